This design comes from an exercise in tuning for small area, a short achievable clock period and few clock cycles per item on the open sky130 flow, not from production work. RTL that was checked went through simulation tests only; none was proved equivalent to the original. Order is by start time. A run may have started before the one above it ended, and the first run may already hold edits. Some runs may be left out. An edit can pass the tests and still lose a function that they never use. No functional check of the RTL was part of runs 5 to 12, 15 to 17 and 25. Power and IR drop assume default switching activity.

--- flow/run.sh ---
#!/bin/bash
# synth_recipe.tcl (not shown) runs the flow's synth.tcl, then flattens the netlist and writes it again
# the make line also repeats each setting of config.mk as NAME=value (left out here)
make -C /OpenROAD-flow-scripts/flow DESIGN_CONFIG=/design/flow/config.mk WORK_HOME=/design/flow/orfs CLKGATE_MAP_FILE= SYNTH_SCRIPT=/design/flow/synth_recipe.tcl finish
--- flow/config.mk ---
export PLATFORM = sky130hd
export DESIGN_NAME = gps_synced_time_of_day_clock_top
export DESIGN_NICKNAME = gps_synced_time_of_day_clock_top
export VERILOG_FILES = /design/flow/design.v
export SDC_FILE = /design/flow/constraint.sdc
export NUM_CORES = 4
export LEC_CHECK = 0
export CAP_MARGIN = 20
export CORE_MARGIN = 2
export CORE_UTILIZATION = 40
export SLEW_MARGIN = 20
--- flow/constraint.sdc ---
create_clock -name core_clock -period 7.0 [get_ports {clk}]
set_input_delay 1.4000 -clock core_clock [delete_from_list [all_inputs] [get_ports {clk}]]
set_output_delay 1.4000 -clock core_clock [all_outputs]
set_load 0.01 [all_outputs]
--- flow/design.v ---
`timescale 1ns / 1ps
`default_nettype none
package gtod_pkg;
  typedef enum logic [1:0] {
    OP_TICK = 2'd0,
    OP_PPS  = 2'd1,
    OP_BYTE = 2'd2
  } op_t;
  typedef struct packed {
    logic [4:0] hours;
    logic [5:0] minutes;
    logic [5:0] seconds;
  } hms_t;
  typedef struct packed {
    logic valid;
    hms_t tod;
  } load_t;
  localparam logic [9:0] MS_TOP      = 10'd999;
  localparam logic [5:0] MIN_SEC_TOP = 6'd59;
  localparam logic [4:0] HOUR_TOP    = 5'd23;
  localparam logic [31:0] MS_PER_PPS = 32'd1000;
  localparam logic [7:0] CHAR_G     = 8'h47;
  localparam logic [7:0] CHAR_A     = 8'h41;
  localparam logic [7:0] CHAR_COMMA = 8'h2C;
  localparam logic REG_UTC_OFFSET      = 1'b0;
  localparam logic REG_REPORT_INTERVAL = 1'b1;
  localparam logic [4:0] UTC_OFFSET_RESET      = 5'd1;
  localparam logic [7:0] REPORT_INTERVAL_RESET = 8'd5;
endpackage
`default_nettype wire
`timescale 1ns / 1ps
`default_nettype none
module gtod_nmea_parser (
  input  wire logic           clk,
  input  wire logic           rst_n,
  input  wire logic           byte_valid,
  input  wire logic [7:0]     rx_byte,
  input  wire logic [4:0]     utc_offset,
  output gtod_pkg::load_t     load
);
  logic [2:0][7:0] recent_r;
  logic [2:0][7:0] recent_nxt;
  logic [5:0][7:0] digit_r;
  logic [5:0][7:0] digit_nxt;
  logic       capturing_r, capturing_nxt;
  logic [2:0] idx_r, idx_nxt;
  logic       synced_r, synced_nxt;
  logic [5:0] hh_pair;
  logic [4:0] hh_raw;
  logic [6:0] h_sum;
  logic [4:0] hh;
  function automatic logic [5:0] pair_value(input logic [7:0] d0, input logic [7:0] d1,
                                             input logic [5:0] top);
    logic signed [12:0] v;
    logic [5:0] res;
    v = ($signed({5'b0, d0}) - 13'sd48) * 13'sd10 + ($signed({5'b0, d1}) - 13'sd48);
    if (v < 13'sd0) begin
      res = 6'd0;
    end else if (v > $signed({7'b0, top})) begin
      res = top;
    end else begin
      res = v[5:0];
    end
    pair_value = res;
  endfunction
  always_comb begin
    hh_pair = pair_value(digit_r[0], digit_r[1], {1'b0, gtod_pkg::HOUR_TOP});
    hh_raw  = hh_pair[4:0];
    h_sum   = {2'b0, hh_raw} + {{2{utc_offset[4]}}, utc_offset} + 7'd24;
    if (h_sum >= 7'd48) begin
      hh = 5'(h_sum - 7'd48);
    end else if (h_sum >= 7'd24) begin
      hh = 5'(h_sum - 7'd24);
    end else begin
      hh = h_sum[4:0];
    end
  end
  always_comb begin
    recent_nxt    = recent_r;
    digit_nxt     = digit_r;
    capturing_nxt = capturing_r;
    idx_nxt       = idx_r;
    synced_nxt    = synced_r;
    load.valid    = 1'b0;
    load.tod.hours   = hh;
    load.tod.minutes = pair_value(digit_r[2], digit_r[3], gtod_pkg::MIN_SEC_TOP);
    load.tod.seconds = pair_value(digit_r[4], digit_r[5], gtod_pkg::MIN_SEC_TOP);
    if (byte_valid && !synced_r) begin
      if (idx_r > 3'd5) begin
        idx_nxt    = 3'd0;
        synced_nxt = 1'b1;
        load.valid = 1'b1;
      end else if (capturing_r) begin
        if (rx_byte == gtod_pkg::CHAR_COMMA) begin
          capturing_nxt = 1'b0;
        end
        for (int i = 0; i < 6; i++) begin
          if (idx_r == 3'(i)) begin
            digit_nxt[i] = rx_byte;
          end
        end
        idx_nxt = idx_r + 3'd1;
      end else begin
        recent_nxt[0] = recent_r[1];
        recent_nxt[1] = recent_r[2];
        recent_nxt[2] = rx_byte;
        if (recent_r[1] == gtod_pkg::CHAR_G && recent_r[2] == gtod_pkg::CHAR_A &&
            rx_byte == gtod_pkg::CHAR_COMMA) begin
          capturing_nxt = 1'b1;
          idx_nxt       = 3'd0;
          recent_nxt[0] = 8'd0;
          recent_nxt[1] = 8'd0;
          recent_nxt[2] = 8'd0;
        end
      end
    end
  end
  always_ff @(posedge clk) begin
    if (!rst_n) begin
      for (int i = 0; i < 3; i++) begin
        recent_r[i] <= 8'd0;
      end
      for (int i = 0; i < 6; i++) begin
        digit_r[i] <= 8'd0;
      end
      capturing_r <= 1'b0;
      idx_r       <= 3'd0;
      synced_r    <= 1'b0;
    end else begin
      recent_r    <= recent_nxt;
      digit_r     <= digit_nxt;
      capturing_r <= capturing_nxt;
      idx_r       <= idx_nxt;
      synced_r    <= synced_nxt;
    end
  end
endmodule
`default_nettype wire
`timescale 1ns / 1ps
`default_nettype none
module gtod_clock_core (
  input  wire logic             clk,
  input  wire logic             rst_n,
  input  wire logic             evt_valid,
  input  wire gtod_pkg::op_t    evt_op,
  input  wire gtod_pkg::load_t  load,
  input  wire logic [7:0]       report_interval,
  output logic                  slot_free,
  output logic                  res_valid,
  input  wire logic             res_ready,
  output logic [79:0]           res_data
);
  logic            running_r, running_nxt;
  gtod_pkg::hms_t  board_r, board_nxt;
  logic [9:0]      board_ms_r, board_ms_nxt;
  gtod_pkg::hms_t  gps_r, gps_nxt;
  logic [31:0]     board_cnt_r, board_cnt_nxt;
  logic [31:0]     gps_cnt_r, gps_cnt_nxt;
  logic [31:0]     last_diff_r, last_diff_nxt;
  logic [7:0]      phase_r, phase_nxt;
  logic [7:0]      interval;
  logic [8:0]      phase_sum;
  logic [31:0]     diff;
  logic            res_valid_r, res_valid_nxt;
  gtod_pkg::hms_t  res_board_r, res_board_nxt;
  logic [9:0]      res_ms_r, res_ms_nxt;
  gtod_pkg::hms_t  res_gps_r, res_gps_nxt;
  logic [31:0]     res_drift_r, res_drift_nxt;
  function automatic gtod_pkg::hms_t add_second(input gtod_pkg::hms_t t);
    gtod_pkg::hms_t r;
    r = t;
    if (t.seconds >= gtod_pkg::MIN_SEC_TOP) begin
      r.seconds = 6'd0;
      if (t.minutes >= gtod_pkg::MIN_SEC_TOP) begin
        r.minutes = 6'd0;
        if (t.hours >= gtod_pkg::HOUR_TOP) begin
          r.hours = 5'd0;
        end else begin
          r.hours = t.hours + 5'd1;
        end
      end else begin
        r.minutes = t.minutes + 6'd1;
      end
    end else begin
      r.seconds = t.seconds + 6'd1;
    end
    add_second = r;
  endfunction
  assign slot_free = !res_valid_r || res_ready;
  assign res_valid = res_valid_r;
  assign res_data  = {4'b0, res_drift_r, res_gps_r.seconds, res_gps_r.minutes,
                      res_gps_r.hours, res_ms_r, res_board_r.seconds,
                      res_board_r.minutes, res_board_r.hours};
  assign interval  = (report_interval == 8'd0) ? 8'd1 : report_interval;
  assign phase_sum = {1'b0, phase_r} + 9'd1;
  always_comb begin
    running_nxt   = running_r;
    board_nxt     = board_r;
    board_ms_nxt  = board_ms_r;
    gps_nxt       = gps_r;
    board_cnt_nxt = board_cnt_r;
    gps_cnt_nxt   = gps_cnt_r;
    last_diff_nxt = last_diff_r;
    phase_nxt     = phase_r;
    res_valid_nxt = res_ready ? 1'b0 : res_valid_r;
    res_board_nxt = res_board_r;
    res_ms_nxt    = res_ms_r;
    res_gps_nxt   = res_gps_r;
    res_drift_nxt = res_drift_r;
    diff          = 32'd0;
    if (evt_valid) begin
      case (evt_op)
        gtod_pkg::OP_TICK: begin
          if (running_r) begin
            board_cnt_nxt = board_cnt_r + 32'd1;
            if (board_ms_r >= gtod_pkg::MS_TOP) begin
              board_ms_nxt = 10'd0;
              board_nxt    = add_second(board_r);
            end else begin
              board_ms_nxt = board_ms_r + 10'd1;
            end
          end
        end
        gtod_pkg::OP_PPS: begin
          if (!running_r) begin
            running_nxt = 1'b1;
          end else begin
            gps_cnt_nxt = gps_cnt_r + gtod_pkg::MS_PER_PPS;
          end
          gps_nxt = add_second(gps_r);
          diff    = gps_cnt_nxt - board_cnt_r;
          if (phase_r == 8'd0) begin
            res_valid_nxt = 1'b1;
            res_board_nxt = board_r;
            res_ms_nxt    = board_ms_r;
            res_gps_nxt   = gps_nxt;
            res_drift_nxt = diff - last_diff_r;
            last_diff_nxt = diff;
          end
          phase_nxt = (phase_sum >= {1'b0, interval}) ? 8'd0 : phase_sum[7:0];
        end
        gtod_pkg::OP_BYTE: begin
          if (load.valid) begin
            board_nxt = load.tod;
            gps_nxt   = load.tod;
          end
        end
        default: begin
        end
      endcase
    end
  end
  always_ff @(posedge clk) begin
    if (!rst_n) begin
      running_r   <= 1'b0;
      board_r     <= '0;
      board_ms_r  <= 10'd0;
      gps_r       <= '0;
      board_cnt_r <= 32'd0;
      gps_cnt_r   <= 32'd0;
      last_diff_r <= 32'd0;
      phase_r     <= 8'd0;
      res_valid_r <= 1'b0;
    end else begin
      running_r   <= running_nxt;
      board_r     <= board_nxt;
      board_ms_r  <= board_ms_nxt;
      gps_r       <= gps_nxt;
      board_cnt_r <= board_cnt_nxt;
      gps_cnt_r   <= gps_cnt_nxt;
      last_diff_r <= last_diff_nxt;
      phase_r     <= phase_nxt;
      res_valid_r <= res_valid_nxt;
    end
  end
  always_ff @(posedge clk) begin
    res_board_r <= res_board_nxt;
    res_ms_r    <= res_ms_nxt;
    res_gps_r   <= res_gps_nxt;
    res_drift_r <= res_drift_nxt;
  end
endmodule
`default_nettype wire
`timescale 1ns / 1ps
`default_nettype none
module gps_synced_time_of_day_clock_top (
  input  wire logic        clk,
  input  wire logic        rst_n,
  input  wire logic        in_tvalid,
  output logic             in_tready,
  input  wire logic [7:0]  in_tdata,    
  input  wire logic [1:0]  in_tuser,    
  output logic             out_tvalid,
  input  wire logic        out_tready,
  output logic [79:0]      out_tdata,
  input  wire logic        cfg_psel,
  input  wire logic        cfg_penable,
  input  wire logic        cfg_pwrite,
  input  wire logic [2:0]  cfg_paddr,
  input  wire logic [31:0] cfg_pwdata,
  output logic [31:0]      cfg_prdata,
  output logic             cfg_pready
);
  logic            in_valid_r;
  gtod_pkg::op_t   in_op_r;
  logic [7:0]      in_byte_r;
  logic [4:0]      utc_offset_r;
  logic [7:0]      report_interval_r;
  logic            slot_free;
  logic            advance;
  logic            cfg_wr;
  gtod_pkg::load_t load;
  assign cfg_pready = 1'b1;
  assign cfg_wr     = cfg_psel && cfg_penable && cfg_pwrite && cfg_pready;
  assign advance    = in_valid_r && slot_free;
  assign in_tready  = !in_valid_r || slot_free;
  always_comb begin
    case (cfg_paddr[2])
      gtod_pkg::REG_UTC_OFFSET:      cfg_prdata = {27'd0, utc_offset_r};
      gtod_pkg::REG_REPORT_INTERVAL: cfg_prdata = {24'd0, report_interval_r};
      default:                       cfg_prdata = 32'd0;
    endcase
  end
  always_ff @(posedge clk) begin
    if (!rst_n) begin
      utc_offset_r      <= gtod_pkg::UTC_OFFSET_RESET;
      report_interval_r <= gtod_pkg::REPORT_INTERVAL_RESET;
    end else if (cfg_wr) begin
      if (cfg_paddr[2] == gtod_pkg::REG_UTC_OFFSET) begin
        utc_offset_r <= cfg_pwdata[4:0];
      end else begin
        report_interval_r <= cfg_pwdata[7:0];
      end
    end
  end
  always_ff @(posedge clk) begin
    if (!rst_n) begin
      in_valid_r <= 1'b0;
    end else if (in_tvalid && in_tready) begin
      in_valid_r <= 1'b1;
    end else if (advance) begin
      in_valid_r <= 1'b0;
    end
  end
  always_ff @(posedge clk) begin
    if (in_tvalid && in_tready) begin
      in_op_r   <= gtod_pkg::op_t'(in_tuser);
      in_byte_r <= in_tdata;
    end
  end
  gtod_nmea_parser u_parser (
    .clk        (clk),
    .rst_n      (rst_n),
    .byte_valid (advance && in_op_r == gtod_pkg::OP_BYTE),
    .rx_byte    (in_byte_r),
    .utc_offset (utc_offset_r),
    .load       (load)
  );
  gtod_clock_core u_core (
    .clk             (clk),
    .rst_n           (rst_n),
    .evt_valid       (advance),
    .evt_op          (in_op_r),
    .load            (load),
    .report_interval (report_interval_r),
    .slot_free       (slot_free),
    .res_valid       (out_tvalid),
    .res_ready       (out_tready),
    .res_data        (out_tdata)
  );
endmodule
`default_nettype wire
==> reports/results.tsv, run 1 <==
metric	value	unit
largest net degree at the start of global routing	96	
CTS tree	built	
clock buffer depth	3	
CP Launch Type	flip-flop	
Max Cap Violations	0	
Seq cells post-synth	316	
Routability Congestion	0.8575	
WL/cell	14.50	µm
worst hold path class	reg2reg	
Critical Path RT	7.49	ns
DR vias	15930	
Critical Path Max Stage Delay	0.50	ns
Setup Fix Bufs, Post-CTS	0	
CTS root buf	clkbuf_16	
worst slack, placed	0.4922	ns
CP Class	reg2reg	
Total Wirelength	44.80	mm
row count	82	
# diodes	0	
minimum clock period	6.513	ns
core area	0.05038	mm²
Post-route DRC	0	
IO Count	167	
Ys Warns	3	
syn_area_per_cell	8.877	µm²
clock latency (worst-skew pair)	0.55	ns
Die X	230.4	µm
hold path startpoint	u_core.last_diff_r[17]$_SDFFE_PN0P_	
slew margin rel.	0.3471	
first-iteration detailed-routing DRC count	868	
# hold bufs at CTS	0	
most frequent CP cell	ha_1	
GRT Util Overall	0.1659	
antenna violation net count after detailed routing	0	
Slowest cell on crit path	a311oi_1	
setup violators final	0	
hpwl dp	32.98	mm
clock sinks	316	
hold_ws	0.4507	ns
Crit Reg-Reg Startpoint	u_parser.digit_r[4]$_SDFFE_PN0P_	
Max Freq	153.5	MHz
first-pass iteration count of the detailed router	6	
share of layout cells above drive strength 1	0.04427	
synth unique cells	93	
first-pass GRT wire length	73.91	mm
Final nets	2628	
crit path capture type	flip-flop	
Die ar.	0.05307	mm²
Syn Std Cell Area	0.02050	mm²
initial antenna violation count	0	
Initial Util	0.4069	
die span in y	230.4	µm
CTS Buf Count	38	
Max FO, Critical Path	7	
status	timing/DRC/antenna clean	
vias in the first global route	15220	
WP data arrival	7.00	ns
number of H-tree levels	2	
top cell family by delay on the critical path	compound AO/OA/AOI/OAI gates	
# fillers	4708	
TNS Setup	0	ns
cells after synthesis	2309	
I/O Buffers	111	
clock-pin slew on the worst setup and hold paths	0.06	ns
fin worst setup slack	0.4869	ns
Area Growth Syn to Fin	13.90	%
total grt overflow	0	
RSZ-0062 raised after global routing	no	
crit path from	u_parser.digit_r[4]$_SDFFE_PN0P_	
Leak	0.009002	µW
predominant post-synthesis flop cell	dfxtp_1	
number of vias per cell	5.157	
Seq/Total Area, Yosys	0.3506	
post_cts resized	0	
Cell Pwr Density	196.5	mW/mm²
Post-synth EDFFs	86	
Setup Skew	0.01254	ns
final hold viol count	0	
Worst IR Drop VDD	0.1999	mV
Max Slew Vio Count	0	
Synth async-reset ratio	0	
CP Buf/Inv Count	0	
fin crit share	0.9304	
worst slew pin tran	0.9793	ns
## where the power goes
part	internal [µW]	switching [µW]	leakage [µW]
Combinational	290	351	0.00579
Sequential	1930	25.6	0.00259
Clock	1190	791	0.000615
Total	3420	1170	0.00900
## metal layers
layer / track usage / wire length, µm
met1: 0.2068 / 20660
met2: 0.2911 / 21410
met3: 0.02186 / 1465
met4: 0.06190 / 1260
met5: 0 / 0
## cell usage in the layout, fill, tap and decap left out, types with 45 or more instances in the layout
cell type          n
nor2_1           143
a21boi_1          45
clkdlybuf4s50_1  110
and2_1            68
xnor2_1          144
nor2b_1           85
edfxtp_1          86
ha_1             180
dfxtp_1          230
o21ai_0           93
a21oi_1          117
nand2_1          228
inv_1            133
mux2i_1           59
xor2_1            64
nand3_1           52
## registers in the layout, summed over array words and instances (netlist names), 10 cells and up
name and count:
u_core.gps_r 17, u_core.board_cnt_r 32, u_core.res_drift_r 32, u_core.res_board_r 17
u_core.res_gps_r 17, u_core.board_r 17, u_core.board_ms_r 10, u_core.gps_cnt_r 29
u_parser.recent_r 16, u_parser.digit_r 48, u_core.last_diff_r 32, u_core.res_ms_r 10
## stage by stage
| step | cells | utilization | power, µW | instance area [µm²] |
|---|---|---|---|---|
| floorplan | 2336 | - | 2494 | 20600 |
| global placement | 3020 | 0.4386 | 2629 | 22090 |
| detailed placement | 3020 | 0.4386 | 2641 | 22090 |
| CTS | 3089 | 0.4633 | 4660 | 23340 |
| global route | 3089 | 0.4634 | 4793 | 23350 |
| finish | 3089 | 0.4634 | 4588 | 23350 |
## worst min-delay path, cell delays in order (launching register included)
cell and delay (ns):
dfxtp_1 0.30, nand2_1 0.05, a21boi_1 0.05
## area by class of cell
type                            instances  area, µm²  area share
Clock buffer                           49       1033     0.04427
Clock inverter                         20      211.5    0.009057
Inverter                              137      516.7     0.02213
Multi-Input combinational cell       1775      12380      0.5303
Sequential cell                       316       7187      0.3078
Tap cell                              672      840.8     0.03601
Timing Repair Buffer                  120       1176     0.05038
## logic make-up (layout without fill, tap and decap cells)
kind of cell,count (synthesis),in the layout,share of synthesized area
mux,65,65,0.03211
xor+xnor,211,211,0.09156
other cells,2,29,0.0003664
simple gates,768,768,0.1910
compound gates,514,514,0.1660
flops,316,316,0.3506
buf+inv,245,326,0.05067
fa+ha+maj,188,188,0.1177
## synth_stat cells (6+ instances only)
| cell | n | area (µm²) |
|---|---|---|
| a21o_1 | 37 | 277.8 |
| or3_1 | 17 | 106.4 |
| a211oi_1 | 30 | 225.2 |
| nand2b_1 | 19 | 118.9 |
| a21oi_1 | 117 | 585.6 |
| o21a_1 | 26 | 195.2 |
| o211ai_1 | 12 | 90.09 |
| nor3b_1 | 6 | 45.04 |
| o21ai_1 | 23 | 115.1 |
| mux2i_1 | 59 | 590.6 |
| and3_1 | 26 | 162.7 |
| buf_2 | 8 | 40.04 |
| nand3b_1 | 6 | 45.04 |
| xnor2_1 | 144 | 1261 |
| nor2_1 | 144 | 540.5 |
| nand4_1 | 29 | 181.4 |
| o21bai_1 | 17 | 127.6 |
| clkbuf_1 | 68 | 255.2 |
| and2_1 | 68 | 425.4 |
| nor3_1 | 40 | 200.2 |
| edfxtp_1 | 86 | 2582 |
| nand3_1 | 52 | 260.3 |
| nand2_1 | 228 | 855.8 |
| o31ai_1 | 6 | 45.04 |
| ha_1 | 180 | 2252 |
| fa_1 | 8 | 160.2 |
| mux2_2 | 6 | 67.56 |
| buf_4 | 29 | 217.7 |
| xor2_1 | 64 | 560.5 |
| nor4_1 | 8 | 50.05 |
| nor2b_1 | 85 | 531.8 |
| inv_1 | 134 | 503.0 |
| a21boi_0 | 20 | 150.1 |
| o21ai_0 | 93 | 465.5 |
| a31oi_1 | 16 | 100.1 |
| dfxtp_1 | 230 | 4604 |
| a21boi_1 | 45 | 337.8 |
| a22oi_1 | 7 | 52.55 |
## final timing paths
check / cells past startpoint / endpoint / slack [ns]
worst max-delay path: 28 / u_core.board_r[16]$_SDFFE_PN0P_ / 0.49
worst max register to register: 28 / u_core.board_r[16]$_SDFFE_PN0P_ / 0.49
worst min register to register: 2 / u_core.last_diff_r[17]$_SDFFE_PN0P_ / 0.45
worst min-delay path: 2 / u_core.last_diff_r[17]$_SDFFE_PN0P_ / 0.45
Testbench counts, summed over its fixed seeds: cycles 78,362, items 78,338.
==> inputs of run 2 (changes only) <==
==> flow/design.v (replaced) <==
`timescale 1ns / 1ps
`default_nettype none
package gtod_pkg;
  typedef enum logic [1:0] {
    OP_TICK = 2'd0,
    OP_PPS  = 2'd1,
    OP_BYTE = 2'd2
  } op_t;
  typedef struct packed {
    logic [4:0] hours;
    logic [5:0] minutes;
    logic [5:0] seconds;
  } hms_t;
  typedef struct packed {
    logic valid;
    hms_t tod;
  } load_t;
  localparam logic [7:0] CHAR_G     = 8'h47;
  localparam logic [7:0] CHAR_A     = 8'h41;
  localparam logic [7:0] CHAR_COMMA = 8'h2C;
  localparam logic [4:0] UTC_OFFSET_RESET      = 5'd1;
  localparam logic [7:0] REPORT_INTERVAL_RESET = 8'd5;
endpackage
`default_nettype wire
`timescale 1ns / 1ps
`default_nettype none
module gtod_nmea_parser (
  input  wire logic           clk,
  input  wire logic           rst_n,
  input  wire logic           byte_valid,
  input  wire logic [7:0]     rx_byte,
  input  wire logic [4:0]     utc_offset,
  output gtod_pkg::load_t     load
);
  localparam logic [1:0] ST_SCAN = 2'd0;   
  localparam logic [1:0] ST_G    = 2'd1;   
  localparam logic [1:0] ST_GA   = 2'd2;   
  localparam logic [1:0] ST_CAPT = 2'd3;   
  logic [2:0] idx_r;    
  logic [1:0] st_r;
  logic [4:0] vh_r;     
  logic [5:0] vm_r;
  logic [5:0] vs_r;
  logic       is_comma;
  logic [5:0] tens;
  logic [5:0] pair_in;
  logic [9:0] psum;
  logic [5:0] pair_top;
  logic [5:0] pair;
  logic [6:0] h_sum;
  logic [4:0] hh;
  assign is_comma = rx_byte == gtod_pkg::CHAR_COMMA;
  always_comb begin
    if (rx_byte < 8'd27) begin
      tens = 6'd0;
    end else if (rx_byte > 8'd59) begin
      tens = 6'd32;
    end else begin
      tens = 6'(rx_byte - 8'd27);
    end
  end
  always_comb begin
    case (idx_r[2:1])
      2'd0:    pair_in = {1'b0, vh_r};
      2'd1:    pair_in = vm_r;
      default: pair_in = vs_r;
    endcase
    pair_top = (idx_r[2:1] == 2'd0) ? 6'd23 : 6'd59;
    psum     = {pair_in, 3'b0} + {2'b0, pair_in, 1'b0} + {2'b0, rx_byte};
    if (psum < 10'd258) begin
      pair = 6'd0;
    end else if (psum > 10'd258 + {4'b0, pair_top}) begin
      pair = pair_top;
    end else begin
      pair = 6'(psum - 10'd258);
    end
  end
  always_comb begin
    h_sum = {2'b0, vh_r} + {{2{utc_offset[4]}}, utc_offset} + 7'd24;
    if (h_sum >= 7'd48) begin
      hh = 5'(h_sum - 7'd48);
    end else if (h_sum >= 7'd24) begin
      hh = 5'(h_sum - 7'd24);
    end else begin
      hh = h_sum[4:0];
    end
  end
  assign load.valid       = byte_valid && idx_r == 3'd6;
  assign load.tod.hours   = hh;
  assign load.tod.minutes = vm_r;
  assign load.tod.seconds = vs_r;
  always_ff @(posedge clk) begin
    if (!rst_n) begin
      idx_r <= 3'd0;
      st_r  <= ST_SCAN;
    end else if (byte_valid && idx_r != 3'd7) begin
      if (idx_r == 3'd6) begin
        idx_r <= 3'd7;
      end else if (st_r == ST_CAPT) begin
        if (is_comma) begin
          st_r <= ST_SCAN;
        end
        idx_r <= idx_r + 3'd1;
      end else if (st_r == ST_GA && is_comma) begin
        st_r  <= ST_CAPT;
        idx_r <= 3'd0;
      end else if (rx_byte == gtod_pkg::CHAR_G) begin
        st_r <= ST_G;
      end else if (st_r == ST_G && rx_byte == gtod_pkg::CHAR_A) begin
        st_r <= ST_GA;
      end else begin
        st_r <= ST_SCAN;
      end
    end
  end
  always_ff @(posedge clk) begin
    if (byte_valid && idx_r[2:1] != 2'd3 && st_r == ST_CAPT) begin
      case (idx_r)
        3'd0: vh_r <= tens[5] ? 5'd31 : tens[4:0];
        3'd1: vh_r <= pair[4:0];
        3'd2: vm_r <= tens;
        3'd3: vm_r <= pair;
        3'd4: vs_r <= tens;
        3'd5: vs_r <= pair;
        default: begin
        end
      endcase
    end
  end
endmodule
`default_nettype wire
`timescale 1ns / 1ps
`default_nettype none
module gtod_clock_core (
  input  wire logic             clk,
  input  wire logic             rst_n,
  input  wire logic             evt_valid,
  input  wire gtod_pkg::op_t    evt_op,
  input  wire gtod_pkg::load_t  load,
  input  wire logic [7:0]       report_interval,
  output logic                  res_valid,
  input  wire logic             res_ready,
  output logic [79:0]           res_data
);
  logic            running_r;
  gtod_pkg::hms_t  board_r;
  logic [9:0]      board_ms_r;
  gtod_pkg::hms_t  gps_r;
  logic [31:0]     acc_r;       
  logic [7:0]      phase_r;
  logic            pend_r;
  logic            tick;
  logic            pps;
  logic            ms_wrap;
  logic            take;
  function automatic gtod_pkg::hms_t add_second(input gtod_pkg::hms_t t);
    gtod_pkg::hms_t r;
    logic s_top, m_top, h_top;
    s_top = &{t.seconds[5:3], t.seconds[1:0]};
    m_top = &{t.minutes[5:3], t.minutes[1:0]};
    h_top = t.hours[4] && (&t.hours[2:0]);
    r.seconds = s_top ? 6'd0 : t.seconds + 6'd1;
    r.minutes = !s_top ? t.minutes : m_top ? 6'd0 : t.minutes + 6'd1;
    r.hours   = !(s_top && m_top) ? t.hours : h_top ? 5'd0 : t.hours + 5'd1;
    add_second = r;
  endfunction
  assign tick    = evt_valid && evt_op == gtod_pkg::OP_TICK && running_r;
  assign pps     = evt_valid && evt_op == gtod_pkg::OP_PPS;
  assign ms_wrap = &{board_ms_r[9:5], board_ms_r[2:0]};
  assign take    = pend_r && res_ready;
  assign res_valid = pend_r;
  assign res_data  = {4'b0, acc_r, gps_r.seconds, gps_r.minutes, gps_r.hours, board_ms_r,
                      board_r.seconds, board_r.minutes, board_r.hours};
  always_ff @(posedge clk) begin
    if (!rst_n) begin
      running_r  <= 1'b0;
      board_r    <= '0;
      board_ms_r <= 10'd0;
      gps_r      <= '0;
      acc_r      <= 32'd0;
      phase_r    <= 8'd0;
      pend_r     <= 1'b0;
    end else begin
      if (tick) begin
        board_ms_r <= ms_wrap ? 10'd0 : board_ms_r + 10'd1;
        if (ms_wrap) begin
          board_r <= add_second(board_r);
        end
      end
      if (tick) begin
        acc_r <= acc_r - 32'd1;
      end else if (pps && running_r) begin
        acc_r <= acc_r + 32'd1000;
      end else if (take) begin
        acc_r <= 32'd0;
      end
      if (pps) begin
        running_r <= 1'b1;
        gps_r     <= add_second(gps_r);
        phase_r   <= ({1'b0, phase_r} + 9'd1 >= {1'b0, report_interval}) ? 8'd0
                                                                       : phase_r + 8'd1;
      end
      if (pps && phase_r == 8'd0) begin
        pend_r <= 1'b1;
      end else if (take) begin
        pend_r <= 1'b0;
      end
      if (load.valid) begin
        board_r <= load.tod;
        gps_r   <= load.tod;
      end
    end
  end
endmodule
`default_nettype wire
`timescale 1ns / 1ps
`default_nettype none
module gps_synced_time_of_day_clock_top (
  input  wire logic        clk,
  input  wire logic        rst_n,
  input  wire logic        in_tvalid,
  output logic             in_tready,
  input  wire logic [7:0]  in_tdata,    
  input  wire logic [1:0]  in_tuser,    
  output logic             out_tvalid,
  input  wire logic        out_tready,
  output logic [79:0]      out_tdata,
  input  wire logic        cfg_psel,
  input  wire logic        cfg_penable,
  input  wire logic        cfg_pwrite,
  input  wire logic [2:0]  cfg_paddr,
  input  wire logic [31:0] cfg_pwdata,
  output logic [31:0]      cfg_prdata,
  output logic             cfg_pready
);
  logic            in_valid_r;
  gtod_pkg::op_t   in_op_r;
  logic [7:0]      in_byte_r;
  logic [4:0]      utc_offset_r;
  logic [7:0]      report_interval_r;
  logic            rd_sel_r;
  logic            advance;
  logic            cfg_wr;
  gtod_pkg::load_t load;
  assign cfg_pready = 1'b1;
  assign cfg_wr     = cfg_psel && cfg_penable && cfg_pwrite;
  assign advance    = in_valid_r && !out_tvalid;
  assign in_tready  = !in_valid_r || !out_tvalid;
  always_ff @(posedge clk) begin
    rd_sel_r <= cfg_paddr[2];
  end
  assign cfg_prdata = rd_sel_r ? {24'd0, report_interval_r} : {27'd0, utc_offset_r};
  always_ff @(posedge clk) begin
    if (!rst_n) begin
      utc_offset_r      <= gtod_pkg::UTC_OFFSET_RESET;
      report_interval_r <= gtod_pkg::REPORT_INTERVAL_RESET;
    end else if (cfg_wr) begin
      if (!cfg_paddr[2]) begin
        utc_offset_r <= cfg_pwdata[4:0];
      end else begin
        report_interval_r <= cfg_pwdata[7:0];
      end
    end
  end
  always_ff @(posedge clk) begin
    if (!rst_n) begin
      in_valid_r <= 1'b0;
    end else if (in_tready) begin
      in_valid_r <= in_tvalid;
    end
  end
  always_ff @(posedge clk) begin
    if (in_tready) begin
      in_op_r   <= gtod_pkg::op_t'(in_tuser);
      in_byte_r <= in_tdata;
    end
  end
  gtod_nmea_parser u_parser (
    .clk        (clk),
    .rst_n      (rst_n),
    .byte_valid (advance && in_op_r == gtod_pkg::OP_BYTE),
    .rx_byte    (in_byte_r),
    .utc_offset (utc_offset_r),
    .load       (load)
  );
  gtod_clock_core u_core (
    .clk             (clk),
    .rst_n           (rst_n),
    .evt_valid       (advance),
    .evt_op          (in_op_r),
    .load            (load),
    .report_interval (report_interval_r),
    .res_valid       (out_tvalid),
    .res_ready       (out_tready),
    .res_data        (out_tdata)
  );
endmodule
`default_nettype wire
==> reports/results.tsv, run 2 <==
metric	value	unit
status	timing/DRC/antenna clean	
setup violators final	0	
sw frac	0.2353	
DR vias	8439	
Final nets	1330	
CP Buf/Inv Count	2	
cells after synthesis	1128	
Critical Path Max Stage Delay	0.65	ns
Die X	154.3	µm
hpwl dp	17.76	mm
post_cts resized	0	
WP depth	16	
GRT Util Overall	0.2059	
share of layout cells above drive strength 1	0.06031	
number of vias per cell	5.600	
CTS root buf	clkbuf_16	
clock sinks	133	
Synth top cells by count	nand2_1 (136), nor2_1 (117), dfxtp_1 (106)	
Seq. cell area	0.002933	mm²
Synth async-reset ratio	0	
predominant post-synthesis flop cell	dfxtp_1	
Psw	448.6	µW
multi-input logic area	0.005562	mm²
commonest cells after routing, fill and taps aside	nand2_1 (136), nor2_1 (116), clkdlybuf4s50_1 (111)	
Post-route DRC	0	
syn_area_per_cell	8.012	µm²
Total Wirelength	24.48	mm
largest reg by FF count	u_core.acc_r	
Ys Warns	3	
IO Count	167	
worst hold path class	reg2reg	
antenna violation net count after detailed routing	0	
hold path depth	2	
Max Freq	196.3	MHz
CP Launch Type	flip-flop	
first-iteration detailed-routing DRC count	547	
Max FO, Critical Path	11	
WL/cell	16.24	µm
Max Cap Violations	0	
number of H-tree levels	4	
CP Class	reg2reg	
post-synth top area share	0.2348	
crit path capture type	flip-flop	
Worst IR Drop VDD	0.1626	mV
CTS tree	built	
Slowest cell on crit path	dfxtp_1	
top cell family by delay on the critical path	compound AO/OA/AOI/OAI gates	
first-pass GRT wire length	40.50	mm
Max Slew Vio Count	0	
max reg flops	32	
dominant cell type by area after synthesis	dfxtp_1	
total grt overflow	0	
Area Growth Syn to Fin	19.91	%
row count	54	
clock buffer depth	2	
Leak	0.004136	µW
top cells by area, synth	dfxtp_1 (23%), edfxtp_1 (9.0%), ha_1 (7.8%)	
fin worst setup slack	1.905	ns
worst slew pin tran	0.8203	ns
final hold viol count	0	
Clk pwr share	0.487	
Largest regs	u_core.acc_r x32, u_core.board_r x17, u_core.gps_r x17	
slew margin rel.	0.4489	
Seq cells post-synth	133	
clock latency (worst-skew pair)	0.42	ns
Seq/Total Area, Yosys	0.3245	
RSZ-0062 raised after global routing	no	
worst r2r path cells	16	
vias in the first global route	7809	
Routability Congestion	0.9573	
minimum clock period	5.095	ns
# diodes	0	
Setup Skew	0.008049	ns
fin crit share	0.7279	
power share of the sequential group	0.420	
worst slack, placed	1.913	ns
Initial Util	0.4103	
die span in y	154.3	µm
Syn Std Cell Area	0.009037	mm²
Die ar.	0.02381	mm²
Setup Fix Bufs, Post-CTS	0	
I/O Buffers	111	
Critical Path RT	7.24	ns
Comb pwr share	0.093	
Post-synth EDFFs	27	
CTS Buf Count	17	
# hold bufs at CTS	0	
commonest non-fill, non-tap cell in the layout	nand2_1	
largest net degree at the start of global routing	53	
# fillers	2161	
Cell Pwr Density	175.9	mW/mm²
initial antenna violation count	0	
WP data arrival	5.34	ns
TNS Setup	0	ns
clock-pin slew on the worst setup and hold paths	0.06	ns
core area	0.02203	mm²
internal power	1458	µW
synth unique cells	89	
first-pass iteration count of the detailed router	6	
CP cell instances	mux2i_1 > o21ai_0 > inv_1 > fa_1 > inv_1 > ha_1 > a211o_1 > o21ai_0 > xnor2_1 > ha_1 > nor3b_1 > o21a_1 > o22ai_1 > a31oi_2 > mux2_2 > o22ai_1	
cell with the most instances after synthesis	nand2_1	
-- run 2: changes by cell type in the layout (fill, tap and decap cells not counted), moves of 49 or more --
cell	previous run	this run
xnor2_1	144	14
dfxtp_1	230	106
ha_1	180	56
nand2_1	228	136
inv_1	133	54
nor2b_1	85	8
edfxtp_1	86	27
and2_1	68	12
xor2_1	64	15
-- run 2: final cells by class --
class                   count  share of cell area
multi-input cells         889              0.5132
clock buffers              22             0.04480
flip-flops and latches    133              0.2706
inverters                  55             0.01905
well taps                 280             0.03233
repair buffers            120              0.1088
clock inverters             8             0.01120
-- run 2: power by group through the flow --
stage	sequential (µW)	combinational, µW	clock [µW]
floorplan	813	138	0
global placement	817	175	0
detailed placement	817	176	0
CTS	801	177	946
global route	803	198	978
finish	801	177	928
-- run 2: metrics by stage --
stage / total power (µW) / cell area (µm²) / std cells / hold WS [ns] / util
floorplan: 950.4 / 9139 / 1155 / 0.4447 / -
global placement: 991.8 / 10230 / 1477 / 0.4591 / 0.4644
detailed placement: 993.2 / 10230 / 1477 / 0.4638 / 0.4644
CTS: 1924 / 10840 / 1507 / 0.4723 / 0.4920
global route: 1979 / 10840 / 1507 / 0.4994 / 0.4920
finish: 1906 / 10840 / 1507 / 0.4733 / 0.4920
-- run 2: worst min-delay path, delay by kind of cell, from the launching register on --
kind	cells	cell delay (ns)
compound gates	1	0.05
flops	1	0.32
simple gates	1	0.06
-- run 2: logic make-up (layout without fill, tap and decap cells) --
kind of cell,count (synthesis),count (layout),synth area share
AOI/OAI and AO/OA,301,301,0.2121
xor gates and xnor gates,29,29,0.02811
adders and majority gates,62,62,0.09082
buffers and inverters,133,205,0.07158
DFF,133,133,0.3245
muxes,19,19,0.02201
other,2,29,0.0008310
and+or+nand+nor,449,449,0.2500
-- run 2: final timing paths --
path / from / slack, ns / endpoint
worst max-delay path: u_parser.idx_r[1]$_SDFFE_PN0P_ / 1.90 / u_parser.vh_r[2]$_DFFE_PP_
worst max register to register: u_parser.idx_r[1]$_SDFFE_PN0P_ / 1.90 / u_parser.vh_r[2]$_DFFE_PP_
worst min register to register: report_interval_r[7]$_SDFFE_PN0P_ / 0.47 / report_interval_r[7]$_SDFFE_PN0P_
worst min-delay path: report_interval_r[7]$_SDFFE_PN0P_ / 0.47 / report_interval_r[7]$_SDFFE_PN0P_
-- run 2: per-layer routing --
metal	routed length (µm)	vias to the layer above	part of all wire	track usage
li1	-	4210	-	-
met1	11910	3981	0.49	0.2892
met2	10950	218	0.45	0.3220
met3	1258	30	0.051	0.04203
met4	350	0	0.014	0.05732
met5	0	-	0	0
Testbench counts for the RTL of run 2, summed over its fixed seeds: cycles 78,422, items 78,338.
==> inputs of run 3 (changes only) <==
--- a/flow/config.mk
+++ b/flow/config.mk
@@ -6,6 +6,8 @@
 export NUM_CORES = 4
 export LEC_CHECK = 0
+export ABC_CLOCK_PERIOD_IN_PS = 2800
 export CAP_MARGIN = 20
 export CORE_MARGIN = 2
 export CORE_UTILIZATION = 40
+export SETUP_SLACK_MARGIN = 4.2
 export SLEW_MARGIN = 20
==> reports/results.tsv, run 3 <==
metric	value	unit
status	timing/DRC/antenna clean	
share of layout cells above drive strength 1	0.1774	
syn_area_per_cell	8.012	µm²
cells after synthesis	1128	
fin worst setup slack	3.078	ns
Critical Path Max Stage Delay	0.50	ns
clock sinks	133	
worst slew pin tran	0.9487	ns
IO Count	167	
row count	54	
Initial Util	0.4103	
FF-to-FF setup slack	3.08	ns
DR vias	8578	
adder-cell share of the synthesized area	0.09082	
xor/xnor share of the synthesized area	0.02810	
Post-route DRC	0	
final hold viol count	0	
WL/cell	16.53	µm
dominant cell type by area after synthesis	dfxtp_1	
largest reg by FF count	u_core.acc_r	
Synth top cells by count	nand2_1 (136), nor2_1 (117), dfxtp_1 (106)	
crit path capture type	flip-flop	
first-pass iteration count of the detailed router	5	
worst r2r path cells	19	
first-pass GRT wire length	40.78	mm
top cell family by delay on the critical path	compound AO/OA/AOI/OAI gates	
clock buffer depth	2	
commonest non-fill, non-tap cell in the layout	nand2_1	
Max Freq	254.9	MHz
predominant post-synthesis flop cell	dfxtp_1	
Leak	0.004940	µW
Largest regs	u_core.acc_r x32, u_core.board_r x17, u_core.gps_r x17	
Die X	154.3	µm
hold path startpoint	report_interval_r[1]$_SDFFE_PN0P_	
Seq. cell area	0.003023	mm²
hold path depth	2	
r2r endpoint	u_parser.vs_r[3]$_DFFE_PP_	
Area Growth Syn to Fin	29.03	%
Total Wirelength	25.51	mm
post-route design area	0.01166	mm²
Synth async-reset ratio	0	
setup violators final	0	
Worst IR Drop VDD	0.1406	mV
WP data arrival	4.08	ns
Max Cap Violations	0	
CP Launch Type	flip-flop	
Slowest cell on crit path	fa_1	
Seq/Total Area, Yosys	0.3245	
Max FO, Critical Path	6	
total grt overflow	0	
commonest cells after routing, fill and taps aside	nand2_1 (132), nor2_1 (110), a21oi_1 (72)	
Worst Hold Path EP	report_interval_r[1]$_SDFFE_PN0P_	
slew margin rel.	0.3626	
number of vias per cell	5.559	
# fillers	2097	
core area	0.02203	mm²
number of H-tree levels	4	
# diodes	0	
CP Class	reg2reg	
Syn Std Cell Area	0.009037	mm²
DP Area	0.01027	mm²
die span in y	154.3	µm
CTS tree	built	
CP Buf/Inv Count	5	
post-synthesis compound-gate area fraction	0.2121	
CTS Buf Count	17	
post-synthesis mux area share	0.02201	
Max Slew Vio Count	0	
top cells by area, synth	dfxtp_1 (23%), edfxtp_1 (9.0%), ha_1 (7.8%)	
largest net degree at the start of global routing	37	
worst hold path class	reg2reg	
Setup Skew	0.01197	ns
Crit Reg-Reg Startpoint	u_parser.idx_r[1]$_SDFFE_PN0P_	
Simple-Gate Fraction of Synth Area	0.2500	
antenna violation net count after detailed routing	0	
first-iteration detailed-routing DRC count	492	
CP cell instances	buf_4 > mux2i_1 > o21ai_2 > inv_2 > fa_1 > inv_1 > ha_4 > a211o_1 > o21ai_4 > xnor2_2 > ha_1 > nor3b_4 > a31oi_1 > o22ai_2 > a31oi_4 > buf_4 > buf_6 > nor2_4 > o22ai_2	
I/O Buffers	111	
clock latency (worst-skew pair)	0.43	ns
post-synth top area share	0.2348	
hold_ws	0.4774	ns
CTS root buf	clkbuf_16	
max reg flops	32	
RSZ-0062 raised after global routing	yes	
largest family of logic cells by synthesized area	simple AND/OR/NAND/NOR gates	
multi-input logic area	0.006012	mm²
synth unique cells	89	
initial antenna violation count	0	
cell with the most instances after synthesis	nand2_1	
Cell Pwr Density	162.6	mW/mm²
GRT Util Overall	0.2100	
Ys Warns	3	
Critical Path RT	7.15	ns
worst slack, placed	2.746	ns
clock-pin slew on the worst setup and hold paths	0.06	ns
hpwl dp	17.91	mm
Die ar.	0.02381	mm²
Seq cells post-synth	133	
fin crit share	0.5603	
minimum clock period	3.922	ns
Routability Congestion	0.8972	
Final nets	1364	
TNS Setup	0	ns
vias in the first global route	7839	
Post-synth EDFFs	27	
-- run 3: cell counts after synthesis --
Identical to the previous run, type by type.
-- run 3: repair_timing --
item | in CTS | in global routing
hold buffers | 0 | 0
cloned | 0 | 1
setup endpoints to repair | 143 | 67
pin swaps | 14 | 18
setup buffers | 20 | 13
endpoints found under the hold margin | 0 | 0
resized for setup | 163 | 67
-- run 3: logic make-up (layout without fill, tap and decap cells) --
| family | after synthesis | count (layout) |
|---|---|---|
| xor+xnor | 29 | 29 |
| other cells | 2 | 29 |
| flops | 133 | 133 |
| mux | 19 | 19 |
| buf+inv | 133 | 241 |
| compound gates | 301 | 301 |
| fa+ha+maj | 62 | 62 |
| simple gates | 449 | 449 |
-- run 3: where the power goes --
part	internal (µW)	switching (µW)	total, µW
Combinational	101	128	229
Clock	512	358	870
Sequential	785	12.3	797
-- run 3: how the worst max path moves through the flow --
stage / to / startpoint / cells past startpoint
floorplan: u_parser.vh_r[2]$_DFFE_PP_ / u_parser.idx_r[1]$_SDFFE_PN0P_ / 17
global placement: u_parser.vh_r[2]$_DFFE_PP_ / u_parser.idx_r[1]$_SDFFE_PN0P_ / 16
detailed placement: u_parser.vh_r[2]$_DFFE_PP_ / u_parser.idx_r[1]$_SDFFE_PN0P_ / 16
CTS: u_parser.vh_r[3]$_DFFE_PP_ / u_parser.idx_r[1]$_SDFFE_PN0P_ / 16
global route: u_parser.vh_r[3]$_DFFE_PP_ / u_parser.idx_r[1]$_SDFFE_PN0P_ / 16
finish: u_parser.vs_r[3]$_DFFE_PP_ / u_parser.idx_r[1]$_SDFFE_PN0P_ / 19
-- run 3: layout make-up --
| type | instances | share of cell area |
|---|---|---|
| timing repair buffer | 154 | 0.1278 |
| tap | 280 | 0.03004 |
| sequential | 133 | 0.2592 |
| multi-input combinational | 889 | 0.5156 |
| inverter | 55 | 0.01813 |
| clock inverter | 13 | 0.01030 |
| clock buffer | 19 | 0.03895 |
-- run 3: per-layer routing --
layer | routed length, µm | up-vias | GRT usage
li1 | - | 4294 | -
met1 | 12290 | 4046 | 0.2916
met2 | 11610 | 202 | 0.3321
met3 | 1135 | 36 | 0.03839
met4 | 484 | 0 | 0.06658
met5 | 0 | - | 0
-- run 3: metrics by stage --
step           total power [µW]    util  cells
2_1_floorplan             956.4       -   1155
3_3_place_gp              997.0  0.4665   1477
3_5_place_dp              998.7  0.4665   1477
4_1_cts                    1892  0.5112   1529
5_1_grt                    1975  0.5294   1543
6_report                   1897  0.5294   1543
-- run 3: worst min-delay path, cell delays in order, from the launching register on --
cell and delay [ns]:
dfxtp_1 0.32, nand2_1 0.06, a21oi_1 0.05
==> inputs of run 4 (changes only) <==
--- a/flow/config.mk
+++ b/flow/config.mk
@@ -6,5 +6,4 @@
 export NUM_CORES = 4
 export LEC_CHECK = 0
-export ABC_CLOCK_PERIOD_IN_PS = 2800
 export CAP_MARGIN = 20
 export CORE_MARGIN = 2
==> reports/results.tsv, run 4 <==
metric	value	unit
hold_ws	0.4774	ns
CP Launch Type	flip-flop	
clock sinks	133	
DR vias	8578	
Seq cells post-synth	133	
WL/cell	16.53	µm
number of H-tree levels	4	
RSZ-0062 raised after global routing	yes	
first-pass iteration count of the detailed router	5	
commonest non-fill, non-tap cell in the layout	nand2_1	
hold path depth	2	
Routability Congestion	0.8972	
crit path from	u_parser.idx_r[1]$_SDFFE_PN0P_	
Syn Std Cell Area	0.009037	mm²
Slowest cell on crit path	fa_1	
Ys Warns	3	
Area Growth Syn to Fin	29.03	%
cell with the most instances after synthesis	nand2_1	
minimum clock period	3.922	ns
Leak	0.004940	µW
clock buffer depth	2	
hold path startpoint	report_interval_r[1]$_SDFFE_PN0P_	
total grt overflow	0	
CP cell instances	buf_4 > mux2i_1 > o21ai_2 > inv_2 > fa_1 > inv_1 > ha_4 > a211o_1 > o21ai_4 > xnor2_2 > ha_1 > nor3b_4 > a31oi_1 > o22ai_2 > a31oi_4 > buf_4 > buf_6 > nor2_4 > o22ai_2	
Worst Hold Path EP	report_interval_r[1]$_SDFFE_PN0P_	
r2r endpoint	u_parser.vs_r[3]$_DFFE_PP_	
IO Count	167	
clock-pin slew on the worst setup and hold paths	0.06	ns
worst r2r path cells	19	
# hold bufs at CTS	0	
Synth async-reset ratio	0	
post-synth top area share	0.2348	
Synth top cells by count	nand2_1 (136), nor2_1 (117), dfxtp_1 (106)	
Max FO, Critical Path	6	
multi-input logic area	0.006012	mm²
cells after synthesis	1128	
top cells by area, synth	dfxtp_1 (23%), edfxtp_1 (9.0%), ha_1 (7.8%)	
largest reg by FF count	u_core.acc_r	
CTS tree	built	
die span in y	154.3	µm
vias in the first global route	7839	
Final nets	1364	
GRT Util Overall	0.2100	
slew margin rel.	0.3626	
CP Buf/Inv Count	5	
top cell family by delay on the critical path	compound AO/OA/AOI/OAI gates	
I/O Buffers	111	
status	timing/DRC/antenna clean	
max reg flops	32	
Seq/Total Area, Yosys	0.3245	
met1 Use GR	0.2916	
Initial Util	0.4103	
FF-to-FF setup slack	3.08	ns
first-pass GRT wire length	40.78	mm
CTS Buf Count	17	
Largest regs	u_core.acc_r x32, u_core.board_r x17, u_core.gps_r x17	
TNS Setup	0	ns
worst slew pin tran	0.9487	ns
# fillers	2097	
# diodes	0	
number of vias per cell	5.559	
grt met2 use	0.3321	
Post-route DRC	0	
row count	54	
CTS root buf	clkbuf_16	
Critical Path RT	7.15	ns
Max Cap Violations	0	
Total Wirelength	25.51	mm
final hold viol count	0	
Seq. cell area	0.003023	mm²
first-iteration detailed-routing DRC count	492	
commonest cells after routing, fill and taps aside	nand2_1 (132), nor2_1 (110), a21oi_1 (72)	
largest net degree at the start of global routing	37	
worst hold path class	reg2reg	
setup violators final	0	
antenna violation net count after detailed routing	0	
Finished Core Util	0.5294	
CP Class	reg2reg	
Worst IR Drop VDD	0.1406	mV
Crit Reg-Reg Startpoint	u_parser.idx_r[1]$_SDFFE_PN0P_	
grt met3 use	0.03839	
predominant post-synthesis flop cell	dfxtp_1	
Max Freq	254.9	MHz
Post-synth EDFFs	27	
crit path capture type	flip-flop	
WP data arrival	4.08	ns
clock latency (worst-skew pair)	0.43	ns
synth unique cells	89	
fin crit share	0.5603	
hpwl dp	17.91	mm
Setup Skew	0.01197	ns
Max Slew Vio Count	0	
gr busiest metal	met2	
Die ar.	0.02381	mm²
dominant cell type by area after synthesis	dfxtp_1	
Die X	154.3	µm
Critical Path Max Stage Delay	0.50	ns
syn_area_per_cell	8.012	µm²
share of layout cells above drive strength 1	0.1774	
Cell Pwr Density	162.6	mW/mm²
core area	0.02203	mm²
initial antenna violation count	0	
-- run 4: cell counts after synthesis --
No cell type changed its count.
-- run 4: routing by layer --
| layer | vias up | part of all wire | wire, µm |
|---|---|---|---|
| met4 | 0 | 0.019 | 484 |
| met3 | 36 | 0.044 | 1135 |
| met5 | - | 0 | 0 |
| li1 | 4294 | - | - |
| met1 | 4046 | 0.48 | 12290 |
| met2 | 202 | 0.45 | 11610 |
-- run 4: layout make-up --
type / instances / share of cell area
Clock inverter: 13 / 0.01030
Clock buffer: 19 / 0.03895
Multi-Input combinational cell: 889 / 0.5156
Sequential cell: 133 / 0.2592
Timing Repair Buffer: 154 / 0.1278
Tap cell: 280 / 0.03004
Inverter: 55 / 0.01813
-- run 4: how the worst max path moves through the flow --
stage,endpoint,slack (ns),cells past startpoint
5_1_grt,u_parser.vh_r[3]$_DFFE_PP_,2.93,16
2_1_floorplan,u_parser.vh_r[2]$_DFFE_PP_,3.26,17
3_5_place_dp,u_parser.vh_r[2]$_DFFE_PP_,2.75,16
6_report,u_parser.vs_r[3]$_DFFE_PP_,3.08,19
4_1_cts,u_parser.vh_r[3]$_DFFE_PP_,3.05,16
3_3_place_gp,u_parser.vh_r[2]$_DFFE_PP_,2.79,16
-- run 4: what timing repair did --
action                                  4_1_cts  5_1_grt
gates cloned                                  0        1
endpoints found under the setup margin      143       67
setup buffers                                20       13
pin swaps                                    14       18
gates resized for setup                     163       67
-- run 4: report_power, final --
part / internal, µW / total [µW] / switching (µW) / leakage (µW)
clock network: 512 / 870 / 358 / 0.000272
logic: 101 / 229 / 128 / 0.00353
registers: 785 / 797 / 12.3 / 0.00114
total: 1400 / 1900 / 498 / 0.00494
-- run 4: cells by family (layout without fill, tap and decap cells) --
logic type	after synthesis	count (layout)	share of synthesized area
DFF	133	133	0.3245
xor gates and xnor gates	29	29	0.02811
other	2	29	0.0008310
buffers and inverters	133	241	0.07158
adders and majority gates	62	62	0.09082
muxes	19	19	0.02201
and+or+nand+nor	449	449	0.2500
AOI/OAI and AO/OA	301	301	0.2121
-- run 4: per-stage QoR --
| step | instance area (µm²) | setup slack, ns | std cells | total power [µW] |
|---|---|---|---|---|
| 2_1_floorplan | 9214 | 3.258 | 1155 | 956.4 |
| 3_3_place_gp | 10270 | 2.786 | 1477 | 997.0 |
| 3_5_place_dp | 10270 | 2.746 | 1477 | 998.7 |
| 4_1_cts | 11260 | 3.047 | 1529 | 1892 |
| 5_1_grt | 11660 | 2.931 | 1543 | 1975 |
| 6_report | 11660 | 3.078 | 1543 | 1897 |
-- run 4: tightest hold or removal path, stage by stage (launching register included) --
cell and delay, ns:
dfxtp_1 0.32, nand2_1 0.06, a21oi_1 0.05
==> inputs of run 5 (changes only) <==
--- a/flow/design.v
+++ b/flow/design.v
@@ -39,10 +39,9 @@
   logic [2:0] idx_r;    
   logic [1:0] st_r;
-  logic [4:0] vh_r;     
-  logic [5:0] vm_r;
-  logic [5:0] vs_r;
+  logic [4:0] p0_r;     
+  logic [5:0] p1_r;     
+  logic [5:0] p2_r;     
   logic       is_comma;
   logic [5:0] tens;
-  logic [5:0] pair_in;
   logic [9:0] psum;
   logic [5:0] pair_top;
@@ -61,11 +60,6 @@
   end
   always_comb begin
-    case (idx_r[2:1])
-      2'd0:    pair_in = {1'b0, vh_r};
-      2'd1:    pair_in = vm_r;
-      default: pair_in = vs_r;
-    endcase
     pair_top = (idx_r[2:1] == 2'd0) ? 6'd23 : 6'd59;
-    psum     = {pair_in, 3'b0} + {2'b0, pair_in, 1'b0} + {2'b0, rx_byte};
+    psum     = {1'b0, p2_r, 3'b0} + {3'b0, p2_r, 1'b0} + {2'b0, rx_byte};
     if (psum < 10'd258) begin
       pair = 6'd0;
@@ -77,5 +71,5 @@
   end
   always_comb begin
-    h_sum = {2'b0, vh_r} + {{2{utc_offset[4]}}, utc_offset} + 7'd24;
+    h_sum = {2'b0, p0_r} + {{2{utc_offset[4]}}, utc_offset} + 7'd24;
     if (h_sum >= 7'd48) begin
       hh = 5'(h_sum - 7'd48);
@@ -88,6 +82,6 @@
   assign load.valid       = byte_valid && idx_r == 3'd6;
   assign load.tod.hours   = hh;
-  assign load.tod.minutes = vm_r;
-  assign load.tod.seconds = vs_r;
+  assign load.tod.minutes = p1_r;
+  assign load.tod.seconds = p2_r;
   always_ff @(posedge clk) begin
     if (!rst_n) begin
@@ -116,14 +110,11 @@
   always_ff @(posedge clk) begin
     if (byte_valid && idx_r[2:1] != 2'd3 && st_r == ST_CAPT) begin
-      case (idx_r)
-        3'd0: vh_r <= tens[5] ? 5'd31 : tens[4:0];
-        3'd1: vh_r <= pair[4:0];
-        3'd2: vm_r <= tens;
-        3'd3: vm_r <= pair;
-        3'd4: vs_r <= tens;
-        3'd5: vs_r <= pair;
-        default: begin
-        end
-      endcase
+      if (!idx_r[0]) begin
+        p0_r <= p1_r[4:0];
+        p1_r <= p2_r;
+        p2_r <= tens;
+      end else begin
+        p2_r <= pair;
+      end
     end
   end
@@ -140,4 +131,5 @@
   input  wire logic [7:0]       report_interval,
   output logic                  res_valid,
+  output logic                  res_valid_nxt,
   input  wire logic             res_ready,
   output logic [79:0]           res_data
@@ -170,4 +162,5 @@
   assign take    = pend_r && res_ready;
   assign res_valid = pend_r;
+  assign res_valid_nxt = rst_n && (pps && phase_r == 8'd0 || pend_r && !res_ready);
   assign res_data  = {4'b0, acc_r, gps_r.seconds, gps_r.minutes, gps_r.hours, board_ms_r,
                       board_r.seconds, board_r.minutes, board_r.hours};
@@ -201,9 +194,5 @@
                                                                        : phase_r + 8'd1;
       end
-      if (pps && phase_r == 8'd0) begin
-        pend_r <= 1'b1;
-      end else if (take) begin
-        pend_r <= 1'b0;
-      end
+      pend_r <= res_valid_nxt;
       if (load.valid) begin
         board_r <= load.tod;
@@ -241,4 +230,6 @@
   logic            rd_sel_r;
   logic            advance;
+  logic            in_valid_nxt;
+  logic            out_valid_nxt;
   logic            cfg_wr;
   gtod_pkg::load_t load;
@@ -246,5 +237,8 @@
   assign cfg_wr     = cfg_psel && cfg_penable && cfg_pwrite;
   assign advance    = in_valid_r && !out_tvalid;
-  assign in_tready  = !in_valid_r || !out_tvalid;
+  assign in_valid_nxt = rst_n && (in_tvalid || !in_tready);
+  always_ff @(posedge clk) begin
+    in_tready <= !(in_valid_nxt && out_valid_nxt);
+  end
   always_ff @(posedge clk) begin
     rd_sel_r <= cfg_paddr[2];
@@ -264,9 +258,5 @@
   end
   always_ff @(posedge clk) begin
-    if (!rst_n) begin
-      in_valid_r <= 1'b0;
-    end else if (in_tready) begin
-      in_valid_r <= in_tvalid;
-    end
+    in_valid_r <= in_valid_nxt;
   end
   always_ff @(posedge clk) begin
@@ -292,4 +282,5 @@
     .report_interval (report_interval_r),
     .res_valid       (out_tvalid),
+    .res_valid_nxt   (out_valid_nxt),
     .res_ready       (out_tready),
     .res_data        (out_tdata)
--- a/flow/config.mk
+++ b/flow/config.mk
@@ -9,4 +9,4 @@
 export CORE_MARGIN = 2
 export CORE_UTILIZATION = 40
-export SETUP_SLACK_MARGIN = 4.2
+export SETUP_SLACK_MARGIN = 4.5
 export SLEW_MARGIN = 20
==> reports/results.tsv, run 5 <==
metric	value	unit
fin worst setup slack	3.489	ns
Initial Util	0.4096	
total grt overflow	0	
post-synth top area share	0.2480	
CP cell instances	fa_1 > ha_1 > a211oi_2 > o21bai_1 > nand2_1 > inv_1 > ha_1 > nand2b_1 > nor3_1 > o22ai_4 > buf_4 > o31ai_2 > mux2_2 > o2bb2ai_2	
WP data arrival	3.79	ns
core area	0.02109	mm²
predominant post-synthesis flop cell	dfxtp_1	
Synth async-reset ratio	0	
cell with the most instances after synthesis	nand2_1	
Area Growth Syn to Fin	32.59	%
Seq cells post-synth	134	
CP Class	reg2reg	
commonest cells after routing, fill and taps aside	nand2_1 (112), nor2_1 (90), a21oi_1 (67)	
CTS Buf Count	17	
status	timing/DRC/antenna clean	
Final nets	1309	
crit path from	u_parser.p2_r[2]$_DFFE_PP_	
Die X	150.9	µm
Crit Reg-Reg Startpoint	u_parser.p2_r[2]$_DFFE_PP_	
number of H-tree levels	4	
Leak	0.004476	µW
share of layout cells above drive strength 1	0.2609	
vias in the first global route	7548	
Setup Skew	0.008742	ns
Worst setup endpoint	u_parser.p2_r[5]$_DFFE_PP_	
largest net degree at the start of global routing	33	
max reg flops	32	
fin crit share	0.5016	
minimum clock period	3.511	ns
dominant cell type by area after synthesis	dfxtp_1	
initial antenna violation count	0	
post-route design area	0.01145	mm²
commonest non-fill, non-tap cell in the layout	nand2_1	
first-pass iteration count of the detailed router	5	
first-iteration detailed-routing DRC count	481	
Ys Warns	3	
slew margin rel.	0.3371	
cells after synthesis	1042	
I/O Buffers	111	
Critical Path RT	7.28	ns
RSZ-0062 raised after global routing	yes	
FF-to-FF setup slack	3.49	ns
DP Area	0.01003	mm²
Slowest cell on crit path	fa_1	
final hold viol count	0	
Largest regs	u_core.acc_r x32, u_core.board_r x17, u_core.gps_r x17	
number of vias per cell	5.604	
crit path capture type	flip-flop	
Max Freq	284.8	MHz
WP depth	14	
setup violators final	0	
clock sinks	134	
placed insts	1393	
die span in y	150.9	µm
Total Wirelength	25.60	mm
hpwl dp	16.99	mm
largest reg by FF count	u_core.acc_r	
most frequent CP cell	ha_1	
TNS Setup	0	ns
CTS tree	built	
Synth top cells by count	nand2_1 (116), dfxtp_1 (107), nor2_1 (93)	
clock buffer depth	2	
Finished Core Util	0.5431	
post-route non-filler standard cell count	1486	
worst hold path class	reg2reg	
Max FO, Critical Path	3	
clock latency (worst-skew pair)	0.43	ns
top cells by area, synth	dfxtp_1 (25%), edfxtp_1 (9.4%), ha_1 (7.7%)	
syn_area_per_cell	8.289	µm²
antenna violation net count after detailed routing	0	
CTS root buf	clkbuf_16	
CP Buf/Inv Count	2	
CP Launch Type	flip-flop	
worst r2r path cells	14	
Routability Congestion	0.8639	
top cell family by delay on the critical path	adder cells	
Post-route DRC	0	
r2r endpoint	u_parser.p2_r[5]$_DFFE_PP_	
worst slack, placed	3.309	ns
GRT Util Overall	0.2205	
DR vias	8328	
worst slew pin tran	0.9853	ns
synth unique cells	84	
Seq/Total Area, Yosys	0.3419	
IO Count	167	
Max Cap Violations	0	
Post-synth EDFFs	27	
Critical Path Max Stage Delay	0.54	ns
clock-pin slew on the worst setup and hold paths	0.06	ns
WL/cell	17.23	µm
# diodes	0	
Max Slew Vio Count	0	
Cell Pwr Density	174.9	mW/mm²
Die ar.	0.02278	mm²
Worst IR Drop VDD	0.1464	mV
Syn Std Cell Area	0.008637	mm²
first-pass GRT wire length	39.50	mm
row count	53	
## run 5: cell types whose count changed after synthesis, sizes merged, moves of 5 or more
| cell | before | now |
|---|---|---|
| clkbuf | 39 | 32 |
| o211ai | 6 | 18 |
| nand2 | 136 | 116 |
| a22oi | 14 | 9 |
| o2111ai | 0 | 5 |
| o21ai | 79 | 60 |
| inv | 55 | 48 |
| o22ai | 15 | 5 |
| nor2 | 117 | 93 |
| nand4 | 9 | 26 |
| a21oi | 79 | 68 |
| xnor2 | 14 | 29 |
## run 5: worst min-delay path by stage
stage,start,cells past startpoint,slack (ns),end
after CTS,u_parser.p1_r[3]$_DFFE_PP_,0,0.47,u_parser.p0_r[3]$_DFFE_PP_
after global placement,u_parser.p1_r[1]$_DFFE_PP_,0,0.43,u_parser.p0_r[1]$_DFFE_PP_
after floorplan,u_parser.p1_r[1]$_DFFE_PP_,0,0.43,u_parser.p0_r[1]$_DFFE_PP_
final,u_parser.p1_r[3]$_DFFE_PP_,0,0.46,u_parser.p0_r[3]$_DFFE_PP_
after global routing,u_parser.p1_r[1]$_DFFE_PP_,0,0.47,u_parser.p0_r[1]$_DFFE_PP_
after detailed placement,u_parser.p1_r[3]$_DFFE_PP_,0,0.45,u_parser.p0_r[3]$_DFFE_PP_
## run 5: cell type report
class | instances | area, µm²
multi-input cells | 818 | 5693
fillers | 1976 | 9635
clock inverters | 15 | 210.2
repair inverters | 1 | 8.758
flip-flops and latches | 134 | 3118
repair buffers | 178 | 1456
clock buffers | 17 | 425.4
inverters | 48 | 196.4
well taps | 275 | 344.1
## run 5: logic make-up after synthesis
kind of cell    Yosys count  synth area share
fa+ha+maj                59           0.09069
flops                   134            0.3419
xor+xnor                 47           0.04766
mux                      15           0.01840
compound gates          253            0.1877
simple gates            414            0.2464
buf+inv                 118           0.06635
other cells               2         0.0008695
## run 5: power breakdown
| part | switching [µW] | internal (µW) |
|---|---|---|
| registers | 15.9 | 787 |
| clock network | 348 | 627 |
| logic | 126 | 99.1 |
## run 5: routing by layer
layer | up-vias | GRT usage | wire length (µm)
met5 | - | 0 | 0
met4 | 0 | 0.05701 | 323
met3 | 31 | 0.05151 | 1625
met2 | 265 | 0.3498 | 11780
met1 | 3953 | 0.3027 | 11870
li1 | 4079 | - | -
## run 5: what timing repair did
item | CTS | global route
pin swaps | 19 | 12
cloned | 2 | 0
resized for setup | 311 | 114
hold buffers | 0 | 0
setup buffers | 29 | 30
endpoints found under the setup margin | 148 | 111
## run 5: per-stage QoR
stage	power [µW]	hold WS, ns
floorplan	968.2	0.4262
global placement	1010	0.4329
detailed placement	1012	0.4514
CTS	2006	0.4656
global route	2080	0.4660
finish	2003	0.4635
==> inputs of run 6 (changes only) <==
--- a/flow/config.mk
+++ b/flow/config.mk
@@ -6,4 +6,5 @@
 export NUM_CORES = 4
 export LEC_CHECK = 0
+export ABC_AREA = 1
 export CAP_MARGIN = 20
 export CORE_MARGIN = 2
==> reports/results.tsv, run 6 <==
metric	value	unit
GRT Util Overall	0.2152	
core area	0.02203	mm²
Worst Hold Path EP	u_parser.p0_r[1]$_DFFE_PP_	
Post-synth EDFFs	27	
Syn Std Cell Area	0.009032	mm²
WP data arrival	3.15	ns
minimum clock period	2.978	ns
CTS tree	built	
initial antenna violation count	0	
Final nets	1551	
FF-to-FF setup slack	4.02	ns
status	timing/DRC/antenna clean	
worst slew pin tran	0.8538	ns
first-iteration detailed-routing DRC count	736	
CP Launch Type	flip-flop	
dominant cell type by area after synthesis	dfxtp_1	
internal power	1413	µW
Max Freq	335.8	MHz
WL/cell	15.05	µm
Synth async-reset ratio	0	
cell with the most instances after synthesis	nand2_1	
Clk pwr share	0.470	
max reg flops	32	
commonest non-fill, non-tap cell in the layout	nand2_1	
hold path depth	0	
row count	54	
Area Growth Syn to Fin	30.28	%
CP Class	reg2reg	
Die X	154.3	µm
largest reg by FF count	u_core.acc_r	
clock-pin slew on the worst setup and hold paths	0.07	ns
I/O Buffers	111	
vias in the first global route	8229	
Routability Congestion	0.9247	
clock latency (worst-skew pair)	0.42	ns
hpwl dp	18.95	mm
# diodes	0	
sw frac	0.2706	
syn_area_per_cell	6.975	µm²
IO Count	167	
worst r2r path cells	15	
Crit Reg-Reg Startpoint	u_parser.p2_r[2]$_DFFE_PP_	
die span in y	154.3	µm
Initial Util	0.4101	
DR vias	8928	
synth unique cells	50	
r2r endpoint	u_parser.p2_r[5]$_DFFE_PP_	
power share of the sequential group	0.411	
total grt overflow	0	
RSZ-0062 raised after global routing	yes	
predominant post-synthesis flop cell	dfxtp_1	
Seq cells post-synth	134	
worst slack, placed	2.856	ns
cells after synthesis	1295	
first-pass GRT wire length	41.49	mm
Die ar.	0.02380	mm²
Seq/Total Area, Yosys	0.3269	
TNS Setup	0	ns
largest net degree at the start of global routing	49	
Psw	524.1	µW
commonest cells after routing, fill and taps aside	nand2_1 (239), inv_1 (164), nor2_1 (118)	
fin worst setup slack	4.022	ns
Setup Skew	0.009030	ns
Max FO, Critical Path	5	
Finished Core Util	0.5343	
number of H-tree levels	4	
worst hold path class	reg2reg	
Cell Pwr Density	164.6	mW/mm²
Total Wirelength	26.08	mm
slew margin rel.	0.4234	
fin crit share	0.4255	
clock buffer depth	2	
Synth top cells by count	nand2_1 (260), inv_1 (176), nor2_1 (127)	
final hold viol count	0	
Ys Warns	3	
Post-route DRC	0	
Comb pwr share	0.119	
top cells by area, synth	dfxtp_1 (24%), nand2_1 (11%), edfxtp_1 (9.0%)	
Max Cap Violations	0	
number of vias per cell	5.152	
post-synth top area share	0.2372	
Leak	0.005297	µW
crit path from	u_parser.p2_r[2]$_DFFE_PP_	
antenna violation net count after detailed routing	0	
setup violators final	0	
Worst IR Drop VDD	0.1666	mV
Critical Path RT	7.17	ns
crit path capture type	flip-flop	
CTS Buf Count	17	
CTS root buf	clkbuf_16	
Largest regs	u_core.acc_r x32, u_core.board_r x17, u_core.gps_r x17	
Max Slew Vio Count	0	
clock sinks	134	
share of layout cells above drive strength 1	0.2127	
first-pass iteration count of the detailed router	5	
hold path startpoint	u_parser.p1_r[1]$_DFFE_PP_	
==> run 6: how the worst max path moves through the flow <==
stage	to	slack (ns)	cells after the start
4_1_cts	u_parser.p2_r[2]$_DFFE_PP_	4.01	15
5_1_grt	u_parser.p2_r[4]$_DFFE_PP_	3.90	14
2_1_floorplan	u_parser.p2_r[5]$_DFFE_PP_	4.27	15
6_report	u_parser.p2_r[5]$_DFFE_PP_	4.02	15
3_5_place_dp	u_core.acc_r[5]$_SDFFE_PN0P_	2.86	7
3_3_place_gp	u_core.acc_r[6]$_SDFFE_PN0P_	2.83	7
==> run 6: what timing repair did <==
item                       4_1_cts  5_1_grt
gates cloned                     0        0
hold endpoints to repair         0        0
pin swaps                       10       40
gates resized for setup        280      138
setup endpoints to repair      159      104
hold buffers                     0        0
setup buffers                   26       18
==> run 6: kinds of logic (layout without fill, tap and decap cells) <==
kind of cell | after synthesis | after routing | synth area share
AND/OR/NAND/NOR | 585 | 585 | 0.2890
buffers and inverters | 242 | 373 | 0.1137
AO/OA/AOI/OAI | 227 | 227 | 0.1382
flip-flops | 134 | 134 | 0.3269
adder cells (fa/ha/maj) | 59 | 59 | 0.08672
XOR/XNOR | 46 | 46 | 0.04460
other | 2 | 29 | 0.0008315
==> run 6: layout make-up <==
class | instances | area, µm²
Clock inverter | 11 | 113.9
Clock buffer | 21 | 483.0
Inverter | 185 | 706.9
Tap cell | 280 | 350.3
Sequential cell | 134 | 3115
Timing Repair Buffer | 156 | 1355
Multi-Input combinational cell | 946 | 5643
Fill cell | 2176 | 10260
==> run 6: power by group through the flow <==
stage / clock network, µW / registers, µW / logic (µW)
finish: 910 / 797 / 230
global route: 967 / 798 / 256
CTS: 932 / 799 / 208
detailed placement: 0 / 824 / 186
global placement: 0 / 824 / 184
floorplan: 0 / 820 / 140
==> run 6: worst max-delay path, cell delays in order (launching register included) <==
cell and delay (ns):
edfxtp_1 0.49, fa_2 0.65, ha_4 0.21, nand3_2 0.06, nand3_2 0.09, xor2_2 0.17
ha_1 0.29, nand2_2 0.06, o21bai_1 0.14, nand3_1 0.10, nand2_2 0.09, nand2_4 0.09
nand2_8 0.09, nand2_4 0.05, nand3_2 0.08, nand2_2 0.05
==> run 6: routing by layer <==
layer,track usage,up-vias,wire (µm),part of all wire
li1,-,4534,-,-
met1,0.3055,4152,12730,0.49
met2,0.3380,220,11700,0.45
met3,0.04035,22,1390,0.053
met4,0.05467,0,262,0.010
met5,0,-,0,0
==> run 6: metrics by stage <==
stage | hold WS [ns] | std cells | area [µm²] | total power, µW
final | 0.4686 | 1733 | 11770 | 1937
after global routing | 0.4913 | 1733 | 11770 | 2021
after CTS | 0.4742 | 1715 | 11330 | 1938
after detailed placement | 0.4573 | 1657 | 10320 | 1010
after global placement | 0.4496 | 1657 | 10320 | 1008
after floorplan | 0.4264 | 1322 | 9180 | 960.2
==> inputs of run 7 (changes only) <==
--- a/flow/design.v
+++ b/flow/design.v
@@ -41,7 +41,7 @@
   logic [4:0] p0_r;     
   logic [5:0] p1_r;     
-  logic [5:0] p2_r;     
+  logic [8:0] p2_r;     
   logic       is_comma;
-  logic [5:0] tens;
+  logic [8:0] tens;
   logic [9:0] psum;
   logic [5:0] pair_top;
@@ -49,23 +49,24 @@
   logic [6:0] h_sum;
   logic [4:0] hh;
+  logic [4:0] hload_r;  
   assign is_comma = rx_byte == gtod_pkg::CHAR_COMMA;
   always_comb begin
-    if (rx_byte < 8'd27) begin
-      tens = 6'd0;
-    end else if (rx_byte > 8'd59) begin
-      tens = 6'd32;
-    end else begin
-      tens = 6'(rx_byte - 8'd27);
+    if (rx_byte <= 8'd27) begin
+      tens = 9'd0;
+    end else if (rx_byte >= 8'd59) begin
+      tens = 9'd318;
+    end else begin
+      tens = 9'({rx_byte, 3'b0} + {1'b0, rx_byte, 1'b0} - 11'd272);
     end
   end
   always_comb begin
     pair_top = (idx_r[2:1] == 2'd0) ? 6'd23 : 6'd59;
-    psum     = {1'b0, p2_r, 3'b0} + {3'b0, p2_r, 1'b0} + {2'b0, rx_byte};
-    if (psum < 10'd258) begin
+    psum     = {1'b0, p2_r} + {2'b0, rx_byte};
+    if (psum[9:8] == 2'd0) begin
       pair = 6'd0;
-    end else if (psum > 10'd258 + {4'b0, pair_top}) begin
+    end else if (psum[9] || psum[7:0] > {2'b0, pair_top}) begin
       pair = pair_top;
     end else begin
-      pair = 6'(psum - 10'd258);
+      pair = psum[5:0];
     end
   end
@@ -81,7 +82,10 @@
   end
   assign load.valid       = byte_valid && idx_r == 3'd6;
-  assign load.tod.hours   = hh;
+  always_ff @(posedge clk) begin
+    hload_r <= hh;
+  end
+  assign load.tod.hours   = hload_r;
   assign load.tod.minutes = p1_r;
-  assign load.tod.seconds = p2_r;
+  assign load.tod.seconds = p2_r[5:0];
   always_ff @(posedge clk) begin
     if (!rst_n) begin
@@ -112,8 +116,8 @@
       if (!idx_r[0]) begin
         p0_r <= p1_r[4:0];
-        p1_r <= p2_r;
+        p1_r <= p2_r[5:0];
         p2_r <= tens;
       end else begin
-        p2_r <= pair;
+        p2_r <= {3'b0, pair};
       end
     end
@@ -229,4 +233,5 @@
   logic [7:0]      report_interval_r;
   logic            rd_sel_r;
+  logic            wrote_r;
   logic            advance;
   logic            in_valid_nxt;
@@ -236,8 +241,9 @@
   assign cfg_pready = 1'b1;
   assign cfg_wr     = cfg_psel && cfg_penable && cfg_pwrite;
-  assign advance    = in_valid_r && !out_tvalid;
+  assign advance    = in_valid_r && !out_tvalid && !wrote_r;
   assign in_valid_nxt = rst_n && (in_tvalid || !in_tready);
   always_ff @(posedge clk) begin
-    in_tready <= !(in_valid_nxt && out_valid_nxt);
+    in_tready <= !(in_valid_nxt && (out_valid_nxt || cfg_wr));
+    wrote_r   <= cfg_wr;
   end
   always_ff @(posedge clk) begin
==> reports/results.tsv, run 7 <==
metric	value	unit
status	timing/DRC/antenna clean	
worst hold path class	reg2reg	
hpwl dp	19.59	mm
CP Launch Type	flip-flop	
Post-route DRC	0	
commonest non-fill, non-tap cell in the layout	nand2_1	
DP Area	0.01096	mm²
Cell Pwr Density	164.3	mW/mm²
internal power	1496	µW
Worst IR Drop VDD	0.1277	mV
# hold bufs at CTS	0	
first-pass iteration count of the detailed router	6	
Max Freq	374.1	MHz
Seq cells post-synth	143	
Syn Std Cell Area	0.009686	mm²
WL/cell	14.95	µm
Comb pwr share	0.116	
CTS tree	built	
share of layout cells above drive strength 1	0.1966	
post-synthesis compound-gate area fraction	0.1226	
largest reg by FF count	u_core.acc_r	
syn_area_per_cell	6.811	µm²
antenna violation net count after detailed routing	0	
core area	0.02361	mm²
commonest cells after routing, fill and taps aside	nand2_1 (307), nor2_1 (176), inv_1 (171)	
worst slew pin tran	0.6991	ns
# diodes	0	
Ys Warns	3	
Routability Congestion	0.9033	
Initial Util	0.4102	
fin worst setup slack	4.327	ns
Simple-Gate Fraction of Synth Area	0.3201	
dominant cell type by area after synthesis	dfxtp_1	
Die X	159.6	µm
synth unique cells	50	
hold path startpoint	u_parser.p1_r[0]$_DFFE_PP_	
Leak	0.005690	µW
clock sinks	143	
vias in the first global route	8956	
first-iteration detailed-routing DRC count	692	
r2r endpoint	u_parser.p2_r[4]$_DFFE_PP_	
Max FO, Critical Path	5	
Crit Reg-Reg Startpoint	in_byte_r[1]$_DFFE_PP_	
Final nets	1676	
DR vias	9656	
Largest regs	u_core.acc_r x32, u_core.board_r x17, u_core.gps_r x17	
WP data arrival	1.27	ns
IO Count	167	
Area Growth Syn to Fin	27.46	%
post-route design area	0.01235	mm²
cells after synthesis	1422	
GRT Util Overall	0.2137	
RSZ-0062 raised after global routing	yes	
Clk pwr share	0.461	
post-synth top area share	0.2336	
largest family of logic cells by synthesized area	simple AND/OR/NAND/NOR gates	
max reg flops	32	
largest net degree at the start of global routing	66	
crit path capture type	primary output	
TNS Setup	0	ns
Critical Path RT	5.60	ns
minimum clock period	2.673	ns
post-synthesis mux area share	0	
adder-cell share of the synthesized area	0.07983	
Total Wirelength	28.35	mm
clock-pin slew on the worst setup and hold paths	0.06	ns
cell with the most instances after synthesis	nand2_1	
slew margin rel.	0.5304	
Psw	532.7	µW
FF-to-FF setup slack	4.33	ns
I/O Buffers	111	
sw frac	0.2626	
Worst Hold Path EP	u_parser.p0_r[0]$_DFFE_PP_	
power share of the sequential group	0.423	
clock buffer depth	2	
Post-synth EDFFs	30	
hold path depth	0	
Setup Skew	0.01319	ns
clock latency (worst-skew pair)	0.43	ns
crit path from	rd_sel_r$_DFF_P_	
first-pass GRT wire length	44.85	mm
row count	56	
Synth async-reset ratio	0	
setup violators final	0	
Synth top cells by count	nand2_1 (324), inv_1 (180), nor2_1 (180)	
Max Slew Vio Count	0	
predominant post-synthesis flop cell	dfxtp_1	
fin crit share	0.3819	
CTS root buf	clkbuf_16	
Max Cap Violations	0	
number of vias per cell	5.093	
final hold viol count	0	
worst slack, placed	3.985	ns
xor/xnor share of the synthesized area	0.03617	
Seq/Total Area, Yosys	0.3266	
CTS Buf Count	17	
initial antenna violation count	1	
CP Class	reg2out	
Die ar.	0.02547	mm²
worst r2r path cells	14	
top cells by area, synth	dfxtp_1 (23%), nand2_1 (13%), edfxtp_1 (9.3%)	
total grt overflow	0	
number of H-tree levels	4	
die span in y	159.6	µm
[run 7: critical path, stage by stage (launching register included)]
cell and delay (ns):
dfxtp_4 0.39, buf_6 0.10, nor2_1 0.03, a21oi_1 0.16, buf_2 0.17
[run 7: cells by family (layout without fill, tap and decap cells)]
family	Yosys count	after routing
fa+ha+maj	60	60
other cells	2	29
compound gates	222	222
xor+xnor	40	40
buf+inv	252	376
flops	143	143
simple gates	703	707
[run 7: metrics by stage]
| stage | hold slack (ns) | std cells | total power [µW] | utilization |
|---|---|---|---|---|
| detailed placement | 0.4473 | 1825 | 1076 | 0.4643 |
| CTS | 0.4611 | 1874 | 2019 | 0.5049 |
| global route | 0.4675 | 1896 | 2107 | 0.5228 |
| global placement | 0.4354 | 1825 | 1074 | 0.4643 |
| finish | 0.4603 | 1896 | 2028 | 0.5228 |
| floorplan | 0.4264 | 1449 | 1029 | - |
[run 7: power by group through the flow]
stage	Clock [µW]	Sequential [µW]	Combinational, µW
after global routing	984	859	263
final	935	858	235
after detailed placement	0	886	189
after CTS	952	860	207
after global placement	0	886	188
after floorplan	0	881	147
[run 7: how the worst max path moves through the flow]
stage / slack [ns] / to / depth (start not counted)
after detailed placement: 3.98 / in_tready$_DFF_P_ / 6
after global routing: 4.27 / u_parser.p2_r[0]$_SDFFCE_PN0P_ / 14
final: 4.33 / cfg_prdata[2] / 4
after global placement: 3.95 / u_core.board_ms_r[6]$_SDFFE_PN0P_ / 6
after floorplan: 4.51 / u_parser.p2_r[1]$_DFFE_PP_ / 14
after CTS: 4.31 / cfg_prdata[2] / 4
[run 7: area by class of cell]
cell class	instances	area (µm²)
inverters	195	754.5
well taps	319	399.1
clock inverters	9	96.34
flip-flops and latches	143	3322
multi-input cells	1058	5944
clock buffers	23	510.5
repair buffers	149	1319
fillers	2360	11270
[run 7: timing repair]
action,4_1_cts,5_1_grt
endpoints found under the hold margin,0,0
pin swaps,17,25
setup buffers,17,18
endpoints found under the setup margin,109,122
gates resized for setup,296,130
cloned,0,4
[run 7: routing by layer]
metal,track usage,vias to the layer above,part of all wire
li1,-,4880,-
met1,0.2986,4429,0.48
met2,0.3388,318,0.44
met3,0.04116,29,0.072
met4,0.05372,0,0.013
met5,0,-,0
==> inputs of run 8 (changes only) <==
==> flow/flow/run.sh (new file) <==
#!/bin/bash
# Standard layout, with plain buffers on the ports instead of the default delay buffers.
set -euo pipefail
export BUFFER_PORTS_ARGS="-buffer_cell sky130_fd_sc_hd__buf_1"
bash standard.sh > standard.log 2>&1
==> flow/standard.sh (new file) <==
#!/bin/bash
# synth_recipe.tcl (not shown) runs the flow's synth.tcl, then flattens the netlist and writes it again
# the make line also repeats each setting of config.mk as NAME=value (left out here)
make -C /OpenROAD-flow-scripts/flow DESIGN_CONFIG=/design/flow/config.mk WORK_HOME=/design/flow/orfs CLKGATE_MAP_FILE= SYNTH_SCRIPT=/design/flow/synth_recipe.tcl "${@:-finish}"
removed: flow/run.sh
==> reports/results.tsv, run 8 <==
metric	value	unit
status	timing/DRC/antenna clean	
clock latency (worst-skew pair)	0.42	ns
top cell family by delay on the critical path	simple AND/OR/NAND/NOR gates	
cell with the most instances after synthesis	nand2_1	
number of H-tree levels	4	
Critical Path Max Stage Delay	0.45	ns
Setup Skew	0.01204	ns
CP Class	reg2reg	
first-iteration detailed-routing DRC count	707	
Leak	0.005185	µW
crit path capture type	flip-flop	
sw frac	0.2721	
TNS Setup	0	ns
Synth top cells by count	nand2_1 (324), inv_1 (180), nor2_1 (180)	
clock-pin slew on the worst setup and hold paths	0.06	ns
worst r2r path cells	14	
Syn Std Cell Area	0.009686	mm²
share of layout cells above drive strength 1	0.1305	
hpwl dp	19.41	mm
first-pass iteration count of the detailed router	13	
Worst IR Drop VDD	0.1418	mV
row count	56	
Slowest cell on crit path	edfxtp_1	
I/O Buffers	111	
Ys Warns	3	
RSZ-0062 raised after global routing	yes	
Cell Pwr Density	170.8	mW/mm²
WP depth	14	
fin crit share	0.3808	
initial antenna violation count	0	
GRT Util Overall	0.2062	
top cells by area, synth	dfxtp_1 (23%), nand2_1 (13%), edfxtp_1 (9.3%)	
Seq. cell area	0.003217	mm²
Max FO, Critical Path	5	
first-pass GRT wire length	43.15	mm
Largest regs	u_core.acc_r x32, u_core.board_r x17, u_core.gps_r x17	
antenna violation net count after detailed routing	0	
vias in the first global route	8563	
worst slew pin tran	0.7023	ns
Max Slew Vio Count	0	
clock sinks	143	
clock buffer depth	2	
# diodes	0	
CTS Buf Count	17	
crit path from	in_byte_r[1]$_DFFE_PP_	
CP Launch Type	flip-flop	
hold path startpoint	u_parser.p1_r[4]$_DFFE_PP_	
Seq/Total Area, Yosys	0.3266	
WL/cell	14.70	µm
setup violators final	0	
synth unique cells	50	
post-synth top area share	0.2336	
Initial Util	0.4102	
DR vias	9505	
Final nets	1655	
Critical Path RT	7.16	ns
# fillers	2389	
post-route non-filler standard cell count	1875	
CTS root buf	clkbuf_16	
commonest non-fill, non-tap cell in the layout	nand2_1	
DP Area	0.01028	mm²
Area Growth Syn to Fin	17.87	%
power consumption	1949	µW
hold path depth	0	
WP data arrival	2.83	ns
Crit Reg-Reg Startpoint	in_byte_r[1]$_DFFE_PP_	
Comb pwr share	0.108	
largest net degree at the start of global routing	66	
post-route design area	0.01142	mm²
placed insts	1825	
CP Buf/Inv Count	1	
Total Wirelength	27.56	mm
dominant cell type by area after synthesis	dfxtp_1	
internal power	1419	µW
Post-route DRC	0	
CTS tree	built	
number of vias per cell	5.069	
Max Cap Violations	0	
Synth async-reset ratio	0	
largest reg by FF count	u_core.acc_r	
Max Freq	375.1	MHz
core area	0.02361	mm²
predominant post-synthesis flop cell	dfxtp_1	
Seq cells post-synth	143	
commonest cells after routing, fill and taps aside	nand2_1 (313), nor2_1 (175), inv_1 (173)	
power share of the sequential group	0.445	
final hold viol count	0	
CP cell instances	ha_1 > nand3_2 > nand3_4 > a21oi_2 > xor2_1 > inv_1 > ha_4 > nand3_2 > nand2_2 > nand2_2 > nor2_4 > nand2_4 > o21ai_2 > nand2_1	
Psw	530.5	µW
syn_area_per_cell	6.811	µm²
Die X	159.6	µm
# hold bufs at CTS	0	
multi-input logic area	0.005882	mm²
total grt overflow	0	
minimum clock period	2.666	ns
die span in y	159.6	µm
IO Count	167	
worst hold path class	reg2reg	
Post-synth EDFFs	30	
Routability Congestion	0.9280	
Die ar.	0.02547	mm²
slew margin rel.	0.5283	
cells after synthesis	1422	
Clk pwr share	0.447	
max reg flops	32	
run 8: cell type report:
cell class                 instances  area share
clock buffer                      19     0.04066
clock inverter                    13    0.008768
inverter                         195     0.06543
multi-input combinational       1057      0.5152
sequential                       143      0.2818
tap                              319     0.03496
timing repair buffer             129     0.05316
run 8: logic make-up (layout without fill, tap and decap cells):
kind of cell,count (synthesis),in the layout,share of synthesized area
fa+ha+maj,60,60,0.07983
buf+inv,252,356,0.1139
flops,143,143,0.3266
other cells,2,29,0.0007754
simple gates,703,706,0.3201
compound gates,222,222,0.1226
xor+xnor,40,40,0.03617
run 8: power groups by stage:
stage	logic [µW]	clock network [µW]	registers, µW
2_1_floorplan	147	0	881
3_5_place_dp	177	0	886
4_1_cts	192	895	867
6_report	211	871	867
3_3_place_gp	174	0	886
5_1_grt	238	934	868
run 8: repair_timing:
action	4_1_cts	5_1_grt
hold endpoints to repair	0	0
setup buffers	8	7
endpoints found under the setup margin	45	74
resized for setup	54	87
pin swaps	16	27
gates cloned	0	3
run 8: metrics by stage:
step	utilization	setup slack, ns	hold WS (ns)
after global routing	0.4835	4.169	0.4827
after floorplan	-	4.514	0.4264
after detailed placement	0.4352	3.939	0.4324
after CTS	0.4685	4.396	0.4467
after global placement	0.4352	3.964	0.4319
final	0.4835	4.334	0.4445
run 8: final timing paths:
kind                                end  slack (ns)
max          u_parser.p2_r[1]$_DFFE_PP_        4.33
min          u_parser.p0_r[4]$_DFFE_PP_        0.44
max reg2reg  u_parser.p2_r[1]$_DFFE_PP_        4.33
min reg2reg  u_parser.p0_r[4]$_DFFE_PP_        0.44
run 8: routing by layer:
metal	track usage	routed length, µm
met1	0.2953	13500
met2	0.3274	12360
met3	0.03569	1499
met4	0.03884	205
met5	0	0
==> inputs of run 9 (changes only) <==
--- a/flow/config.mk
+++ b/flow/config.mk
@@ -10,4 +10,7 @@
 export CORE_MARGIN = 2
 export CORE_UTILIZATION = 40
+export CTS_BUF_LIST = sky130_fd_sc_hd__clkbuf_8
+export CTS_CLUSTER_DIAMETER = 100
+export CTS_CLUSTER_SIZE = 40
 export SETUP_SLACK_MARGIN = 4.5
 export SLEW_MARGIN = 20
==> reports/results.tsv, run 9 <==
metric	value	unit
predominant post-synthesis flop cell	dfxtp_1	
# diodes	0	
Routability Congestion	0.9280	
Die X	159.6	µm
TNS Setup	0	ns
first-pass iteration count of the detailed router	6	
WP data arrival	2.92	ns
total grt overflow	0	
Cell Pwr Density	153.1	mW/mm²
Post-route DRC	0	
top cell family by delay on the critical path	simple AND/OR/NAND/NOR gates	
vias in the first global route	8602	
slew margin rel.	0.5260	
Max Slew Vio Count	0	
Setup Skew	0.02194	ns
DR vias	9586	
clock-pin slew on the worst setup and hold paths	0.09	ns
Die ar.	0.02547	mm²
max reg flops	32	
clock buffer depth	2	
clock latency (worst-skew pair)	0.46	ns
power consumption	1732	µW
Worst IR Drop VDD	0.1258	mV
Leak	0.005169	µW
share of layout cells above drive strength 1	0.1567	
Seq cells post-synth	143	
commonest non-fill, non-tap cell in the layout	nand2_1	
Max Cap Violations	0	
first-iteration detailed-routing DRC count	732	
GRT Util Overall	0.2070	
placed insts	1825	
clock sinks	143	
status	timing/DRC/antenna clean	
CP Class	reg2reg	
CTS root buf	clkbuf_8	
row count	56	
CTS Buf Count	17	
Crit Reg-Reg Startpoint	in_byte_r[1]$_DFFE_PP_	
post-route design area	0.01131	mm²
CP Buf/Inv Count	2	
die span in y	159.6	µm
worst slew pin tran	0.7056	ns
largest net degree at the start of global routing	66	
Post-synth EDFFs	30	
minimum clock period	2.720	ns
hpwl dp	19.41	mm
CTS tree	built	
Critical Path Max Stage Delay	0.46	ns
Synth async-reset ratio	0	
I/O Buffers	111	
Area Growth Syn to Fin	16.75	%
Critical Path RT	7.20	ns
CP cell instances	ha_1 > nand3_2 > nand3_4 > a21oi_2 > xor2_1 > inv_1 > ha_4 > nand3_2 > nand2_2 > nand2_2 > nor2_4 > buf_4 > nand3_2 > nand3_2 > nand2_2	
worst hold path class	reg2reg	
number of vias per cell	5.094	
final hold viol count	0	
Syn Std Cell Area	0.009686	mm²
post-synth top area share	0.2336	
largest reg by FF count	u_core.acc_r	
Initial Util	0.4102	
CP Launch Type	flip-flop	
cell with the most instances after synthesis	nand2_1	
Largest regs	u_core.acc_r x32, u_core.board_r x17, u_core.gps_r x17	
DP Area	0.01028	mm²
Max FO, Critical Path	4	
synth unique cells	50	
number of H-tree levels	4	
crit path from	in_byte_r[1]$_DFFE_PP_	
Final nets	1662	
commonest cells after routing, fill and taps aside	nand2_1 (311), nor2_1 (175), inv_1 (173)	
Ys Warns	3	
post-route non-filler standard cell count	1882	
most frequent CP cell	nand3_2	
first-pass GRT wire length	43.33	mm
hold path startpoint	u_parser.p1_r[4]$_DFFE_PP_	
cells after synthesis	1422	
Finished Core Util	0.4789	
setup violators final	0	
crit path capture type	flip-flop	
initial antenna violation count	0	
antenna violation net count after detailed routing	0	
top cells by area, synth	dfxtp_1 (23%), nand2_1 (13%), edfxtp_1 (9.3%)	
syn_area_per_cell	6.811	µm²
Max Freq	367.7	MHz
fin crit share	0.3885	
WL/cell	14.83	µm
dominant cell type by area after synthesis	dfxtp_1	
core area	0.02361	mm²
Synth top cells by count	nand2_1 (324), inv_1 (180), nor2_1 (180)	
RSZ-0062 raised after global routing	yes	
Total Wirelength	27.92	mm
Seq/Total Area, Yosys	0.3266	
Slowest cell on crit path	edfxtp_1	
IO Count	167	
==> run 9: cell counts after synthesis <==
Identical to the previous run, type by type.
==> run 9: stage by stage <==
step | hold slack [ns] | worst slack [ns]
finish | 0.4497 | 4.280
floorplan | 0.4264 | 4.514
CTS | 0.4522 | 4.360
detailed placement | 0.4324 | 3.939
global placement | 0.4319 | 3.964
global route | 0.4828 | 4.140
==> run 9: layer usage <==
layer  vias to the layer above  share of wire  global-route usage
li1                       4857              -                   -
met1                      4385           0.48              0.2965
met2                       318           0.44              0.3278
met3                        26          0.071             0.03282
met4                         0          0.010             0.04545
met5                         -              0                   0
==> run 9: what timing repair did <==
item                       in CTS  in global routing
gates cloned                    0                  3
hold buffers                    0                  0
setup endpoints to repair      61                 86
setup buffers                  11                 11
pin swaps                      19                 20
gates resized for setup        80                 98
==> run 9: worst reg2reg max path, delay by kind of cell (launching register included) <==
kind / cells / cell delay (ns)
AND/OR/NAND/NOR: 9 / 0.76
adder cells (fa/ha/maj): 2 / 0.63
flip-flops: 1 / 0.46
buffers and inverters: 2 / 0.25
XOR/XNOR: 1 / 0.24
AO/OA/AOI/OAI: 1 / 0.14
==> run 9: layout make-up <==
class	instances	area, µm²
Tap cell	319	399.1
Sequential cell	143	3254
Fill cell	2414	12300
Inverter	195	747.0
Clock buffer	18	247.7
Multi-Input combinational cell	1057	5873
Timing Repair Buffer	136	656.9
Clock inverter	14	130.1
==> run 9: final timing paths <==
kind                            slack (ns)  depth (start not counted)                         end
worst max-delay path                  4.28                         15  u_parser.p2_r[2]$_DFFE_PP_
worst min-delay path                  0.45                          0  u_parser.p0_r[4]$_DFFE_PP_
worst max register to register        4.28                         15  u_parser.p2_r[2]$_DFFE_PP_
worst min register to register        0.45                          0  u_parser.p0_r[4]$_DFFE_PP_
==> run 9: cell families after synthesis <==
kind of cell | share of synthesized area
flops | 0.3266
other cells | 0.0007754
fa+ha+maj | 0.07983
simple gates | 0.3201
xor+xnor | 0.03617
compound gates | 0.1226
buf+inv | 0.1139
==> run 9: report_power, final <==
group	internal, µW	total, µW	switching (µW)
clock	296	653	357
combinational	78.3	216	137
sequential	850	863	12.9
total	1220	1730	507
==> inputs of run 10 (changes only) <==
--- a/flow/design.v
+++ b/flow/design.v
@@ -232,5 +232,5 @@
   logic [4:0]      utc_offset_r;
   logic [7:0]      report_interval_r;
-  logic            rd_sel_r;
+  logic [7:0]      rdata_r;
   logic            wrote_r;
   logic            advance;
@@ -248,7 +248,7 @@
   end
   always_ff @(posedge clk) begin
-    rd_sel_r <= cfg_paddr[2];
-  end
-  assign cfg_prdata = rd_sel_r ? {24'd0, report_interval_r} : {27'd0, utc_offset_r};
+    rdata_r <= cfg_paddr[2] ? report_interval_r : {3'd0, utc_offset_r};
+  end
+  assign cfg_prdata = {24'd0, rdata_r};
   always_ff @(posedge clk) begin
     if (!rst_n) begin
--- a/flow/config.mk
+++ b/flow/config.mk
@@ -10,7 +10,4 @@
 export CORE_MARGIN = 2
 export CORE_UTILIZATION = 40
-export CTS_BUF_LIST = sky130_fd_sc_hd__clkbuf_8
-export CTS_CLUSTER_DIAMETER = 100
-export CTS_CLUSTER_SIZE = 40
 export SETUP_SLACK_MARGIN = 4.5
 export SLEW_MARGIN = 20
==> reports/results.tsv, run 10 <==
metric	value	unit
WP data arrival	2.82	ns
Max Cap Violations	0	
Max Slew Vio Count	0	
worst slack, placed	4.133	ns
max reg flops	32	
clock buffer depth	2	
hpwl dp	19.74	mm
Area Growth Syn to Fin	18.11	%
Final nets	1659	
# diodes	0	
minimum clock period	2.638	ns
share of layout cells above drive strength 1	0.1237	
hold_ws	0.4277	ns
Ys Warns	3	
CP Launch Type	flip-flop	
Critical Path RT	7.19	ns
final hold viol count	0	
commonest non-fill, non-tap cell in the layout	nand2_1	
Post-synth EDFFs	30	
first-iteration detailed-routing DRC count	909	
Max FO, Critical Path	5	
TNS Setup	0	ns
largest net degree at the start of global routing	62	
Syn Std Cell Area	0.009784	mm²
worst hold path class	reg2reg	
Worst IR Drop VDD	0.1399	mV
fin worst setup slack	4.362	ns
CP Class	reg2reg	
CTS Buf Count	17	
CTS root buf	clkbuf_16	
predominant post-synthesis flop cell	dfxtp_1	
top cells by area, synth	dfxtp_1 (25%), nand2_1 (12%), edfxtp_1 (9.2%)	
Total Wirelength	28.15	mm
crit path capture type	flip-flop	
syn_area_per_cell	6.944	µm²
antenna violation net count after detailed routing	0	
Leak	0.005256	µW
Die ar.	0.02573	mm²
vias in the first global route	8670	
DR vias	9572	
IO Count	167	
Post-route DRC	0	
commonest cells after routing, fill and taps aside	nand2_1 (316), inv_1 (174), nor2_1 (157)	
die span in y	160.4	µm
core area	0.02418	mm²
number of vias per cell	5.081	
Max Freq	379.1	MHz
# fillers	2495	
WL/cell	14.94	µm
first-pass iteration count of the detailed router	8	
row count	57	
total grt overflow	0	
Setup Skew	0.01086	ns
clock sinks	150	
Initial Util	0.4047	
Finished Core Util	0.4780	
first-pass GRT wire length	44.39	mm
number of H-tree levels	4	
Routability Congestion	0.9615	
cell with the most instances after synthesis	nand2_1	
I/O Buffers	111	
synth unique cells	56	
GRT Util Overall	0.2141	
Largest regs	u_core.acc_r x32, u_core.board_r x17, u_core.gps_r x17	
fin crit share	0.3769	
Seq cells post-synth	150	
post-synth top area share	0.2455	
initial antenna violation count	0	
largest reg by FF count	u_core.acc_r	
Seq/Total Area, Yosys	0.3376	
CTS tree	built	
status	timing/DRC/antenna clean	
multi-input logic area	0.005766	mm²
Synth async-reset ratio	0	
Die X	160.4	µm
slew margin rel.	0.4515	
Synth top cells by count	nand2_1 (324), inv_1 (180), nor2_1 (157)	
cells after synthesis	1409	
Cell Pwr Density	176.6	mW/mm²
RSZ-0062 raised after global routing	yes	
dominant cell type by area after synthesis	dfxtp_1	
clock-pin slew on the worst setup and hold paths	0.07	ns
setup violators final	0	
clock latency (worst-skew pair)	0.44	ns
worst slew pin tran	0.8216	ns
Seq. cell area	0.003337	mm²
-- run 10: changes by cell type in the layout (fill, tap and decap cells not counted), sizes merged, moves of 3 or more --
| cell | before | now |
|---|---|---|
| nand3b | 5 | 2 |
| o31ai | 0 | 3 |
| nor2 | 197 | 168 |
| nand4 | 29 | 40 |
| o21ai | 112 | 98 |
| nand3 | 101 | 106 |
| nor3 | 30 | 33 |
| dfxtp | 113 | 120 |
| a31oi | 12 | 16 |
| xnor2 | 9 | 4 |
| buf | 129 | 145 |
| a21oi | 73 | 69 |
-- run 10: path summary, 6_finish.rpt --
| check | from | end | slack [ns] | cells after the start |
|---|---|---|---|---|
| worst max-delay path | u_parser.p2_r[2]$_DFFE_PP_ | u_parser.p2_r[5]$_DFFE_PP_ | 4.36 | 14 |
| worst min-delay path | report_interval_r[6]$_SDFFE_PN0P_ | rdata_r[6]$_SDFF_PN0_ | 0.43 | 2 |
| worst max register to register | u_parser.p2_r[2]$_DFFE_PP_ | u_parser.p2_r[5]$_DFFE_PP_ | 4.36 | 14 |
| worst min register to register | report_interval_r[6]$_SDFFE_PN0P_ | rdata_r[6]$_SDFF_PN0_ | 0.43 | 2 |
-- run 10: power breakdown --
part	leakage [µW]	switching [µW]	internal (µW)
combinational	0.00370	128	78.7
clock	0.000292	420	508
sequential	0.00127	12.1	894
-- run 10: logic make-up after synthesis --
logic type	Yosys count	share of synthesized area
and+or+nand+nor	694	0.3134
other	2	0.0007675
AOI/OAI and AO/OA	217	0.1243
adders and majority gates	60	0.07903
DFF	150	0.3376
buffers and inverters	252	0.1144
xor gates and xnor gates	34	0.03043
-- run 10: per-layer routing --
metal  track usage  vias to the layer above  share of wire
li1              -                     4866              -
met1        0.3003                     4376           0.48
met2        0.3397                      295           0.45
met3       0.04106                       35          0.060
met4       0.05364                        0          0.014
met5             0                        -              0
-- run 10: critical path, cell delays in order (launching register included) --
cell and delay, ns:
edfxtp_1 0.44, ha_4 0.27, or2_4 0.22, and2_4 0.18, xor2_2 0.18, inv_2 0.08
ha_4 0.27, a21o_1 0.10, nand4_1 0.08, nand2_1 0.11, nand2_2 0.11, nand3_4 0.14
nand2_2 0.09, nand3_2 0.08, nand2_1 0.06
-- run 10: cell type report --
cell class | instances | area share
Inverter | 192 | 0.06356
Timing Repair Buffer | 150 | 0.06291
Tap cell | 324 | 0.03508
Multi-Input combinational cell | 1036 | 0.4989
Clock buffer | 18 | 0.03714
Sequential cell | 150 | 0.2888
Clock inverter | 14 | 0.01364
-- run 10: stage by stage --
step | cells | cell area, µm² | power (µW)
floorplan | 1436 | 9911 | 1059
global placement | 1814 | 10370 | 1090
detailed placement | 1814 | 10380 | 1092
CTS | 1868 | 11250 | 2039
global route | 1884 | 11560 | 2125
finish | 1884 | 11560 | 2041
-- run 10: timing repair --
action / CTS / global route
hold buffers: 0 / 0
cloned: 1 / 1
setup endpoints to repair: 82 / 80
gates resized for setup: 39 / 48
pin swaps: 13 / 22
setup buffers: 21 / 15
==> inputs of run 11 (changes only) <==
--- a/flow/design.v
+++ b/flow/design.v
@@ -57,5 +57,5 @@
       tens = 9'd318;
     end else begin
-      tens = 9'({rx_byte, 3'b0} + {1'b0, rx_byte, 1'b0} - 11'd272);
+      tens = 9'({rx_byte[5:0], 3'b0} + {2'b0, rx_byte[5:0], 1'b0} - 9'd272);
     end
   end
==> flow/flow/run.sh (replaced) <==
#!/bin/bash
# Standard layout with two changes: plain buf_1 cells as port buffers (instead of the
# default delay buffers), and a clock tree of clkbuf_8 cells without dummy loads.
set -euo pipefail
export BUFFER_PORTS_ARGS="-buffer_cell sky130_fd_sc_hd__buf_1"
export CTS_ARGS="-sink_clustering_enable -repair_clock_nets -dont_use_dummy_load -buf_list sky130_fd_sc_hd__clkbuf_8"
bash standard.sh > standard.log 2>&1
--- a/flow/config.mk
+++ b/flow/config.mk
@@ -10,4 +10,5 @@
 export CORE_MARGIN = 2
 export CORE_UTILIZATION = 40
+export CTS_BUF_LIST = sky130_fd_sc_hd__clkbuf_8
 export SETUP_SLACK_MARGIN = 4.5
 export SLEW_MARGIN = 20
==> reports/results.tsv, run 11 <==
metric	value	unit
status	timing/DRC/antenna clean	
TNS Setup	0	ns
CTS tree	built	
CTS root buf	clkbuf_8	
total grt overflow	0	
cell with the most instances after synthesis	nand2_1	
DP Area	0.01036	mm²
clock sinks	150	
worst r2r path cells	15	
DR vias	9311	
Seq/Total Area, Yosys	0.3365	
Post-route DRC	0	
commonest non-fill, non-tap cell in the layout	nand2_1	
Total Wirelength	26.85	mm
die span in y	160.7	µm
first-iteration detailed-routing DRC count	554	
WP data arrival	2.73	ns
hpwl dp	19.06	mm
WL/cell	14.64	µm
Seq cells post-synth	150	
final hold viol count	0	
syn_area_per_cell	7.072	µm²
row count	57	
crit path capture type	flip-flop	
sw frac	0.2657	
vias in the first global route	8328	
cells after synthesis	1388	
dominant cell type by area after synthesis	dfxtp_1	
post-route design area	0.01112	mm²
hold path startpoint	report_interval_r[6]$_SDFFE_PN0P_	
Initial Util	0.4060	
GRT Util Overall	0.2014	
xor/xnor share of the synthesized area	0.02855	
post-synthesis compound-gate area fraction	0.1330	
gr busiest metal	met2	
Final nets	1627	
Psw	426.3	µW
slew margin rel.	0.6530	
CP Launch Type	flip-flop	
internal power	1178	µW
I/O Buffers	111	
worst hold path class	reg2reg	
Die X	160.7	µm
Comb pwr share	0.121	
# hold bufs at CTS	0	
CTS Buf Count	17	
CP cell instances	ha_4 > nand3_4 > nand3_4 > nand2_2 > nand2_2 > xor2_2 > inv_2 > ha_4 > nand3_2 > nand2_2 > nand2_2 > nor2_4 > nand3_4 > o21ai_1 > nand2_1	
Finished Core Util	0.4600	
top cell family by delay on the critical path	simple AND/OR/NAND/NOR gates	
max reg flops	32	
Setup Skew	0.03471	ns
post-synthesis mux area share	0	
largest reg by FF count	u_core.acc_r	
worst slew pin tran	0.5205	ns
power share of the sequential group	0.564	
Max FO, Critical Path	5	
Critical Path RT	7.18	ns
clock buffer depth	2	
initial antenna violation count	0	
antenna violation net count after detailed routing	0	
Largest regs	u_core.acc_r x32, u_core.board_r x17, u_core.gps_r x17	
power consumption	1604	µW
crit path from	in_byte_r[2]$_DFFE_PP_	
share of layout cells above drive strength 1	0.1305	
synth unique cells	57	
Ys Warns	3	
clock-pin slew on the worst setup and hold paths	0.08	ns
CP Buf/Inv Count	1	
largest net degree at the start of global routing	63	
CP Class	reg2reg	
post-synth top area share	0.2447	
Syn Std Cell Area	0.009816	mm²
core area	0.02418	mm²
Worst IR Drop VDD	0.08376	mV
predominant post-synthesis flop cell	dfxtp_1	
r2r endpoint	u_parser.p2_r[4]$_DFFE_PP_	
Simple-Gate Fraction of Synth Area	0.3044	
adder-cell share of the synthesized area	0.08260	
top cells by area, synth	dfxtp_1 (24%), nand2_1 (12%), edfxtp_1 (9.2%)	
grt met2 use	0.3137	
Post-synth EDFFs	30	
most frequent CP cell	nand2_2	
fin crit share	0.3646	
Max Cap Violations	0	
hold path depth	2	
clock latency (worst-skew pair)	0.45	ns
IO Count	167	
Clk pwr share	0.315	
Slowest cell on crit path	edfxtp_1	
number of H-tree levels	4	
grt met3 use	0.04029	
Leak	0.005062	µW
Synth top cells by count	nand2_1 (306), inv_1 (175), nor2_1 (145)	
Routability Congestion	0.8928	
first-pass iteration count of the detailed router	5	
Max Freq	391.8	MHz
minimum clock period	2.552	ns
number of vias per cell	5.077	
# diodes	0	
FF-to-FF setup slack	4.45	ns
setup violators final	0	
first-pass GRT wire length	42.22	mm
Max Slew Vio Count	0	
commonest cells after routing, fill and taps aside	nand2_1 (300), inv_1 (169), nor2_1 (145)	
Crit Reg-Reg Startpoint	in_byte_r[2]$_DFFE_PP_	
RSZ-0062 raised after global routing	yes	
met1 Use GR	0.2895	
largest family of logic cells by synthesized area	simple AND/OR/NAND/NOR gates	
Die ar.	0.02581	mm²
Cell Pwr Density	144.2	mW/mm²
Area Growth Syn to Fin	13.31	%
Critical Path Max Stage Delay	0.48	ns
Synth async-reset ratio	0	
Worst Hold Path EP	rdata_r[6]$_SDFF_PN0_	
==> run 11: worst min-delay path, cell delays in order (launching register included) <==
cell,delay (ns)
dfxtp_1,0.32
nand2_1,0.05
inv_1,0.03
==> run 11: how the worst max path moves through the flow <==
stage,endpoint,slack [ns],cells after the start
floorplan,u_parser.p2_r[1]$_DFFE_PP_,4.51,15
global placement,in_tready$_DFF_P_,3.87,5
detailed placement,in_tready$_DFF_P_,3.84,5
CTS,u_parser.p2_r[1]$_DFFE_PP_,4.40,15
global route,u_parser.p2_r[4]$_DFFE_PP_,4.29,15
finish,u_parser.p2_r[4]$_DFFE_PP_,4.45,15
==> run 11: final cells by class <==
class                   instances  area (µm²)
inverters                     189       721.9
repair buffers                136       618.1
multi-input cells            1018        5756
well taps                     324       405.4
flip-flops and latches        150        3387
fillers                      2478       13060
clock buffers                  17       234.0
==> run 11: logic make-up after synthesis <==
group / after synthesis
buf+inv: 250
flops: 150
xor+xnor: 32
compound gates: 231
fa+ha+maj: 63
simple gates: 660
other cells: 2
==> run 11: layer usage <==
layer | wire [µm] | up-vias
li1 | - | 4779
met1 | 13060 | 4247
met2 | 11920 | 271
met3 | 1691 | 14
met4 | 180 | 0
met5 | 0 | -
==> run 11: power by group through the flow <==
stage	logic [µW]	registers [µW]	clock network, µW
final	194	905	505
after global routing	220	906	555
after CTS	181	906	527
after detailed placement	161	927	0
after global placement	160	927	0
after floorplan	135	924	0
==> run 11: per-stage QoR <==
step                hold slack (ns)  setup slack (ns)  std cells
finish                       0.4281             4.448       1834
global route                 0.4471             4.285       1834
CTS                          0.4324             4.402       1825
detailed placement           0.4203             3.836       1792
global placement             0.4148             3.873       1792
floorplan                    0.4071             4.507       1415
==> run 11: timing repair <==
action,in CTS,in global routing
pin swaps,20,21
endpoints found under the hold margin,0,0
setup endpoints to repair,70,72
setup buffers,14,8
cloned,2,1
gates resized for setup,58,60
==> inputs of run 12 (changes only) <==
--- a/flow/config.mk
+++ b/flow/config.mk
@@ -6,5 +6,4 @@
 export NUM_CORES = 4
 export LEC_CHECK = 0
-export ABC_AREA = 1
 export CAP_MARGIN = 20
 export CORE_MARGIN = 2
==> reports/results.tsv, run 12 <==
metric	value	unit
hold path startpoint	u_parser.p1_r[4]$_DFFE_PP_	
top cells by area, synth	dfxtp_1 (28%), edfxtp_1 (10%), ha_1 (8.6%)	
r2r endpoint	u_parser.p2_r[1]$_DFFE_PP_	
total grt overflow	0	
hpwl dp	15.87	mm
Max FO, Critical Path	4	
Seq cells post-synth	150	
status	timing/DRC/antenna clean	
Post-Route M1 WL	10.90	mm
core area	0.02115	mm²
FF-to-FF setup slack	4.22	ns
internal power	1180	µW
Max Cap Violations	0	
largest reg by FF count	u_core.acc_r	
# hold bufs at CTS	0	
Clk pwr share	0.316	
Max Freq	359.1	MHz
final hold viol count	0	
post-synth top area share	0.2761	
slew margin rel.	0.5238	
Seq/Total Area, Yosys	0.3796	
CTS root buf	clkbuf_8	
CTS Buf Count	17	
I/O Buffers	111	
worst slew pin tran	0.7125	ns
post-route design area	0.01061	mm²
worst r2r path cells	11	
power share of the sequential group	0.570	
Max Slew Vio Count	0	
largest net degree at the start of global routing	61	
Post-route DRC	0	
clock latency (worst-skew pair)	0.46	ns
clock buffer depth	2	
crit path capture type	flip-flop	
setup violators final	0	
# diodes	0	
WL/cell	15.87	µm
first-pass iteration count of the detailed router	5	
clock-pin slew on the worst setup and hold paths	0.08	ns
cell with the most instances after synthesis	dfxtp_1	
multi-input logic area	0.005494	mm²
Syn Std Cell Area	0.008702	mm²
commonest non-fill, non-tap cell in the layout	nand2_1	
Crit Reg-Reg Startpoint	in_byte_r[1]$_DFFE_PP_	
post-route non-filler standard cell count	1461	
syn_area_per_cell	8.457	µm²
CP cell instances	ha_4 > a211oi_4 > o21bai_1 > a21oi_1 > xnor2_1 > ha_1 > nand4_1 > nor3b_2 > o21ba_2 > a31oi_1 > or2_4	
first-pass GRT wire length	35.91	mm
fin crit share	0.3979	
Routability Congestion	0.8677	
Ys Warns	3	
number of vias per cell	5.420	
Total Wirelength	23.18	mm
IO Count	167	
sw frac	0.2582	
Psw	410.5	µW
share of layout cells above drive strength 1	0.2049	
clock sinks	150	
Comb pwr share	0.114	
Post-synth EDFFs	30	
DR vias	7918	
initial antenna violation count	0	
first-iteration detailed-routing DRC count	474	
WP data arrival	2.98	ns
Setup Skew	0.03132	ns
synth unique cells	78	
worst hold path class	reg2reg	
commonest cells after routing, fill and taps aside	nand2_1 (110), nor2_1 (108), buf_1 (94)	
Worst IR Drop VDD	0.1051	mV
DP Area	0.009376	mm²
met3 wire len	1.009	mm
Critical Path Max Stage Delay	0.47	ns
CP Class	reg2reg	
CTS tree	built	
Die X	151.5	µm
Slowest cell on crit path	edfxtp_1	
vias in the first global route	7271	
Seq. cell area	0.003374	mm²
row count	53	
TNS Setup	0	ns
CP Launch Type	flip-flop	
Die ar.	0.02295	mm²
predominant post-synthesis flop cell	dfxtp_1	
Critical Path RT	7.20	ns
dominant cell type by area after synthesis	dfxtp_1	
Leak	0.004076	µW
# fillers	2093	
antenna violation net count after detailed routing	0	
placed insts	1388	
top sig layer	met4	
RSZ-0062 raised after global routing	yes	
cells after synthesis	1029	
Worst Hold Path EP	u_parser.p0_r[4]$_DFFE_PP_	
met2 wire length	10.79	mm
Area Growth Syn to Fin	21.91	%
Synth async-reset ratio	0	
hold path depth	0	
hold_ws	0.4584	ns
GRT Util Overall	0.1967	
minimum clock period	2.785	ns
Synth top cells by count	dfxtp_1 (120), nand2_1 (115), nor2_1 (110)	
Cell Pwr Density	149.9	mW/mm²
Largest regs	u_core.acc_r x32, u_core.board_r x17, u_core.gps_r x17	
Initial Util	0.4114	
number of H-tree levels	4	
die span in y	151.5	µm
Final nets	1303	
max reg flops	32	
==> run 12: cell count changes after synthesis, sizes merged, moves of 15 or more <==
cell and delta:
clkbuf +20, o21ai -37, nand2 -204, buf -20
xnor2 +17, nand4 -20, nand3 -62, and2 +15
nor2 -44, inv -136
==> run 12: worst max path at each step <==
| stage | from | endpoint | slack [ns] | cells after the start |
|---|---|---|---|---|
| after floorplan | in_byte_r[1]$_DFFE_PP_ | u_parser.p2_r[1]$_DFFE_PP_ | 4.45 | 11 |
| after global placement | out_tready | u_core.acc_r[12]$_SDFFE_PN0P_ | 3.89 | 8 |
| after detailed placement | out_tready | u_core.acc_r[12]$_SDFFE_PN0P_ | 3.91 | 8 |
| after CTS | in_byte_r[1]$_DFFE_PP_ | u_parser.p2_r[1]$_DFFE_PP_ | 4.29 | 11 |
| after global routing | in_byte_r[1]$_DFFE_PP_ | u_parser.p2_r[1]$_DFFE_PP_ | 4.12 | 11 |
| final | in_byte_r[1]$_DFFE_PP_ | u_parser.p2_r[1]$_DFFE_PP_ | 4.22 | 11 |
==> run 12: layout make-up <==
cell class,instances,area share
Timing Repair Buffer,173,0.09046
Multi-Input combinational cell,792,0.5179
Sequential cell,150,0.3181
Clock buffer,17,0.02205
Tap cell,275,0.03243
Inverter,54,0.01911
==> run 12: power by group through the flow <==
stage / clock network [µW] / logic, µW / registers [µW]
floorplan: 0 / 126 / 924
global placement: 0 / 150 / 928
detailed placement: 0 / 152 / 929
CTS: 519 / 167 / 908
global route: 554 / 202 / 908
finish: 502 / 181 / 907
==> run 12: routing by layer <==
layer  vias to the layer above  track usage
met5                         -            0
met1                      3774       0.2619
met4                         0      0.06574
met3                        28      0.03533
li1                       3931            -
met2                       185       0.3235
==> run 12: kinds of logic after synthesis <==
kind of cell,after synthesis,synth area share
compound gates,236,0.1708
simple gates,403,0.2303
other cells,2,0.0008630
buf+inv,115,0.06312
mux,9,0.01078
fa+ha+maj,63,0.09317
xor+xnor,51,0.05133
flops,150,0.3796
==> run 12: critical path: cells and delay by family (launching register included) <==
family | cells | cell delay, ns
AND/OR/NAND/NOR | 3 | 0.53
XOR/XNOR | 1 | 0.12
adder cells (fa/ha/maj) | 2 | 0.59
flip-flops | 1 | 0.47
AO/OA/AOI/OAI | 5 | 0.81
==> run 12: repair_timing <==
| action | 4_1_cts | 5_1_grt |
|---|---|---|
| pin swaps | 19 | 43 |
| resized for setup | 60 | 107 |
| gates cloned | 2 | 0 |
| endpoints found under the setup margin | 66 | 102 |
| setup buffers | 31 | 23 |
==> run 12: through the flow <==
stage               total power (µW)  utilization  setup slack [ns]
finish                          1590       0.5015             4.215
global route                    1664       0.5015             4.116
CTS                             1594       0.4761             4.288
detailed placement              1081       0.4432             3.909
global placement                1078       0.4432             3.894
floorplan                       1050            -             4.448
==> inputs of run 13 (changes only) <==
--- a/flow/design.v
+++ b/flow/design.v
@@ -150,4 +150,11 @@
   logic            ms_wrap;
   logic            take;
+  logic            acc_en;      
+  logic            acc_up;      
+  logic [9:0]      lo_nxt;
+  logic            hi_step;
+  logic [21:0]     hi_same;
+  logic [21:0]     hi_below;
+  logic [31:0]     acc_nxt;
   function automatic gtod_pkg::hms_t add_second(input gtod_pkg::hms_t t);
     gtod_pkg::hms_t r;
@@ -165,4 +172,41 @@
   assign ms_wrap = &{board_ms_r[9:5], board_ms_r[2:0]};
   assign take    = pend_r && res_ready;
+  assign acc_en  = tick || (pps && running_r);
+  assign acc_up  = evt_op[0];
+  always_comb begin
+    logic [9:0] lo_dec;
+    logic [6:0] lo_inc;
+    logic       lo_zero;
+    lo_dec  = acc_r[9:0] - 10'd1;
+    lo_inc  = acc_r[9:3] - 7'd3;
+    lo_zero = acc_r[9:0] == 10'd0;
+    lo_nxt  = acc_up ? {lo_inc, acc_r[2:0]} : lo_dec;
+    hi_step = acc_en && (acc_up ? (acc_r[9:3] >= 7'd3) : lo_zero);
+  end
+  assign hi_same = acc_r[31:10] ^ {22{!acc_up}};
+  always_comb begin
+    logic [5:0] grp_same;
+    logic [5:0] grp_in;
+    for (int k = 0; k < 6; k++) begin
+      grp_same[k] = 1'b1;
+      for (int j = 4 * k; j < 4 * k + 4 && j < 22; j++) begin
+        grp_same[k] = grp_same[k] && hi_same[j];
+      end
+    end
+    for (int k = 0; k < 6; k++) begin
+      grp_in[k] = 1'b1;
+      for (int j = 0; j < k; j++) begin
+        grp_in[k] = grp_in[k] && grp_same[j];
+      end
+    end
+    for (int i = 0; i < 22; i++) begin
+      hi_below[i] = grp_in[i / 4];
+      for (int j = 4 * (i / 4); j < i; j++) begin
+        hi_below[i] = hi_below[i] && hi_same[j];
+      end
+    end
+  end
+  assign acc_nxt = {acc_r[31:10] ^ ({22{hi_step}} & hi_below),
+                    acc_en ? lo_nxt : acc_r[9:0]};
   assign res_valid = pend_r;
   assign res_valid_nxt = rst_n && (pps && phase_r == 8'd0 || pend_r && !res_ready);
@@ -185,11 +229,5 @@
         end
       end
-      if (tick) begin
-        acc_r <= acc_r - 32'd1;
-      end else if (pps && running_r) begin
-        acc_r <= acc_r + 32'd1000;
-      end else if (take) begin
-        acc_r <= 32'd0;
-      end
+      acc_r <= take ? 32'd0 : acc_nxt;
       if (pps) begin
         running_r <= 1'b1;
--- a/flow/config.mk
+++ b/flow/config.mk
@@ -6,4 +6,5 @@
 export NUM_CORES = 4
 export LEC_CHECK = 0
+export ABC_AREA = 1
 export CAP_MARGIN = 20
 export CORE_MARGIN = 2
@@ -12,2 +13,3 @@
 export SETUP_SLACK_MARGIN = 4.5
 export SLEW_MARGIN = 20
+export TNS_END_PERCENT = 5
==> reports/results.tsv, run 13 <==
metric	value	unit
cell with the most instances after synthesis	nand2_1	
post-synthesis compound-gate area fraction	0.1322	
Ys Warns	3	
RSZ-0062 raised after global routing	yes	
Worst IR Drop VDD	0.1056	mV
cells after synthesis	1148	
Max Slew Vio Count	0	
largest net degree at the start of global routing	41	
minimum clock period	2.731	ns
I/O Buffers	111	
Leak	0.004245	µW
post-synth top area share	0.2738	
Critical Path Max Stage Delay	0.47	ns
worst r2r path cells	17	
CTS Buf Count	17	
GRT Util Overall	0.1761	
Area Growth Syn to Fin	13.32	%
initial antenna violation count	0	
hpwl dp	14.88	mm
DR vias	7671	
dominant cell type by area after synthesis	dfxtp_1	
Cell Pwr Density	158.8	mW/mm²
die span in y	152.1	µm
largest reg by FF count	u_core.acc_r	
Max FO, Critical Path	3	
power consumption	1579	µW
Routability Congestion	0.8039	
predominant post-synthesis flop cell	dfxtp_1	
crit path capture type	flip-flop	
WL/cell	12.82	µm
post-synthesis mux area share	0	
fin crit share	0.3902	
Seq/Total Area, Yosys	0.3765	
synth unique cells	53	
worst slew pin tran	0.5416	ns
first-iteration detailed-routing DRC count	434	
fin worst setup slack	4.269	ns
vias in the first global route	7081	
commonest cells after routing, fill and taps aside	nand2_1 (205), inv_1 (144), dfxtp_1 (119)	
Setup Skew	0.03739	ns
Initial Util	0.4045	
antenna violation net count after detailed routing	0	
CTS tree	built	
Finished Core Util	0.4584	
worst slack, placed	3.157	ns
Slowest cell on crit path	edfxtp_1	
TNS Setup	0	ns
setup violators final	0	
Total Wirelength	20.10	mm
syn_area_per_cell	7.642	µm²
clock latency (worst-skew pair)	0.46	ns
CP Launch Type	flip-flop	
number of vias per cell	4.892	
row count	54	
top cells by area, synth	dfxtp_1 (27%), edfxtp_1 (10%), nand2_1 (8.9%)	
CP cell instances	ha_4 > nand3_2 > nand3_2 > a21oi_2 > xor2_1 > buf_4 > buf_4 > buf_4 > buf_4 > buf_4 > buf_4 > buf_4 > buf_4 > buf_4 > nand4_1 > nand3_1 > nand2_1	
final hold viol count	0	
Seq cells post-synth	150	
most frequent CP cell	buf_4	
clock-pin slew on the worst setup and hold paths	0.08	ns
Syn Std Cell Area	0.008773	mm²
adder-cell share of the synthesized area	0.09241	
Simple-Gate Fraction of Synth Area	0.2434	
Synth top cells by count	nand2_1 (208), inv_1 (145), dfxtp_1 (120)	
Synth async-reset ratio	0	
CTS root buf	clkbuf_8	
Die X	152.1	µm
commonest non-fill, non-tap cell in the layout	nand2_1	
number of H-tree levels	4	
largest family of logic cells by synthesized area	simple AND/OR/NAND/NOR gates	
hold path depth	2	
Largest regs	u_core.acc_r x32, u_core.board_r x17, u_core.gps_r x17	
Max Freq	366.1	MHz
# diodes	0	
Critical Path RT	7.31	ns
IO Count	167	
slew margin rel.	0.6369	
clock buffer depth	2	
Post-synth EDFFs	30	
Die ar.	0.02313	mm²
first-pass GRT wire length	33.89	mm
WP data arrival	3.04	ns
total grt overflow	0	
worst hold path class	reg2reg	
clock sinks	150	
Final nets	1405	
share of layout cells above drive strength 1	0.09317	
first-pass iteration count of the detailed router	5	
Max Cap Violations	0	
CP Class	reg2reg	
max reg flops	32	
core area	0.02169	mm²
Post-route DRC	0	
xor/xnor share of the synthesized area	0.04763	
status	timing/DRC/antenna clean	
[run 13: cell types whose count changed in the layout (fill, tap and decap cells not counted), moves of 30 or more]
cell and delta:
a21oi_1 +30, dfxtp_1 +46, dfxtp_2 -41, inv_1 +91, nand2_1 +95, nand3_1 +31, o21ai_0 +32
[run 13: cell families (layout without fill, tap and decap cells)]
kind of cell / after synthesis / in the layout
AND/OR/NAND/NOR: 463 / 463
AO/OA/AOI/OAI: 215 / 215
buffers and inverters: 209 / 322
flip-flops: 150 / 150
adder cells (fa/ha/maj): 63 / 63
XOR/XNOR: 46 / 46
other: 2 / 29
[run 13: metrics by stage]
step,cell area [µm²],std cells,hold slack [ns]
final,9942,1568,0.4175
after detailed placement,9349,1520,0.4151
after global placement,9349,1520,0.4157
after CTS,9789,1554,0.4202
after floorplan,8891,1175,0.4071
after global routing,9942,1568,0.4543
[run 13: worst max-delay path: cells and delay by family (launching register included)]
| kind | cells | cell delay, ns |
|---|---|---|
| xor+xnor | 1 | 0.18 |
| fa+ha+maj | 1 | 0.33 |
| simple gates | 5 | 0.44 |
| compound gates | 1 | 0.07 |
| buf+inv | 9 | 1.10 |
| flops | 1 | 0.47 |
[run 13: metal layers]
metal,GRT usage,vias to the layer above,share of wire
met5,0,-,0
met4,0.05207,0,0.012
met3,0.03965,21,0.042
met2,0.2791,152,0.45
met1,0.2409,3497,0.50
li1,-,4001,-
[run 13: report_power, final]
| group | switching [µW] | leakage [µW] | internal [µW] |
|---|---|---|---|
| sequential | 9.49 | 0.00125 | 893 |
| combinational | 109 | 0.00287 | 65.7 |
| clock | 288 | 0.000122 | 214 |
| total | 406 | 0.00425 | 1170 |
[run 13: path summary, 6_finish.rpt]
| path | slack [ns] | to | start |
|---|---|---|---|
| setup / recovery | 4.27 | u_parser.p2_r[5]$_DFFE_PP_ | in_byte_r[2]$_DFFE_PP_ |
| hold / removal | 0.42 | rdata_r[5]$_SDFF_PN0_ | report_interval_r[5]$_SDFFE_PN0P_ |
| setup reg to reg | 4.27 | u_parser.p2_r[5]$_DFFE_PP_ | in_byte_r[2]$_DFFE_PP_ |
| hold reg to reg | 0.42 | rdata_r[5]$_SDFF_PN0_ | report_interval_r[5]$_SDFFE_PN0P_ |
[run 13: timing repair]
item | 4_1_cts | 5_1_grt
hold buffers | 0 | 0
pin swaps | 6 | 12
setup endpoints to repair | 65 | 105
setup buffers | 17 | 14
gates cloned | 0 | 0
endpoints found under the hold margin | 0 | 0
gates resized for setup | 15 | 11
[run 13: layout make-up]
class | count | area [µm²]
flip-flops and latches | 150 | 3304
fillers | 2223 | 11750
inverters | 158 | 601.8
multi-input cells | 816 | 4755
repair buffers | 147 | 696.9
well taps | 280 | 350.3
clock buffers | 17 | 234.0
Testbench counts for the RTL of run 13, summed over its fixed seeds: cycles 78,422, items 78,338.
==> inputs of run 14 (changes only) <==
--- a/flow/config.mk
+++ b/flow/config.mk
@@ -13,3 +13,2 @@
 export SETUP_SLACK_MARGIN = 4.5
 export SLEW_MARGIN = 20
-export TNS_END_PERCENT = 5
==> reports/results.tsv, run 14 <==
metric	value	unit
status	timing/DRC/antenna clean	
first-pass GRT wire length	33.25	mm
Leak	0.004283	µW
CP cell instances	ha_4 > nand2_1 > nand3_2 > a21oi_2 > xor2_2 > buf_4 > buf_4 > buf_6 > buf_6 > buf_6 > buf_6 > buf_6 > buf_6 > buf_6 > nand4_1 > nand3_1 > nand2_1	
# fillers	2207	
Post-synth EDFFs	30	
Final nets	1405	
first-iteration detailed-routing DRC count	504	
Max FO, Critical Path	3	
slew margin rel.	0.6011	
commonest non-fill, non-tap cell in the layout	nand2_1	
clock sinks	150	
number of H-tree levels	4	
Finished Core Util	0.4675	
RSZ-0062 raised after global routing	yes	
GRT Util Overall	0.1727	
multi-input logic area	0.004896	mm²
Max Cap Violations	0	
Ys Warns	3	
setup violators final	0	
WL/cell	13.32	µm
hpwl dp	14.72	mm
Seq cells post-synth	150	
die span in y	152.1	µm
worst slack, placed	3.142	ns
clock-pin slew on the worst setup and hold paths	0.08	ns
Synth async-reset ratio	0	
initial antenna violation count	0	
IO Count	167	
core area	0.02169	mm²
synth unique cells	53	
dominant cell type by area after synthesis	dfxtp_1	
Largest regs	u_core.acc_r x32, u_core.board_r x17, u_core.gps_r x17	
DP Area	0.009339	mm²
predominant post-synthesis flop cell	dfxtp_1	
total grt overflow	0	
worst hold path class	reg2reg	
Initial Util	0.4045	
row count	54	
top cells by area, synth	dfxtp_1 (27%), edfxtp_1 (10%), nand2_1 (8.9%)	
Critical Path RT	7.19	ns
CTS Buf Count	17	
Cell Pwr Density	157.9	mW/mm²
CTS tree	built	
number of vias per cell	4.916	
Critical Path Max Stage Delay	0.48	ns
cells after synthesis	1148	
Post-route DRC	0	
Synth top cells by count	nand2_1 (208), inv_1 (145), dfxtp_1 (120)	
Total Wirelength	20.88	mm
most frequent CP cell	buf_6	
clock latency (worst-skew pair)	0.46	ns
post-route design area	0.01014	mm²
Seq. cell area	0.003332	mm²
syn_area_per_cell	7.642	µm²
worst slew pin tran	0.5984	ns
clock buffer depth	2	
vias in the first global route	6903	
Die X	152.1	µm
CP Buf/Inv Count	9	
Setup Skew	0.03545	ns
largest reg by FF count	u_core.acc_r	
antenna violation net count after detailed routing	0	
post-route non-filler standard cell count	1568	
share of layout cells above drive strength 1	0.1343	
Syn Std Cell Area	0.008773	mm²
largest net degree at the start of global routing	41	
Die ar.	0.02313	mm²
Area Growth Syn to Fin	15.56	%
WP data arrival	2.82	ns
DR vias	7709	
fin crit share	0.3767	
placed insts	1518	
Max Slew Vio Count	0	
Routability Congestion	0.8388	
Max Freq	379.2	MHz
Slowest cell on crit path	edfxtp_1	
crit path capture type	flip-flop	
CTS root buf	clkbuf_8	
commonest cells after routing, fill and taps aside	nand2_1 (202), inv_1 (140), buf_1 (105)	
final hold viol count	0	
minimum clock period	2.637	ns
top cell family by delay on the critical path	buffers and inverters	
CP Launch Type	flip-flop	
CP Class	reg2reg	
Worst IR Drop VDD	0.1250	mV
# diodes	0	
I/O Buffers	111	
Seq/Total Area, Yosys	0.3765	
first-pass iteration count of the detailed router	4	
post-synth top area share	0.2738	
max reg flops	32	
fin worst setup slack	4.363	ns
TNS Setup	0	ns
cell with the most instances after synthesis	nand2_1	
-- run 14: changes by cell type in the layout (fill, tap and decap cells not counted), sizes merged --
cell    delta
buf        -6
clkbuf     +5
nand4      +1
-- run 14: worst paths after layout --
check	startpoint	end	slack, ns	depth (start not counted)
worst min-delay path	report_interval_r[7]$_SDFFE_PN0P_	rdata_r[7]$_SDFF_PN0_	0.43	2
worst max register to register	in_byte_r[2]$_DFFE_PP_	u_parser.p2_r[5]$_DFFE_PP_	4.36	17
worst max-delay path	in_byte_r[2]$_DFFE_PP_	u_parser.p2_r[5]$_DFFE_PP_	4.36	17
worst min register to register	report_interval_r[7]$_SDFFE_PN0P_	rdata_r[7]$_SDFF_PN0_	0.43	2
-- run 14: routing by layer --
layer | GRT usage | routed length (µm) | vias to the layer above | share of wire
li1 | - | - | 4018 | -
met1 | 0.2388 | 10350 | 3514 | 0.50
met2 | 0.2767 | 9467 | 160 | 0.45
met3 | 0.03280 | 779 | 17 | 0.037
met4 | 0.04851 | 282 | 0 | 0.014
met5 | 0 | 0 | - | 0
-- run 14: kinds of logic (layout without fill, tap and decap cells) --
family,after synthesis,after routing,share of synthesized area
fa+ha+maj,63,63,0.09241
other cells,2,29,0.0008560
xor+xnor,46,46,0.04763
flops,150,150,0.3765
compound gates,215,215,0.1322
simple gates,463,464,0.2434
buf+inv,209,321,0.1070
-- run 14: power breakdown --
| part | leakage, µW | switching (µW) | internal [µW] | total [µW] |
|---|---|---|---|---|
| Clock | 0.000122 | 289 | 215 | 503 |
| Combinational | 0.00290 | 118 | 76.0 | 195 |
| Sequential | 0.00126 | 9.85 | 893 | 903 |
-- run 14: tightest hold or removal path, stage by stage, from the launching register on --
cell and delay (ns):
dfxtp_1 0.32, nand2_1 0.05, inv_1 0.03
-- run 14: what timing repair did --
action,4_1_cts,5_1_grt
gates resized for setup,36,57
endpoints found under the hold margin,0,0
setup endpoints to repair,91,74
hold buffers,0,0
pin swaps,18,25
cloned,0,1
setup buffers,22,10
-- run 14: cell type report --
cell class,instances,share of cell area
clock buffer,17,0.02308
inverter,158,0.05985
multi-input combinational,817,0.4829
sequential,150,0.3286
tap,280,0.03456
timing repair buffer,146,0.07096
-- run 14: through the flow --
| stage | power (µW) | hold WS (ns) |
|---|---|---|
| after floorplan | 1049 | 0.4071 |
| after global placement | 1070 | 0.4132 |
| after detailed placement | 1072 | 0.4139 |
| after CTS | 1604 | 0.4276 |
| after global routing | 1674 | 0.4335 |
| final | 1600 | 0.4280 |
==> inputs of run 15 (changes only) <==
--- a/flow/design.v
+++ b/flow/design.v
@@ -57,5 +57,10 @@
       tens = 9'd318;
     end else begin
-      tens = 9'({rx_byte[5:0], 3'b0} + {2'b0, rx_byte[5:0], 1'b0} - 9'd272);
+      tens = 9'd0;
+      for (int v = 28; v <= 58; v++) begin
+        if (rx_byte[5:0] == 6'(v)) begin
+          tens = tens | 9'(10 * v - 272);
+        end
+      end
     end
   end
==> reports/results.tsv, run 15 <==
metric	value	unit
status	timing/DRC/antenna clean	
core area	0.02176	mm²
WL/cell	13.44	µm
Setup Skew	0.05136	ns
worst slew pin tran	0.6956	ns
clock-pin slew on the worst setup and hold paths	0.09	ns
CP Class	reg2reg	
CTS root buf	clkbuf_8	
Die X	152.4	µm
power consumption	1580	µW
CP Launch Type	flip-flop	
max reg flops	32	
CTS Buf Count	17	
Final nets	1463	
clock latency (worst-skew pair)	0.47	ns
first-pass iteration count of the detailed router	5	
clock sinks	150	
commonest non-fill, non-tap cell in the layout	nand2_1	
crit path capture type	flip-flop	
CTS tree	built	
first-pass GRT wire length	36.65	mm
Largest regs	u_core.acc_r x32, u_core.board_r x17, u_core.gps_r x17	
GRT Util Overall	0.1880	
commonest cells after routing, fill and taps aside	nand2_1 (259), inv_1 (126), nor2_1 (119)	
Max Freq	370.2	MHz
post-route design area	0.01013	mm²
IO Count	167	
dominant cell type by area after synthesis	dfxtp_1	
Synth async-reset ratio	0	
post-synth top area share	0.2725	
post-synthesis compound-gate area fraction	0.1314	
worst hold path class	reg2reg	
top cell family by delay on the critical path	simple AND/OR/NAND/NOR gates	
slew margin rel.	0.5346	
WP data arrival	2.88	ns
share of layout cells above drive strength 1	0.1074	
post-route non-filler standard cell count	1639	
total grt overflow	0	
predominant post-synthesis flop cell	dfxtp_1	
Seq cells post-synth	150	
most frequent CP cell	nand2_2	
adder-cell share of the synthesized area	0.07268	
RSZ-0062 raised after global routing	yes	
Total Wirelength	22.03	mm
cell with the most instances after synthesis	nand2_1	
largest net degree at the start of global routing	44	
Syn Std Cell Area	0.008815	mm²
Critical Path Max Stage Delay	0.49	ns
die span in y	152.4	µm
xor/xnor share of the synthesized area	0.03974	
final hold viol count	0	
Critical Path RT	7.18	ns
CP Buf/Inv Count	1	
synth unique cells	48	
CP cell instances	ha_4 > nand2_2 > inv_2 > nor2_2 > nand2_2 > xor2_2 > ha_1 > a21o_1 > nand4_1 > nand2_2 > nand2_2 > nand4_1 > o21ai_1 > nand2_1	
syn_area_per_cell	7.219	µm²
setup violators final	0	
number of vias per cell	5.047	
row count	54	
post-synthesis mux area share	0	
Initial Util	0.4052	
vias in the first global route	7603	
Leak	0.004252	µW
DP Area	0.009413	mm²
# hold bufs at CTS	0	
first-iteration detailed-routing DRC count	480	
initial antenna violation count	0	
top cells by area, synth	dfxtp_1 (27%), nand2_1 (11%), edfxtp_1 (10%)	
antenna violation net count after detailed routing	0	
minimum clock period	2.702	ns
Max FO, Critical Path	5	
fin crit share	0.3859	
Routability Congestion	0.9038	
DR vias	8272	
Ys Warns	3	
Worst IR Drop VDD	0.1045	mV
# diodes	0	
largest family of logic cells by synthesized area	simple AND/OR/NAND/NOR gates	
Post-route DRC	0	
TNS Setup	0	ns
Seq/Total Area, Yosys	0.3747	
clock buffer depth	2	
largest reg by FF count	u_core.acc_r	
Max Slew Vio Count	0	
cells after synthesis	1221	
Die ar.	0.02324	mm²
Cell Pwr Density	156.0	mW/mm²
Finished Core Util	0.4656	
Area Growth Syn to Fin	14.90	%
Synth top cells by count	nand2_1 (268), inv_1 (130), nor2_1 (123)	
Simple-Gate Fraction of Synth Area	0.2837	
hpwl dp	15.99	mm
Post-synth EDFFs	30	
placed insts	1590	
Max Cap Violations	0	
Slowest cell on crit path	edfxtp_1	
number of H-tree levels	4	
I/O Buffers	111	
[run 15: cell types whose count changed after synthesis, moves of 12 or more]
cell	before	now
nand2_1	208	268
nor2_1	95	123
nand3_1	65	83
inv_1	145	130
a21oi_1	97	85
ha_1	60	48
[run 15: report_power, final]
group / switching (µW) / leakage, µW / total, µW / internal (µW)
Sequential: 8.30 / 0.00127 / 901 / 893
Clock: 280 / 0.000122 / 494 / 214
Combinational: 116 / 0.00286 / 184 / 67.6
Total: 405 / 0.00425 / 1580 / 1170
[run 15: repair_timing]
action,CTS,global route
cloned,0,0
setup buffers,30,2
pin swaps,13,10
endpoints found under the setup margin,81,77
endpoints found under the hold margin,0,0
resized for setup,32,56
[run 15: worst reg2reg max path, delay by kind of cell, from the launching register on]
family	cells	cell delay, ns
flip-flops	1	0.49
AND/OR/NAND/NOR	8	0.73
adder cells (fa/ha/maj)	2	0.59
buffers and inverters	1	0.04
AO/OA/AOI/OAI	2	0.39
XOR/XNOR	1	0.19
[run 15: area by class of cell]
cell class	count	area, µm²
clock buffers	17	234.0
flip-flops and latches	150	3333
well taps	280	350.3
repair buffers	148	715.7
fillers	2223	11630
inverters	140	541.8
multi-input cells	904	4954
[run 15: worst paths after layout]
path | startpoint | endpoint | slack [ns] | depth (start not counted)
setup / recovery | in_byte_r[2]$_DFFE_PP_ | u_parser.p2_r[1]$_DFFE_PP_ | 4.30 | 14
hold reg to reg | report_interval_r[5]$_SDFFE_PN0P_ | rdata_r[5]$_SDFF_PN0_ | 0.43 | 2
hold / removal | report_interval_r[5]$_SDFFE_PN0P_ | rdata_r[5]$_SDFF_PN0_ | 0.43 | 2
setup reg to reg | in_byte_r[2]$_DFFE_PP_ | u_parser.p2_r[1]$_DFFE_PP_ | 4.30 | 14
[run 15: kinds of logic (layout without fill, tap and decap cells)]
| logic type | Yosys count | in the layout |
|---|---|---|
| AO/OA/AOI/OAI | 213 | 213 |
| adder cells (fa/ha/maj) | 50 | 50 |
| buffers and inverters | 194 | 305 |
| AND/OR/NAND/NOR | 572 | 572 |
| other | 2 | 29 |
| XOR/XNOR | 40 | 40 |
| flip-flops | 150 | 150 |
[run 15: per-stage QoR]
step | hold slack, ns | setup WS [ns]
finish | 0.4308 | 4.298
global route | 0.4611 | 4.123
CTS | 0.4363 | 4.427
detailed placement | 0.4216 | 3.609
global placement | 0.4145 | 3.649
floorplan | 0.4071 | 4.513
[run 15: layer usage]
metal,vias to the layer above,track usage,wire length [µm]
met4,0,0.06173,408
met3,33,0.03896,1080
met5,-,0,0
met2,205,0.3065,10160
met1,3755,0.2502,10380
li1,4279,-,-
==> inputs of run 16 (changes only) <==
--- a/flow/design.v
+++ b/flow/design.v
@@ -276,7 +276,5 @@
   logic [7:0]      report_interval_r;
   logic [7:0]      rdata_r;
-  logic            wrote_r;
   logic            advance;
-  logic            in_valid_nxt;
   logic            out_valid_nxt;
   logic            cfg_wr;
@@ -284,9 +282,9 @@
   assign cfg_pready = 1'b1;
   assign cfg_wr     = cfg_psel && cfg_penable && cfg_pwrite;
-  assign advance    = in_valid_r && !out_tvalid && !wrote_r;
-  assign in_valid_nxt = rst_n && (in_tvalid || !in_tready);
+  assign advance    = in_valid_r;
   always_ff @(posedge clk) begin
-    in_tready <= !(in_valid_nxt && (out_valid_nxt || cfg_wr));
-    wrote_r   <= cfg_wr;
+    in_tready <= rst_n && !out_valid_nxt
+                 && !(in_tvalid && in_tready && in_tuser == gtod_pkg::OP_PPS)
+                 && !(cfg_psel && !cfg_penable && cfg_pwrite);
   end
   always_ff @(posedge clk) begin
@@ -307,11 +305,9 @@
   end
   always_ff @(posedge clk) begin
-    in_valid_r <= in_valid_nxt;
+    in_valid_r <= rst_n && in_tvalid && in_tready;
   end
   always_ff @(posedge clk) begin
-    if (in_tready) begin
-      in_op_r   <= gtod_pkg::op_t'(in_tuser);
-      in_byte_r <= in_tdata;
-    end
+    in_op_r   <= gtod_pkg::op_t'(in_tuser);
+    in_byte_r <= in_tdata;
   end
   gtod_nmea_parser u_parser (
==> reports/results.tsv, run 16 <==
metric	value	unit
number of vias per cell	5.032	
first-iteration detailed-routing DRC count	393	
clock sinks	149	
first-pass GRT wire length	35.42	mm
Die ar.	0.02311	mm²
Largest regs	u_core.acc_r x32, u_core.board_r x17, u_core.gps_r x17	
commonest non-fill, non-tap cell in the layout	nand2_1	
row count	54	
Post-synth EDFFs	20	
Ys Warns	3	
CP Launch Type	flip-flop	
xor/xnor share of the synthesized area	0.04154	
WL/cell	13.60	µm
CP Class	reg2reg	
DP Area	0.009329	mm²
largest reg by FF count	u_core.acc_r	
cells after synthesis	1198	
final hold viol count	0	
commonest cells after routing, fill and taps aside	nand2_1 (245), inv_1 (143), dfxtp_1 (112)	
Worst IR Drop VDD	0.1096	mV
Max Freq	379.2	MHz
# diodes	0	
crit path capture type	flip-flop	
Setup Skew	0.03310	ns
post-synth top area share	0.2946	
clock-pin slew on the worst setup and hold paths	0.08	ns
clock buffer depth	2	
Post-route DRC	0	
Seq. cell area	0.003209	mm²
I/O Buffers	111	
Area Growth Syn to Fin	12.73	%
top cells by area, synth	dfxtp_1 (29%), nand2_1 (11%), edfxtp_1 (6.9%)	
Seq cells post-synth	149	
worst slack, placed	2.997	ns
# fillers	2230	
most frequent CP cell	nand2_1	
CTS Buf Count	17	
syn_area_per_cell	7.316	µm²
worst r2r path cells	13	
FF-to-FF setup slack	4.36	ns
minimum clock period	2.637	ns
IO Count	167	
Slowest cell on crit path	edfxtp_1	
slew margin rel.	0.5674	
multi-input logic area	0.004897	mm²
RSZ-0062 raised after global routing	yes	
share of layout cells above drive strength 1	0.09531	
Routability Congestion	0.9329	
placed insts	1568	
hpwl dp	16.01	mm
total grt overflow	0	
Syn Std Cell Area	0.008765	mm²
Synth top cells by count	nand2_1 (249), inv_1 (145), dfxtp_1 (129)	
setup violators final	0	
CTS root buf	clkbuf_8	
power share of the sequential group	0.584	
Psw	379.0	µW
Max FO, Critical Path	5	
largest net degree at the start of global routing	42	
post-route non-filler standard cell count	1602	
Critical Path RT	7.31	ns
max reg flops	32	
post-route design area	0.009881	mm²
worst slew pin tran	0.6454	ns
Final nets	1426	
Synth async-reset ratio	0	
sw frac	0.2498	
Clk pwr share	0.321	
Total Wirelength	21.79	mm
cell with the most instances after synthesis	nand2_1	
hold path startpoint	report_interval_r[6]$_SDFFE_PN0P_	
core area	0.02169	mm²
Crit Reg-Reg Startpoint	u_parser.p2_r[1]$_DFFE_PP_	
post-synthesis compound-gate area fraction	0.1376	
fin worst setup slack	4.363	ns
Simple-Gate Fraction of Synth Area	0.2774	
r2r endpoint	u_parser.p2_r[2]$_DFFE_PP_	
antenna violation net count after detailed routing	0	
DR vias	8061	
Die X	152.0	µm
worst hold path class	reg2reg	
first-pass iteration count of the detailed router	5	
largest family of logic cells by synthesized area	simple AND/OR/NAND/NOR gates	
Leak	0.004161	µW
dominant cell type by area after synthesis	dfxtp_1	
clock latency (worst-skew pair)	0.44	ns
Cell Pwr Density	153.6	mW/mm²
adder-cell share of the synthesized area	0.07309	
Max Cap Violations	0	
GRT Util Overall	0.1840	
Initial Util	0.4041	
CP cell instances	buf_6 > fa_1 > xor2_1 > ha_1 > nand2_1 > nor2_1 > nand4_1 > nand2_1 > nand4_1 > buf_4 > nand2_1 > nand3_1 > nand2_1	
hold path depth	2	
initial antenna violation count	0	
number of H-tree levels	4	
status	timing/DRC/antenna clean	
post-synthesis mux area share	0	
Worst Hold Path EP	rdata_r[6]$_SDFF_PN0_	
TNS Setup	0	ns
fin crit share	0.3767	
internal power	1138	µW
vias in the first global route	7208	
synth unique cells	55	
Seq/Total Area, Yosys	0.3632	
CTS tree	built	
die span in y	152.0	µm
WP data arrival	2.95	ns
Critical Path Max Stage Delay	0.46	ns
Comb pwr share	0.094	
Max Slew Vio Count	0	
predominant post-synthesis flop cell	dfxtp_1	
==> run 16: cell types whose count changed after synthesis, moves of 5 or more <==
cell / change
a21oi_1: +8
dfxtp_1: +9
buf_2: -5
nor2_1: -25
nand2_1: -19
inv_1: +15
xnor2_1: -5
edfxtp_1: -10
==> run 16: worst max-delay path by stage <==
stage                                   endpoint  slack, ns                        from  depth (start not counted)
2_1_floorplan  report_interval_r[5]$_SDFFE_PN0P_       4.57                cfg_paddr[2]                          7
3_3_place_gp        u_core.acc_r[6]$_SDFFE_PP0P_       3.01                       rst_n                          7
3_5_place_dp        u_core.acc_r[6]$_SDFFE_PP0P_       3.00                       rst_n                          7
4_1_cts               u_parser.p2_r[2]$_DFFE_PP_       4.39  u_parser.p2_r[2]$_DFFE_PP_                         15
5_1_grt               u_parser.p2_r[2]$_DFFE_PP_       4.23  u_parser.p2_r[2]$_DFFE_PP_                         15
6_report              u_parser.p2_r[2]$_DFFE_PP_       4.36  u_parser.p2_r[1]$_DFFE_PP_                         13
==> run 16: cell families after synthesis <==
logic type | count (synthesis)
adder cells (fa/ha/maj) | 50
XOR/XNOR | 39
other | 2
flip-flops | 149
AO/OA/AOI/OAI | 219
AND/OR/NAND/NOR | 534
buffers and inverters | 205
==> run 16: cell type report <==
| class | instances | share of cell area |
|---|---|---|
| clock buffers | 17 | 0.02368 |
| inverters | 153 | 0.05977 |
| multi-input cells | 871 | 0.4956 |
| flip-flops and latches | 149 | 0.3248 |
| well taps | 280 | 0.03546 |
| repair buffers | 130 | 0.05939 |
| repair inverters | 2 | 0.001266 |
==> run 16: power by group through the flow <==
| stage | logic (µW) | registers, µW | clock network, µW |
|---|---|---|---|
| final | 143 | 886 | 488 |
| after detailed placement | 130 | 905 | 0 |
| after CTS | 139 | 886 | 514 |
| after floorplan | 111 | 904 | 0 |
| after global routing | 162 | 887 | 545 |
| after global placement | 131 | 905 | 0 |
==> run 16: layer usage <==
layer,up-vias,wire length [µm],global-route usage
li1,4176,-,-
met1,3659,10250,0.2442
met2,199,10250,0.3037
met3,27,863,0.03423
met4,0,421,0.05874
met5,-,0,0
==> run 16: through the flow <==
stage / hold slack, ns / utilization / total power, µW
after floorplan: 0.4071 / - / 1015
after global routing: 0.4448 / 0.4556 / 1594
after detailed placement: 0.4172 / 0.4301 / 1035
final: 0.4280 / 0.4556 / 1517
after CTS: 0.4306 / 0.4499 / 1539
after global placement: 0.4125 / 0.4301 / 1036
==> run 16: critical path, delay by kind of cell, from the launching register on <==
kind,cells,cell delay [ns]
simple gates,8,0.78
fa+ha+maj,2,0.69
flops,1,0.46
buf+inv,2,0.38
xor+xnor,1,0.19
==> run 16: repair_timing <==
| item | CTS | global route |
|---|---|---|
| resized for setup | 29 | 37 |
| setup buffers | 12 | 3 |
| endpoints found under the setup margin | 61 | 66 |
| pin swaps | 5 | 6 |
| cloned | 2 | 0 |
| hold buffers | 0 | 0 |
==> inputs of run 17 (changes only) <==
--- a/flow/config.mk
+++ b/flow/config.mk
@@ -9,5 +9,5 @@
 export CAP_MARGIN = 20
 export CORE_MARGIN = 2
-export CORE_UTILIZATION = 40
+export CORE_UTILIZATION = 60
 export CTS_BUF_LIST = sky130_fd_sc_hd__clkbuf_8
 export SETUP_SLACK_MARGIN = 4.5
==> reports/results.tsv, run 17 <==
metric	value	unit
IO Count	167	
Critical Path RT	7.17	ns
cell with the most instances after synthesis	nand2_1	
dominant cell type by area after synthesis	dfxtp_1	
Syn Std Cell Area	0.008765	mm²
CTS root buf	clkbuf_8	
number of vias per cell	5.490	
CP Launch Type	flip-flop	
Max Slew Vio Count	0	
Ys Warns	3	
syn_area_per_cell	7.316	µm²
Max Freq	370.8	MHz
Seq/Total Area, Yosys	0.3632	
fin crit share	0.3853	
Worst IR Drop VDD	0.09219	mV
hpwl dp	15.00	mm
Synth async-reset ratio	0	
post-synth top area share	0.2946	
Slowest cell on crit path	dfxtp_1	
Leak	0.004159	µW
# diodes	0	
Cell Pwr Density	155.3	mW/mm²
first-pass iteration count of the detailed router	5	
total grt overflow	0	
first-iteration detailed-routing DRC count	754	
die span in y	124.9	µm
worst slack, placed	3.823	ns
GRT Util Overall	0.2655	
most frequent CP cell	nand2_1	
Critical Path Max Stage Delay	0.40	ns
Largest regs	u_core.acc_r x32, u_core.board_r x17, u_core.gps_r x17	
minimum clock period	2.697	ns
Total Wirelength	21.00	mm
Max FO, Critical Path	5	
hold_ws	0.4302	ns
clock sinks	149	
CTS Buf Count	17	
largest reg by FF count	u_core.acc_r	
Post-synth EDFFs	20	
clock-pin slew on the worst setup and hold paths	0.10	ns
share of layout cells above drive strength 1	0.09879	
CP Class	reg2reg	
max reg flops	32	
TNS Setup	0	ns
clock buffer depth	2	
crit path from	in_byte_r[0]$_DFF_P_	
Initial Util	0.6077	
initial antenna violation count	0	
largest net degree at the start of global routing	41	
Setup Skew	0.03631	ns
clock latency (worst-skew pair)	0.46	ns
Final nets	1430	
antenna violation net count after detailed routing	0	
Crit Reg-Reg Startpoint	in_byte_r[0]$_DFF_P_	
CP cell instances	ha_2 > fa_1 > xor2_1 > ha_1 > nand2_1 > nor2_1 > nand4_1 > nand2_1 > nand4_1 > o21ai_1 > nand2_1	
Die X	124.9	µm
Area Growth Syn to Fin	12.12	%
row count	44	
worst slew pin tran	0.7236	ns
WL/cell	13.91	µm
CTS tree	built	
commonest non-fill, non-tap cell in the layout	nand2_1	
number of H-tree levels	4	
Seq cells post-synth	149	
Max Cap Violations	0	
RSZ-0062 raised after global routing	yes	
post-route non-filler standard cell count	1510	
top cells by area, synth	dfxtp_1 (29%), nand2_1 (11%), edfxtp_1 (6.9%)	
Die ar.	0.01559	mm²
core area	0.01442	mm²
Post-route DRC	0	
crit path capture type	flip-flop	
slew margin rel.	0.5132	
first-pass GRT wire length	34.56	mm
I/O Buffers	111	
hold path startpoint	report_interval_r[7]$_SDFFE_PN0P_	
cells after synthesis	1198	
synth unique cells	55	
WP data arrival	2.87	ns
setup violators final	0	
status	timing/DRC/antenna clean	
Synth top cells by count	nand2_1 (249), inv_1 (145), dfxtp_1 (129)	
vias in the first global route	7491	
worst hold path class	reg2reg	
commonest cells after routing, fill and taps aside	nand2_1 (244), inv_1 (142), dfxtp_1 (111)	
Routability Congestion	0.9344	
DR vias	8290	
placed insts	1473	
fin worst setup slack	4.303	ns
predominant post-synthesis flop cell	dfxtp_1	
final hold viol count	0	
run 17: cell types whose count changed in the layout (fill, tap and decap cells not counted), moves of 2 or more:
cell,before,now
buf_1,95,104
buf_4,17,22
clkbuf_2,11,6
buf_2,5,1
a21oi_2,1,3
clkinvlp_4,3,1
ha_1,41,39
ha_4,5,7
inv_2,5,7
nand3_1,81,79
nand3_2,4,6
run 17: power breakdown:
group / switching [µW] / leakage, µW / total [µW] / internal (µW)
combinational: 95.8 / 0.00280 / 145 / 49.2
clock: 281 / 0.000122 / 495 / 214
sequential: 10.2 / 0.00123 / 886 / 876
run 17: logic make-up after synthesis:
kind of cell | Yosys count | share of synthesized area
buf+inv | 205 | 0.1064
compound gates | 219 | 0.1376
fa+ha+maj | 50 | 0.07309
other cells | 2 | 0.0008569
xor+xnor | 39 | 0.04154
flops | 149 | 0.3632
simple gates | 534 | 0.2774
run 17: cell type report:
type	instances	area [µm²]
multi-input combinational	872	4957
fill	1259	4597
sequential	149	3211
timing repair buffer	134	601.8
inverter	153	588.1
clock buffer	17	234.0
tap	184	230.2
timing repair inverter	1	5.005
run 17: through the flow:
| step | cell area [µm²] | power, µW | util |
|---|---|---|---|
| final | 9827 | 1526 | 0.6813 |
| after detailed placement | 9216 | 1034 | 0.6390 |
| after CTS | 9605 | 1528 | 0.6659 |
| after floorplan | 8880 | 1015 | - |
| after global routing | 9827 | 1586 | 0.6813 |
| after global placement | 9216 | 1034 | 0.6390 |
run 17: path summary, 6_finish.rpt:
| kind | end | slack (ns) | cells past startpoint |
|---|---|---|---|
| setup / recovery | u_parser.p2_r[1]$_DFFE_PP_ | 4.30 | 11 |
| hold / removal | rdata_r[7]$_SDFF_PN0_ | 0.43 | 2 |
| setup reg to reg | u_parser.p2_r[1]$_DFFE_PP_ | 4.30 | 11 |
| hold reg to reg | rdata_r[7]$_SDFF_PN0_ | 0.43 | 2 |
run 17: worst max-delay path: cells and delay by family, from the launching register on:
kind,cells,cell delay [ns]
flops,1,0.40
fa+ha+maj,3,0.94
simple gates,6,0.66
xor+xnor,1,0.19
compound gates,1,0.25
run 17: routing by layer:
| layer | vias to the layer above | wire length (µm) | track usage |
|---|---|---|---|
| li1 | 4184 | - | - |
| met1 | 3779 | 9654 | 0.3636 |
| met2 | 291 | 9627 | 0.4237 |
| met3 | 36 | 1356 | 0.05284 |
| met4 | 0 | 359 | 0.08627 |
| met5 | - | 0 | 0 |
run 17: timing repair:
action,4_1_cts,5_1_grt
hold endpoints to repair,0,0
resized for setup,24,46
setup endpoints to repair,42,83
cloned,0,2
pin swaps,18,18
setup buffers,9,9
hold buffers,0,0
==> inputs of run 18 (changes only) <==
--- a/flow/design.v
+++ b/flow/design.v
@@ -41,10 +41,9 @@
   logic [4:0] p0_r;     
   logic [5:0] p1_r;     
-  logic [8:0] p2_r;     
+  logic [9:0] p2_r;     
   logic       is_comma;
   logic [8:0] tens;
-  logic [9:0] psum;
-  logic [5:0] pair_top;
   logic [5:0] pair;
+  logic [5:0] secs;
   logic [6:0] h_sum;
   logic [4:0] hh;
@@ -65,15 +64,17 @@
     end
   end
-  always_comb begin
-    pair_top = (idx_r[2:1] == 2'd0) ? 6'd23 : 6'd59;
-    psum     = {1'b0, p2_r} + {2'b0, rx_byte};
-    if (psum[9:8] == 2'd0) begin
-      pair = 6'd0;
-    end else if (psum[9] || psum[7:0] > {2'b0, pair_top}) begin
-      pair = pair_top;
+  function automatic logic [5:0] pair_clamp(input logic [9:0] sum, input logic [5:0] top);
+    logic [5:0] r;
+    if (sum[9:8] == 2'd0) begin
+      r = 6'd0;
+    end else if (sum[9] || sum[7:0] > {2'b0, top}) begin
+      r = top;
     end else begin
-      pair = psum[5:0];
+      r = sum[5:0];
     end
-  end
+    pair_clamp = r;
+  endfunction
+  assign pair = pair_clamp(p2_r, (idx_r[2:1] == 2'd1) ? 6'd23 : 6'd59);
+  assign secs = pair_clamp(p2_r, 6'd59);
   always_comb begin
     h_sum = {2'b0, p0_r} + {{2{utc_offset[4]}}, utc_offset} + 7'd24;
@@ -92,5 +93,5 @@
   assign load.tod.hours   = hload_r;
   assign load.tod.minutes = p1_r;
-  assign load.tod.seconds = p2_r[5:0];
+  assign load.tod.seconds = secs;
   always_ff @(posedge clk) begin
     if (!rst_n) begin
@@ -121,8 +122,8 @@
       if (!idx_r[0]) begin
         p0_r <= p1_r[4:0];
-        p1_r <= p2_r[5:0];
-        p2_r <= tens;
+        p1_r <= pair;
+        p2_r <= {1'b0, tens};
       end else begin
-        p2_r <= {3'b0, pair};
+        p2_r <= p2_r + {2'b0, rx_byte};
       end
     end
--- a/flow/config.mk
+++ b/flow/config.mk
@@ -9,6 +9,6 @@
 export CAP_MARGIN = 20
 export CORE_MARGIN = 2
-export CORE_UTILIZATION = 60
+export CORE_UTILIZATION = 40
 export CTS_BUF_LIST = sky130_fd_sc_hd__clkbuf_8
-export SETUP_SLACK_MARGIN = 4.5
+export SETUP_SLACK_MARGIN = 4.65
 export SLEW_MARGIN = 20
==> reports/results.tsv, run 18 <==
metric	value	unit
commonest cells after routing, fill and taps aside	nand2_1 (227), inv_1 (139), a21oi_1 (113)	
cell with the most instances after synthesis	nand2_1	
CP Launch Type	flip-flop	
Seq cells post-synth	150	
Setup Skew	0.04053	ns
Routability Congestion	0.8938	
Max Cap Violations	0	
status	timing/DRC/antenna clean	
final hold viol count	0	
CP cell instances	buf_6	
predominant post-synthesis flop cell	dfxtp_1	
Critical Path Max Stage Delay	0.37	ns
DR vias	8214	
Die X	151.0	µm
setup violators final	0	
first-pass GRT wire length	35.49	mm
Max FO, Critical Path	5	
Crit Reg-Reg Startpoint	u_parser.p0_r[1]$_DFFE_PP_	
commonest non-fill, non-tap cell in the layout	nand2_1	
I/O Buffers	111	
first-iteration detailed-routing DRC count	431	
worst r2r path cells	14	
internal power	1135	µW
dominant cell type by area after synthesis	dfxtp_1	
CTS tree	built	
clock buffer depth	2	
sw frac	0.2538	
WL/cell	13.52	µm
hold_ws	0.4121	ns
# diodes	0	
slew margin rel.	0.5866	
Critical Path RT	5.60	ns
vias in the first global route	7386	
total grt overflow	0	
GRT Util Overall	0.1937	
Clk pwr share	0.330	
syn_area_per_cell	7.262	µm²
synth unique cells	46	
Total Wirelength	22.39	mm
power share of the sequential group	0.581	
Post-synth EDFFs	21	
first-pass iteration count of the detailed router	5	
share of layout cells above drive strength 1	0.2491	
TNS Setup	0	ns
Leak	0.004789	µW
Synth top cells by count	nand2_1 (231), inv_1 (144), dfxtp_1 (129)	
Worst setup endpoint	out_tdata[13]	
Final nets	1485	
largest net degree at the start of global routing	44	
worst hold path class	reg2reg	
clock latency (worst-skew pair)	0.46	ns
row count	53	
r2r endpoint	u_parser.hload_r[3]$_DFF_P_	
crit path capture type	primary output	
core area	0.02109	mm²
cells after synthesis	1190	
Post-route DRC	0	
# hold bufs at CTS	0	
CTS root buf	clkbuf_8	
Comb pwr share	0.089	
clock-pin slew on the worst setup and hold paths	0.08	ns
Cell Pwr Density	138.2	mW/mm²
hpwl dp	15.33	mm
CP Class	reg2out	
largest reg by FF count	u_core.acc_r	
Worst IR Drop VDD	0.1207	mV
Psw	386.3	µW
CP Buf/Inv Count	1	
Initial Util	0.4098	
initial antenna violation count	0	
die span in y	151.0	µm
Max Freq	429.1	MHz
max reg flops	32	
number of H-tree levels	4	
Syn Std Cell Area	0.008642	mm²
RSZ-0062 raised after global routing	yes	
Largest regs	u_core.acc_r x32, u_core.board_r x17, u_core.gps_r x17	
Area Growth Syn to Fin	27.36	%
top cells by area, synth	dfxtp_1 (30%), nand2_1 (10%), edfxtp_1 (7.3%)	
Max Slew Vio Count	0	
antenna violation net count after detailed routing	0	
crit path from	u_core.board_r[2]$_SDFFE_PN0P_	
Seq/Total Area, Yosys	0.3718	
top cell family by delay on the critical path	flip-flops	
WP depth	1	
minimum clock period	2.330	ns
Die ar.	0.02280	mm²
fin crit share	0.3329	
Ys Warns	3	
Synth async-reset ratio	0	
WP data arrival	0.93	ns
CTS Buf Count	17	
FF-to-FF setup slack	4.70	ns
clock sinks	150	
number of vias per cell	4.960	
worst slew pin tran	0.6160	ns
Slowest cell on crit path	dfxtp_4	
post-synth top area share	0.2988	
IO Count	167	
-- run 18: changes by cell type after synthesis, sizes merged, moves of 6 or more --
cell and delta:
nor2 +6, or2 +6, nand2 -20, nand3 -15, o21ai +18, a31oi -11, a21oi +23
-- run 18: cell families (layout without fill, tap and decap cells) --
group,Yosys count,in the layout,share of synthesized area
AO/OA/AOI/OAI,243,243,0.1484
buffers and inverters,206,370,0.1055
adder cells (fa/ha/maj),50,50,0.07413
AND/OR/NAND/NOR,503,503,0.2602
flip-flops,150,150,0.3718
other,2,29,0.0008690
XOR/XNOR,36,36,0.03909
-- run 18: stage by stage --
step                setup slack, ns    util  total power [µW]  area [µm²]  std cells
global route                  4.558  0.5220              1594       11010       1656
floorplan                     4.649       -              1008        8756       1217
CTS                           4.651  0.4923              1535       10380       1635
finish                        4.670  0.5220              1522       11010       1656
global placement              3.108  0.4370              1027        9216       1554
detailed placement            3.065  0.4370              1027        9216       1554
-- run 18: worst min path at each step --
stage | startpoint | endpoint | slack, ns | cells after the start
4_1_cts | report_interval_r[5]$_SDFFE_PN0P_ | rdata_r[5]$_SDFF_PN0_ | 0.42 | 2
3_3_place_gp | report_interval_r[6]$_SDFFE_PN0P_ | rdata_r[6]$_SDFF_PN0_ | 0.41 | 2
5_1_grt | report_interval_r[5]$_SDFFE_PN0P_ | rdata_r[5]$_SDFF_PN0_ | 0.44 | 2
3_5_place_dp | report_interval_r[5]$_SDFFE_PN0P_ | rdata_r[5]$_SDFF_PN0_ | 0.42 | 2
2_1_floorplan | report_interval_r[5]$_SDFFE_PN0P_ | rdata_r[5]$_SDFF_PN0_ | 0.41 | 2
6_report | report_interval_r[5]$_SDFFE_PN0P_ | rdata_r[5]$_SDFF_PN0_ | 0.41 | 2
-- run 18: repair_timing --
item | in CTS | in global routing
gates cloned | 1 | 1
resized for setup | 218 | 105
setup buffers | 63 | 20
endpoints found under the setup margin | 163 | 126
pin swaps | 12 | 19
-- run 18: power groups by stage --
stage / clock network (µW) / registers (µW) / logic [µW]
floorplan: 0 / 911 / 97.4
global placement: 0 / 912 / 116
detailed placement: 0 / 912 / 115
CTS: 521 / 887 / 128
global route: 555 / 885 / 154
finish: 502 / 884 / 136
-- run 18: worst register-to-register path: stages (launching register included) --
cell,delay [ns]
edfxtp_1,0.37
ha_1,0.30
ha_2,0.18
fa_2,0.40
xor2_4,0.23
inv_2,0.05
ha_2,0.16
nand2_1,0.06
nand2_1,0.05
nand2_1,0.07
nand2_2,0.07
nor2_1,0.09
nand2_1,0.05
nand2_1,0.06
inv_1,0.03
-- run 18: metal layers --
metal  track usage  vias up  wire length [µm]  part of all wire
li1              -     4283                 -                 -
met1        0.2560     3741             10410              0.46
met2        0.3252      169             10790              0.48
met3       0.03494       21               883             0.039
met4       0.05421        0               310             0.014
met5             0        -                 0                 0
-- run 18: final cells by class --
type / instances / area (µm²)
Tap cell: 275 / 344.1
Inverter: 153 / 593.1
Multi-Input combinational cell: 861 / 4855
Clock buffer: 17 / 234.0
Sequential cell: 150 / 3377
Timing Repair inverter: 2 / 15.01
Fill cell: 2097 / 10080
Timing Repair Buffer: 198 / 1589
Testbench counts for the RTL of run 18, summed over its fixed seeds: cycles 78,482, items 78,338.
==> inputs of run 19 (changes only) <==
--- a/flow/config.mk
+++ b/flow/config.mk
@@ -11,4 +11,4 @@
 export CORE_UTILIZATION = 40
 export CTS_BUF_LIST = sky130_fd_sc_hd__clkbuf_8
-export SETUP_SLACK_MARGIN = 4.65
+export SETUP_SLACK_MARGIN = 4.5
 export SLEW_MARGIN = 20
==> reports/results.tsv, run 19 <==
metric	value	unit
status	timing/DRC/antenna clean	
crit path capture type	primary output	
CTS tree	built	
Die X	151.0	µm
CTS root buf	clkbuf_8	
WL/cell	13.29	µm
clock buffer depth	2	
worst slew pin tran	0.6365	ns
Final nets	1414	
number of vias per cell	4.988	
setup violators final	0	
first-pass GRT wire length	34.38	mm
dominant cell type by area after synthesis	dfxtp_1	
antenna violation net count after detailed routing	0	
Area Growth Syn to Fin	13.33	%
clock-pin slew on the worst setup and hold paths	0.09	ns
Synth async-reset ratio	0	
Synth top cells by count	nand2_1 (231), inv_1 (144), dfxtp_1 (129)	
TNS Setup	0	ns
Critical Path Max Stage Delay	0.44	ns
CP Buf/Inv Count	1	
largest net degree at the start of global routing	44	
worst hold path class	reg2reg	
Cell Pwr Density	154.9	mW/mm²
clock sinks	150	
core area	0.02109	mm²
Largest regs	u_core.acc_r x32, u_core.board_r x17, u_core.gps_r x17	
CP Class	reg2out	
initial antenna violation count	0	
Max Freq	407.5	MHz
predominant post-synthesis flop cell	dfxtp_1	
cell with the most instances after synthesis	nand2_1	
first-iteration detailed-routing DRC count	314	
hold_ws	0.4137	ns
CP Launch Type	flip-flop	
Worst IR Drop VDD	0.09738	mV
Routability Congestion	0.9139	
share of layout cells above drive strength 1	0.09618	
final hold viol count	0	
die span in y	151.0	µm
Leak	0.003989	µW
synth unique cells	46	
hold path startpoint	report_interval_r[7]$_SDFFE_PN0P_	
WP data arrival	1.05	ns
Seq/Total Area, Yosys	0.3718	
top cells by area, synth	dfxtp_1 (30%), nand2_1 (10%), edfxtp_1 (7.3%)	
post-route non-filler standard cell count	1585	
minimum clock period	2.454	ns
total grt overflow	0	
Die ar.	0.02280	mm²
RSZ-0062 raised after global routing	no	
row count	53	
crit path from	u_core.board_r[4]$_SDFFE_PN0P_	
clock latency (worst-skew pair)	0.44	ns
hpwl dp	15.45	mm
post-synth top area share	0.2988	
Seq cells post-synth	150	
Slowest cell on crit path	dfxtp_1	
Initial Util	0.4098	
top cell family by delay on the critical path	flip-flops	
Syn Std Cell Area	0.008642	mm²
I/O Buffers	111	
GRT Util Overall	0.1874	
commonest cells after routing, fill and taps aside	nand2_1 (228), inv_1 (142), a21oi_1 (114)	
CTS Buf Count	17	
Crit Reg-Reg Startpoint	u_parser.p0_r[1]$_DFFE_PP_	
Critical Path RT	5.60	ns
Setup Skew	0.02900	ns
placed insts	1554	
post-route design area	0.009794	mm²
slew margin rel.	0.5728	
DR vias	7906	
commonest non-fill, non-tap cell in the layout	nand2_1	
cells after synthesis	1190	
Max Slew Vio Count	0	
Total Wirelength	21.07	mm
number of H-tree levels	4	
Max FO, Critical Path	5	
Max Cap Violations	0	
# diodes	0	
IO Count	167	
fin crit share	0.3506	
largest reg by FF count	u_core.acc_r	
DP Area	0.009206	mm²
# hold bufs at CTS	0	
power consumption	1518	µW
first-pass iteration count of the detailed router	6	
max reg flops	32	
Ys Warns	3	
vias in the first global route	7206	
Post-synth EDFFs	21	
Post-route DRC	0	
CP cell instances	buf_1	
syn_area_per_cell	7.262	µm²
run 19: final timing paths:
check                                              endpoint  slack, ns  cells after the start
worst max-delay path                          out_tdata[15]       4.55                      1
worst min-delay path                  rdata_r[7]$_SDFF_PN0_       0.41                      2
worst max register to register  u_parser.hload_r[4]$_DFF_P_       4.60                     10
worst min register to register        rdata_r[7]$_SDFF_PN0_       0.41                      2
run 19: timing repair:
item,4_1_cts,5_1_grt
setup endpoints to repair,85,71
cloned,1,0
gates resized for setup,21,53
pin swaps,3,13
setup buffers,7,6
run 19: power breakdown:
part | switching (µW) | internal (µW)
sequential | 9.42 | 883
combinational | 85.4 | 41.8
clock | 284 | 214
run 19: metrics by stage:
stage | util | setup slack [ns]
after detailed placement | 0.4366 | 3.076
final | 0.4645 | 4.546
after CTS | 0.4536 | 4.503
after floorplan | - | 4.573
after global placement | 0.4366 | 3.105
after global routing | 0.4645 | 4.482
run 19: area by class of cell:
type | instances | area, µm²
timing repair buffer | 128 | 578.1
fill | 2194 | 11290
inverter | 153 | 584.3
tap | 275 | 344.1
sequential | 150 | 3248
clock buffer | 17 | 234.0
timing repair inverter | 1 | 7.507
multi-input combinational | 861 | 4798
run 19: per-layer routing:
layer	global-route usage	up-vias	share of wire
met4	0.04907	0	0.014
met3	0.03584	23	0.041
met2	0.3159	162	0.47
li1	-	4145	-
met1	0.2467	3576	0.47
met5	0	-	0
run 19: cells by family after synthesis:
kind of cell | Yosys count | share of synthesized area
simple gates | 503 | 0.2602
xor+xnor | 36 | 0.03909
other cells | 2 | 0.0008690
fa+ha+maj | 50 | 0.07413
flops | 150 | 0.3718
compound gates | 243 | 0.1484
buf+inv | 206 | 0.1055
run 19: worst register-to-register path: cells and delay by family, from the launching register on:
| family | cells | cell delay, ns |
|---|---|---|
| adders and majority gates | 4 | 1.00 |
| and+or+nand+nor | 4 | 0.52 |
| DFF | 1 | 0.42 |
| xor gates and xnor gates | 1 | 0.20 |
| buffers and inverters | 1 | 0.14 |
==> inputs of run 20 (changes only) <==
--- a/flow/config.mk
+++ b/flow/config.mk
@@ -11,4 +11,4 @@
 export CORE_UTILIZATION = 40
 export CTS_BUF_LIST = sky130_fd_sc_hd__clkbuf_8
-export SETUP_SLACK_MARGIN = 4.5
+export SETUP_SLACK_MARGIN = 4.58
 export SLEW_MARGIN = 20
==> reports/results.tsv, run 20 <==
metric	value	unit
status	timing/DRC/antenna clean	
Total Wirelength	21.50	mm
setup violators final	0	
Max Freq	422.3	MHz
multi-input logic area	0.004831	mm²
total grt overflow	0	
CTS root buf	clkbuf_8	
predominant post-synthesis flop cell	dfxtp_1	
I/O Buffers	111	
worst r2r path cells	12	
hpwl dp	15.50	mm
Crit Reg-Reg Startpoint	u_core.phase_r[0]$_SDFFE_PN0P_	
row count	53	
Critical Path RT	5.60	ns
Clk pwr share	0.328	
WP data arrival	0.97	ns
minimum clock period	2.368	ns
TNS Setup	0	ns
synth unique cells	46	
first-pass GRT wire length	34.09	mm
Largest regs	u_core.acc_r x32, u_core.board_r x17, u_core.gps_r x17	
placed insts	1554	
Cell Pwr Density	150.8	mW/mm²
clock-pin slew on the worst setup and hold paths	0.08	ns
CTS tree	built	
worst slew pin tran	0.5744	ns
initial antenna violation count	0	
Seq. cell area	0.003336	mm²
share of layout cells above drive strength 1	0.1810	
hold path depth	2	
# hold bufs at CTS	0	
crit path capture type	primary output	
Max Cap Violations	0	
GRT Util Overall	0.1852	
fin crit share	0.3383	
final hold viol count	0	
Setup Skew	0.03678	ns
Max Slew Vio Count	0	
commonest cells after routing, fill and taps aside	nand2_1 (228), inv_1 (143), a21oi_1 (112)	
CP Buf/Inv Count	1	
Ys Warns	3	
cells after synthesis	1190	
hold_ws	0.4000	ns
Max FO, Critical Path	5	
slew margin rel.	0.6145	
Initial Util	0.4098	
CTS Buf Count	17	
dominant cell type by area after synthesis	dfxtp_1	
RSZ-0062 raised after global routing	yes	
first-pass iteration count of the detailed router	6	
top cells by area, synth	dfxtp_1 (30%), nand2_1 (10%), edfxtp_1 (7.3%)	
CP Launch Type	flip-flop	
clock latency (worst-skew pair)	0.45	ns
max reg flops	32	
clock buffer depth	2	
largest reg by FF count	u_core.acc_r	
WL/cell	13.51	µm
number of H-tree levels	4	
Comb pwr share	0.084	
Synth top cells by count	nand2_1 (231), inv_1 (144), dfxtp_1 (129)	
# fillers	2188	
cell with the most instances after synthesis	nand2_1	
Routability Congestion	0.9344	
Post-synth EDFFs	21	
core area	0.02109	mm²
Syn Std Cell Area	0.008642	mm²
Worst Hold Path EP	rdata_r[6]$_SDFF_PN0_	
clock sinks	150	
DR vias	7977	
power share of the sequential group	0.587	
Area Growth Syn to Fin	16.03	%
hold path startpoint	report_interval_r[6]$_SDFFE_PN0P_	
Seq cells post-synth	150	
antenna violation net count after detailed routing	0	
Post-route DRC	0	
largest net degree at the start of global routing	44	
CP cell instances	clkbuf_2	
Leak	0.004284	µW
Die X	151.0	µm
post-synth top area share	0.2988	
post-route non-filler standard cell count	1591	
Die ar.	0.02280	mm²
first-iteration detailed-routing DRC count	339	
top cell family by delay on the critical path	flip-flops	
Synth async-reset ratio	0	
vias in the first global route	7091	
internal power	1134	µW
Worst IR Drop VDD	0.1221	mV
Slowest cell on crit path	dfxtp_2	
FF-to-FF setup slack	4.70	ns
Final nets	1419	
number of vias per cell	5.014	
commonest non-fill, non-tap cell in the layout	nand2_1	
die span in y	151.0	µm
r2r endpoint	u_core.phase_r[1]$_SDFFE_PN0P_	
IO Count	167	
CP Class	reg2out	
Critical Path Max Stage Delay	0.38	ns
syn_area_per_cell	7.262	µm²
worst hold path class	reg2reg	
Finished Core Util	0.4755	
Seq/Total Area, Yosys	0.3718	
Psw	377.9	µW
sw frac	0.2500	
[run 20: cell counts after synthesis]
No cell type changed its count.
[run 20: cells by family (layout without fill, tap and decap cells)]
| logic type | after synthesis | in the layout | synth area share |
|---|---|---|---|
| compound gates | 243 | 243 | 0.1484 |
| xor+xnor | 36 | 36 | 0.03909 |
| fa+ha+maj | 50 | 50 | 0.07413 |
| buf+inv | 206 | 304 | 0.1055 |
| flops | 150 | 150 | 0.3718 |
| other cells | 2 | 30 | 0.0008690 |
| simple gates | 503 | 503 | 0.2602 |
[run 20: per-layer routing]
layer | up-vias | routed length [µm] | GRT usage
met5 | - | 0 | 0
met4 | 0 | 217 | 0.04299
met3 | 15 | 876 | 0.03524
met2 | 165 | 10170 | 0.3045
met1 | 3661 | 10240 | 0.2525
li1 | 4136 | - | -
[run 20: repair_timing]
item / in CTS / in global routing
pin swaps: 5 / 19
setup endpoints to repair: 143 / 114
setup buffers: 5 / 13
gates resized for setup: 97 / 104
gates cloned: 1 / 0
[run 20: worst max path at each step]
stage | from | end | slack [ns] | cells past startpoint
2_1_floorplan | cfg_paddr[2] | report_interval_r[4]$_SDFFE_PN0P_ | 4.61 | 7
3_3_place_gp | rst_n | u_core.acc_r[14]$_SDFF_PP0_ | 3.13 | 6
3_5_place_dp | rst_n | u_core.acc_r[14]$_SDFF_PP0_ | 3.04 | 6
4_1_cts | u_core.pend_r$_SDFF_PN0_ | out_tvalid | 4.53 | 1
5_1_grt | utc_offset_r[4]$_SDFFE_PN0P_ | u_parser.hload_r[3]$_DFF_P_ | 4.54 | 15
6_report | u_core.board_r[6]$_SDFFE_PN0P_ | out_tdata[5] | 4.63 | 1
[run 20: through the flow]
stage	instance area, µm²	total power [µW]	setup WS (ns)
2_1_floorplan	8747	1008	4.612
3_3_place_gp	9209	1027	3.129
3_5_place_dp	9209	1027	3.044
4_1_cts	9656	1534	4.529
5_1_grt	10020	1588	4.536
6_report	10030	1512	4.632
[run 20: power groups by stage]
stage          Sequential [µW]  Combinational [µW]  Clock [µW]
2_1_floorplan              911                97.0           0
3_3_place_gp               912                 115           0
3_5_place_dp               912                 115           0
4_1_cts                    892                 121         521
5_1_grt                    889                 145         553
6_report                   888                 127         497
[run 20: cell type report]
type | instances | area share
clock buffer | 17 | 0.02333
inverter | 153 | 0.05852
antenna | 1 | 0.0002496
multi-input combinational | 861 | 0.4818
timing repair inverter | 1 | 0.0007487
tap | 275 | 0.03432
sequential | 150 | 0.3327
timing repair buffer | 133 | 0.06838
==> inputs of run 21 (changes only) <==
==> flow/flow/run.sh (replaced) <==
#!/bin/bash
# Standard layout with two changes: plain buf_1 cells as port buffers (instead of the
# default delay buffers), and a clock tree of clkbuf_8 cells under a clkbuf_16 root,

set -euo pipefail
export BUFFER_PORTS_ARGS="-buffer_cell sky130_fd_sc_hd__buf_1"
export CTS_ARGS="-sink_clustering_enable -repair_clock_nets -dont_use_dummy_load -buf_list sky130_fd_sc_hd__clkbuf_8 -root_buf sky130_fd_sc_hd__clkbuf_16"
bash standard.sh > standard.log 2>&1
==> reports/results.tsv, run 21 <==
metric	value	unit
status	timing/DRC/antenna clean	
vias in the first global route	7063	
die span in y	151.0	µm
dominant cell type by area after synthesis	dfxtp_1	
CP Class	reg2out	
first-pass GRT wire length	33.97	mm
cell with the most instances after synthesis	nand2_1	
post-synth top area share	0.2988	
clock-pin slew on the worst setup and hold paths	0.08	ns
fin crit share	0.3401	
Psw	378.2	µW
Initial Util	0.4098	
Critical Path RT	5.60	ns
max reg flops	32	
Die X	151.0	µm
Total Wirelength	21.49	mm
WL/cell	13.53	µm
largest net degree at the start of global routing	44	
setup violators final	0	
worst slew pin tran	0.5804	ns
Synth async-reset ratio	0	
CP Buf/Inv Count	1	
clock latency (worst-skew pair)	0.38	ns
Area Growth Syn to Fin	13.83	%
clock sinks	150	
commonest non-fill, non-tap cell in the layout	nand2_1	
CP Launch Type	flip-flop	
Finished Core Util	0.4665	
first-pass iteration count of the detailed router	6	
antenna violation net count after detailed routing	0	
predominant post-synthesis flop cell	dfxtp_1	
Routability Congestion	0.9344	
CTS Buf Count	17	
WP data arrival	0.98	ns
row count	53	
top cell family by delay on the critical path	flip-flops	
Setup Skew	0.03725	ns
total grt overflow	0	
TNS Setup	0	ns
clock buffer depth	2	
cells after synthesis	1190	
Die ar.	0.02280	mm²
slew margin rel.	0.6105	
Clk pwr share	0.334	
Critical Path Max Stage Delay	0.40	ns
largest reg by FF count	u_core.acc_r	
Syn Std Cell Area	0.008642	mm²
synth unique cells	46	
core area	0.02109	mm²
Max Cap Violations	0	
Synth top cells by count	nand2_1 (231), inv_1 (144), dfxtp_1 (129)	
Largest regs	u_core.acc_r x32, u_core.board_r x17, u_core.gps_r x17	
DR vias	7975	
RSZ-0062 raised after global routing	yes	
final hold viol count	0	
hpwl dp	15.50	mm
Seq cells post-synth	150	
Leak	0.004005	µW
Worst IR Drop VDD	0.1224	mV
Post-route DRC	0	
Slowest cell on crit path	dfxtp_1	
power share of the sequential group	0.583	
# hold bufs at CTS	0	
CTS tree	built	
I/O Buffers	111	
number of vias per cell	5.022	
first-iteration detailed-routing DRC count	353	
worst hold path class	reg2reg	
Comb pwr share	0.083	
Cell Pwr Density	155.7	mW/mm²
share of layout cells above drive strength 1	0.09604	
Final nets	1416	
Ys Warns	3	
sw frac	0.2469	
CTS root buf	clkbuf_16	
initial antenna violation count	0	
Max Freq	420.1	MHz
CP cell instances	buf_1	
IO Count	167	
Max Slew Vio Count	0	
number of H-tree levels	4	
internal power	1154	µW
Seq/Total Area, Yosys	0.3718	
syn_area_per_cell	7.262	µm²
minimum clock period	2.380	ns
GRT Util Overall	0.1846	
commonest cells after routing, fill and taps aside	nand2_1 (229), inv_1 (143), a21oi_1 (112)	
Max FO, Critical Path	4	
top cells by area, synth	dfxtp_1 (30%), nand2_1 (10%), edfxtp_1 (7.3%)	
crit path capture type	primary output	
Post-synth EDFFs	21	
[run 21: layer usage]
metal | up-vias | GRT usage | routed length (µm)
met5 | - | 0 | 0
met3 | 12 | 0.03524 | 869
li1 | 4134 | - | -
met4 | 0 | 0.04112 | 195
met2 | 168 | 0.3048 | 10170
met1 | 3661 | 0.2513 | 10260
[run 21: final timing paths]
path | startpoint | end | slack (ns) | cells past startpoint
worst max-delay path | u_core.gps_r[5]$_SDFFE_PN0P_ | out_tdata[43] | 4.62 | 1
worst min-delay path | report_interval_r[6]$_SDFFE_PN0P_ | rdata_r[6]$_SDFF_PN0_ | 0.40 | 2
worst max register to register | u_core.phase_r[0]$_SDFFE_PN0P_ | u_core.phase_r[1]$_SDFFE_PN0P_ | 4.71 | 12
worst min register to register | report_interval_r[6]$_SDFFE_PN0P_ | rdata_r[6]$_SDFF_PN0_ | 0.40 | 2
[run 21: cells by family after synthesis]
family / Yosys count / synth area share
AOI/OAI and AO/OA: 243 / 0.1484
xor gates and xnor gates: 36 / 0.03909
adders and majority gates: 50 / 0.07413
buffers and inverters: 206 / 0.1055
DFF: 150 / 0.3718
other: 2 / 0.0008690
and+or+nand+nor: 503 / 0.2602
[run 21: final cells by class]
type                    count  area [µm²]
flip-flops and latches    150        3242
repair buffers            128       565.5
diodes                      1       2.502
inverters                 153       591.8
multi-input cells         862        4831
repair inverters            2       15.01
well taps                 275       344.1
fillers                  2217       11250
clock buffers              17       245.2
[run 21: stage by stage]
| step | instance area (µm²) | instances | hold slack [ns] | power, µW | setup slack, ns |
|---|---|---|---|---|---|
| 2_1_floorplan | 8747 | 1217 | 0.4071 | 1008 | 4.612 |
| 3_3_place_gp | 9209 | 1554 | 0.4152 | 1027 | 3.129 |
| 3_5_place_dp | 9209 | 1554 | 0.4193 | 1027 | 3.044 |
| 4_1_cts | 9575 | 1577 | 0.4012 | 1551 | 4.581 |
| 5_1_grt | 9834 | 1587 | 0.4327 | 1608 | 4.529 |
| 6_report | 9837 | 1588 | 0.4008 | 1532 | 4.620 |
[run 21: worst min-delay path, stage by stage, from the launching register on]
cell     delay [ns]
dfxtp_1        0.31
nand2_1        0.05
inv_1          0.03
[run 21: power groups by stage]
stage               clock (µW)  sequential, µW  combinational [µW]
finish                     511             893                 128
floorplan                    0             911                97.0
global route               569             894                 145
global placement             0             912                 115
CTS                        537             893                 121
detailed placement           0             912                 115
[run 21: repair_timing]
action                                  CTS  global route
gates resized for setup                  24            56
setup buffers                             5             8
cloned                                    1             2
endpoints found under the setup margin   91            88
pin swaps                                 5            19
==> inputs of run 22 (changes only) <==
--- a/flow/config.mk
+++ b/flow/config.mk
@@ -11,4 +11,4 @@
 export CORE_UTILIZATION = 40
 export CTS_BUF_LIST = sky130_fd_sc_hd__clkbuf_8
-export SETUP_SLACK_MARGIN = 4.58
+export SETUP_SLACK_MARGIN = 4.66
 export SLEW_MARGIN = 20
==> reports/results.tsv, run 22 <==
metric	value	unit
WP data arrival	2.57	ns
commonest cells after routing, fill and taps aside	nand2_1 (226), inv_1 (138), a21oi_1 (113)	
Synth top cells by count	nand2_1 (231), inv_1 (144), dfxtp_1 (129)	
internal power	1153	µW
number of H-tree levels	4	
row count	53	
worst hold path class	reg2reg	
first-iteration detailed-routing DRC count	456	
Max Slew Vio Count	0	
syn_area_per_cell	7.262	µm²
first-pass iteration count of the detailed router	5	
top cells by area, synth	dfxtp_1 (30%), nand2_1 (10%), edfxtp_1 (7.3%)	
core area	0.02109	mm²
Max Cap Violations	0	
Total Wirelength	21.76	mm
CP Launch Type	flip-flop	
Seq/Total Area, Yosys	0.3718	
crit path capture type	flip-flop	
Routability Congestion	0.8938	
# diodes	0	
Area Growth Syn to Fin	17.95	%
commonest non-fill, non-tap cell in the layout	nand2_1	
IO Count	167	
Syn Std Cell Area	0.008642	mm²
clock-pin slew on the worst setup and hold paths	0.08	ns
CP Class	reg2reg	
Seq cells post-synth	150	
post-route design area	0.01019	mm²
Comb pwr share	0.090	
DP Area	0.009216	mm²
clock latency (worst-skew pair)	0.38	ns
minimum clock period	2.307	ns
largest net degree at the start of global routing	44	
Finished Core Util	0.4834	
Final nets	1425	
Largest regs	u_core.acc_r x32, u_core.board_r x17, u_core.gps_r x17	
CTS Buf Count	17	
hpwl dp	15.33	mm
Leak	0.004357	µW
WL/cell	13.63	µm
Die ar.	0.02280	mm²
vias in the first global route	7056	
setup violators final	0	
# hold bufs at CTS	0	
number of vias per cell	4.989	
Initial Util	0.4098	
synth unique cells	46	
first-pass GRT wire length	34.31	mm
cell with the most instances after synthesis	nand2_1	
antenna violation net count after detailed routing	0	
Synth async-reset ratio	0	
max reg flops	32	
initial antenna violation count	0	
share of layout cells above drive strength 1	0.2014	
worst slew pin tran	0.6471	ns
Worst IR Drop VDD	0.1209	mV
final hold viol count	0	
Post-route DRC	0	
hold_ws	0.4136	ns
Die X	151.0	µm
Cell Pwr Density	151.2	mW/mm²
Post-synth EDFFs	21	
Psw	387.4	µW
RSZ-0062 raised after global routing	yes	
power share of the sequential group	0.575	
largest reg by FF count	u_core.acc_r	
Max FO, Critical Path	4	
# fillers	2191	
post-synth top area share	0.2988	
predominant post-synthesis flop cell	dfxtp_1	
slew margin rel.	0.5657	
GRT Util Overall	0.1873	
I/O Buffers	111	
clock sinks	150	
die span in y	151.0	µm
dominant cell type by area after synthesis	dfxtp_1	
Clk pwr share	0.335	
DR vias	7962	
total grt overflow	0	
Ys Warns	3	
CTS tree	built	
fin crit share	0.3296	
TNS Setup	0	ns
status	timing/DRC/antenna clean	
cells after synthesis	1190	
Critical Path RT	7.26	ns
sw frac	0.2514	
clock buffer depth	2	
CTS root buf	clkbuf_16	
Max Freq	433.4	MHz
Setup Skew	0.03720	ns
==> run 22: power by group through the flow <==
stage	sequential [µW]	combinational, µW	clock, µW
6_report	886	138	516
5_1_grt	887	156	569
4_1_cts	892	126	536
3_5_place_dp	912	115	0
3_3_place_gp	912	116	0
2_1_floorplan	911	97.4	0
==> run 22: layout make-up <==
type	instances	area, µm²	area share
clock buffers	17	245.2	0.02406
well taps	275	344.1	0.03375
repair inverters	2	15.01	0.001473
flip-flops and latches	150	3352	0.3288
repair buffers	138	774.5	0.07598
inverters	153	595.6	0.05843
multi-input cells	861	4867	0.4775
==> run 22: critical path, cell delays in order (launching register included) <==
cell      delay [ns]
edfxtp_1        0.38
ha_1            0.30
ha_2            0.18
fa_2            0.40
xor2_4          0.23
inv_2           0.07
ha_4            0.15
nand2_2         0.05
nand2_1         0.04
nand2_1         0.08
nand2_2         0.07
nor2_1          0.09
nand2_1         0.05
nand2_1         0.06
inv_1           0.03
==> run 22: logic make-up after synthesis <==
kind of cell             share of synthesized area
AND/OR/NAND/NOR                             0.2602
adder cells (fa/ha/maj)                    0.07413
other                                    0.0008690
buffers and inverters                       0.1055
XOR/XNOR                                   0.03909
flip-flops                                  0.3718
AO/OA/AOI/OAI                               0.1484
==> run 22: what timing repair did <==
action / 4_1_cts / 5_1_grt
setup buffers: 10 / 11
hold endpoints to repair: 0 / 0
endpoints found under the setup margin: 153 / 120
cloned: 2 / 2
gates resized for setup: 110 / 123
pin swaps: 12 / 20
==> run 22: path summary, 6_finish.rpt <==
| kind | startpoint | end | slack (ns) | cells after the start |
|---|---|---|---|---|
| worst max register to register | u_parser.p0_r[1]$_DFFE_PP_ | u_parser.hload_r[3]$_DFF_P_ | 4.69 | 14 |
| worst min register to register | report_interval_r[5]$_SDFFE_PN0P_ | rdata_r[5]$_SDFF_PN0_ | 0.41 | 2 |
| worst max-delay path | u_parser.p0_r[1]$_DFFE_PP_ | u_parser.hload_r[3]$_DFF_P_ | 4.69 | 14 |
| worst min-delay path | report_interval_r[5]$_SDFFE_PN0P_ | rdata_r[5]$_SDFF_PN0_ | 0.41 | 2 |
==> run 22: per-layer routing <==
metal / up-vias / global-route usage / wire [µm]
li1: 4166 / - / -
met1: 3608 / 0.2528 / 10130
met2: 163 / 0.3068 / 10310
met3: 25 / 0.03494 / 1018
met4: 0 / 0.05280 / 299
met5: - / 0 / 0
==> run 22: per-stage QoR <==
| stage | total power (µW) | worst slack [ns] | cells |
|---|---|---|---|
| 2_1_floorplan | 1008 | 4.649 | 1217 |
| 3_3_place_gp | 1027 | 3.108 | 1554 |
| 3_5_place_dp | 1027 | 3.065 | 1554 |
| 4_1_cts | 1555 | 4.659 | 1583 |
| 5_1_grt | 1612 | 4.557 | 1596 |
| 6_report | 1541 | 4.693 | 1596 |
==> inputs of run 23 (changes only) <==
--- a/flow/flow/run.sh
+++ b/flow/flow/run.sh
@@ -2,5 +2,5 @@
 # Standard layout with two changes: plain buf_1 cells as port buffers (instead of the
 # default delay buffers), and a clock tree of clkbuf_8 cells under a clkbuf_16 root,
-
+# without dummy loads. ORFS writes each step's log under orfs/logs; standard.log has the rest.
 set -euo pipefail
 export BUFFER_PORTS_ARGS="-buffer_cell sky130_fd_sc_hd__buf_1"
--- a/flow/config.mk
+++ b/flow/config.mk
@@ -11,4 +11,4 @@
 export CORE_UTILIZATION = 40
 export CTS_BUF_LIST = sky130_fd_sc_hd__clkbuf_8
-export SETUP_SLACK_MARGIN = 4.66
+export SETUP_SLACK_MARGIN = 4.58
 export SLEW_MARGIN = 20
==> reports/results.tsv, run 23 <==
metric	value	unit
status	timing/DRC/antenna clean	
Post-route DRC	0	
CP Class	reg2out	
first-iteration detailed-routing DRC count	353	
syn_area_per_cell	7.262	µm²
max reg flops	32	
CP cell instances	buf_1	
number of vias per cell	5.022	
Synth async-reset ratio	0	
top cell family by delay on the critical path	flip-flops	
fin worst setup slack	4.620	ns
Area Growth Syn to Fin	13.83	%
crit path capture type	primary output	
clock buffer depth	2	
Syn Std Cell Area	0.008642	mm²
total grt overflow	0	
GRT Util Overall	0.1846	
share of layout cells above drive strength 1	0.09604	
top cells by area, synth	dfxtp_1 (30%), nand2_1 (10%), edfxtp_1 (7.3%)	
commonest non-fill, non-tap cell in the layout	nand2_1	
predominant post-synthesis flop cell	dfxtp_1	
core area	0.02109	mm²
r2r endpoint	u_core.phase_r[1]$_SDFFE_PN0P_	
hold_ws	0.4008	ns
cell with the most instances after synthesis	nand2_1	
WP data arrival	0.98	ns
largest net degree at the start of global routing	44	
number of H-tree levels	4	
Die X	151.0	µm
DP Area	0.009209	mm²
Max Cap Violations	0	
row count	53	
worst r2r path cells	12	
cells after synthesis	1190	
Slowest cell on crit path	dfxtp_1	
Setup Skew	0.03725	ns
Total Wirelength	21.49	mm
FF-to-FF setup slack	4.71	ns
clock sinks	150	
clock-pin slew on the worst setup and hold paths	0.08	ns
post-route design area	0.009837	mm²
Worst IR Drop VDD	0.1224	mV
setup violators final	0	
Worst Hold Path EP	rdata_r[6]$_SDFF_PN0_	
Synth top cells by count	nand2_1 (231), inv_1 (144), dfxtp_1 (129)	
final hold viol count	0	
worst slew pin tran	0.5804	ns
# fillers	2217	
vias in the first global route	7063	
Leak	0.004005	µW
Largest regs	u_core.acc_r x32, u_core.board_r x17, u_core.gps_r x17	
synth unique cells	46	
IO Count	167	
DR vias	7975	
worst slack, placed	3.044	ns
Crit Reg-Reg Startpoint	u_core.phase_r[0]$_SDFFE_PN0P_	
worst hold path class	reg2reg	
Post-synth EDFFs	21	
Max FO, Critical Path	4	
Max Freq	420.1	MHz
Cell Pwr Density	155.7	mW/mm²
commonest cells after routing, fill and taps aside	nand2_1 (229), inv_1 (143), a21oi_1 (112)	
fin crit share	0.3401	
CP Buf/Inv Count	1	
Final nets	1416	
I/O Buffers	111	
hold path depth	2	
largest reg by FF count	u_core.acc_r	
first-pass iteration count of the detailed router	6	
CTS Buf Count	17	
CP Launch Type	flip-flop	
CTS tree	built	
hpwl dp	15.50	mm
first-pass GRT wire length	33.97	mm
die span in y	151.0	µm
RSZ-0062 raised after global routing	yes	
TNS Setup	0	ns
antenna violation net count after detailed routing	0	
WL/cell	13.53	µm
initial antenna violation count	0	
slew margin rel.	0.6105	
Routability Congestion	0.9344	
CTS root buf	clkbuf_16	
# hold bufs at CTS	0	
Initial Util	0.4098	
crit path from	u_core.gps_r[5]$_SDFFE_PN0P_	
Critical Path RT	5.60	ns
Max Slew Vio Count	0	
Ys Warns	3	
Seq/Total Area, Yosys	0.3718	
minimum clock period	2.380	ns
hold path startpoint	report_interval_r[6]$_SDFFE_PN0P_	
Die ar.	0.02280	mm²
clock latency (worst-skew pair)	0.38	ns
Critical Path Max Stage Delay	0.40	ns
dominant cell type by area after synthesis	dfxtp_1	
Seq cells post-synth	150	
post-synth top area share	0.2988	
run 23: cell counts after synthesis:
No cell type changed its count.
run 23: worst max-delay path by stage:
stage / to / slack [ns] / cells after the start
finish: out_tdata[43] / 4.62 / 1
global route: u_parser.hload_r[3]$_DFF_P_ / 4.53 / 14
detailed placement: u_core.acc_r[14]$_SDFF_PP0_ / 3.04 / 6
global placement: u_core.acc_r[14]$_SDFF_PP0_ / 3.13 / 6
CTS: out_tdata[47] / 4.58 / 1
floorplan: report_interval_r[4]$_SDFFE_PN0P_ / 4.61 / 7
run 23: report_power, final:
group	total, µW	internal, µW	switching (µW)
clock	511	229	282
sequential	893	883	9.92
combinational	128	41.2	86.4
run 23: per-stage QoR:
stage | utilization | cells | total power (µW)
2_1_floorplan | - | 1217 | 1008
3_3_place_gp | 0.4367 | 1554 | 1027
3_5_place_dp | 0.4367 | 1554 | 1027
4_1_cts | 0.4541 | 1577 | 1551
5_1_grt | 0.4664 | 1587 | 1608
6_report | 0.4665 | 1588 | 1532
run 23: cells by family (layout without fill, tap and decap cells):
logic type | after synthesis | count (layout) | share of synthesized area
simple gates | 503 | 504 | 0.2602
flops | 150 | 150 | 0.3718
buf+inv | 206 | 300 | 0.1055
other cells | 2 | 30 | 0.0008690
xor+xnor | 36 | 36 | 0.03909
compound gates | 243 | 243 | 0.1484
fa+ha+maj | 50 | 50 | 0.07413
run 23: metal layers:
metal  vias to the layer above  routed length, µm  track usage
li1                       4134                  -            -
met1                      3661              10260       0.2513
met2                       168              10170       0.3048
met3                        12                869      0.03524
met4                         0                195      0.04112
met5                         -                  0            0
run 23: cell type report:
| class | instances | area [µm²] | area share |
|---|---|---|---|
| inverter | 153 | 591.8 | 0.06016 |
| sequential | 150 | 3242 | 0.3296 |
| timing repair inverter | 2 | 15.01 | 0.001526 |
| tap | 275 | 344.1 | 0.03498 |
| multi-input combinational | 862 | 4831 | 0.4911 |
| clock buffer | 17 | 245.2 | 0.02493 |
| timing repair buffer | 128 | 565.5 | 0.05749 |
| antenna | 1 | 2.502 | 0.0002544 |
run 23: repair_timing:
item,CTS,global route
resized for setup,24,56
setup endpoints to repair,91,88
pin swaps,5,19
setup buffers,5,8
gates cloned,1,2
==> inputs of run 24 (changes only) <==
--- a/flow/config.mk
+++ b/flow/config.mk
@@ -11,4 +11,4 @@
 export CORE_UTILIZATION = 40
 export CTS_BUF_LIST = sky130_fd_sc_hd__clkbuf_8
-export SETUP_SLACK_MARGIN = 4.58
+export SETUP_SLACK_MARGIN = 4.62
 export SLEW_MARGIN = 20
==> reports/results.tsv, run 24 <==
metric	value	unit
status	timing/DRC/antenna clean	
total grt overflow	0	
CTS tree	built	
top cells by area, synth	dfxtp_1 (30%), nand2_1 (10%), edfxtp_1 (7.3%)	
cells after synthesis	1190	
Post-route DRC	0	
core area	0.02109	mm²
CP Buf/Inv Count	1	
Ys Warns	3	
clock buffer depth	2	
clock latency (worst-skew pair)	0.38	ns
hold_ws	0.4095	ns
Post-synth EDFFs	21	
Routability Congestion	0.8871	
Syn Std Cell Area	0.008642	mm²
dominant cell type by area after synthesis	dfxtp_1	
WP data arrival	2.64	ns
Die X	151.0	µm
commonest non-fill, non-tap cell in the layout	nand2_1	
CP cell instances	ha_1 > ha_2 > fa_2 > a21oi_2 > o21ai_2 > xor2_1 > buf_4 > nor3_4 > nand3_1 > nand3b_1 > nand2_1	
vias in the first global route	7208	
worst slew pin tran	0.6375	ns
Critical Path Max Stage Delay	0.39	ns
Max Freq	419.3	MHz
hpwl dp	15.45	mm
CP Class	reg2reg	
Die ar.	0.02280	mm²
top cell family by delay on the critical path	adder cells	
first-pass GRT wire length	34.40	mm
cell with the most instances after synthesis	nand2_1	
commonest cells after routing, fill and taps aside	nand2_1 (228), inv_1 (143), a21oi_1 (111)	
syn_area_per_cell	7.262	µm²
Max Slew Vio Count	0	
Initial Util	0.4098	
synth unique cells	46	
clock-pin slew on the worst setup and hold paths	0.09	ns
Max Cap Violations	0	
Largest regs	u_core.acc_r x32, u_core.board_r x17, u_core.gps_r x17	
Setup Skew	0.02604	ns
Leak	0.004161	µW
row count	53	
placed insts	1554	
crit path capture type	flip-flop	
final hold viol count	0	
Synth top cells by count	nand2_1 (231), inv_1 (144), dfxtp_1 (129)	
slew margin rel.	0.5722	
first-iteration detailed-routing DRC count	405	
Worst IR Drop VDD	0.1116	mV
Final nets	1422	
Finished Core Util	0.4755	
RSZ-0062 raised after global routing	yes	
Synth async-reset ratio	0	
WL/cell	13.86	µm
fin crit share	0.3407	
TNS Setup	0	ns
antenna violation net count after detailed routing	0	
number of vias per cell	5.063	
DR vias	8066	
predominant post-synthesis flop cell	dfxtp_1	
first-pass iteration count of the detailed router	5	
fin worst setup slack	4.615	ns
Area Growth Syn to Fin	16.03	%
post-synth top area share	0.2988	
# diodes	0	
Max FO, Critical Path	4	
clock sinks	150	
largest reg by FF count	u_core.acc_r	
post-route non-filler standard cell count	1593	
die span in y	151.0	µm
CP Launch Type	flip-flop	
initial antenna violation count	0	
number of H-tree levels	4	
GRT Util Overall	0.1872	
CTS Buf Count	17	
Critical Path RT	7.25	ns
Cell Pwr Density	154.1	mW/mm²
Seq/Total Area, Yosys	0.3718	
Total Wirelength	22.08	mm
largest net degree at the start of global routing	44	
Seq cells post-synth	150	
setup violators final	0	
IO Count	167	
CTS root buf	clkbuf_16	
worst slack, placed	3.024	ns
Slowest cell on crit path	fa_2	
share of layout cells above drive strength 1	0.1404	
worst hold path class	reg2reg	
I/O Buffers	111	
minimum clock period	2.385	ns
max reg flops	32	
==> run 24: cell counts after synthesis <==
No cell type changed its count.
==> run 24: kinds of logic after synthesis <==
kind of cell    after synthesis  share of synthesized area
xor+xnor                     36                    0.03909
compound gates              243                     0.1484
other cells                   2                  0.0008690
fa+ha+maj                    50                    0.07413
simple gates                503                     0.2602
flops                       150                     0.3718
buf+inv                     206                     0.1055
==> run 24: layer usage <==
layer / track usage / routed length, µm
met1: 0.2501 / 10440
met4: 0.05374 / 404
met2: 0.3091 / 10370
met5: 0 / 0
met3: 0.03554 / 870
==> run 24: metrics by stage <==
step / total power (µW) / instance area, µm²
2_1_floorplan: 1008 / 8748
3_3_place_gp: 1027 / 9209
3_5_place_dp: 1027 / 9209
4_1_cts: 1552 / 9699
5_1_grt: 1613 / 10030
6_report: 1545 / 10030
==> run 24: worst reg2reg max path, cell delays in order, from the launching register on <==
cell	delay, ns
edfxtp_1	0.37
ha_1	0.28
ha_2	0.19
fa_2	0.39
a21oi_2	0.17
o21ai_2	0.06
xor2_1	0.17
buf_4	0.15
nor3_4	0.22
nand3_1	0.11
nand3b_1	0.10
nand2_1	0.06
==> run 24: repair_timing <==
action | CTS | global route
hold buffers | 0 | 0
setup buffers | 12 | 6
gates resized for setup | 49 | 91
pin swaps | 9 | 13
endpoints found under the setup margin | 111 | 109
cloned | 1 | 3
==> run 24: area by class of cell <==
class                   count  area [µm²]
clock buffers              17       245.2
fillers                  2186       11060
inverters                 153       595.6
multi-input cells         861        4855
flip-flops and latches    150        3279
well taps                 275       344.1
repair buffers            135       693.2
repair inverters            2       15.01
==> run 24: worst paths after layout <==
kind / start / to / depth (start not counted) / slack, ns
max: u_parser.p0_r[1]$_DFFE_PP_ / u_parser.hload_r[4]$_DFF_P_ / 11 / 4.62
max reg2reg: u_parser.p0_r[1]$_DFFE_PP_ / u_parser.hload_r[4]$_DFF_P_ / 11 / 4.62
min: report_interval_r[7]$_SDFFE_PN0P_ / rdata_r[7]$_SDFF_PN0_ / 2 / 0.41
min reg2reg: report_interval_r[7]$_SDFFE_PN0P_ / rdata_r[7]$_SDFF_PN0_ / 2 / 0.41
==> run 24: power breakdown <==
group	internal, µW	switching, µW	total [µW]
Combinational	47.2	90.7	138
Clock	230	286	515
Sequential	882	9.53	892
Total	1160	386	1550
==> inputs of run 25 (changes only) <==
--- a/flow/design.v
+++ b/flow/design.v
@@ -48,5 +48,4 @@
   logic [6:0] h_sum;
   logic [4:0] hh;
-  logic [4:0] hload_r;  
   assign is_comma = rx_byte == gtod_pkg::CHAR_COMMA;
   always_comb begin
@@ -88,8 +87,5 @@
   end
   assign load.valid       = byte_valid && idx_r == 3'd6;
-  always_ff @(posedge clk) begin
-    hload_r <= hh;
-  end
-  assign load.tod.hours   = hload_r;
+  assign load.tod.hours   = hh;
   assign load.tod.minutes = p1_r;
   assign load.tod.seconds = secs;
@@ -286,6 +282,5 @@
   always_ff @(posedge clk) begin
     in_tready <= rst_n && !out_valid_nxt
-                 && !(in_tvalid && in_tready && in_tuser == gtod_pkg::OP_PPS)
-                 && !(cfg_psel && !cfg_penable && cfg_pwrite);
+                 && !(in_tvalid && in_tready && in_tuser == gtod_pkg::OP_PPS);
   end
   always_ff @(posedge clk) begin
--- a/flow/config.mk
+++ b/flow/config.mk
@@ -11,4 +11,4 @@
 export CORE_UTILIZATION = 40
 export CTS_BUF_LIST = sky130_fd_sc_hd__clkbuf_8
-export SETUP_SLACK_MARGIN = 4.62
+export SETUP_SLACK_MARGIN = 4.58
 export SLEW_MARGIN = 20
==> reports/results.tsv, run 25 <==
metric	value	unit
status	timing/DRC/antenna clean	
Synth async-reset ratio	0	
Final nets	1431	
syn_area_per_cell	7.254	µm²
max reg flops	32	
Initial Util	0.4094	
sw frac	0.2503	
Cell Pwr Density	150.1	mW/mm²
Synth top cells by count	nand2_1 (212), inv_1 (151), dfxtp_1 (124)	
clock buffer depth	2	
Syn Std Cell Area	0.008661	mm²
GRT Util Overall	0.1915	
Critical Path RT	7.30	ns
post-route non-filler standard cell count	1601	
Largest regs	u_core.acc_r x32, u_core.board_r x17, u_core.gps_r x17	
# fillers	2150	
Area Growth Syn to Fin	16.14	%
share of layout cells above drive strength 1	0.1222	
clock sinks	145	
antenna violation net count after detailed routing	0	
Total Wirelength	22.32	mm
slew margin rel.	0.5231	
TNS Setup	0	ns
post-synth top area share	0.2866	
Max Cap Violations	0	
IO Count	167	
CP Class	reg2reg	
row count	53	
post-route design area	0.01006	mm²
CP Launch Type	flip-flop	
# hold bufs at CTS	0	
setup violators final	0	
minimum clock period	2.415	ns
Finished Core Util	0.4755	
Worst IR Drop VDD	0.1127	mV
fin crit share	0.3450	
I/O Buffers	111	
number of vias per cell	5.108	
Psw	378.0	µW
worst hold path class	reg2reg	
multi-input logic area	0.004956	mm²
met2 wire length	10.34	mm
Post-route DRC	0	
initial antenna violation count	0	
first-iteration detailed-routing DRC count	458	
# diodes	0	
Max Freq	414.1	MHz
core area	0.02115	mm²
DP Area	0.009218	mm²
Leak	0.004179	µW
WP data arrival	2.71	ns
Max FO, Critical Path	4	
final hold viol count	0	
WL/cell	13.94	µm
hpwl dp	15.61	mm
Post-synth EDFFs	21	
largest reg by FF count	u_core.acc_r	
first-pass GRT wire length	35.15	mm
CTS tree	built	
total grt overflow	0	
number of H-tree levels	4	
die span in y	151.1	µm
vias in the first global route	7264	
Seq cells post-synth	145	
power share of the sequential group	0.570	
cells after synthesis	1194	
clock latency (worst-skew pair)	0.38	ns
Ys Warns	3	
largest net degree at the start of global routing	52	
commonest cells after routing, fill and taps aside	nand2_1 (201), inv_1 (142), nor2_1 (110)	
dominant cell type by area after synthesis	dfxtp_1	
Die ar.	0.02284	mm²
RSZ-0062 raised after global routing	yes	
Seq/Total Area, Yosys	0.3594	
worst slack, placed	3.210	ns
Clk pwr share	0.334	
synth unique cells	51	
clock-pin slew on the worst setup and hold paths	0.08	ns
worst slew pin tran	0.7101	ns
met3 wire len	1.023	mm
predominant post-synthesis flop cell	dfxtp_1	
CTS root buf	clkbuf_16	
Routability Congestion	0.9455	
fin worst setup slack	4.585	ns
commonest non-fill, non-tap cell in the layout	nand2_1	
Comb pwr share	0.096	
DR vias	8178	
top cells by area, synth	dfxtp_1 (29%), nand2_1 (9.2%), edfxtp_1 (7.3%)	
cell with the most instances after synthesis	nand2_1	
first-pass iteration count of the detailed router	5	
top sig layer	met4	
Setup Skew	0.02842	ns
placed insts	1556	
internal power	1132	µW
Seq. cell area	0.003158	mm²
CTS Buf Count	17	
Post-Route M1 WL	10.55	mm
Max Slew Vio Count	0	
crit path capture type	flip-flop	
Die X	151.1	µm
FF-to-FF setup slack	4.59	ns
==> run 25: changes by cell type after synthesis, moves of 8 or more <==
cell / before / now
nor3_1: 23 / 31
a21oi_1: 116 / 104
nor2_1: 105 / 118
nand2_1: 231 / 212
nand4_1: 30 / 38
==> run 25: layout make-up <==
cell class | count | share of cell area
clock buffers | 17 | 0.02438
inverters | 155 | 0.05909
multi-input cells | 865 | 0.4927
flip-flops and latches | 145 | 0.3140
well taps | 275 | 0.03421
repair buffers | 143 | 0.07476
repair inverters | 1 | 0.0008708
==> run 25: cells by family after synthesis <==
| logic type | after synthesis | synth area share |
|---|---|---|
| adders and majority gates | 51 | 0.07541 |
| xor gates and xnor gates | 41 | 0.04406 |
| and+or+nand+nor | 509 | 0.2652 |
| buffers and inverters | 211 | 0.1083 |
| other | 2 | 0.0008671 |
| muxes | 1 | 0.001300 |
| AOI/OAI and AO/OA | 234 | 0.1453 |
| DFF | 145 | 0.3594 |
==> run 25: repair_timing <==
item | in CTS | in global routing
pin swaps | 12 | 17
cloned | 1 | 2
setup buffers | 11 | 14
setup endpoints to repair | 81 | 82
resized for setup | 48 | 72
==> run 25: worst paths after layout <==
check	from	to	cells past startpoint
worst max-delay path	u_parser.p0_r[1]$_DFFE_PP_	u_core.gps_r[16]$_SDFFE_PN0P_	13
worst min-delay path	report_interval_r[5]$_SDFFE_PN0P_	rdata_r[5]$_SDFF_PN0_	2
worst max register to register	u_parser.p0_r[1]$_DFFE_PP_	u_core.gps_r[16]$_SDFFE_PN0P_	13
worst min register to register	report_interval_r[5]$_SDFFE_PN0P_	rdata_r[5]$_SDFF_PN0_	2
==> run 25: power groups by stage <==
| stage | Combinational, µW | Clock [µW] | Sequential (µW) |
|---|---|---|---|
| finish | 145 | 505 | 861 |
| global route | 161 | 561 | 862 |
| CTS | 129 | 529 | 861 |
| detailed placement | 116 | 0 | 880 |
| global placement | 116 | 0 | 880 |
| floorplan | 98.3 | 0 | 878 |
==> run 25: critical path, cell delays in order, from the launching register on <==
cell	delay, ns
edfxtp_1	0.37
ha_1	0.29
ha_2	0.18
inv_2	0.04
fa_2	0.36
xnor2_2	0.17
buf_4	0.15
ha_4	0.14
nand3b_1	0.22
nor2_2	0.14
nor2_2	0.04
nand2_1	0.07
nand2_2	0.07
a21oi_2	0.11
==> run 25: stage by stage <==
| step | hold WS (ns) | total power [µW] |
|---|---|---|
| 2_1_floorplan | 0.4071 | 976.2 |
| 3_3_place_gp | 0.4125 | 996.1 |
| 3_5_place_dp | 0.4165 | 996.3 |
| 4_1_cts | 0.4239 | 1519 |
| 5_1_grt | 0.4506 | 1584 |
| 6_report | 0.4273 | 1510 |
==> run 25: metal layers <==
layer | GRT usage | up-vias
met5 | 0 | -
met4 | 0.05280 | 0
met3 | 0.03765 | 29
met2 | 0.3107 | 201
met1 | 0.2603 | 3746
li1 | - | 4202
==> inputs of run 26 (changes only) <==
--- a/flow/design.v
+++ b/flow/design.v
@@ -48,4 +48,5 @@
   logic [6:0] h_sum;
   logic [4:0] hh;
+  logic [4:0] hload_r;  
   assign is_comma = rx_byte == gtod_pkg::CHAR_COMMA;
   always_comb begin
@@ -87,5 +88,8 @@
   end
   assign load.valid       = byte_valid && idx_r == 3'd6;
-  assign load.tod.hours   = hh;
+  always_ff @(posedge clk) begin
+    hload_r <= hh;
+  end
+  assign load.tod.hours   = hload_r;
   assign load.tod.minutes = p1_r;
   assign load.tod.seconds = secs;
@@ -282,5 +286,6 @@
   always_ff @(posedge clk) begin
     in_tready <= rst_n && !out_valid_nxt
-                 && !(in_tvalid && in_tready && in_tuser == gtod_pkg::OP_PPS);
+                 && !(in_tvalid && in_tready && in_tuser == gtod_pkg::OP_PPS)
+                 && !(cfg_psel && !cfg_penable && cfg_pwrite);
   end
   always_ff @(posedge clk) begin
--- a/flow/flow/run.sh
+++ b/flow/flow/run.sh
@@ -4,5 +4,5 @@
 # without dummy loads. ORFS writes each step's log under orfs/logs; standard.log has the rest.
 set -euo pipefail
-export BUFFER_PORTS_ARGS="-buffer_cell sky130_fd_sc_hd__buf_1"
+export BUFFER_PORTS_ARGS="-buffer_cell sky130_fd_sc_hd__buf_2"
 export CTS_ARGS="-sink_clustering_enable -repair_clock_nets -dont_use_dummy_load -buf_list sky130_fd_sc_hd__clkbuf_8 -root_buf sky130_fd_sc_hd__clkbuf_16"
 bash standard.sh > standard.log 2>&1
==> reports/results.tsv, run 26 <==
metric	value	unit
status	timing/DRC/antenna clean	
CP cell instances	buf_2	
worst slew pin tran	0.5932	ns
sw frac	0.2476	
Max Slew Vio Count	0	
power consumption	1541	µW
Leak	0.004449	µW
post-route non-filler standard cell count	1591	
first-iteration detailed-routing DRC count	437	
DP Area	0.009346	mm²
syn_area_per_cell	7.262	µm²
# diodes	0	
post-route design area	0.01001	mm²
CP Launch Type	flip-flop	
hold_ws	0.4077	ns
FF-to-FF setup slack	4.68	ns
clock-pin slew on the worst setup and hold paths	0.09	ns
CTS tree	built	
minimum clock period	2.378	ns
r2r endpoint	u_parser.hload_r[4]$_DFF_P_	
commonest non-fill, non-tap cell in the layout	nand2_1	
slew margin rel.	0.6019	
core area	0.02109	mm²
CP Class	reg2out	
commonest cells after routing, fill and taps aside	nand2_1 (228), inv_1 (143), dfxtp_1 (115)	
dominant cell type by area after synthesis	dfxtp_1	
final hold viol count	0	
hpwl dp	15.44	mm
DR vias	8013	
TNS Setup	0	ns
first-pass GRT wire length	33.49	mm
Routability Congestion	0.9109	
Worst IR Drop VDD	0.1049	mV
cell with the most instances after synthesis	nand2_1	
Setup Skew	0.02438	ns
Seq/Total Area, Yosys	0.3718	
row count	53	
Syn Std Cell Area	0.008642	mm²
initial antenna violation count	0	
Cell Pwr Density	153.8	mW/mm²
largest net degree at the start of global routing	44	
Ys Warns	3	
Critical Path Max Stage Delay	0.44	ns
setup violators final	0	
RSZ-0062 raised after global routing	yes	
worst hold path class	reg2reg	
WP data arrival	0.98	ns
fin crit share	0.3397	
number of H-tree levels	4	
Critical Path RT	5.60	ns
synth unique cells	46	
share of layout cells above drive strength 1	0.1740	
internal power	1159	µW
CTS Buf Count	17	
largest reg by FF count	u_core.acc_r	
Psw	381.5	µW
Clk pwr share	0.333	
hold path startpoint	report_interval_r[7]$_SDFFE_PN0P_	
clock latency (worst-skew pair)	0.38	ns
predominant post-synthesis flop cell	dfxtp_1	
antenna violation net count after detailed routing	0	
first-pass iteration count of the detailed router	5	
Comb pwr share	0.087	
Area Growth Syn to Fin	15.88	%
top cells by area, synth	dfxtp_1 (30%), nand2_1 (10%), edfxtp_1 (7.3%)	
Worst Hold Path EP	rdata_r[7]$_SDFF_PN0_	
clock buffer depth	2	
GRT Util Overall	0.1837	
Synth top cells by count	nand2_1 (231), inv_1 (144), dfxtp_1 (129)	
CP Buf/Inv Count	1	
Post-synth EDFFs	21	
cells after synthesis	1190	
die span in y	151.0	µm
max reg flops	32	
number of vias per cell	5.036	
Synth async-reset ratio	0	
vias in the first global route	6882	
Total Wirelength	21.34	mm
Final nets	1420	
crit path capture type	primary output	
Crit Reg-Reg Startpoint	u_parser.p0_r[1]$_DFFE_PP_	
Largest regs	u_core.acc_r x32, u_core.board_r x17, u_core.gps_r x17	
Die X	151.0	µm
worst r2r path cells	11	
Max FO, Critical Path	5	
I/O Buffers	111	
total grt overflow	0	
WL/cell	13.41	µm
Slowest cell on crit path	dfxtp_1	
Post-route DRC	0	
Max Freq	420.6	MHz
clock sinks	150	
IO Count	167	
top cell family by delay on the critical path	flip-flops	
post-synth top area share	0.2988	
hold path depth	2	
Initial Util	0.4098	
Die ar.	0.02280	mm²
Seq cells post-synth	150	
CTS root buf	clkbuf_16	
placed insts	1554	
power share of the sequential group	0.579	
Max Cap Violations	0	
-- run 26: power by group through the flow --
stage	sequential [µW]	combinational, µW	clock (µW)
after floorplan	911	97.0	0
after detailed placement	912	117	0
after global routing	894	151	564
final	893	134	514
after global placement	912	117	0
after CTS	893	127	535
-- run 26: final cells by class --
type	count	area, µm²
inverter	153	593.1
sequential	150	3233
timing repair buffer	133	758.2
fill	2197	11070
timing repair inverter	2	12.51
clock buffer	17	245.2
tap	275	344.1
multi-input combinational	861	4828
-- run 26: logic make-up after synthesis --
group | after synthesis | share of synthesized area
XOR/XNOR | 36 | 0.03909
AO/OA/AOI/OAI | 243 | 0.1484
adder cells (fa/ha/maj) | 50 | 0.07413
flip-flops | 150 | 0.3718
buffers and inverters | 206 | 0.1055
other | 2 | 0.0008690
AND/OR/NAND/NOR | 503 | 0.2602
-- run 26: layer usage --
layer  routed length (µm)  up-vias  share of wire  GRT usage
met5                    0        -              0          0
met4                  228        0          0.011    0.04626
met3                  889       17          0.042    0.03163
met2                 9908      189           0.46     0.3080
met1                10310     3646           0.48     0.2463
li1                     -     4161              -          -
-- run 26: stage by stage --
stage,util,setup slack [ns]
global placement,0.4432,3.124
finish,0.4749,4.622
global route,0.4749,4.508
detailed placement,0.4432,3.084
floorplan,-,4.612
CTS,0.4640,4.580
-- run 26: worst max path at each step --
stage,slack (ns),to,depth (start not counted),from
final,4.62,out_tdata[34],1,u_core.gps_r[8]$_SDFFE_PN0P_
after global routing,4.51,u_parser.hload_r[3]$_DFF_P_,15,u_parser.p0_r[2]$_DFFE_PP_
after CTS,4.58,u_parser.p2_r[6]$_DFFE_PP_,9,in_byte_r[1]$_DFF_P_
after detailed placement,3.08,u_core.acc_r[14]$_SDFF_PP0_,6,rst_n
after global placement,3.12,u_core.acc_r[14]$_SDFF_PP0_,6,rst_n
after floorplan,4.61,report_interval_r[4]$_SDFFE_PN0P_,7,cfg_paddr[2]
-- run 26: repair_timing --
| item | in CTS | in global routing |
|---|---|---|
| setup buffers | 11 | 7 |
| cloned | 1 | 1 |
| hold buffers | 0 | 0 |
| setup endpoints to repair | 88 | 58 |
| pin swaps | 5 | 18 |
| gates resized for setup | 22 | 46 |
Testbench counts for the RTL of run 26, summed over its fixed seeds: cycles 78,482, items 78,338.
==> inputs of run 27 (changes only) <==
--- a/flow/flow/run.sh
+++ b/flow/flow/run.sh
@@ -4,5 +4,5 @@
 # without dummy loads. ORFS writes each step's log under orfs/logs; standard.log has the rest.
 set -euo pipefail
-export BUFFER_PORTS_ARGS="-buffer_cell sky130_fd_sc_hd__buf_2"
+export BUFFER_PORTS_ARGS="-buffer_cell sky130_fd_sc_hd__buf_1"
 export CTS_ARGS="-sink_clustering_enable -repair_clock_nets -dont_use_dummy_load -buf_list sky130_fd_sc_hd__clkbuf_8 -root_buf sky130_fd_sc_hd__clkbuf_16"
 bash standard.sh > standard.log 2>&1
--- a/flow/config.mk
+++ b/flow/config.mk
@@ -11,4 +11,5 @@
 export CORE_UTILIZATION = 40
 export CTS_BUF_LIST = sky130_fd_sc_hd__clkbuf_8
+export PLACE_DENSITY = 0.75
 export SETUP_SLACK_MARGIN = 4.58
 export SLEW_MARGIN = 20
==> reports/results.tsv, run 27 <==
metric	value	unit
die span in y	151.0	µm
Clk pwr share	0.333	
CP cell instances	buf_1	
total grt overflow	0	
Die X	151.0	µm
Finished Core Util	0.4731	
Ys Warns	3	
clock-pin slew on the worst setup and hold paths	0.08	ns
WP data arrival	0.99	ns
cell with the most instances after synthesis	nand2_1	
Synth top cells by count	nand2_1 (231), inv_1 (144), dfxtp_1 (129)	
post-synth top area share	0.2988	
number of H-tree levels	4	
CP Buf/Inv Count	1	
Seq cells post-synth	150	
Psw	381.4	µW
cells after synthesis	1190	
internal power	1157	µW
row count	53	
worst slack, placed	3.056	ns
Max Cap Violations	0	
minimum clock period	2.389	ns
TNS Setup	0	ns
first-iteration detailed-routing DRC count	452	
vias in the first global route	7208	
first-pass GRT wire length	33.67	mm
CP Class	reg2out	
Final nets	1426	
worst hold path class	reg2reg	
Routability Congestion	0.9433	
Comb pwr share	0.087	
first-pass iteration count of the detailed router	7	
# fillers	2054	
Total Wirelength	21.79	mm
Max Slew Vio Count	0	
crit path capture type	primary output	
Area Growth Syn to Fin	15.45	%
Max FO, Critical Path	5	
post-route design area	0.009977	mm²
DR vias	8103	
IO Count	167	
multi-input logic area	0.004866	mm²
worst slew pin tran	0.7649	ns
Syn Std Cell Area	0.008642	mm²
CTS root buf	clkbuf_16	
CTS Buf Count	17	
CP Launch Type	flip-flop	
commonest cells after routing, fill and taps aside	nand2_1 (228), inv_1 (140), a21oi_1 (110)	
initial antenna violation count	0	
Seq/Total Area, Yosys	0.3718	
clock buffer depth	2	
Post-route DRC	0	
antenna violation net count after detailed routing	0	
power share of the sequential group	0.581	
placed insts	1553	
setup violators final	0	
post-route non-filler standard cell count	1597	
max reg flops	32	
sw frac	0.2480	
predominant post-synthesis flop cell	dfxtp_1	
Initial Util	0.4098	
WL/cell	13.64	µm
GRT Util Overall	0.1836	
core area	0.02109	mm²
slew margin rel.	0.4862	
Critical Path Max Stage Delay	0.44	ns
I/O Buffers	111	
Die ar.	0.02280	mm²
# hold bufs at CTS	0	
fin worst setup slack	4.611	ns
largest net degree at the start of global routing	44	
final hold viol count	0	
dominant cell type by area after synthesis	dfxtp_1	
Leak	0.004076	µW
Max Freq	418.6	MHz
Setup Skew	0.03055	ns
clock sinks	150	
CTS tree	built	
share of layout cells above drive strength 1	0.1180	
top cells by area, synth	dfxtp_1 (30%), nand2_1 (10%), edfxtp_1 (7.3%)	
Seq. cell area	0.003249	mm²
DP Area	0.009210	mm²
Post-synth EDFFs	21	
commonest non-fill, non-tap cell in the layout	nand2_1	
# diodes	0	
syn_area_per_cell	7.262	µm²
number of vias per cell	5.074	
largest reg by FF count	u_core.acc_r	
fin crit share	0.3413	
Cell Pwr Density	154.1	mW/mm²
RSZ-0062 raised after global routing	yes	
Slowest cell on crit path	dfxtp_1	
hpwl dp	15.52	mm
status	timing/DRC/antenna clean	
Worst IR Drop VDD	0.1108	mV
Synth async-reset ratio	0	
top cell family by delay on the critical path	flip-flops	
Largest regs	u_core.acc_r x32, u_core.board_r x17, u_core.gps_r x17	
clock latency (worst-skew pair)	0.39	ns
synth unique cells	46	
Critical Path RT	5.60	ns
## run 27: metal layers
layer	part of all wire	up-vias	GRT usage	wire length, µm
met5	0	-	0	0
met1	0.45	3682	0.2352	9709
met3	0.058	36	0.04367	1255
met4	0.017	0	0.05794	370
li1	-	4162	-	-
met2	0.48	223	0.3061	10460
## run 27: timing repair
item	CTS	global route
endpoints found under the setup margin	94	92
gates resized for setup	27	72
endpoints found under the hold margin	0	0
setup buffers	6	17
pin swaps	4	20
cloned	1	3
## run 27: final timing paths
| check | startpoint | to | slack (ns) | cells after the start |
|---|---|---|---|---|
| min reg2reg | report_interval_r[6]$_SDFFE_PN0P_ | rdata_r[6]$_SDFF_PN0_ | 0.43 | 2 |
| max | u_core.board_r[6]$_SDFFE_PN0P_ | out_tdata[5] | 4.61 | 1 |
| max reg2reg | u_core.phase_r[0]$_SDFFE_PN0P_ | u_core.phase_r[3]$_SDFFE_PN0P_ | 4.63 | 11 |
| min | report_interval_r[6]$_SDFFE_PN0P_ | rdata_r[6]$_SDFF_PN0_ | 0.43 | 2 |
## run 27: logic make-up (layout without fill, tap and decap cells)
family / count (synthesis) / after routing / synth area share
AND/OR/NAND/NOR: 503 / 504 / 0.2602
other: 2 / 29 / 0.0008690
XOR/XNOR: 36 / 36 / 0.03909
flip-flops: 150 / 150 / 0.3718
buffers and inverters: 206 / 310 / 0.1055
adder cells (fa/ha/maj): 50 / 50 / 0.07413
AO/OA/AOI/OAI: 243 / 243 / 0.1484
## run 27: area by class of cell
class	instances	share of cell area
repair inverters	2	0.001505
clock buffers	17	0.02458
inverters	153	0.05932
repair buffers	138	0.06672
flip-flops and latches	150	0.3257
well taps	275	0.03449
multi-input cells	862	0.4877
## run 27: metrics by stage
step / hold slack (ns) / power, µW
after global placement: 0.4134 / 1026
after detailed placement: 0.4153 / 1027
after global routing: 0.4574 / 1609
after CTS: 0.4265 / 1541
final: 0.4260 / 1538
after floorplan: 0.4071 / 1008
## run 27: power groups by stage
| stage | Clock [µW] | Combinational [µW] | Sequential [µW] |
|---|---|---|---|
| 6_report | 512 | 133 | 893 |
| 5_1_grt | 565 | 150 | 894 |
| 4_1_cts | 526 | 122 | 893 |
| 3_5_place_dp | 0 | 115 | 912 |
| 3_3_place_gp | 0 | 114 | 912 |
| 2_1_floorplan | 0 | 97.0 | 911 |

==> separate check: timing with driven ports <==
No port has a modelled driver above. Below, the same layouts with a new extraction and two added sets of constraints. Step 1 assumes that a clkbuf_16 drives the clock port and a buf_2 every other input. Step 2 times the ports against the registers' clock, not the clock port: input delays grow and output delays shrink by t, the midpoint of the rising clock arrivals with the driver on. Three values: ideal ports, drivers, drivers and shift; two values: the first two.
run	t (ns)	slack for setup (ns)	worst slew at a driven data input, ns	cell pins on the clock port's net
run 1	0.599	0.487 / 0.487 / 0.487	0.05	1
run 2	0.455	1.905 / 1.905 / 1.905	0.05	1
run 3	0.466	3.078 / 3.078 / 3.078	0.05	1
run 4	0.466	3.078 / 3.078 / 3.078	0.05	1
run 5	0.472	3.489 / 3.489 / 3.489	0.07	1
run 6	0.464	4.022 / 4.022 / 4.022	0.05	1
run 7	0.471	4.327 / 4.280 / 4.181	0.05	1
run 8	0.463	4.334 / 4.317 / 4.185	0.04	1
run 9	0.489	4.280 / 4.280 / 4.101	0.04	1
run 10	0.483	4.362 / 4.362 / 4.199	0.04	1
run 11	0.477	4.448 / 4.448 / 4.244	0.07	1
run 12	0.485	4.215 / 4.215 / 4.146	0.03	1
run 13	0.485	4.269 / 4.269 / 4.057	0.05	1
run 14	0.481	4.363 / 4.363 / 4.140	0.04	1
run 15	0.484	4.298 / 4.298 / 4.238	0.05	1
run 16	0.467	4.363 / 4.363 / 4.121	0.04	1
run 17	0.480	4.303 / 4.303 / 4.227	0.05	1
run 18	0.478	4.670 / 4.629 / 4.301	0.05	1
run 19	0.471	4.546 / 4.506 / 4.213	0.06	1
run 20	0.471	4.632 / 4.592 / 4.240	0.07	1
run 21	0.405	4.620 / 4.574 / 4.269	0.07	1
run 22	0.407	4.693 / 4.652 / 4.365	0.05	1
run 23	0.405	4.620 / 4.574 / 4.269	0.07	1
run 24	0.403	4.615 / 4.612 / 4.332	0.06	1
run 25	0.417	4.585 / 4.566 / 4.269	0.04	1
run 26	0.407	4.622 / 4.578 / 4.281	0.06	1
run 27	0.411	4.611 / 4.571 / 4.254	0.06	1
After both steps setup and hold are still met in every run listed. For run 20, which loses most, drivers alone change the setup slack by -0.040 ns; drivers and shift together by -0.392 ns.
